This is an optimization exercise on Yosys and OpenROAD, whose aim is small area, not a production implementation. At most, simulation tests tie the RTL to the original design; equivalence was not proved. The runs stand in the order in which they began. Some may have run side by side, so a run need not build on the results above it, and the first need not be the original design. Not every run is shown, and edits may drop behaviour that the tests do not exercise. Only the layout flow was run in runs 6 and 12; the RTL was not checked for function there.

--- flow/design.v ---
package io_pkg;
  typedef logic [31:0] word_t;
  localparam int CLKS_PER_BIT = 8;
  localparam logic [7:0] BYTE_GREETING = 8'h99;  
  localparam logic [7:0] BYTE_LOADED   = 8'haa;  
  localparam int IMG_WIDTH  = 4;
  localparam int IMG_HEIGHT = 2;
  localparam int PIXELS     = IMG_WIDTH * IMG_HEIGHT;
  localparam int COLOR_MAX  = 255;
  localparam word_t DATA_BASE_ADDR = 32'h0000_0000;  
  localparam int FIFO_DEPTH = 8;
  localparam int FIFO_AW    = 3;
  localparam logic [7:0] ASCII_ZERO    = 8'h30;
  localparam logic [7:0] ASCII_SPACE   = 8'h20;
  localparam logic [7:0] ASCII_NEWLINE = 8'h0a;
  localparam logic [7:0] ASCII_P       = 8'h50;
  typedef struct packed {
    logic [31:0] addr;  
    word_t       data;
  } instr_wr_t;
  typedef struct packed {
    logic [31:0] addr;
    logic        rd;    
  } mem_rd_t;
  typedef struct packed {
    logic [7:0] blue;
    logic [7:0] green;
    logic [7:0] red;
  } rgb_pixel_t;
  typedef struct packed {
    logic [3:0] hund;
    logic [3:0] tens;
    logic [3:0] ones;
  } dec3_t;
  typedef enum logic [1:0] {LD_LEN, LD_WORD, LD_DONE} loader_state_e;
  typedef enum logic [3:0] {
    WR_INIT, WR_GREET, WR_WAIT_START, WR_LOADED, WR_WAIT_END, WR_HEADER,
    WR_READ, WR_WAIT_DATA, WR_HUND, WR_TENS, WR_ONES, WR_PIXEL, WR_IDLE
  } writer_state_e;
  typedef enum logic [1:0] {UART_IDLE, UART_START, UART_DATA, UART_STOP} uart_state_e;
endpackage
module uart_rx (
  input  logic       clk,
  input  logic       rstn,
  input  logic       rxd,
  output logic [7:0] rx_byte,
  output logic       rx_valid
);
  io_pkg::uart_state_e state;
  logic        rxd_meta;
  logic        rxd_s;      
  logic [15:0] clk_cnt;
  logic [2:0]  bit_cnt;
  always_ff @(posedge clk) begin
    if (!rstn) begin
      rxd_meta <= 1'b1;
      rxd_s    <= 1'b1;
    end else begin
      rxd_meta <= rxd;
      rxd_s    <= rxd_meta;
    end
  end
  always_ff @(posedge clk) begin
    if (!rstn) begin
      state    <= io_pkg::UART_IDLE;
      clk_cnt  <= '0;
      bit_cnt  <= '0;
      rx_valid <= 1'b0;
    end else begin
      rx_valid <= 1'b0;
      clk_cnt  <= clk_cnt + 16'd1;
      case (state)
        io_pkg::UART_IDLE: begin
          clk_cnt <= '0;
          if (!rxd_s) state <= io_pkg::UART_START;  
        end
        io_pkg::UART_START: begin
          if (clk_cnt == 16'(io_pkg::CLKS_PER_BIT / 2 - 1)) begin
            clk_cnt <= '0;
            bit_cnt <= '0;
            state   <= rxd_s ? io_pkg::UART_IDLE : io_pkg::UART_DATA;
          end
        end
        io_pkg::UART_DATA: begin
          if (clk_cnt == 16'(io_pkg::CLKS_PER_BIT - 1)) begin
            clk_cnt <= '0;
            bit_cnt <= bit_cnt + 3'd1;
            if (bit_cnt == 3'd7) state <= io_pkg::UART_STOP;
          end
        end
        default: begin
          if (clk_cnt == 16'(io_pkg::CLKS_PER_BIT - 1)) begin
            rx_valid <= rxd_s;                
            state    <= io_pkg::UART_IDLE;
          end
        end
      endcase
    end
  end
  always_ff @(posedge clk) begin
    if (state == io_pkg::UART_DATA && clk_cnt == 16'(io_pkg::CLKS_PER_BIT - 1))
      rx_byte <= {rxd_s, rx_byte[7:1]};
  end
endmodule
module uart_tx (
  input  logic       clk,
  input  logic       rstn,
  input  logic       fifo_empty,
  input  logic [7:0] fifo_byte,
  output logic       pop,
  output logic       txd
);
  io_pkg::uart_state_e state;
  logic [15:0] clk_cnt;
  logic [2:0]  bit_cnt;
  logic [7:0]  shreg;
  assign pop = (state == io_pkg::UART_IDLE) && !fifo_empty;
  always_ff @(posedge clk) begin
    if (!rstn) begin
      state   <= io_pkg::UART_IDLE;
      clk_cnt <= '0;
      bit_cnt <= '0;
      txd     <= 1'b1;                          
    end else begin
      clk_cnt <= clk_cnt + 16'd1;
      case (state)
        io_pkg::UART_IDLE: begin
          clk_cnt <= '0;
          bit_cnt <= '0;
          txd     <= !pop;                      
          if (pop) state <= io_pkg::UART_START;
        end
        io_pkg::UART_START, io_pkg::UART_DATA: begin
          if (clk_cnt == 16'(io_pkg::CLKS_PER_BIT - 1)) begin
            clk_cnt <= '0;
            if (state == io_pkg::UART_DATA && bit_cnt == 3'd7) begin
              txd   <= 1'b1;
              state <= io_pkg::UART_STOP;
            end else begin
              txd <= shreg[0];
              if (state == io_pkg::UART_DATA) bit_cnt <= bit_cnt + 3'd1;
              state <= io_pkg::UART_DATA;
            end
          end
        end
        default: begin
          if (clk_cnt == 16'(io_pkg::CLKS_PER_BIT - 1)) state <= io_pkg::UART_IDLE;
        end
      endcase
    end
  end
  always_ff @(posedge clk) begin
    if (pop)
      shreg <= fifo_byte;
    else if (state != io_pkg::UART_IDLE && clk_cnt == 16'(io_pkg::CLKS_PER_BIT - 1))
      shreg <= {1'b0, shreg[7:1]};
  end
endmodule
module program_loader (
  input  logic              clk,
  input  logic              rstn,
  input  logic [7:0]        rx_byte,
  input  logic              rx_valid,
  output io_pkg::instr_wr_t instr_wr,
  output logic              instr_wr_en,
  output logic              core_start
);
  io_pkg::loader_state_e state;
  logic [1:0]  byte_cnt;    
  logic [31:0] len_bytes;
  logic [31:0] len_next;
  logic [29:0] num_words;
  logic [29:0] word_idx;
  assign len_next = {rx_byte, len_bytes[31:8]};  
  always_ff @(posedge clk) begin
    if (!rstn) begin
      state       <= io_pkg::LD_LEN;
      byte_cnt    <= '0;
      len_bytes   <= '0;
      num_words   <= '0;
      word_idx    <= '0;
      instr_wr_en <= 1'b0;
      core_start  <= 1'b0;
    end else begin
      instr_wr_en <= 1'b0;
      core_start  <= 1'b0;
      case (state)
        io_pkg::LD_LEN: begin
          if (rx_valid) begin
            len_bytes <= len_next;
            byte_cnt  <= byte_cnt + 2'd1;
            if (byte_cnt == 2'd3) begin
              num_words <= len_next[31:2];      
              if (len_next[31:2] == '0) begin
                core_start <= 1'b1;
                state      <= io_pkg::LD_DONE;
              end else begin
                state <= io_pkg::LD_WORD;
              end
            end
          end
        end
        io_pkg::LD_WORD: begin
          if (rx_valid) begin
            byte_cnt <= byte_cnt + 2'd1;
            if (byte_cnt == 2'd3) begin
              instr_wr_en <= 1'b1;
              word_idx    <= word_idx + 30'd1;
              if (word_idx == num_words - 30'd1) begin
                core_start <= 1'b1;             
                state      <= io_pkg::LD_DONE;
              end
            end
          end
        end
        default: ;  
      endcase
    end
  end
  always_ff @(posedge clk) begin
    if (state == io_pkg::LD_WORD && rx_valid) begin
      instr_wr.data <= {rx_byte, instr_wr.data[31:8]};
      instr_wr.addr <= {word_idx, 2'b00};
    end
  end
endmodule
module tx_byte_fifo (
  input  logic       clk,
  input  logic       rstn,
  input  logic       push,
  input  logic [7:0] push_byte,
  input  logic       pop,
  output logic [7:0] fifo_byte,
  output logic       fifo_full,
  output logic       fifo_empty
);
  logic [7:0]                 mem [io_pkg::FIFO_DEPTH];
  logic [io_pkg::FIFO_AW-1:0] wr_ptr;
  logic [io_pkg::FIFO_AW-1:0] rd_ptr;
  logic [io_pkg::FIFO_AW:0]   count;
  assign fifo_byte  = mem[rd_ptr];    
  assign fifo_full  = (count == (io_pkg::FIFO_AW + 1)'(io_pkg::FIFO_DEPTH));
  assign fifo_empty = (count == '0);
  always_ff @(posedge clk) begin
    if (push) mem[wr_ptr] <= push_byte;
  end
  always_ff @(posedge clk) begin
    if (!rstn) begin
      wr_ptr <= '0;
      rd_ptr <= '0;
      count  <= '0;
    end else begin
      if (push) wr_ptr <= wr_ptr + 1'b1;    
      if (pop)  rd_ptr <= rd_ptr + 1'b1;
      case ({push, pop})
        2'b10:   count <= count + 1'b1;
        2'b01:   count <= count - 1'b1;
        default: ;
      endcase
    end
  end
endmodule
module frame_writer (
  input  logic            clk,
  input  logic            rstn,
  input  logic            core_start,
  input  logic            core_end,
  input  logic            fifo_full,
  output logic            push,
  output logic [7:0]      push_byte,
  output io_pkg::mem_rd_t mem_rd,
  input  io_pkg::word_t   mem_data,
  input  logic            mem_data_ready
);
  io_pkg::writer_state_e state;
  logic [3:0]         byte_idx;    
  logic [15:0]        pix_idx;
  logic               rd_pending;
  io_pkg::rgb_pixel_t pix;
  logic [7:0]         chan [3];    
  logic [7:0]         rem  [3];
  logic [3:0]         dec_hund [3];
  logic [3:0]         dec_tens [3];
  logic [3:0]         dec_ones [3];
  io_pkg::dec3_t      cur_dec;
  logic [7:0]         pixel_byte;
  function automatic logic [11:0] split_digit(input logic [7:0] value, input logic [7:0] unit);
    logic [3:0] digit;
    logic [7:0] rest;
    digit = 4'd0;
    rest  = value;
    for (int k = 0; k < 9; k++) begin
      if (rest >= unit) begin
        rest  = rest - unit;
        digit = digit + 4'd1;
      end
    end
    split_digit = {digit, rest};
  endfunction
  function automatic logic [7:0] const_digit(input int value, input int place);
    const_digit = 8'(io_pkg::ASCII_ZERO + (value / place) % 10);
  endfunction
  function automatic logic [7:0] header_byte(input logic [3:0] idx);
    case (idx)
      4'd0:        header_byte = io_pkg::ASCII_P;
      4'd1:        header_byte = const_digit(3, 1);
      4'd3:        header_byte = const_digit(io_pkg::IMG_WIDTH, 100);
      4'd4:        header_byte = const_digit(io_pkg::IMG_WIDTH, 10);
      4'd5:        header_byte = const_digit(io_pkg::IMG_WIDTH, 1);
      4'd6, 4'd10: header_byte = io_pkg::ASCII_SPACE;
      4'd7:        header_byte = const_digit(io_pkg::IMG_HEIGHT, 100);
      4'd8:        header_byte = const_digit(io_pkg::IMG_HEIGHT, 10);
      4'd9:        header_byte = const_digit(io_pkg::IMG_HEIGHT, 1);
      4'd11:       header_byte = const_digit(io_pkg::COLOR_MAX, 100);
      4'd12:       header_byte = const_digit(io_pkg::COLOR_MAX, 10);
      4'd13:       header_byte = const_digit(io_pkg::COLOR_MAX, 1);
      default:     header_byte = io_pkg::ASCII_NEWLINE;
    endcase
  endfunction
  assign chan[0] = pix.red;
  assign chan[1] = pix.green;
  assign chan[2] = pix.blue;
  assign cur_dec.hund = dec_hund[byte_idx[3:2]];
  assign cur_dec.tens = dec_tens[byte_idx[3:2]];
  assign cur_dec.ones = dec_ones[byte_idx[3:2]];
  always_comb begin
    case (byte_idx[1:0])
      2'd0:    pixel_byte = io_pkg::ASCII_ZERO + {4'd0, cur_dec.hund};
      2'd1:    pixel_byte = io_pkg::ASCII_ZERO + {4'd0, cur_dec.tens};
      2'd2:    pixel_byte = io_pkg::ASCII_ZERO + {4'd0, cur_dec.ones};
      default: pixel_byte = (byte_idx[3:2] == 2'd2) ? io_pkg::ASCII_NEWLINE : io_pkg::ASCII_SPACE;
    endcase
  end
  assign push = !fifo_full && (state == io_pkg::WR_GREET || state == io_pkg::WR_LOADED ||
                                state == io_pkg::WR_HEADER || state == io_pkg::WR_PIXEL);
  always_comb begin
    case (state)
      io_pkg::WR_LOADED: push_byte = io_pkg::BYTE_LOADED;
      io_pkg::WR_HEADER: push_byte = header_byte(byte_idx);
      io_pkg::WR_PIXEL:  push_byte = pixel_byte;
      default:           push_byte = io_pkg::BYTE_GREETING;
    endcase
  end
  always_ff @(posedge clk) begin
    if (!rstn) begin
      state      <= io_pkg::WR_INIT;
      byte_idx   <= '0;
      pix_idx    <= '0;
      rd_pending <= 1'b0;
      mem_rd     <= '0;
    end else begin
      mem_rd.rd <= 1'b0;
      if (mem_rd.rd) rd_pending <= 1'b1;
      else if (mem_data_ready) rd_pending <= 1'b0;
      case (state)
        io_pkg::WR_INIT:       state <= io_pkg::WR_GREET;
        io_pkg::WR_GREET:      if (push) state <= io_pkg::WR_WAIT_START;
        io_pkg::WR_WAIT_START: if (core_start) state <= io_pkg::WR_LOADED;
        io_pkg::WR_LOADED:     if (push) state <= io_pkg::WR_WAIT_END;
        io_pkg::WR_WAIT_END: begin
          byte_idx <= '0;
          if (core_end) state <= io_pkg::WR_HEADER;
        end
        io_pkg::WR_HEADER: begin
          if (push) begin
            byte_idx <= (byte_idx == 4'd14) ? 4'd0 : byte_idx + 4'd1;
            if (byte_idx == 4'd14) state <= io_pkg::WR_READ;
          end
        end
        io_pkg::WR_READ: begin
          mem_rd.addr <= io_pkg::DATA_BASE_ADDR + {14'd0, pix_idx, 2'b00};
          mem_rd.rd   <= 1'b1;
          state       <= io_pkg::WR_WAIT_DATA;
        end
        io_pkg::WR_WAIT_DATA: if (mem_data_ready) state <= io_pkg::WR_HUND;
        io_pkg::WR_HUND:      state <= io_pkg::WR_TENS;
        io_pkg::WR_TENS:      state <= io_pkg::WR_ONES;
        io_pkg::WR_ONES:      state <= io_pkg::WR_PIXEL;
        io_pkg::WR_PIXEL: begin
          if (push) begin
            byte_idx <= (byte_idx == 4'd11) ? 4'd0 : byte_idx + 4'd1;
            if (byte_idx == 4'd11) begin
              pix_idx <= pix_idx + 16'd1;
              state   <= (pix_idx == 16'(io_pkg::PIXELS - 1)) ? io_pkg::WR_IDLE
                                                             : io_pkg::WR_READ;
            end
          end
        end
        default: ;  
      endcase
    end
  end
  always_ff @(posedge clk) begin
    if (state == io_pkg::WR_WAIT_DATA && mem_data_ready) pix <= mem_data[23:0];
    for (int c = 0; c < 3; c++) begin
      if (state == io_pkg::WR_HUND) {dec_hund[c], rem[c]} <= split_digit(chan[c], 8'd100);
      if (state == io_pkg::WR_TENS) {dec_tens[c], rem[c]} <= split_digit(rem[c], 8'd10);
      if (state == io_pkg::WR_ONES) dec_ones[c] <= rem[c][3:0];
    end
  end
endmodule
module io_top (
  input  logic              clk,
  input  logic              rstn,
  input  logic              rxd,
  output logic              txd,
  output logic [31:0]       instr_wr_addr,
  output logic [31:0]       instr_wr_data,
  output logic              instr_wr_en,
  output logic              core_start,
  input  logic              core_end,
  output logic [31:0]       mem_rd_addr,
  output logic              mem_rd_rd,
  input  logic [31:0]       mem_data,
  input  logic              mem_data_ready
);
  logic [7:0] rx_byte;
  logic       rx_valid;
  logic       push;
  logic [7:0] push_byte;
  logic       pop;
  logic [7:0] fifo_byte;
  logic       fifo_full;
  logic       fifo_empty;
  io_pkg::instr_wr_t instr_wr;
  io_pkg::mem_rd_t   mem_rd;
  assign instr_wr_addr = instr_wr.addr;
  assign instr_wr_data = instr_wr.data;
  assign mem_rd_addr   = mem_rd.addr;
  assign mem_rd_rd     = mem_rd.rd;
  uart_rx u_uart_rx (
    .clk      (clk),
    .rstn     (rstn),
    .rxd      (rxd),
    .rx_byte  (rx_byte),
    .rx_valid (rx_valid)
  );
  program_loader u_program_loader (
    .clk         (clk),
    .rstn        (rstn),
    .rx_byte     (rx_byte),
    .rx_valid    (rx_valid),
    .instr_wr    (instr_wr),
    .instr_wr_en (instr_wr_en),
    .core_start  (core_start)
  );
  frame_writer u_frame_writer (
    .clk            (clk),
    .rstn           (rstn),
    .core_start     (core_start),
    .core_end       (core_end),
    .fifo_full      (fifo_full),
    .push           (push),
    .push_byte      (push_byte),
    .mem_rd         (mem_rd),
    .mem_data       (mem_data),
    .mem_data_ready (mem_data_ready)
  );
  tx_byte_fifo u_tx_byte_fifo (
    .clk        (clk),
    .rstn       (rstn),
    .push       (push),
    .push_byte  (push_byte),
    .pop        (pop),
    .fifo_byte  (fifo_byte),
    .fifo_full  (fifo_full),
    .fifo_empty (fifo_empty)
  );
  uart_tx u_uart_tx (
    .clk        (clk),
    .rstn       (rstn),
    .fifo_empty (fifo_empty),
    .fifo_byte  (fifo_byte),
    .pop        (pop),
    .txd        (txd)
  );
endmodule
--- flow/run.sh ---
#!/bin/bash
# synth_recipe.tcl (not shown) runs the flow's synth.tcl, then flattens the netlist and writes it again
# the make line also repeats each setting of config.mk as NAME=value (left out here)
make -C /OpenROAD-flow-scripts/flow DESIGN_CONFIG=/design/flow/config.mk WORK_HOME=/design/flow/orfs CLKGATE_MAP_FILE= SYNTH_SCRIPT=/design/flow/synth_recipe.tcl finish
--- flow/config.mk ---
export PLATFORM = sky130hd
export DESIGN_NAME = io_top
export DESIGN_NICKNAME = io_top
export VERILOG_FILES = /design/flow/design.v
export SDC_FILE = /design/flow/constraint.sdc
export NUM_CORES = 4
export LEC_CHECK = 0
export CAP_MARGIN = 20
export CORE_MARGIN = 2
export CORE_UTILIZATION = 40
export SLEW_MARGIN = 20
--- flow/constraint.sdc ---
create_clock -name core_clock -period 12.0 [get_ports {clk}]
set_input_delay 2.4000 -clock core_clock [delete_from_list [all_inputs] [get_ports {clk}]]
set_output_delay 2.4000 -clock core_clock [all_outputs]
set_load 0.01 [all_outputs]
==> impl_results.md, run 1 <==
* Outcome: timing/DRC/antenna clean
* Share of cells above drive strength 1 at 12.0%
* Ys flop type: edfxtp_1
* Hold Crit Depth at 1
* Avg Cell Area, Syn at 8.46 µm²
* Vias at 30300
* Crit-path most repeated cell: nand2_1
* Reg-to-Reg Start: u_frame_writer.pix[3]
* DP Area at 36900 µm²
* Post-CTS Hold Fix Bufs at 0
* GRT Residual Overflow at 0
* Clock latency (worst-skew pair) at 0.61 ns
* Commonest cells after routing, fill and taps aside: nand2_1 (519), nor2_1 (325), a21oi_1 (250)
* Buf+Inv Stages, Crit Path at 8
* Fraction of registers with async set/reset at 0%
* FP Rows at 107
* WL final at 86.1 mm
* Post-layout min period at roughly 11 ns
* Post-synthesis sequential area ratio at 31.1%
* DRC Markers at 0
* Cells after Synth at roughly 4000
* Number of enable flip-flop cells after synthesis at 226
* Ant diodes at 0
* Fmax at just under 0.09 GHz
* # nets final at 4363
* Origin of the worst setup path: u_frame_writer.pix[3]
* Largest net degree at the start of global routing at about 100
* Relative slew slack at a little over a quarter
* Critical path arrival at roughly 12 ns
* Drt wl/cell at between 15 and 20 µm
* Internal reg-to-reg setup slack at 0.72 ns
* Max-slew violation count at 0
* Antenna violations before repair at 0
* CTS Buf Count at 47
* Die W at 297 µm
* Final Instance Area at between 30000 and 40000 µm²
* Non-Filler Instances at roughly 5400
* Pre-antenna DRT Iters at 6
* Drt via density at approximately 5.7
* Worst Hold Path EP: u_uart_rx.rxd_s
* Area of the die at 88200 µm²
* YS warnings at 10
* Yosys cell types at 138
* Clock-pin slew on the worst setup and hold paths at 0.06 ns
* TritonCTS Sinks at 421
* Core area at 85100 µm²
* Placed Cells at 5256
* Post-Syn Area at roughly 34000 µm²
* CTS tree: done
* Synth Register Bits at 421
* R2R cell count at 60
* CP Capture Type: register
* Worst path slowest cell: or4_1
* Critical Path Fanout Max at 6
* Reg-to-Reg End: u_frame_writer.rem[0][7]
* Max-cap violations at 0
* Final ANT Viol Nets at 0
* HPWL after DPL at 64.2 mm
* CP top delay family: simple AND/OR/NAND/NOR gates
* GR Util met2 at 31.0%
* GRT Max-Usage Layer: met2
* Initial core utilization at 40.3%
* M1 GR Usage at 25.4%
* GR Util met3 at 1.87%
* Max Root-Sink Buffers at 3
* Worst min path class: register to register
* Final hold viol count at 0
* Most common cell after layout, fill and taps aside: nand2_1
* Crit share post-route at roughly 94%
* Startpoint class of the critical path: register
* Slew @ Worst Pin at between 1 and 1.5 ns
* First-pass GRT wire length at 140 mm
* Area Growth Syn to Fin at 14.1%
* Vias in the first global route at about 28000
* Final setup fails at 0
* IO Port Bufs at 110
* Critical Path RT at 12.42 ns
* Top Ports at 137
* Tot GR Track Use at 18.5%
* H-tree levels at 2
* Crit path kind: register to register
* Min-delay src: u_uart_rx.rxd_meta
* Die Ht at ~300 µm
* Crit-path max cell delay at around 0.52 ns
* GPL Wtd Cong at a little under 0.9
* Initial drt markers at 2004
* Root Buffer: clkbuf_16
* Final Skew at 0.0381 ns
-- flip-flops by register name (all words and copies together) (netlist names), 12 cells and up, named ones only --
signal / flops
u_frame_writer.dec_tens: 12
u_frame_writer.mem_rd: 17
u_uart_tx.clk_cnt: 16
u_frame_writer.pix_idx: 16
u_program_loader.instr_wr: 62
u_tx_byte_fifo.mem: 64
u_frame_writer.rem: 24
u_program_loader.len_bytes: 22
u_frame_writer.dec_ones: 12
u_frame_writer.pix: 24
u_uart_rx.clk_cnt: 16
u_program_loader.num_words: 30
u_frame_writer.dec_hund: 12
u_program_loader.word_idx: 30
-- cell usage after synthesis (50+ instances only) --
| cell type | n | area [µm²] |
|---|---|---|
| nor2b_1 | 50 | 313 |
| nand3_1 | 131 | 656 |
| o21ai_0 | 192 | 961 |
| mux2_2 | 63 | 709 |
| dfxtp_1 | 195 | 3900 |
| edfxtp_1 | 226 | 6790 |
| nor3_1 | 106 | 531 |
| mux2i_1 | 72 | 721 |
| a21oi_1 | 258 | 1290 |
| nor2_1 | 328 | 1230 |
| a211oi_1 | 50 | 375 |
| and2_1 | 58 | 363 |
| nand4_1 | 50 | 313 |
| xor2_1 | 115 | 1010 |
| xnor2_1 | 154 | 1350 |
| nand2_1 | 522 | 1960 |
| clkbuf_1 | 108 | 405 |
| inv_1 | 153 | 574 |
| ha_1 | 149 | 1860 |
-- kinds of logic after synthesis --
| family | count (synthesis) | synth area share [%] |
|---|---|---|
| flops | 421 | 31.1 |
| other cells | 1 | 0.0109 |
| fa+ha+maj | 150 | 5.49 |
| xor+xnor | 273 | 7.09 |
| buf+inv | 345 | 4.32 |
| mux | 155 | 5.40 |
| compound gates | 1126 | 23.7 |
| simple gates | 1586 | 22.8 |
-- area by class of cell --
type | instances | area (µm²)
Sequential cell | 421 | 10700
Fill cell | 8451 | 46000
Clock inverter | 20 | 295
Tap cell | 1144 | 1430
Inverter | 162 | 617
Timing Repair Buffer | 236 | 2060
Multi-Input combinational cell | 3308 | 22600
Clock buffer | 68 | 1440
-- what timing repair did --
action | 4_1_cts | 5_1_grt
setup buffers | 0 | 15
setup endpoints to repair | 2 | 30
gates resized for setup | 1 | 80
pin swaps | 0 | 13
-- per-layer routing --
| layer | vias up | wire length, µm |
|---|---|---|
| met5 | - | 0 |
| met4 | 0 | 1650 |
| met3 | 99 | 3060 |
| met2 | 611 | 40100 |
| met1 | 14300 | 41300 |
| li1 | 15400 | - |
-- per-stage QoR --
stage	worst slack [ns]	setup TNS [ns]	hold WS [ns]	util, %
floorplan	0.146	0	0.386	-
global placement	0.131	0	0.406	43.4
detailed placement	0.0553	0	0.399	43.4
CTS	0.00105	0	0.417	45.4
global route	-0.122	-0.469	0.443	46.0
finish	0.721	0	0.416	46.0
-- worst max path at each step --
stage / depth (start not counted) / slack, ns / endpoint
final: 60 / 0.72 / u_frame_writer.rem[0][7]
after detailed placement: 59 / 0.06 / u_frame_writer.dec_hund[0][1]
after CTS: 59 / 0.001 / u_frame_writer.dec_hund[0][1]
after global placement: 59 / 0.13 / u_frame_writer.dec_hund[0][1]
after floorplan: 60 / 0.15 / u_frame_writer.dec_hund[0][1]
after global routing: 62 / -0.12 / u_frame_writer.dec_hund[2][1]
Power of run 1 is not shown: the default activity estimate is doubtful for this run.
==> run 2, diff against run 1 <==
==> flow/design.v (replaced) <==
module io_top (
  input  logic              clk,
  input  logic              rstn,
  input  logic              rxd,
  output logic              txd,
  output logic [31:0]       instr_wr_addr,
  output logic [31:0]       instr_wr_data,
  output logic              instr_wr_en,
  output logic              core_start,
  input  logic              core_end,
  output logic [31:0]       mem_rd_addr,
  output logic              mem_rd_rd,
  input  logic [31:0]       mem_data,
  input  logic              mem_data_ready
);
  localparam logic [3:0] S_SP = 4'd10, S_NL = 4'd11, S_P = 4'd12,
                         S_GREET = 4'd13, S_LOADED = 4'd14;
  logic       rxd_meta, rxd_s;
  logic [6:0] rc;
  logic       rx_valid;
  logic [7:0] rx_byte;
  logic       rx_idle, rx_data, rx_stop;
  assign rx_idle = rc[6] & rc[3] & ~rc[4];
  assign rx_data = ~rc[6];
  assign rx_stop = rc[6] & ~rc[5] & ~rc[3];
  always_ff @(posedge clk) begin
    if (!rstn) begin
      rxd_meta <= 1'b1;
      rxd_s    <= 1'b1;
      rc       <= 7'd72;
      rx_valid <= 1'b0;
    end else begin
      rxd_meta <= rxd;
      rxd_s    <= rxd_meta;
      rx_valid <= rx_stop && rc[2:0] == 3'd7 && rxd_s;
      if (rx_idle)
        rc <= rxd_s ? 7'd72 : 7'd124;
      else if (rc == 7'd127 && rxd_s)
        rc <= 7'd72;
      else
        rc <= rc + 7'd1;
    end
  end
  always_ff @(posedge clk) begin
    if (rx_data && rc[2:0] == 3'd7)
      rx_byte <= {rxd_s, rx_byte[7:1]};
  end
  localparam logic [1:0] LD_LEN = 2'd0, LD_WORD = 2'd1, LD_DONE = 2'd2;
  logic [1:0]  ld_st;
  logic [1:0]  byte_cnt;
  logic [23:0] wdata;
  logic [29:0] num_words;
  logic [29:0] word_idx;
  logic [29:0] len_words;
  logic [29:0] word_idx_inc;
  assign len_words    = {rx_byte, wdata[23:2]};
  assign word_idx_inc = word_idx + 30'd1;
  always_ff @(posedge clk) begin
    if (!rstn) begin
      ld_st       <= LD_LEN;
      byte_cnt    <= 2'd0;
      word_idx    <= 30'd0;
      instr_wr_en <= 1'b0;
      core_start  <= 1'b0;
    end else begin
      instr_wr_en <= 1'b0;
      core_start  <= 1'b0;
      if (instr_wr_en) word_idx <= word_idx_inc;
      if (rx_valid && ld_st != LD_DONE) begin
        byte_cnt <= byte_cnt + 2'd1;
        if (byte_cnt == 2'd3) begin
          if (ld_st == LD_LEN) begin
            if (len_words == 30'd0) begin
              core_start <= 1'b1;
              ld_st      <= LD_DONE;
            end else begin
              ld_st <= LD_WORD;
            end
          end else begin
            instr_wr_en <= 1'b1;
            if (word_idx_inc == num_words) begin
              core_start <= 1'b1;
              ld_st      <= LD_DONE;
            end
          end
        end
      end
    end
  end
  always_ff @(posedge clk) begin
    if (rx_valid && byte_cnt != 2'd3) wdata <= {rx_byte, wdata[23:8]};
    if (rx_valid && byte_cnt == 2'd3 && ld_st == LD_LEN) num_words <= len_words;
  end
  assign instr_wr_addr = {word_idx, 2'b00};
  assign instr_wr_data = {rx_byte, wdata};
  localparam logic [3:0] W_INIT = 4'd0, W_GREET = 4'd1, W_WSTART = 4'd2, W_LOADED = 4'd3,
                         W_WEND = 4'd4, W_HEADER = 4'd5, W_READ = 4'd6, W_IDLE = 4'd7,
                         W_STROBE = 4'd8, W_WDATA = 4'd9, W_HUND = 4'd10, W_TENS = 4'd11,
                         W_ONES = 4'd12, W_PIXEL = 4'd13;
  logic [3:0]  wst;
  logic [3:0]  byte_idx;
  logic [2:0]  pix_idx;
  logic [23:0] pix;
  logic        push;
  logic [3:0]  push_sym;
  logic        fifo_full, fifo_empty;
  logic [7:0]  chan;
  logic [1:0]  hund;
  logic [6:0]  rem1;
  logic [3:0]  tens, ones;
  logic [3:0]  digit;
  logic [3:0]  hdr_sym;
  always_comb begin
    case (byte_idx[3:2])
      2'd0:    chan = pix[7:0];
      2'd1:    chan = pix[15:8];
      default: chan = pix[23:16];
    endcase
    hund = (chan >= 8'd200) ? 2'd2 : (chan >= 8'd100) ? 2'd1 : 2'd0;
    rem1 = 7'(chan - 8'd100 * hund);
    tens = 4'(rem1 / 7'd10);
    ones = 4'(rem1 % 7'd10);
    case (byte_idx[1:0])
      2'd0:    digit = {2'b00, hund};
      2'd1:    digit = tens;
      2'd2:    digit = ones;
      default: digit = (byte_idx[3:2] == 2'd2) ? S_NL : S_SP;
    endcase
  end
  always_comb begin
    case (byte_idx)
      4'd0:        hdr_sym = S_P;
      4'd1:        hdr_sym = 4'd3;
      4'd2, 4'd14: hdr_sym = S_NL;
      4'd5:        hdr_sym = 4'd4;
      4'd6, 4'd10: hdr_sym = S_SP;
      4'd9, 4'd11: hdr_sym = 4'd2;
      4'd12, 4'd13: hdr_sym = 4'd5;
      default:     hdr_sym = 4'd0;
    endcase
  end
  always_comb begin
    case (wst)
      W_GREET:  push_sym = S_GREET;
      W_LOADED: push_sym = S_LOADED;
      W_HEADER: push_sym = hdr_sym;
      default:  push_sym = digit;
    endcase
  end
  assign push = !fifo_full && (wst == W_GREET || wst == W_LOADED ||
                               wst == W_HEADER || wst == W_PIXEL);
  assign mem_rd_rd   = (wst == W_STROBE);
  assign mem_rd_addr = {27'd0, pix_idx, 2'b00};
  always_ff @(posedge clk) begin
    if (!rstn) begin
      wst     <= W_INIT;
      pix_idx <= 3'd0;
    end else begin
      case (wst)
        W_INIT:   wst <= W_GREET;
        W_GREET:  if (push) wst <= W_WSTART;
        W_WSTART: if (core_start) wst <= W_LOADED;
        W_LOADED: if (push) wst <= W_WEND;
        W_WEND:   if (core_end) wst <= W_HEADER;
        W_HEADER: if (push && byte_idx == 4'd14) wst <= W_READ;
        W_READ:   wst <= W_STROBE;
        W_STROBE, W_WDATA: wst <= mem_data_ready ? W_HUND : W_WDATA;
        W_HUND:   wst <= W_TENS;
        W_TENS:   wst <= W_ONES;
        W_ONES:   wst <= W_PIXEL;
        W_PIXEL: begin
          if (push && byte_idx == 4'd11) begin
            pix_idx <= pix_idx + 3'd1;
            wst     <= (pix_idx == 3'd7) ? W_IDLE : W_READ;
          end
        end
        default: ;
      endcase
    end
  end
  always_ff @(posedge clk) begin
    if (wst == W_WEND)
      byte_idx <= 4'd0;
    else if (push && (byte_idx == 4'd14 || (wst == W_PIXEL && byte_idx == 4'd11)))
      byte_idx <= 4'd0;
    else if (push)
      byte_idx <= byte_idx + 4'd1;
    if ((wst == W_STROBE || wst == W_WDATA) && mem_data_ready) pix <= mem_data[23:0];
  end
  logic [3:0] fmem [8];
  logic [3:0] wp, rp;
  logic       pop;
  assign fifo_empty = (wp == rp);
  assign fifo_full  = (wp == {~rp[3], rp[2:0]});
  always_ff @(posedge clk) begin
    if (push) fmem[wp[2:0]] <= push_sym;
  end
  always_ff @(posedge clk) begin
    if (!rstn) begin
      wp <= 4'd0;
      rp <= 4'd0;
    end else begin
      if (push) wp <= wp + 4'd1;
      if (pop)  rp <= rp + 4'd1;
    end
  end
  logic [6:0] tc;
  logic [3:0] tsym;
  logic [7:0] tbyte;
  logic       tx_idle;
  assign tx_idle = tc[6] & tc[3] & ~tc[4];
  assign pop     = tx_idle && !fifo_empty;
  always_ff @(posedge clk) begin
    if (!rstn)
      tc <= 7'd72;
    else if (tx_idle)
      tc <= pop ? 7'd120 : 7'd72;
    else
      tc <= tc + 7'd1;
  end
  always_ff @(posedge clk) begin
    if (pop) tsym <= fmem[rp[2:0]];
  end
  always_comb begin
    case (tsym)
      S_SP:     tbyte = 8'h20;
      S_NL:     tbyte = 8'h0a;
      S_P:      tbyte = 8'h50;
      S_GREET:  tbyte = 8'h99;
      S_LOADED: tbyte = 8'haa;
      default:  tbyte = {4'h3, tsym};
    endcase
  end
  assign txd = tc[6] ? ~tc[5] : tbyte[tc[5:3]];
endmodule
--- a/flow/config.mk
+++ b/flow/config.mk
@@ -5,6 +5,7 @@
 export SDC_FILE = /design/flow/constraint.sdc
 export NUM_CORES = 4
 export LEC_CHECK = 0
+export ABC_AREA = 1
 export CAP_MARGIN = 20
 export CORE_MARGIN = 2
 export CORE_UTILIZATION = 40
==> run 2 against run 1 <==
Net effect: cell count shrank 73%; non-clock buffer count shrank 134; sequential cell count shrank 223; die area shrank 72%; still clean on timing, DRC and antenna.
==> impl_results.md, run 2 <==
* Most common cell after layout, fill and taps aside: nand2_1
* Cells after Synth at 1003 (-75%)
* YS warnings at 1 (-9)
* Drt wl/cell at 13.5 µm (-16%)
* Initial core utilization at 40.6% (+0.29 points)
* Final ANT Viol Nets at 0 (unchanged)
* Fmax at 0.184 GHz (+110%)
* Clock latency (worst-skew pair) at 0.44 ns (-0.17 ns)
* Max Root-Sink Buffers at 2 (-1)
* Number of enable flip-flop cells after synthesis at 122 (-46%)
* Drt via density at 4.74 (-16%)
* Outcome: timing/DRC/antenna clean
* Crit-path most repeated cell: nand2_1
* DP Area at 10700 µm² (-71%)
* Core area at 23400 µm² (-73%)
* Max-cap violations at 0 (unchanged)
* GRT Residual Overflow at 0 (unchanged)
* Crit share post-route at 45.2% (-49 points)
* Post-CTS Hold Fix Bufs at 0 (unchanged)
* WL final at 19.4 mm (-77%)
* Relative slew slack at 48.7% (+22 points)
* Slew @ Worst Pin at 0.769 ns (-0.324 ns)
* Reg-to-Reg Start: byte_idx[3]
* Origin of the worst setup path: byte_idx[3]
* Utilization after layout at 48.5% (+2.5 points)
* # nets final at 1164 (-73%)
* CTS tree: done
* Synth top area cells: edfxtp_1 (39%), dfxtp_1 (16%), nand2_1 (5.7%), inv_1 (4.4%), nor2_1 (4.0%)
* Top cells by count, synth: nand2_1 (144), edfxtp_1 (122), inv_1 (111), nor2_1 (102), dfxtp_1 (76)
* Internal reg-to-reg setup slack at 6.57 ns (+5.85 ns)
* Critical path arrival at 5.55 ns (-6.15 ns)
* Critical Path Fanout Max at 11 (+5)
* Initial drt markers at 436 (-78%)
* Antenna violations before repair at 0 (unchanged)
* Final Skew at 0.0207 ns (-0.0174 ns)
* CTS Buf Count at 17 (-64%)
* Reg-to-Reg End: fmem[4][3]
* IO Port Bufs at 97 (-12%)
* CTS-repair resized insts at 0 (-1)
* Setup Buffers After CTS at 0 (unchanged)
* Top Ports at 137 (unchanged)
* Worst path slowest cell: dfxtp_1
* Post-synthesis sequential area ratio at 54.6% (+23 points)
* Tot GR Track Use at 15.9% (-2.6 points)
* Setup_tns at 0 ns (unchanged)
* FP Rows at 56 (-48%)
* Pre-antenna DRT Iters at 4 (-2)
* DRC Markers at 0 (unchanged)
* Root Buffer: clkbuf_16
* HPWL after DPL at 14.3 mm (-78%)
* CP Capture Type: register
* Largest net degree at the start of global routing at 53 (-48%)
* First-pass GRT wire length at 31.5 mm (-78%)
* Fraction of registers with async set/reset at 0% (unchanged)
* Crit-path max cell delay at 0.74 ns (+0.22 ns)
* H-tree levels at 4 (+2)
* Crit path kind: register to register
* Yosys cell types at 54 (-61%)
* Die W at 158 µm (-47%)
* Worst Setup EP: fmem[4][3]
* R2R cell count at 33 (-45%)
* Avg Cell Area, Syn at 9.47 µm² (+12%)
* RSZ-0062 raised after global routing: no
* Fillers at 2155 (-75%)
* Dominant cell type by area after synthesis: edfxtp_1
* Worst min path class: register to register
* Final hold viol count at 0 (unchanged)
* Post-layout min period at 5.43 ns (-5.85 ns)
* Most frequent cell after synthesis: nand2_1
* Post-Syn Area at 9500 µm² (-72%)
* Share of cells above drive strength 1 at 7.16% (-4.9 points)
* GPL Wtd Cong at 0.838 (-4.3%)
* Ys flop type: edfxtp_1
* Area Growth Syn to Fin at 19.4%
* Vias in the first global route at 6362 (-77%)
* Final Instance Area at 11300 µm² (-71%)
* Max-slew violation count at 0 (unchanged)
* Startpoint class of the critical path: register
* Clock-pin slew on the worst setup and hold paths at 0.08 ns (+0.02 ns)
* Area of the die at 25000 µm² (-72%)
* Critical Path RT at 12.12 ns (-0.30 ns)
* Vias at 6802 (-78%)
* Final setup fails at 0 (unchanged)
* TritonCTS Sinks at 198 (-53%)
* Die Ht at 158 µm (-47%)
* Commonest cells after routing, fill and taps aside: nand2_1 (144), edfxtp_1 (122), inv_1 (111)
* Ant diodes at 0 (unchanged)
* Synth top area share at 38.6% (+19 points)
* Synth Register Bits at 198 (-53%)
* Max reg flops at 32 (-50%)
[run 2: changes by cell type after synthesis, moves of 104 or more]
cell      previous run  this run
a21oi_1            258        50
dfxtp_1            195        76
edfxtp_1           226       122
ha_1               149        22
nand2_1            522       144
nor2_1             328       102
o21ai_0            192        71
xnor2_1            154        20
[run 2: critical path, delay by kind of cell (launching register included)]
kind                       cells  cell delay, ns
and+or+nand+nor               20            2.02
adders and majority gates      4            0.92
AOI/OAI and AO/OA              2            0.82
DFF                            1            0.74
buffers and inverters          7            0.61
[run 2: worst min-delay path by stage]
stage	from	end	slack, ns	depth (start not counted)
2_1_floorplan	rxd_meta	rxd_s	0.39	1
3_3_place_gp	rxd_meta	rxd_s	0.39	1
3_5_place_dp	rxd_meta	rxd_s	0.40	1
4_1_cts	rxd_meta	rxd_s	0.42	1
5_1_grt	rxd_meta	rxd_s	0.45	1
6_report	rxd_meta	rxd_s	0.43	1
[run 2: final cells by class]
cell class / count / area [µm²] / area share (%)
Sequential cell: 198 / 5180 / 45.7
Clock buffer: 17 / 425 / 3.75
Clock inverter: 15 / 204 / 1.80
Timing Repair Buffer: 102 / 1010 / 8.89
Tap cell: 319 / 399 / 3.52
Multi-Input combinational cell: 663 / 3660 / 32.3
Inverter: 122 / 460 / 4.06
[run 2: through the flow]
stage,hold WS (ns),setup slack [ns],std cells
finish,0.431,6.57,1436
CTS,0.419,6.48,1436
global route,0.450,5.98,1436
detailed placement,0.400,6.55,1404
global placement,0.395,6.65,1404
floorplan,0.393,7.32,1033
[run 2: layer usage]
layer | routed length [µm] | GRT usage, %
met1 | 9410 | 21.4
met2 | 9050 | 26.0
met3 | 847 | 3.37
met4 | 101 | 4.42
met5 | 0 | 0
[run 2: cells by family after synthesis]
logic type      count (synthesis)  share of synthesized area (%)
simple gates                  388                           18.9
flops                         198                           54.6
buf+inv                       172                           8.20
compound gates                159                           9.43
xor+xnor                       62                           5.72
fa+ha+maj                      23                           3.11
other cells                     1                         0.0395
Power of run 2 is not shown: the default activity estimate is doubtful for this run.
==> run 3, diff against run 2 <==
--- a/flow/design.v
+++ b/flow/design.v
@@ -15,6 +15,27 @@
 );
   localparam logic [3:0] S_SP = 4'd10, S_NL = 4'd11, S_P = 4'd12,
                          S_GREET = 4'd13, S_LOADED = 4'd14;
+  localparam logic [3:0] W_INIT = 4'd0, W_GREET = 4'd1, W_WSTART = 4'd2, W_LOADED = 4'd3,
+                         W_WEND = 4'd4, W_HEADER = 4'd5, W_READ = 4'd6, W_IDLE = 4'd7,
+                         W_STROBE = 4'd8, W_WDATA = 4'd9, W_HUND = 4'd10, W_TENS = 4'd11,
+                         W_ONES = 4'd12, W_PIXEL = 4'd13;
+  logic [3:0]  wst;
+  logic [3:0]  byte_idx;
+  logic [2:0]  pix_idx;
+  logic [23:0] pix;
+  assign pix = wdata;
+  logic        push;
+  logic [3:0]  push_sym;
+  logic        fifo_full, fifo_empty;
+  logic [7:0]  chan;
+  logic [1:0]  hund;
+  logic [6:0]  rem1;
+  logic [3:0]  tens, ones;
+  logic [3:0]  digit;
+  logic [3:0]  hdr_sym;
+  logic [3:0] fmem [8];
+  logic [3:0] wp, rp;
+  logic       pop;
   logic       rxd_meta, rxd_s;
   logic [6:0] rc;
   logic       rx_valid;
@@ -65,7 +86,11 @@
     end else begin
       instr_wr_en <= 1'b0;
       core_start  <= 1'b0;
-      if (instr_wr_en) word_idx <= word_idx_inc;
+      if (ld_st == LD_DONE) begin
+        if (push && wp[2:0] == 3'd7) word_idx[1:0] <= push_sym[3:2];
+      end else if (instr_wr_en) begin
+        word_idx <= word_idx_inc;
+      end
       if (rx_valid && ld_st != LD_DONE) begin
         byte_cnt <= byte_cnt + 2'd1;
         if (byte_cnt == 2'd3) begin
@@ -88,28 +113,18 @@
     end
   end
   always_ff @(posedge clk) begin
-    if (rx_valid && byte_cnt != 2'd3) wdata <= {rx_byte, wdata[23:8]};
+    if (ld_st == LD_DONE) begin
+      if ((wst == W_STROBE || wst == W_WDATA) && mem_data_ready) wdata <= mem_data[23:0];
+    end else if (rx_valid && byte_cnt != 2'd3) begin
+      wdata <= {rx_byte, wdata[23:8]};
+    end
     if (rx_valid && byte_cnt == 2'd3 && ld_st == LD_LEN) num_words <= len_words;
+    for (int k = 0; k < 7; k++)
+      if (push && wp[2:0] == 3'(k)) num_words[4*k +: 4] <= push_sym;
+    if (push && wp[2:0] == 3'd7) num_words[29:28] <= push_sym[1:0];
   end
   assign instr_wr_addr = {word_idx, 2'b00};
   assign instr_wr_data = {rx_byte, wdata};
-  localparam logic [3:0] W_INIT = 4'd0, W_GREET = 4'd1, W_WSTART = 4'd2, W_LOADED = 4'd3,
-                         W_WEND = 4'd4, W_HEADER = 4'd5, W_READ = 4'd6, W_IDLE = 4'd7,
-                         W_STROBE = 4'd8, W_WDATA = 4'd9, W_HUND = 4'd10, W_TENS = 4'd11,
-                         W_ONES = 4'd12, W_PIXEL = 4'd13;
-  logic [3:0]  wst;
-  logic [3:0]  byte_idx;
-  logic [2:0]  pix_idx;
-  logic [23:0] pix;
-  logic        push;
-  logic [3:0]  push_sym;
-  logic        fifo_full, fifo_empty;
-  logic [7:0]  chan;
-  logic [1:0]  hund;
-  logic [6:0]  rem1;
-  logic [3:0]  tens, ones;
-  logic [3:0]  digit;
-  logic [3:0]  hdr_sym;
   always_comb begin
     case (byte_idx[3:2])
       2'd0:    chan = pix[7:0];
@@ -127,18 +142,8 @@
       default: digit = (byte_idx[3:2] == 2'd2) ? S_NL : S_SP;
     endcase
   end
-  always_comb begin
-    case (byte_idx)
-      4'd0:        hdr_sym = S_P;
-      4'd1:        hdr_sym = 4'd3;
-      4'd2, 4'd14: hdr_sym = S_NL;
-      4'd5:        hdr_sym = 4'd4;
-      4'd6, 4'd10: hdr_sym = S_SP;
-      4'd9, 4'd11: hdr_sym = 4'd2;
-      4'd12, 4'd13: hdr_sym = 4'd5;
-      default:     hdr_sym = 4'd0;
-    endcase
-  end
+  localparam logic [63:0] HDR_TAB = 64'h0B552A200A400B3C;
+  assign hdr_sym = 4'(HDR_TAB >> {byte_idx, 2'b00});
   always_comb begin
     case (wst)
       W_GREET:  push_sym = S_GREET;
@@ -185,16 +190,13 @@
       byte_idx <= 4'd0;
     else if (push)
       byte_idx <= byte_idx + 4'd1;
-    if ((wst == W_STROBE || wst == W_WDATA) && mem_data_ready) pix <= mem_data[23:0];
-  end
-  logic [3:0] fmem [8];
-  logic [3:0] wp, rp;
-  logic       pop;
+  end
+  always_comb begin
+    for (int k = 0; k < 7; k++) fmem[k] = num_words[4*k +: 4];
+    fmem[7] = {word_idx[1:0], num_words[29:28]};
+  end
   assign fifo_empty = (wp == rp);
   assign fifo_full  = (wp == {~rp[3], rp[2:0]});
-  always_ff @(posedge clk) begin
-    if (push) fmem[wp[2:0]] <= push_sym;
-  end
   always_ff @(posedge clk) begin
     if (!rstn) begin
       wp <= 4'd0;
==> run 3 against run 2 <==
Net effect: worst setup slack got worse by 0.51 ns; final area decreased by 8.8%; core utilization increased by 0.56 points; first-iteration DRC count increased by 33%; global-route usage increased by 5.2 points; still clean on timing, DRC and antenna.
==> impl_results.md, run 3 <==
* Internal reg-to-reg setup slack at 6.07 ns (-0.51 ns)
* Fillers at 2138 (-0.79%)
* First-pass GRT wire length at 37.0 mm (+18%)
* Top cells by count, synth: nand2_1 (231), inv_1 (152), o21ai_0 (110), nor2_1 (76), dfxtp_1 (72)
* R2R cell count at 36 (+9.1%)
* Tot GR Track Use at 21.1% (+5.2 points)
* Vias at 7719 (+13%)
* H-tree levels at 4 (unchanged)
* Synth top area cells: edfxtp_1 (23%), dfxtp_1 (17%), nand2_1 (10%), inv_1 (6.6%), o21ai_0 (6.4%)
* GPL Wtd Cong at 0.925 (+10%)
* Crit-path most repeated cell: nand2_1
* Area of the die at 22700 µm² (-9.1%)
* Die W at 151 µm (-4.7%)
* CP Capture Type: register
* Clock latency (worst-skew pair) at 0.43 ns (about the same)
* Worst path slowest cell: o311ai_1
* Crit path kind: register to register
* Cells after Synth at 1134 (+13%)
* Most frequent cell after synthesis: nand2_1
* Ant diodes at 0 (unchanged)
* Ys flop type: dfxtp_1
* CTS tree: done
* HPWL after DPL at 18.0 mm (+26%)
* Most common cell after layout, fill and taps aside: nand2_1
* Post-layout min period at 5.93 ns (+0.506 ns)
* Final setup fails at 0 (unchanged)
* Initial core utilization at 40.8% (+0.23 points)
* Vias in the first global route at 7076 (+11%)
* Crit share post-route at 49.5% (+4.2 points)
* Drt via density at 5.10 (+7.6%)
* IO Port Bufs at 97 (unchanged)
* Max Root-Sink Buffers at 2 (unchanged)
* Avg Cell Area, Syn at 7.59 µm² (-20%)
* Origin of the worst setup path: byte_idx[3]
* WL final at 23.3 mm (+20%)
* # nets final at 1295 (+11%)
* Total stage count of the critical path at 36 (+9.1%)
* Outcome: timing/DRC/antenna clean
* Fmax at 0.169 GHz (-8.5%)
* CTS Buf Count at 17 (unchanged)
* Critical path arrival at 6.07 ns (+0.52 ns)
* Setup_tns at 0 ns (unchanged)
* Post-synthesis sequential area ratio at 39.8% (-15 points)
* Drt wl/cell at 15.4 µm (+14%)
* TritonCTS Sinks at 138 (-30%)
* Reg-to-Reg End: num_words[4]
* Post-Syn Area at 8610 µm² (-9.4%)
* Antenna violations before repair at 0 (unchanged)
* Yosys cell types at 57 (+5.6%)
* Synth top area share at 23.0% (-16 points)
* Final hold viol count at 0 (unchanged)
* Worst min path class: register to register
* RSZ-0062 raised after global routing: no
* Final Skew at 0.0136 ns (-0.00703 ns)
* Area Growth Syn to Fin at 20.1%
* Dominant cell type by area after synthesis: edfxtp_1
* Relative slew slack at 31.4% (-17 points)
* Largest net degree at the start of global routing at 53 (unchanged)
* Setup Buffers After CTS at 0 (unchanged)
* YS warnings at 2 (+1)
* Post-CTS Hold Fix Bufs at 0 (unchanged)
* Critical Path Fanout Max at 14 (+3)
* Max-cap violations at 0 (unchanged)
* FP Rows at 53 (-5.4%)
* Final ANT Viol Nets at 0 (unchanged)
* Max-slew violation count at 0 (unchanged)
* Core area at 21100 µm² (-9.9%)
* Share of cells above drive strength 1 at 6.53% (-0.63 points)
* Slew @ Worst Pin at 1.02 ns (+0.252 ns)
* Commonest cells after routing, fill and taps aside: nand2_1 (231), inv_1 (152), o21ai_0 (110)
* CP top delay family: simple AND/OR/NAND/NOR gates
* Critical Path RT at 12.14 ns (+0.02 ns)
* Initial drt markers at 578 (+33%)
* CTS-repair resized insts at 0 (unchanged)
* Root Buffer: clkbuf_16
* Die Ht at 151 µm (-4.7%)
* Synth Register Bits at 138 (-30%)
* Top Ports at 137 (unchanged)
* Worst Setup EP: num_words[4]
* Buf+Inv Stages, Crit Path at 6 (-1)
* Startpoint class of the critical path: register
* Crit-path max cell delay at 0.66 ns (-0.08 ns)
* Pre-antenna DRT Iters at 7 (+3)
* GRT Residual Overflow at 0 (unchanged)
* DRC Markers at 0 (unchanged)
* Clock-pin slew on the worst setup and hold paths at 0.06 ns (-0.02 ns)
* Fraction of registers with async set/reset at 0% (unchanged)
* Number of enable flip-flop cells after synthesis at 66 (-46%)
* Reg-to-Reg Start: byte_idx[3]
## run 3: per-stage QoR
stage | area [µm²] | hold WS, ns | setup slack [ns] | instances | utilization [%]
2_1_floorplan | 8720 | 0.393 | 7.27 | 1164 | -
3_3_place_gp | 9730 | 0.396 | 5.89 | 1483 | 46.1
3_5_place_dp | 9730 | 0.405 | 5.79 | 1483 | 46.1
4_1_cts | 10300 | 0.420 | 5.77 | 1515 | 49.0
5_1_grt | 10300 | 0.437 | 5.40 | 1515 | 49.0
6_report | 10300 | 0.417 | 6.07 | 1515 | 49.0
## run 3: logic make-up (layout without fill, tap and decap cells)
kind of cell               after synthesis  after routing  share of synthesized area, %
AOI/OAI and AO/OA                      216            216                          13.9
xor gates and xnor gates                50             50                          5.09
muxes                                    1              1                         0.131
DFF                                    138            138                          39.8
other                                    1             31                        0.0436
and+or+nand+nor                        484            484                          25.6
buffers and inverters                  213            289                          10.9
adders and majority gates               31             31                          4.59
## run 3: area by class of cell
type / count / area (µm²) / area share (%)
Clock inverter: 12 / 136 / 1.32
Tap cell: 275 / 344 / 3.33
Inverter: 156 / 586 / 5.66
Sequential cell: 138 / 3420 / 33.1
Multi-Input combinational cell: 813 / 4380 / 42.4
Clock buffer: 20 / 469 / 4.54
Timing Repair Buffer: 101 / 1000 / 9.68
## run 3: how the worst min path moves through the flow
stage                  start  depth (start not counted)  slack (ns)     to
floorplan           rxd_meta                          1        0.39  rxd_s
global placement    rxd_meta                          1        0.40  rxd_s
detailed placement  rxd_meta                          1        0.41  rxd_s
CTS                 rxd_meta                          1        0.42  rxd_s
global route        rxd_meta                          1        0.44  rxd_s
finish              rxd_meta                          1        0.42  rxd_s
## run 3: metal layers
| layer | vias to the layer above | global-route usage [%] | share of wire [%] |
|---|---|---|---|
| met2 | 236 | 34.5 | 46 |
| met3 | 35 | 3.79 | 5.3 |
| met5 | - | 0 | 0 |
| li1 | 3919 | - | - |
| met1 | 3529 | 28.5 | 46 |
| met4 | 0 | 6.36 | 2.1 |
## run 3: worst reg2reg max path: cells and delay by family (launching register included)
| family | cells | cell delay [ns] |
|---|---|---|
| and+or+nand+nor | 24 | 2.76 |
| AOI/OAI and AO/OA | 3 | 0.86 |
| DFF | 1 | 0.60 |
| adders and majority gates | 3 | 0.74 |
| buffers and inverters | 6 | 0.69 |
Power of run 3 is not shown: the default activity estimate is doubtful for this run.
==> run 4, diff against run 3 <==
==> flow/design.v (replaced) <==
module io_top (
  input  logic              clk,
  input  logic              rstn,
  input  logic              rxd,
  output logic              txd,
  output logic [31:0]       instr_wr_addr,
  output logic [31:0]       instr_wr_data,
  output logic              instr_wr_en,
  output logic              core_start,
  input  logic              core_end,
  output logic [31:0]       mem_rd_addr,
  output logic              mem_rd_rd,
  input  logic [31:0]       mem_data,
  input  logic              mem_data_ready
);
  localparam logic [3:0] W_INIT = 4'd0, W_GREET = 4'd1, W_WSTART = 4'd2, W_LOADED = 4'd3,
                         W_WEND = 4'd4, W_HEADER = 4'd5, W_READ = 4'd6, W_IDLE = 4'd7,
                         W_STROBE = 4'd8, W_WDATA = 4'd9, W_HUND = 4'd10, W_TENS = 4'd11,
                         W_ONES = 4'd12, W_PIXEL = 4'd13;
  localparam logic [1:0] LD_LEN = 2'd0, LD_WORD = 2'd1, LD_DONE = 2'd2;
  logic [3:0]  wst;         
  logic [3:0]  byte_idx;    
  logic [2:0]  pix_idx;
  logic        push, pop;
  logic [3:0]  fcount;      
  logic        pix_last;    
  logic [1:0]  ld_st;
  logic [1:0]  byte_cnt;
  logic [23:0] wdata;       
  logic [29:0] num_words;   
  logic [29:0] word_idx;
  logic       rxd_meta, rxd_s;
  logic [6:0] rc;
  logic       rx_valid;
  logic [7:0] rx_byte;
  logic       rx_idle, rx_data, rx_stop;
  assign rx_idle = rc[6] & rc[3] & ~rc[4];
  assign rx_data = ~rc[6];
  assign rx_stop = rc[6] & ~rc[5] & ~rc[3];
  always_ff @(posedge clk) begin
    if (!rstn) begin
      rxd_meta <= 1'b1;
      rxd_s    <= 1'b1;
      rc       <= 7'd72;
      rx_valid <= 1'b0;
    end else begin
      rxd_meta <= rxd;
      rxd_s    <= rxd_meta;
      rx_valid <= rx_stop && rc[2:0] == 3'd7 && rxd_s;
      if (rx_idle)
        rc <= rxd_s ? 7'd72 : 7'd124;
      else if (rc == 7'd127 && rxd_s)
        rc <= 7'd72;
      else
        rc <= rc + 7'd1;
    end
  end
  always_ff @(posedge clk) begin
    if (rx_data && rc[2:0] == 3'd7)
      rx_byte <= {rxd_s, rx_byte[7:1]};
  end
  logic       len_borrow;
  logic [7:0] len_sub;
  logic [8:0] len_diff;
  assign len_sub  = (ld_st != LD_LEN) ? 8'd0 : (byte_cnt == 2'd0) ? 8'd4 : {7'd0, len_borrow};
  assign len_diff = {1'b0, rx_byte} - {1'b0, len_sub};
  always_ff @(posedge clk) begin
    if (!rstn) begin
      ld_st       <= LD_LEN;
      byte_cnt    <= 2'd0;
      word_idx    <= 30'd0;
      instr_wr_en <= 1'b0;
      core_start  <= 1'b0;
    end else begin
      instr_wr_en <= 1'b0;
      core_start  <= 1'b0;
      if (instr_wr_en) word_idx <= word_idx + 30'd1;
      if (rx_valid && ld_st != LD_DONE) begin
        byte_cnt <= byte_cnt + 2'd1;
        if (byte_cnt == 2'd3) begin
          if (ld_st == LD_LEN) begin
            if (len_diff[8]) begin
              core_start <= 1'b1;
              ld_st      <= LD_DONE;
            end else begin
              ld_st <= LD_WORD;
            end
          end else begin
            instr_wr_en <= 1'b1;
            if (word_idx == num_words) begin
              core_start <= 1'b1;
              ld_st      <= LD_DONE;
            end
          end
        end
      end
    end
  end
  always_ff @(posedge clk) begin
    if (ld_st == LD_DONE) begin
      if ((wst == W_STROBE || wst == W_WDATA) && mem_data_ready) wdata <= mem_data[23:0];
    end else if (rx_valid && byte_cnt != 2'd3) begin
      wdata <= {len_diff[7:0], wdata[23:8]};
    end
    if (ld_st == LD_DONE) begin
      if (pix_last) num_words[15:0] <= wdata[23:8];
    end else if (rx_valid && byte_cnt == 2'd3 && ld_st == LD_LEN) begin
      num_words <= {len_diff[7:0], wdata[23:2]};
    end
    if (rx_valid) len_borrow <= len_diff[8];
  end
  assign instr_wr_addr = {word_idx, 2'b00};
  assign instr_wr_data = {rx_byte, wdata};
  assign push = (fcount != 4'd8) && (wst == W_GREET || wst == W_LOADED ||
                                     wst == W_HEADER || wst == W_PIXEL);
  assign pix_last    = push && wst == W_PIXEL && byte_idx == 4'd11;
  assign mem_rd_rd   = (wst == W_STROBE);
  assign mem_rd_addr = {27'd0, pix_idx, 2'b00};
  always_ff @(posedge clk) begin
    if (!rstn) begin
      wst     <= W_INIT;
      pix_idx <= 3'd0;
    end else begin
      case (wst)
        W_INIT:   wst <= W_GREET;
        W_GREET:  if (push) wst <= W_WSTART;
        W_WSTART: if (core_start) wst <= W_LOADED;
        W_LOADED: if (push) wst <= W_WEND;
        W_WEND:   if (core_end) wst <= W_HEADER;
        W_HEADER: if (push && byte_idx == 4'd14) wst <= W_READ;
        W_READ:   wst <= W_STROBE;
        W_STROBE, W_WDATA: wst <= mem_data_ready ? W_HUND : W_WDATA;
        W_HUND:   wst <= W_TENS;
        W_TENS:   wst <= W_ONES;
        W_ONES:   wst <= W_PIXEL;
        W_PIXEL: begin
          if (pix_last) begin
            pix_idx <= pix_idx + 3'd1;
            wst     <= (pix_idx == 3'd7) ? W_IDLE : W_READ;
          end
        end
        default: ;
      endcase
    end
  end
  always_ff @(posedge clk) begin
    if (wst == W_WEND)
      byte_idx <= 4'd0;
    else if (push && (byte_idx == 4'd14 || pix_last))
      byte_idx <= 4'd0;
    else if (push)
      byte_idx <= byte_idx + 4'd1;
  end
  always_ff @(posedge clk) begin
    if (!rstn)
      fcount <= 4'd0;
    else if (push && !pop)
      fcount <= fcount + 4'd1;
    else if (pop && !push)
      fcount <= fcount - 4'd1;
  end
  logic [6:0] tc;
  logic       tx_idle;
  logic [1:0] rseg;
  logic [3:0] rbyte;
  logic       rprev;     
  logic       rwrap;
  assign tx_idle = tc[6] & tc[3] & ~tc[4];
  assign pop     = tx_idle && (fcount != 4'd0);
  assign rwrap   = (rseg == 2'd0) ? (rbyte == 4'd2) :
                   (rseg == 2'd1) ? (rbyte == 4'd14) : (rbyte == 4'd11);
  always_ff @(posedge clk) begin
    if (!rstn) begin
      tc    <= 7'd72;
      rseg  <= 2'd0;
      rbyte <= 4'd0;
      rprev <= 1'b0;
    end else begin
      if (tx_idle)
        tc <= pop ? 7'd120 : 7'd72;
      else
        tc <= tc + 7'd1;
      if (pix_last) rprev <= 1'b1;
      if (pop) begin
        if (rwrap) begin
          rbyte <= 4'd0;
          if (rseg != 2'd2) rseg <= rseg + 2'd1;
          rprev <= 1'b0;
        end else begin
          rbyte <= rbyte + 4'd1;
        end
      end
    end
  end
  logic [7:0] chan;
  logic [1:0] hund;
  logic [6:0] rem1;
  logic [3:0] tens, ones, digit;
  logic [7:0] tbyte;
  logic [7:0] hdr_byte;
  always_comb begin
    if (rprev)
      chan = rbyte[3] ? num_words[15:8] : num_words[7:0];
    else case (rbyte[3:2])
      2'd0:    chan = wdata[7:0];
      2'd1:    chan = wdata[15:8];
      default: chan = wdata[23:16];
    endcase
    hund = (chan >= 8'd200) ? 2'd2 : (chan >= 8'd100) ? 2'd1 : 2'd0;
    rem1 = 7'(chan - 8'd100 * hund);
    tens = 4'(rem1 / 7'd10);
    ones = 4'(rem1 % 7'd10);
    case (rbyte[1:0])
      2'd0:    digit = {2'b00, hund};
      2'd1:    digit = tens;
      default: digit = ones;
    endcase
  end
  localparam logic [119:0] HDR_TAB = {8'h0a, "552 200 400", 8'h0a, "3P"};
  assign hdr_byte = 8'(HDR_TAB >> {rbyte, 3'b000});
  always_comb begin
    case (rseg)
      2'd0:    tbyte = rbyte[0] ? 8'h99 : 8'haa;
      2'd1:    tbyte = hdr_byte;
      default: tbyte = (rbyte[1:0] != 2'd3) ? {4'h3, digit} :
                       (rbyte[3] ? 8'h0a : 8'h20);
    endcase
  end
  assign txd = tc[6] ? ~tc[5] : tbyte[tc[5:3]];
endmodule
==> run 4 against run 3 <==
Net effect: maximum frequency is 32% lower; still clean; register-to-register slack improved by 3.1 ns; global-route usage is 2.0 points lower; die area fell by 5.0%; cell count fell by 4.7%; worst hold slack got worse by 0.0031 ns.
==> impl_results.md, run 4 <==
* Outcome: timing/DRC/antenna clean
* Synth Register Bits at 138 (unchanged)
* Worst path slowest cell: dfxtp_1
* Die Ht at 147 µm (-2.5%)
* CTS tree: done
* H-tree levels at 4 (unchanged)
* Initial drt markers at 458 (-21%)
* Number of enable flip-flop cells after synthesis at 63 (-4.5%)
* Largest net degree at the start of global routing at 44 (-17%)
* Post-CTS Hold Fix Bufs at 0 (unchanged)
* Synth top area cells: edfxtp_1 (23%), dfxtp_1 (18%), nand2_1 (11%), inv_1 (6.8%), ha_1 (4.4%)
* CTS Buf Count at 17 (unchanged)
* Synth top area share at 23.2% (+0.14 points)
* Fmax at 0.114 GHz (-32%)
* CP Capture Type: output port
* Final ANT Viol Nets at 0 (unchanged)
* Antenna violations before repair at 0 (unchanged)
* Max Root-Sink Buffers at 2 (unchanged)
* Clock-pin slew on the worst setup and hold paths at 0.06 ns (about the same)
* Critical Path RT at 9.60 ns (-2.54 ns)
* Vias in the first global route at 6400 (-9.6%)
* Final hold viol count at 0 (unchanged)
* FP Rows at 52 (-1.9%)
* Crit share post-route at 72.9% (+23 points)
* Final Skew at 0.00985 ns (-0.00377 ns)
* Fraction of registers with async set/reset at 0% (unchanged)
* Area Growth Syn to Fin at 21.7%
* Drt wl/cell at 14.2 µm (-7.7%)
* DRC Markers at 0 (unchanged)
* Internal reg-to-reg setup slack at 9.18 ns (+3.11 ns)
* Setup Buffers After CTS at 0 (unchanged)
* Dominant cell type by area after synthesis: edfxtp_1
* WL final at 20.5 mm (-12%)
* Fillers at 1991 (-6.9%)
* Most frequent cell after synthesis: nand2_1
* HPWL after DPL at 15.6 mm (-13%)
* Commonest cells after routing, fill and taps aside: nand2_1 (242), inv_1 (148), clkdlybuf4s50_1 (97)
* RSZ-0062 raised after global routing: no
* Initial core utilization at 40.5% (-0.32 points)
* Root Buffer: clkbuf_16
* Most common cell after layout, fill and taps aside: nand2_1
* Top cells by count, synth: nand2_1 (242), inv_1 (148), nor2_1 (91), dfxtp_1 (75), o21ai_0 (64)
* Setup_tns at 0 ns (unchanged)
* Critical path arrival at 6.35 ns (+0.28 ns)
* Avg Cell Area, Syn at 7.66 µm² (+0.94%)
* Clock latency (worst-skew pair) at 0.43 ns (about the same)
* Origin of the worst setup path: rbyte[3]
* Final setup fails at 0 (unchanged)
* Slew @ Worst Pin at 1.06 ns (+0.0350 ns)
* YS warnings at 1 (-1)
* Crit-path most repeated cell: nand2_1
* IO Port Bufs at 97 (unchanged)
* Tot GR Track Use at 19.1% (-2.0 points)
* Relative slew slack at 29.5% (-1.9 points)
* CP top delay family: simple AND/OR/NAND/NOR gates
* R2R cell count at 6 (-83%)
* Post-synthesis sequential area ratio at 41.5% (+1.8 points)
* First-pass GRT wire length at 32.7 mm (-12%)
* Share of cells above drive strength 1 at 7.58% (+1.0 points)
* Max-cap violations at 0 (unchanged)
* Max-slew violation count at 0 (unchanged)
* Crit-path max cell delay at 1.02 ns (+0.36 ns)
* Area of the die at 21600 µm² (-5.0%)
* Critical Path Fanout Max at 26 (+12)
* Hold Crit Depth at 1 (unchanged)
* Worst min path class: register to register
* Reg-to-Reg Start: ld_st[1]
* Core area at 20200 µm² (-4.4%)
* Top Ports at 137 (unchanged)
* Drt via density at 4.90 (-3.9%)
* Worst Setup EP: txd
* Crit path kind: register to output port
* Vias at 7070 (-8.4%)
* Ant diodes at 0 (unchanged)
* Buf+Inv Stages, Crit Path at 10 (+4)
* Startpoint class of the critical path: register
* Total stage count of the critical path at 42 (+17%)
* Reg-to-Reg End: wdata[0]
* GPL Wtd Cong at 0.850 (-8.1%)
* TritonCTS Sinks at 138 (unchanged)
* Ys flop type: dfxtp_1
* Die W at 147 µm (-2.5%)
* Pre-antenna DRT Iters at 6 (-1)
* Yosys cell types at 53 (-7.0%)
* GRT Residual Overflow at 0 (unchanged)
* Post-layout min period at 8.75 ns (+2.81 ns)
* # nets final at 1228 (-5.2%)
* Post-Syn Area at 8170 µm² (-5.1%)
* CTS-repair resized insts at 0 (unchanged)
* Cells after Synth at 1066 (-6.0%)
-- run 4: layout make-up --
cell class	count	area, µm²	share of cell area, %
well taps	270	338	3.40
clock inverters	12	180	1.81
repair buffers	101	1000	10.1
multi-input cells	748	3970	39.9
inverters	155	583	5.87
flip-flops and latches	138	3390	34.1
clock buffers	20	479	4.82
-- run 4: worst register-to-register path, delay by kind of cell (launching register included) --
family	cells	cell delay [ns]
DFF	1	0.33
buffers and inverters	3	1.06
and+or+nand+nor	2	1.08
AOI/OAI and AO/OA	1	0.07
-- run 4: per-layer routing --
layer  wire length [µm]  global-route usage, %  share of wire, %
met4                305                   4.95               1.5
met3                993                   4.53               4.9
met1               9300                   24.8                45
met5                  0                      0                 0
met2               9860                   32.3                48
-- run 4: how the worst min path moves through the flow --
stage               startpoint  slack [ns]       end
floorplan             rxd_meta        0.39     rxd_s
global placement      rxd_meta        0.40     rxd_s
detailed placement    rxd_meta        0.40     rxd_s
CTS                   rxd_meta        0.42     rxd_s
global route             rc[5]        0.43  rx_valid
finish                rxd_meta        0.41     rxd_s
-- run 4: cells by family (layout without fill, tap and decap cells) --
logic type,Yosys count,count (layout),share of synthesized area [%]
flip-flops,138,138,41.5
AND/OR/NAND/NOR,491,491,27.2
XOR/XNOR,36,36,3.95
adder cells (fa/ha/maj),30,30,4.69
AO/OA/AOI/OAI,160,160,11.1
other,1,31,0.0459
buffers and inverters,210,288,11.5
-- run 4: metrics by stage --
| stage | worst slack (ns) | instance area [µm²] | hold slack (ns) | std cells | utilization, % |
|---|---|---|---|---|---|
| floorplan | 5.53 | 8280 | 0.393 | 1096 | - |
| global placement | 3.75 | 9280 | 0.405 | 1412 | 46.0 |
| detailed placement | 3.75 | 9280 | 0.404 | 1412 | 46.0 |
| CTS | 3.28 | 9940 | 0.416 | 1444 | 49.3 |
| global route | 2.56 | 9940 | 0.434 | 1444 | 49.3 |
| finish | 3.25 | 9940 | 0.414 | 1444 | 49.3 |
Power of run 4 is not shown: the default activity estimate is doubtful for this run.
==> run 5, diff against run 4 <==
==> flow/flow/run.sh (new file) <==
#!/bin/bash
# Standard layout, with the smallest buffer on the ports and no dummy loads
# in the clock tree.
set -euo pipefail
export BUFFER_PORTS_ARGS="-buffer_cell sky130_fd_sc_hd__buf_1"
export CTS_ARGS="-sink_clustering_enable -repair_clock_nets -dont_use_dummy_load"
bash standard.sh > standard_flow.log 2>&1
==> flow/standard.sh (new file) <==
#!/bin/bash
# synth_recipe.tcl (not shown) runs the flow's synth.tcl, then flattens the netlist and writes it again
# the make line also repeats each setting of config.mk as NAME=value (left out here)
make -C /OpenROAD-flow-scripts/flow DESIGN_CONFIG=/design/flow/config.mk WORK_HOME=/design/flow/orfs CLKGATE_MAP_FILE= SYNTH_SCRIPT=/design/flow/synth_recipe.tcl "${@:-finish}"
removed: flow/run.sh
==> run 5 against run 4 <==
Net effect: still clean; sequential share of layout area up 3.2 points; register-to-register slack about the same; core utilization down 4.2 points; synthesized cell count unchanged; worst setup slack better by 0.41 ns; worst hold slack better by 0.0052 ns; final area down 8.5%; global-route usage down 0.19 points; critical endpoint unchanged; largest cell class unchanged.
==> impl_results.md, run 5 <==
* Outcome: timing/DRC/antenna clean
* Critical Path Fanout Max at 26 (unchanged)
* Yosys cell types at 53 (unchanged)
* CTS Buf Count at 17 (unchanged)
* Fillers at 2108 (+5.9%)
* Synth top area share at 23.2% (unchanged)
* Non-Filler Instances at 1428 (-1.1%)
* Dominant cell type by area after synthesis: edfxtp_1
* Slew @ Worst Pin at 1.02 ns (-0.0354 ns)
* Most frequent cell after synthesis: nand2_1
* Placed Cells at 1411 (-0.071%)
* Startpoint class of the critical path: register
* Final hold viol count at 0 (unchanged)
* Post-synthesis sequential area ratio at 41.5% (unchanged)
* Buf+Inv Stages, Crit Path at 10 (unchanged)
* Core area at 20200 µm² (unchanged)
* GPL Wtd Cong at 0.868 (+2.1%)
* Largest net degree at the start of global routing at 44 (unchanged)
* Crit path kind: register to output port
* Synth Register Bits at 138 (unchanged)
* First-pass GRT wire length at 32.4 mm (-0.82%)
* Critical Path RT at 9.60 ns (about the same)
* Crit-path most repeated cell: nand2_1
* Antenna violations before repair at 0 (unchanged)
* Max-slew violation count at 0 (unchanged)
* RSZ-0062 raised after global routing: no
* Worst min path class: register to register
* Crit share post-route at 69.5% (-3.4 points)
* GRT Residual Overflow at 0 (unchanged)
* CTS-repair resized insts at 0 (unchanged)
* Post-CTS Hold Fix Bufs at 0 (unchanged)
* TritonCTS Sinks at 138 (unchanged)
* Setup Buffers After CTS at 0 (unchanged)
* Die Ht at 147 µm (unchanged)
* DRC Markers at 0 (unchanged)
* Final ANT Viol Nets at 0 (unchanged)
* IO Port Bufs at 97 (unchanged)
* HPWL after DPL at 15.5 mm (-1.2%)
* # nets final at 1227 (-0.081%)
* Fmax at 0.120 GHz (+4.9%)
* Worst path slowest cell: dfxtp_1
* Root Buffer: clkbuf_16
* Drt wl/cell at 14.1 µm (-0.30%)
* Tot GR Track Use at 19.0% (-0.19 points)
* Clock latency (worst-skew pair) at 0.41 ns (-0.02 ns)
* WL final at 20.2 mm (-1.4%)
* Vias in the first global route at 6482 (+1.3%)
* CP Capture Type: output port
* Setup_tns at 0 ns (unchanged)
* Ant diodes at 0 (unchanged)
* Avg Cell Area, Syn at 7.66 µm² (unchanged)
* H-tree levels at 4 (unchanged)
* Top cells by count, synth: nand2_1 (242), inv_1 (148), nor2_1 (91), dfxtp_1 (75), o21ai_0 (64)
* DP Area at 8660 µm² (-6.6%)
* Area Growth Syn to Fin at 11.3%
* Area of the die at 21600 µm² (unchanged)
* Initial drt markers at 321 (-30%)
* Final setup fails at 0 (unchanged)
* Synth top area cells: edfxtp_1 (23%), dfxtp_1 (18%), nand2_1 (11%), inv_1 (6.8%), ha_1 (4.4%)
* Critical path arrival at 5.94 ns (-0.41 ns)
* Ys flop type: dfxtp_1
* Top Ports at 137 (unchanged)
* Relative slew slack at 31.9% (+2.4 points)
* Post-layout min period at 8.34 ns (-0.409 ns)
* Initial core utilization at 40.5% (unchanged)
* Share of cells above drive strength 1 at 6.39% (-1.2 points)
* Final-layout worst hold slack at 0.420 ns (+0.00523 ns)
* Cells after Synth at 1066 (unchanged)
* Final Instance Area at 9090 µm² (-8.5%)
* Crit-path max cell delay at 0.99 ns (-0.03 ns)
* Pre-antenna DRT Iters at 6 (unchanged)
* Vias at 7042 (-0.40%)
* FP Rows at 52 (unchanged)
* YS warnings at 1 (unchanged)
* Most common cell after layout, fill and taps aside: nand2_1
* Commonest cells after routing, fill and taps aside: nand2_1 (242), inv_1 (148), buf_1 (97)
* Post-Syn Area at 8170 µm² (unchanged)
* Clock-pin slew on the worst setup and hold paths at 0.06 ns (about the same)
* CTS tree: done
* Max Root-Sink Buffers at 2 (unchanged)
* CP top delay family: simple AND/OR/NAND/NOR gates
* Number of enable flip-flop cells after synthesis at 63 (unchanged)
* Die W at 147 µm (unchanged)
* Drt via density at 4.93 (+0.72%)
* Fraction of registers with async set/reset at 0% (unchanged)
* Max-cap violations at 0 (unchanged)
* Final Skew at 0.0286 ns (+0.0188 ns)
[run 5: cell counts after synthesis]
Identical to the previous run, type by type.
[run 5: routing by layer]
layer	track usage (%)	vias up	part of all wire, %
li1	-	3605	-
met1	24.9	3235	46
met2	31.1	175	48
met3	3.73	27	4.1
met4	7.12	0	1.9
met5	0	-	0
[run 5: worst paths after layout]
path / start / end / slack (ns) / cells past startpoint
setup / recovery: rbyte[3] / txd / 3.66 / 40
hold / removal: rxd_meta / rxd_s / 0.42 / 1
setup reg to reg: ld_st[0] / wdata[2] / 9.17 / 5
hold reg to reg: rxd_meta / rxd_s / 0.42 / 1
[run 5: area by class of cell]
| class | count | area [µm²] | area share (%) |
|---|---|---|---|
| multi-input combinational | 748 | 3970 | 43.6 |
| sequential | 138 | 3390 | 37.3 |
| inverter | 155 | 583 | 6.41 |
| clock buffer | 17 | 425 | 4.68 |
| timing repair buffer | 100 | 387 | 4.25 |
| tap | 270 | 338 | 3.72 |
[run 5: cell families (layout without fill, tap and decap cells)]
logic type,Yosys count,after routing,share of synthesized area (%)
AOI/OAI and AO/OA,160,160,11.1
xor gates and xnor gates,36,36,3.95
adders and majority gates,30,30,4.69
buffers and inverters,210,272,11.5
DFF,138,138,41.5
other,1,31,0.0459
and+or+nand+nor,491,491,27.2
[run 5: metrics by stage]
step           util (%)  setup WS [ns]
4_1_cts            45.1           3.65
6_report           45.1           3.66
2_1_floorplan         -           5.53
5_1_grt            45.1           3.00
3_3_place_gp       43.0           4.12
3_5_place_dp       43.0           4.11
Power of run 5 is not shown: the default activity estimate is doubtful for this run.
==> run 6, diff against run 5 <==
==> flow/design.v (replaced) <==
module io_top (
  input  logic              clk,
  input  logic              rstn,
  input  logic              rxd,
  output logic              txd,
  output logic [31:0]       instr_wr_addr,
  output logic [31:0]       instr_wr_data,
  output logic              instr_wr_en,
  output logic              core_start,
  input  logic              core_end,
  output logic [31:0]       mem_rd_addr,
  output logic              mem_rd_rd,
  input  logic [31:0]       mem_data,
  input  logic              mem_data_ready
);
  localparam logic [2:0] W_WSTART = 3'd0, W_WEND = 3'd1, W_HEADER = 3'd2, W_PIXEL = 3'd3,
                         W_GAP1 = 3'd4, W_WDATA = 3'd5, W_GAP2 = 3'd6, W_IDLE = 3'd7;
  localparam logic [1:0] LD_LEN = 2'd0, LD_WORD = 2'd1, LD_START = 2'd2, LD_DONE = 2'd3;
  logic [2:0]  wst;         
  logic [3:0]  byte_idx;    
  logic [2:0]  pix_idx;
  logic        push, pop;
  logic [3:0]  fcount;      
  logic        line_end;    
  logic        pix_last;    
  logic        capture;
  logic [1:0]  ld_st;
  logic [1:0]  byte_cnt;
  logic [23:0] wdata;       
  logic [29:0] num_words;   
  logic [29:0] word_idx;
  logic       rxd_meta, rxd_s;
  logic [6:0] rc;
  logic       rx_valid;
  logic [7:0] rx_byte;
  logic       rx_idle, rx_data;
  assign rx_idle  = rc[6] & rc[3] & ~rc[4];
  assign rx_data  = ~rc[6];
  assign rx_valid = rx_idle & rc[0];
  always_ff @(posedge clk) begin
    if (!rstn) begin
      rxd_meta <= 1'b1;
      rxd_s    <= 1'b1;
      rc       <= 7'd72;
    end else begin
      rxd_meta <= rxd;
      rxd_s    <= rxd_meta;
      if (rx_idle)
        rc <= rxd_s ? 7'd72 : 7'd124;
      else if (rc == 7'd127 && rxd_s)
        rc <= 7'd72;
      else if (rc == 7'd71)
        rc <= {6'b100100, rxd_s};
      else
        rc <= rc + 7'd1;
    end
  end
  always_ff @(posedge clk) begin
    if (rx_data && rc[2:0] == 3'd7)
      rx_byte <= {rxd_s, rx_byte[7:1]};
  end
  logic       len_borrow;
  logic [7:0] len_sub;
  logic [8:0] len_diff;
  assign len_sub  = (ld_st != LD_LEN) ? 8'd0 : (byte_cnt == 2'd0) ? 8'd4 : {7'd0, len_borrow};
  assign len_diff = {1'b0, rx_byte} - {1'b0, len_sub};
  always_ff @(posedge clk) begin
    if (!rstn) begin
      ld_st       <= LD_LEN;
      byte_cnt    <= 2'd0;
      word_idx    <= 30'd0;
      instr_wr_en <= 1'b0;
    end else begin
      instr_wr_en <= 1'b0;
      if (instr_wr_en) word_idx <= word_idx + 30'd1;
      if (ld_st == LD_START) ld_st <= LD_DONE;
      if (rx_valid && !ld_st[1]) begin
        byte_cnt <= byte_cnt + 2'd1;
        if (byte_cnt == 2'd3) begin
          if (ld_st == LD_LEN) begin
            ld_st <= len_diff[8] ? LD_START : LD_WORD;
          end else begin
            instr_wr_en <= 1'b1;
            if (word_idx == num_words) ld_st <= LD_START;
          end
        end
      end
    end
  end
  always_ff @(posedge clk) begin
    if (ld_st[1]) begin
      if (capture) wdata <= mem_data[23:0];
    end else if (rx_valid && byte_cnt != 2'd3) begin
      wdata <= {len_diff[7:0], wdata[23:8]};
    end
    if (ld_st[1]) begin
      if (pix_last) num_words[15:0] <= wdata[23:8];
    end else if (rx_valid && byte_cnt == 2'd3 && ld_st == LD_LEN) begin
      num_words <= {len_diff[7:0], wdata[23:2]};
    end
    if (rx_valid) len_borrow <= len_diff[8];
  end
  assign core_start    = (ld_st == LD_START);
  assign instr_wr_addr = {word_idx, 2'b00};
  assign instr_wr_data = {rx_byte, wdata};
  assign push        = (fcount != 4'd8) && (wst == W_HEADER || wst == W_PIXEL);
  assign line_end    = push && byte_idx == 4'd11;
  assign pix_last    = line_end && wst == W_PIXEL;
  assign capture     = ((wst == W_GAP1 && byte_idx[0]) || wst == W_WDATA) && mem_data_ready;
  assign mem_rd_rd   = (wst == W_GAP1) && byte_idx[0];
  assign mem_rd_addr = {27'd0, pix_idx, 2'b00};
  always_ff @(posedge clk) begin
    if (!rstn) begin
      wst     <= W_WSTART;
      pix_idx <= 3'd0;
    end else begin
      case (wst)
        W_WSTART: if (core_start) wst <= W_WEND;
        W_WEND:   if (core_end) wst <= W_HEADER;
        W_HEADER: if (line_end) wst <= W_GAP1;
        W_GAP1:   if (capture) wst <= W_GAP2;
                  else if (byte_idx[0]) wst <= W_WDATA;
        W_WDATA:  if (capture) wst <= W_GAP2;
        W_GAP2:   if (byte_idx == 4'd15) wst <= W_PIXEL;
        W_PIXEL: begin
          if (line_end) begin
            pix_idx <= pix_idx + 3'd1;
            wst     <= (pix_idx == 3'd7) ? W_IDLE : W_GAP1;
          end
        end
        default: ;
      endcase
    end
  end
  always_ff @(posedge clk) begin
    if (wst == W_WEND || capture)
      byte_idx <= 4'd13;
    else if (push || wst == W_GAP1 || wst == W_GAP2)
      byte_idx <= byte_idx + 4'd1;
  end
  always_ff @(posedge clk) begin
    if (!rstn)
      fcount <= 4'd0;
    else if (push && !pop)
      fcount <= fcount + 4'd1;
    else if (pop && !push)
      fcount <= fcount - 4'd1;
  end
  logic [6:0] tc;
  logic       tx_idle;
  logic [1:0] rseg;
  logic [3:0] rbyte;
  logic       rprev;     
  assign tx_idle = tc[6] & tc[3] & ~tc[4];
  assign pop     = tx_idle && (fcount != 4'd0);
  always_ff @(posedge clk) begin
    if (!rstn) begin
      tc    <= 7'd117;
      rseg  <= 2'd0;
      rbyte <= 4'd1;
      rprev <= 1'b0;
    end else begin
      if (tx_idle)
        tc <= pop ? 7'd120 : core_start ? 7'd118 : 7'd72;
      else
        tc <= tc + 7'd1;
      if (pix_last) rprev <= 1'b1;
      if (core_start) rbyte <= 4'd2;
      if (pop) begin
        if (rbyte == 4'd11) begin
          rbyte <= 4'd0;
          rseg  <= 2'd2;
          rprev <= 1'b0;
        end else if (rseg == 2'd0) begin
          rbyte <= 4'd13;
          rseg  <= 2'd1;
        end else begin
          rbyte <= rbyte + 4'd1;
        end
      end
    end
  end
  logic [7:0] chan;
  logic [1:0] hund;
  logic [6:0] rem1;
  logic [3:0] tens, ones, digit;
  logic [7:0] tbyte;
  logic [7:0] const_byte;
  always_comb begin
    if (!rseg[1])
      chan = rbyte[3] ? 8'd255 : rbyte[2] ? 8'd2 : 8'd4;
    else if (rprev)
      chan = rbyte[3] ? num_words[15:8] : num_words[7:0];
    else case (rbyte[3:2])
      2'd0:    chan = wdata[7:0];
      2'd1:    chan = wdata[15:8];
      default: chan = wdata[23:16];
    endcase
    hund = (chan >= 8'd200) ? 2'd2 : (chan >= 8'd100) ? 2'd1 : 2'd0;
    rem1 = 7'(chan - 8'd100 * hund);
    tens = 4'(rem1 / 7'd10);
    ones = 4'(rem1 % 7'd10);
    case (rbyte[1:0])
      2'd0:    digit = {2'b00, hund};
      2'd1:    digit = tens;
      default: digit = ones;
    endcase
  end
  always_comb begin
    case (rbyte[1:0])
      2'd1:    const_byte = rbyte[3] ? 8'h50 : 8'h99;
      2'd2:    const_byte = rbyte[3] ? 8'h33 : 8'haa;
      default: const_byte = 8'h0a;
    endcase
  end
  always_comb begin
    if (rseg == 2'd0 || rbyte[3:2] == 2'd3)
      tbyte = const_byte;
    else if (rbyte[1:0] != 2'd3)
      tbyte = {4'h3, digit};
    else
      tbyte = rbyte[3] ? 8'h0a : 8'h20;
  end
  assign txd = (tc[6] & tc[5] & tc[4] & tc[3]) ? 1'b0 :
               tc[6] ? 1'b1 : tbyte[tc[5:3]];
endmodule
==> flow/flow/run.sh (replaced) <==
#!/bin/bash
# Layout flow: the standard flow with
#  - a stronger area-oriented ABC script for the combinational logic
#    (the registers come out of synthesis exactly as in the standard flow,
#    which this script checks),
#  - the smallest buffer on every port,
#  - small clock-tree leaf buffers and no dummy loads.
set -euo pipefail
here=$(pwd)

mkdir -p ref
sed "s|WORK_HOME=[^ ]*|WORK_HOME=$here/ref/orfs|" standard.sh > ref/standard_ref.sh
bash ref/standard_ref.sh synth > ref_synth.log 2>&1

# Synthesis with the area-oriented ABC script.
cp -r "$FLOW_HOME/scripts" "$here/scripts_mod"
cp "$here/flow/abc_area.script" "$here/scripts_mod/abc_area.script"
SCRIPTS_DIR="$here/scripts_mod" bash standard.sh synth > synth.log 2>&1

regs() { grep -oE 'sky130_fd_sc_hd__(e?df[a-z]*|sdf[a-z]*)_[0-9]+ +[^ ]+' "$1" | sed -E 's/_[0-9]+ +/ /' | sort; }
net=orfs/results/sky130hd/io_top/base/1_2_yosys.v
ref=ref/orfs/results/sky130hd/io_top/base/1_2_yosys.v
if ! diff <(regs "$ref") <(regs "$net") > regs_diff.log; then
  echo "registers differ from the standard synthesis; using it instead" | tee -a synth.log
  rm -rf orfs
  bash standard.sh synth > synth_std.log 2>&1
fi

export BUFFER_PORTS_ARGS="-buffer_cell sky130_fd_sc_hd__buf_1"
export CTS_ARGS="-sink_clustering_enable -repair_clock_nets -dont_use_dummy_load -buf_list sky130_fd_sc_hd__clkbuf_8 -root_buf sky130_fd_sc_hd__clkbuf_16"
bash standard.sh > layout.log 2>&1
==> flow/flow/abc_area.script (new file) <==
strash
balance
rewrite
refactor
balance
rewrite
rewrite -z
balance
refactor -z
rewrite -z
balance
balance
rewrite
refactor
balance
rewrite
rewrite -z
balance
refactor -z
rewrite -z
balance
dch -f
amap -F 4 -A 8
topo
==> run 6 against run 5 <==
Net effect: area after synthesis shrank 13%; die area decreased by 13%; sequential cell count is 3 lower; synthesized cell count fell by 25%; clock skew grew 0.0064 ns; core utilization rose by 0.73 points; maximum frequency shrank 22%; via count shrank 11%; final area decreased by 13%; worst hold slack gained 0.0047 ns; sequential share of layout area grew 4.7 points; global-route usage increased by 0.91 points.
==> impl_results.md, run 6 <==
* Outcome: timing/DRC/antenna clean
* Fmax at 0.0936 GHz (-22%)
* Largest net degree at the start of global routing at 48 (+9.1%)
* Initial drt markers at 427 (+33%)
* Clock latency (worst-skew pair) at 0.37 ns (-0.04 ns)
* Setup_tns at 0 ns (unchanged)
* Dominant cell type by area after synthesis: edfxtp_1
* Final Instance Area at 7920 µm² (-13%)
* Startpoint class of the critical path: register
* Critical path arrival at 8.29 ns (+2.35 ns)
* Fillers at 1772 (-16%)
* Pre-antenna DRT Iters at 6 (unchanged)
* Placed Cells at 1130 (-20%)
* First-pass GRT wire length at 28.7 mm (-11%)
* Most frequent cell after synthesis: clkinv_1
* Most common cell after layout, fill and taps aside: clkinv_1
* Seq. cell area at 3330 µm² (-1.8%)
* HPWL after DPL at 13.6 mm (-12%)
* Final hold viol count at 0 (unchanged)
* CTS tree: done
* Worst path slowest cell: fa_1
* Max-cap violations at 0 (unchanged)
* Die W at 137 µm (-6.8%)
* Setup Buffers After CTS at 0 (unchanged)
* Core area at 17300 µm² (-14%)
* DRC Markers at 0 (unchanged)
* Number of enable flip-flop cells after synthesis at 63 (unchanged)
* CTS-repair resized insts at 0 (unchanged)
* Post-layout min period at 10.69 ns (+2.35 ns)
* Vias at 6256 (-11%)
* Ys flop type: dfxtp_1
* Tot GR Track Use at 19.9% (+0.91 points)
* # nets final at 988 (-19%)
* IO Port Bufs at 97 (unchanged)
* Slew @ Worst Pin at 0.774 ns (-0.246 ns)
* Antenna violations before repair at 0 (unchanged)
* Crit-path most repeated cell: nor2_1
* DP Area at 7680 µm² (-11%)
* Root Buffer: clkbuf_16
* Multi-input gate area in the final layout at 3230 µm² (-19%)
* Critical Path RT at 9.60 ns (about the same)
* CTS Buf Count at 17 (unchanged)
* Yosys cell types at 46 (-13%)
* RSZ-0062 raised after global routing: no
* Synth Register Bits at 135 (-2.2%)
* WL final at 18.0 mm (-11%)
* Crit path kind: register to output port
* Top cells by count, synth: clkinv_1 (106), nor2_1 (86), o21ai_0 (78), a21oi_1 (72), dfxtp_1 (72)
* Synth top area cells: edfxtp_1 (27%), dfxtp_1 (20%), clkinv_1 (5.6%), o21ai_0 (5.5%), a21oi_1 (5.1%)
* Crit-path max cell delay at 0.38 ns (-0.61 ns)
* Clock-pin slew on the worst setup and hold paths at 0.08 ns (+0.02 ns)
* Area of the die at 18800 µm² (-13%)
* H-tree levels at 4 (unchanged)
* Avg Cell Area, Syn at 8.85 µm² (+15%)
* Final setup fails at 0 (unchanged)
* Share of cells above drive strength 1 at 3.15% (-3.2 points)
* Die Ht at 137 µm (-6.8%)
* Vias in the first global route at 5595 (-14%)
* Final Skew at 0.0351 ns (+0.00641 ns)
* TritonCTS Sinks at 135 (-2.2%)
* Initial core utilization at 40.9% (+0.36 points)
* Commonest cells after routing, fill and taps aside: clkinv_1 (106), buf_1 (97), nor2_1 (85)
* Drt wl/cell at 15.7 µm (+11%)
* CP Capture Type: output port
* Cells after Synth at 799 (-25%)
* Max-slew violation count at 0 (unchanged)
* Crit share post-route at 89.1% (+20 points)
* Fraction of registers with async set/reset at 0% (unchanged)
* Post-synthesis sequential area ratio at 47.2% (+5.6 points)
* Ant diodes at 0 (unchanged)
* Worst min path class: register to register
* Critical Path Fanout Max at 23 (-12%)
* Max Root-Sink Buffers at 2 (unchanged)
* Relative slew slack at 47.8% (+16 points)
* Top Ports at 137 (unchanged)
* YS warnings at 1 (unchanged)
* Buf+Inv Stages, Crit Path at 6 (-4)
* Post-Syn Area at 7070 µm² (-13%)
* Synth top area share at 26.8% (+3.6 points)
* GPL Wtd Cong at 0.887 (+2.2%)
* Area Growth Syn to Fin at 12.1%
* Drt via density at 5.45 (+11%)
* Post-CTS Hold Fix Bufs at 0 (unchanged)
* GRT Residual Overflow at 0 (unchanged)
* Final ANT Viol Nets at 0 (unchanged)
* FP Rows at 48 (-7.7%)
* Non-Filler Instances at 1147 (-20%)
* CP top delay family: compound AO/OA/AOI/OAI gates
## run 6: worst paths after layout
path                             startpoint            to  slack, ns  cells after the start
worst max-delay path               rbyte[3]           txd       1.31                     41
worst min-delay path               rxd_meta         rxd_s       0.42                      1
worst max register to register  word_idx[0]  word_idx[29]       8.09                     17
worst min register to register     rxd_meta         rxd_s       0.42                      1
## run 6: logic make-up after synthesis
group,count (synthesis),synth area share [%]
AOI/OAI and AO/OA,270,24.2
and+or+nand+nor,228,14.6
buffers and inverters,137,8.92
DFF,135,47.2
adders and majority gates,27,4.99
xor gates and xnor gates,1,0.124
other,1,0.0530
## run 6: area by class of cell
class / count / share of cell area, %
Tap cell: 225 / 3.55
Sequential cell: 135 / 42.1
Clock buffer: 17 / 3.09
Timing Repair Buffer: 107 / 5.54
Multi-Input combinational cell: 557 / 40.7
Inverter: 106 / 5.02
## run 6: through the flow
stage / setup WS, ns / hold WS (ns) / utilization (%)
2_1_floorplan: 2.66 / 0.391 / -
3_3_place_gp: 1.86 / 0.395 / 44.4
3_5_place_dp: 1.81 / 0.410 / 44.4
4_1_cts: 1.35 / 0.429 / 45.8
5_1_grt: 0.310 / 0.477 / 45.8
6_report: 1.31 / 0.424 / 45.8
## run 6: routing by layer
metal / vias to the layer above / wire [µm] / GRT usage [%]
met5: - / 0 / 0
met3: 30 / 1270 / 5.81
li1: 3137 / - / -
met1: 2890 / 8110 / 26.5
met2: 199 / 8210 / 30.6
met4: 0 / 427 / 7.16
## run 6: worst register-to-register path, delay by kind of cell, from the launching register on
family                 cells  cell delay (ns)
AO/OA/AOI/OAI              2             0.33
buffers and inverters      1             0.17
AND/OR/NAND/NOR           14             2.92
flip-flops                 1             0.39
Power of run 6 is not shown: the default activity estimate is doubtful for this run.
==> run 7, diff against run 6 <==
--- a/flow/design.v
+++ b/flow/design.v
@@ -93,11 +93,8 @@
     end else if (rx_valid && byte_cnt != 2'd3) begin
       wdata <= {len_diff[7:0], wdata[23:8]};
     end
-    if (ld_st[1]) begin
-      if (pix_last) num_words[15:0] <= wdata[23:8];
-    end else if (rx_valid && byte_cnt == 2'd3 && ld_st == LD_LEN) begin
+    if ((rx_valid && byte_cnt == 2'd3 && ld_st == LD_LEN) || rline)
       num_words <= {len_diff[7:0], wdata[23:2]};
-    end
     if (rx_valid) len_borrow <= len_diff[8];
   end
   assign core_start    = (ld_st == LD_START);
@@ -148,32 +145,26 @@
   end
   logic [6:0] tc;
   logic       tx_idle;
-  logic [1:0] rseg;
+  logic       rpix;
   logic [3:0] rbyte;
-  logic       rprev;     
+  logic       rline;     
   assign tx_idle = tc[6] & tc[3] & ~tc[4];
   assign pop     = tx_idle && (fcount != 4'd0);
+  assign rline   = pop && rbyte == 4'd11;
   always_ff @(posedge clk) begin
     if (!rstn) begin
       tc    <= 7'd117;
-      rseg  <= 2'd0;
-      rbyte <= 4'd1;
-      rprev <= 1'b0;
+      rpix  <= 1'b0;
+      rbyte <= 4'd12;
     end else begin
       if (tx_idle)
         tc <= pop ? 7'd120 : core_start ? 7'd118 : 7'd72;
       else
         tc <= tc + 7'd1;
-      if (pix_last) rprev <= 1'b1;
-      if (core_start) rbyte <= 4'd2;
       if (pop) begin
         if (rbyte == 4'd11) begin
           rbyte <= 4'd0;
-          rseg  <= 2'd2;
-          rprev <= 1'b0;
-        end else if (rseg == 2'd0) begin
-          rbyte <= 4'd13;
-          rseg  <= 2'd1;
+          rpix  <= 1'b1;
         end else begin
           rbyte <= rbyte + 4'd1;
         end
@@ -187,15 +178,10 @@
   logic [7:0] tbyte;
   logic [7:0] const_byte;
   always_comb begin
-    if (!rseg[1])
+    if (!rpix)
       chan = rbyte[3] ? 8'd255 : rbyte[2] ? 8'd2 : 8'd4;
-    else if (rprev)
-      chan = rbyte[3] ? num_words[15:8] : num_words[7:0];
-    else case (rbyte[3:2])
-      2'd0:    chan = wdata[7:0];
-      2'd1:    chan = wdata[15:8];
-      default: chan = wdata[23:16];
-    endcase
+    else
+      chan = rbyte[3] ? num_words[21:14] : rbyte[2] ? num_words[13:6] : wdata[7:0];
     hund = (chan >= 8'd200) ? 2'd2 : (chan >= 8'd100) ? 2'd1 : 2'd0;
     rem1 = 7'(chan - 8'd100 * hund);
     tens = 4'(rem1 / 7'd10);
@@ -208,13 +194,14 @@
   end
   always_comb begin
     case (rbyte[1:0])
-      2'd1:    const_byte = rbyte[3] ? 8'h50 : 8'h99;
-      2'd2:    const_byte = rbyte[3] ? 8'h33 : 8'haa;
+      2'd0:    const_byte = ld_st[1] ? 8'haa : 8'h99;
+      2'd1:    const_byte = 8'h50;
+      2'd2:    const_byte = 8'h33;
       default: const_byte = 8'h0a;
     endcase
   end
   always_comb begin
-    if (rseg == 2'd0 || rbyte[3:2] == 2'd3)
+    if (rbyte[3:2] == 2'd3)
       tbyte = const_byte;
     else if (rbyte[1:0] != 2'd3)
       tbyte = {4'h3, digit};
--- a/flow/flow/run.sh
+++ b/flow/flow/run.sh
@@ -27,5 +27,5 @@
 fi
 
 export BUFFER_PORTS_ARGS="-buffer_cell sky130_fd_sc_hd__buf_1"
-export CTS_ARGS="-sink_clustering_enable -repair_clock_nets -dont_use_dummy_load -buf_list sky130_fd_sc_hd__clkbuf_8 -root_buf sky130_fd_sc_hd__clkbuf_16"
+export CTS_ARGS="-sink_clustering_enable -repair_clock_nets -dont_use_dummy_load -buf_list {sky130_fd_sc_hd__clkbuf_4 sky130_fd_sc_hd__clkbuf_8} -root_buf sky130_fd_sc_hd__clkbuf_16"
 bash standard.sh > layout.log 2>&1
==> run 7 against run 6 <==
Net effect: via count down 8.8%; still clean on timing, DRC and antenna; worst setup slack better by 0.34 ns; critical path depth decreased by 4; routed wire length is 9.1% lower; clock-buffer cell count is the same; register-to-register slack got worse by 0.07 ns; final area is 4.7% lower; cell count down 7.6%; maximum frequency grew 3.2%; sequential cell count fell by 2; non-clock buffer count is 5 lower; die area fell by 4.5%.
==> impl_results.md, run 7 <==
* Ant diodes at 0 (unchanged)
* CTS-repair resized insts at 0 (unchanged)
* Ys flop type: dfxtp_1
* RSZ-0062 raised after global routing: no
* Startpoint class of the critical path: register
* Tot GR Track Use at 18.6% (-1.3 points)
* GPL Wtd Cong at 0.913 (+2.9%)
* Synth top area share at 28.1% (+1.3 points)
* Clock-pin slew on the worst setup and hold paths at 0.06 ns (-0.02 ns)
* FP Rows at 47 (-2.1%)
* TritonCTS Sinks at 133 (-1.5%)
* Critical path arrival at 7.95 ns (-0.34 ns)
* GRT Residual Overflow at 0 (unchanged)
* Slew @ Worst Pin at 0.835 ns (+0.0609 ns)
* DRC Markers at 0 (unchanged)
* Post-synthesis sequential area ratio at 48.8% (+1.7 points)
* Max Root-Sink Buffers at 2 (unchanged)
* Internal reg-to-reg setup slack at 8.02 ns (-0.07 ns)
* HPWL after DPL at 12.4 mm (-9.1%)
* Number of enable flip-flop cells after synthesis at 63 (unchanged)
* Final setup margin at 1.65 ns (+0.336 ns)
* Commonest cells after routing, fill and taps aside: buf_1 (97), clkinv_1 (88), nor2_1 (77)
* Crit-path max cell delay at 0.53 ns (+0.15 ns)
* Origin of the worst setup path: rbyte[2]
* Max-cap violations at 0 (unchanged)
* Non-Filler Instances at 1060 (-7.6%)
* Fmax at 0.0966 GHz (+3.2%)
* Die Ht at 134 µm (-2.3%)
* Synth Register Bits at 133 (-1.5%)
* CTS Buf Count at 17 (unchanged)
* Relative slew slack at 44.0% (-3.9 points)
* Drt wl/cell at 15.4 µm (-1.6%)
* Seq. cell area at 3290 µm² (-1.2%)
* Final setup fails at 0 (unchanged)
* YS warnings at 1 (unchanged)
* Area of the die at 17900 µm² (-4.5%)
* Initial core utilization at 40.8% (-0.074 points)
* Most common cell after layout, fill and taps aside: buf_1
* Crit share post-route at 86.3% (-2.8 points)
* Synth top area cells: edfxtp_1 (28%), dfxtp_1 (21%), o21ai_0 (5.0%), clkinv_1 (4.9%), a21oi_1 (4.7%)
* Share of cells above drive strength 1 at 2.86% (-0.29 points)
* Crit-path most repeated cell: clkinv_1
* Min-delay src: rxd_meta
* Antenna violations before repair at 0 (unchanged)
* Cells after Synth at 723 (-9.5%)
* Reg-to-Reg Start: instr_wr_en
* Fraction of registers with async set/reset at 0% (unchanged)
* Placed Cells at 1043 (-7.7%)
* Worst path slowest cell: dfxtp_1
* Area Growth Syn to Fin at 12.0% (about the same)
* Setup Buffers After CTS at 0 (unchanged)
* Multi-input gate area in the final layout at 3000 µm² (-6.9%)
* Initial drt markers at 454 (+6.3%)
* Post-layout min period at 10.35 ns (-0.336 ns)
* Post-Syn Area at 6740 µm² (-4.6%)
* Clock latency (worst-skew pair) at 0.37 ns (about the same)
* Critical Path Fanout Max at 11 (-52%)
* Pre-antenna DRT Iters at 5 (-1)
* First-pass GRT wire length at 25.8 mm (-10%)
* Root Buffer: clkbuf_16
* Fillers at 1627 (-8.2%)
* Final Skew at 0.0245 ns (-0.0106 ns)
* Final hold viol count at 0 (unchanged)
* Die W at 134 µm (-2.3%)
* CTS tree: done
* Top cells by count, synth: clkinv_1 (88), nor2_1 (77), dfxtp_1 (70), o21ai_0 (68)
* Vias at 5708 (-8.8%)
* Largest net degree at the start of global routing at 38 (-21%)
* # nets final at 906 (-8.3%)
* CP Capture Type: output port
* Vias in the first global route at 5135 (-8.2%)
* Critical Path RT at 9.60 ns (about the same)
* Yosys cell types at 50 (+8.7%)
* Dominant cell type by area after synthesis: edfxtp_1
* H-tree levels at 4 (unchanged)
* Final ANT Viol Nets at 0 (unchanged)
* Outcome: timing/DRC/antenna clean
* Place WS at 2.08 ns (+0.271 ns)
* Most frequent cell after synthesis: clkinv_1
* Top Ports at 137 (unchanged)
* Post-CTS Hold Fix Bufs at 0 (unchanged)
* IO Port Bufs at 97 (unchanged)
* Crit path kind: register to output port
* Setup_tns at 0 ns (unchanged)
* Core area at 16500 µm² (-4.5%)
* WL final at 16.4 mm (-9.1%)
* Drt via density at 5.38 (-1.3%)
* Worst min path class: register to register
* Max-slew violation count at 0 (unchanged)
* Avg Cell Area, Syn at 9.32 µm² (+5.4%)
-- run 7: cell count changes after synthesis, sizes merged, moves of 6 or more --
| cell | change |
|---|---|
| o22ai | -12 |
| o22a | +14 |
| o21ai | -10 |
| nand2 | -26 |
| a221oi | -6 |
| clkinv | -18 |
| a21oi | -9 |
| nor2 | -9 |
| a222oi | -6 |
-- run 7: cells by family (layout without fill, tap and decap cells) --
kind of cell               Yosys count  count (layout)  synth area share [%]
other                                1              31                0.0556
buffers and inverters              120             207                  8.41
AOI/OAI and AO/OA                  246             246                  23.7
adders and majority gates           27              27                  5.23
xor gates and xnor gates             3               3                 0.390
DFF                                133             133                  48.8
and+or+nand+nor                    193             193                  13.4
-- run 7: layout make-up --
type / count / area share, %
clock buffer: 17 / 3.25
inverter: 88 / 4.38
multi-input combinational: 500 / 39.8
sequential: 133 / 43.6
tap: 220 / 3.65
timing repair buffer: 102 / 5.32
-- run 7: path summary, 6_finish.rpt --
path,endpoint,cells after the start
worst max register to register,word_idx[29],17
worst min register to register,rxd_s,1
worst min-delay path,rxd_s,1
worst max-delay path,txd,37
-- run 7: metrics by stage --
stage | area [µm²] | hold WS (ns) | util, %
CTS | 7550 | 0.425 | 45.7
global route | 7550 | 0.445 | 45.7
floorplan | 6850 | 0.391 | -
global placement | 7300 | 0.394 | 44.2
finish | 7550 | 0.420 | 45.7
detailed placement | 7300 | 0.400 | 44.2
-- run 7: critical path: cells and delay by family, from the launching register on --
family / cells / cell delay (ns)
adders and majority gates: 4 / 1.01
DFF: 1 / 0.53
buffers and inverters: 7 / 1.10
AOI/OAI and AO/OA: 17 / 3.60
and+or+nand+nor: 9 / 1.34
-- run 7: metal layers --
| layer | GRT usage (%) | vias to the layer above | wire length (µm) |
|---|---|---|---|
| met5 | 0 | - | 0 |
| met4 | 6.21 | 0 | 275 |
| met3 | 6.31 | 27 | 1430 |
| met2 | 29.6 | 204 | 7470 |
| met1 | 23.7 | 2616 | 7200 |
| li1 | - | 2861 | - |
Power of run 7 is not shown: the default activity estimate is doubtful for this run.
==> run 8, diff against run 7 <==
--- a/flow/flow/run.sh
+++ b/flow/flow/run.sh
@@ -27,5 +27,6 @@
 fi
 
 export BUFFER_PORTS_ARGS="-buffer_cell sky130_fd_sc_hd__buf_1"
-export CTS_ARGS="-sink_clustering_enable -repair_clock_nets -dont_use_dummy_load -buf_list {sky130_fd_sc_hd__clkbuf_4 sky130_fd_sc_hd__clkbuf_8} -root_buf sky130_fd_sc_hd__clkbuf_16"
+export CTS_ARGS="-sink_clustering_enable -repair_clock_nets -dont_use_dummy_load -buf_list sky130_fd_sc_hd__clkbuf_8 -root_buf sky130_fd_sc_hd__clkbuf_8"
+export SKIP_REPAIR_TIE_FANOUT=1
 bash standard.sh > layout.log 2>&1
==> run 8 against run 7 <==
Net effect: worst setup slack lost 0.17 ns; cell count shrank 2.8%; synthesized cell count unchanged; core utilization is 0.75 points lower; final area shrank 1.6%.
==> impl_results.md, run 8 <==
* Die Ht at 134 µm (unchanged)
* Buf+Inv Stages, Crit Path at 7 (unchanged)
* Worst min path class: register to register
* Initial drt markers at 315 (-31%)
* Number of enable flip-flop cells after synthesis at 63 (unchanged)
* Reg-to-Reg Start: instr_wr_en
* Critical Path Fanout Max at 11 (unchanged)
* Crit-path max cell delay at 0.55 ns (+0.02 ns)
* Avg Cell Area, Syn at 9.32 µm² (unchanged)
* Post-CTS Hold Fix Bufs at 0 (unchanged)
* Final setup margin at 1.48 ns (-0.167 ns)
* Final setup fails at 0 (unchanged)
* Fillers at 1619 (-0.49%)
* Fraction of registers with async set/reset at 0% (unchanged)
* Vias in the first global route at 5086 (-0.95%)
* GPL Wtd Cong at 0.886 (-3.0%)
* Yosys cell types at 50 (unchanged)
* CP top delay family: compound AO/OA/AOI/OAI gates
* Area Growth Syn to Fin at 10.2%
* Place WS at 1.97 ns (-0.110 ns)
* GR Util met2 at 29.0% (-0.60 points)
* Initial core utilization at 40.8% (unchanged)
* Origin of the worst setup path: rbyte[2]
* Crit path kind: register to output port
* Critical Path RT at 9.60 ns (about the same)
* CP Capture Type: output port
* Clock-pin slew on the worst setup and hold paths at 0.07 ns (about the same)
* Post-synthesis sequential area ratio at 48.8% (unchanged)
* CTS tree: done
* GR Util met3 at 4.76% (-1.5 points)
* Final hold viol count at 0 (unchanged)
* Synth top area share at 28.1% (unchanged)
* Max Root-Sink Buffers at 2 (unchanged)
* Post-Syn Area at 6740 µm² (unchanged)
* First-pass GRT wire length at 25.9 mm (+0.64%)
* Synth top area cells: edfxtp_1 (28%), dfxtp_1 (21%), o21ai_0 (5.0%), clkinv_1 (4.9%), a21oi_1 (4.7%)
* H-tree levels at 4 (unchanged)
* Synth Register Bits at 133 (unchanged)
* Drt wl/cell at 15.7 µm (+1.9%)
* Most frequent cell after synthesis: clkinv_1
* Clock latency (worst-skew pair) at 0.44 ns (+0.07 ns)
* Cells after Synth at 723 (unchanged)
* Area of the die at 17900 µm² (unchanged)
* Crit-path most repeated cell: clkinv_1
* Startpoint class of the critical path: register
* GRT Residual Overflow at 0 (unchanged)
* Core area at 16500 µm² (unchanged)
* Pre-antenna DRT Iters at 9 (+4)
* Root Buffer: clkbuf_8
* Die W at 134 µm (unchanged)
* HPWL after DPL at 12.3 mm (-0.40%)
* FP Rows at 47 (unchanged)
* CTS Buf Count at 17 (unchanged)
* Drt via density at 5.37 (-0.21%)
* Setup Buffers After CTS at 0 (unchanged)
* Top cells by count, synth: clkinv_1 (88), nor2_1 (77), dfxtp_1 (70), o21ai_0 (68)
* Largest net degree at the start of global routing at 38 (unchanged)
* RSZ-0062 raised after global routing: no
* Antenna violations before repair at 0 (unchanged)
* Ys flop type: dfxtp_1
* Min-delay src: rxd_meta
* TritonCTS Sinks at 133 (unchanged)
* Post-layout min period at 10.52 ns (+0.167 ns)
* Share of cells above drive strength 1 at 2.96% (+0.11 points)
* Worst path slowest cell: dfxtp_1
* IO Port Bufs at 97 (unchanged)
* # nets final at 876 (-3.3%)
* YS warnings at 1 (unchanged)
* Vias at 5535 (-3.0%)
* DRC Markers at 0 (unchanged)
* Ant diodes at 0 (unchanged)
* Outcome: timing/DRC/antenna clean
* Final ANT Viol Nets at 0 (unchanged)
* Top Ports at 137 (unchanged)
* Fmax at 0.0951 GHz (-1.6%)
* CTS-repair resized insts at 0 (unchanged)
* Setup_tns at 0 ns (unchanged)
* Commonest cells after routing, fill and taps aside: buf_1 (97), clkinv_1 (88), nor2_1 (77)
* Most common cell after layout, fill and taps aside: buf_1
* WL final at 16.2 mm (-0.96%)
* Final Skew at 0.0177 ns (-0.00682 ns)
* Tot GR Track Use at 18.5% (-0.059 points)
* GRT Max-Usage Layer: met2
* Slew @ Worst Pin at 0.888 ns (+0.0527 ns)
* Relative slew slack at 40.4% (-3.5 points)
* M1 GR Usage at 25.0% (+1.3 points)
* Dominant cell type by area after synthesis: edfxtp_1
* Max-cap violations at 0 (unchanged)
* Crit share post-route at 87.7% (+1.4 points)
* Final-layout worst hold slack at 0.417 ns (-0.00254 ns)
* Max-slew violation count at 0 (unchanged)
* Critical path arrival at 8.12 ns (+0.17 ns)
[run 8: through the flow]
step	utilization, %	instance area (µm²)	std cells
2_1_floorplan	-	6740	723
3_3_place_gp	43.5	7190	1013
3_5_place_dp	43.5	7190	1013
4_1_cts	44.9	7430	1030
5_1_grt	44.9	7430	1030
6_report	44.9	7430	1030
[run 8: cell type report]
class	count	area, µm²	share of cell area (%)
Clock buffer	17	234	3.15
Inverter	88	330	4.45
Multi-Input combinational cell	470	2890	38.9
Sequential cell	133	3290	44.3
Tap cell	220	275	3.71
Timing Repair Buffer	102	402	5.41
[run 8: final timing paths]
| check | cells past startpoint | slack (ns) | to |
|---|---|---|---|
| min | 1 | 0.42 | rxd_s |
| max | 37 | 1.48 | txd |
| min reg2reg | 1 | 0.42 | rxd_s |
| max reg2reg | 17 | 7.99 | word_idx[29] |
[run 8: kinds of logic after synthesis]
logic type / after synthesis / share of synthesized area [%]
AO/OA/AOI/OAI: 246 / 23.7
AND/OR/NAND/NOR: 193 / 13.4
flip-flops: 133 / 48.8
buffers and inverters: 120 / 8.41
adder cells (fa/ha/maj): 27 / 5.23
XOR/XNOR: 3 / 0.390
other: 1 / 0.0556
[run 8: routing by layer]
| metal | part of all wire (%) | up-vias |
|---|---|---|
| met1 | 47 | 2554 |
| met5 | 0 | - |
| met2 | 45 | 142 |
| li1 | - | 2819 |
| met4 | 1.7 | 0 |
| met3 | 6.7 | 20 |
Power of run 8 is not shown: the default activity estimate is doubtful for this run.
==> run 9, diff against run 8 <==
--- a/flow/flow/run.sh
+++ b/flow/flow/run.sh
@@ -27,6 +27,5 @@
 fi
 
 export BUFFER_PORTS_ARGS="-buffer_cell sky130_fd_sc_hd__buf_1"
-export CTS_ARGS="-sink_clustering_enable -repair_clock_nets -dont_use_dummy_load -buf_list sky130_fd_sc_hd__clkbuf_8 -root_buf sky130_fd_sc_hd__clkbuf_8"
-export SKIP_REPAIR_TIE_FANOUT=1
+export CTS_ARGS="-sink_clustering_enable -repair_clock_nets -dont_use_dummy_load -sink_clustering_max_diameter 25 -buf_list sky130_fd_sc_hd__clkbuf_4 -root_buf sky130_fd_sc_hd__clkbuf_16"
 bash standard.sh > layout.log 2>&1
==> run 9 against run 8 <==
Net effect: clock skew grew 0.013 ns; clock-buffer cell count stayed put; synthesized cell count unchanged; sequential cell count is the same; routed wire length increased by 0.12%; first-iteration DRC count grew 25%; critical path depth did not move; final area is 0.32% higher; worst hold slack better by 0.0093 ns; critical path type unchanged.
==> impl_results.md, run 9 <==
* Setup_tns at 0 ns (unchanged)
* R2R cell count at 17 (unchanged)
* Origin of the worst setup path: rbyte[2]
* Max-slew violation count at 0 (unchanged)
* Setup Buffers After CTS at 0 (unchanged)
* Max Root-Sink Buffers at 2 (unchanged)
* Avg Cell Area, Syn at 9.32 µm² (unchanged)
* Fmax at 0.0966 GHz (+1.6%)
* Share of cells above drive strength 1 at 2.86% (-0.11 points)
* CTS-repair resized insts at 0 (unchanged)
* Synth top area share at 28.1% (unchanged)
* Pre-antenna DRT Iters at 5 (-4)
* Final setup fails at 0 (unchanged)
* Ant diodes at 0 (unchanged)
* Most common cell after layout, fill and taps aside: buf_1
* GPL Wtd Cong at 0.913 (+3.1%)
* Clock-pin slew on the worst setup and hold paths at 0.09 ns (+0.02 ns)
* GRT Residual Overflow at 0 (unchanged)
* Post-layout min period at 10.35 ns (-0.168 ns)
* Fraction of registers with async set/reset at 0% (unchanged)
* Number of enable flip-flop cells after synthesis at 63 (unchanged)
* Tot GR Track Use at 18.3% (-0.18 points)
* Slew @ Worst Pin at 0.859 ns (-0.0284 ns)
* FP Rows at 47 (unchanged)
* Critical Path RT at 9.60 ns (about the same)
* HPWL after DPL at 12.4 mm (+0.40%)
* Initial drt markers at 394 (+25%)
* Drt wl/cell at 15.3 µm (-2.7%)
* Critical Path Fanout Max at 11 (unchanged)
* Place WS at 2.08 ns (+0.110 ns)
* Commonest cells after routing, fill and taps aside: buf_1 (97), clkinv_1 (88), nor2_1 (77)
* Core area at 16500 µm² (unchanged)
* Initial core utilization at 40.8% (unchanged)
* Seq. cell area at 3290 µm² (unchanged)
* Outcome: timing/DRC/antenna clean
* Top cells by count, synth: clkinv_1 (88), nor2_1 (77), dfxtp_1 (70), o21ai_0 (68)
* Root Buffer: clkbuf_16
* Final-layout worst hold slack at 0.427 ns (+0.00925 ns)
* Placed Cells at 1043 (+3.0%)
* WL final at 16.2 mm (+0.12%)
* Crit-path most repeated cell: clkinv_1
* Vias at 5653 (+2.1%)
* Drt via density at 5.33 (-0.76%)
* Top Ports at 137 (unchanged)
* Vias in the first global route at 5120 (+0.67%)
* Area Growth Syn to Fin at 10.5%
* Reg-to-Reg End: word_idx[29]
* Critical path arrival at 7.95 ns (-0.17 ns)
* Non-Filler Instances at 1060 (+2.9%)
* Ys flop type: dfxtp_1
* Relative slew slack at 42.3% (+1.9 points)
* Crit path kind: register to output port
* Crit share post-route at 86.2% (-1.4 points)
* CTS tree: done
* Reg-to-Reg Start: instr_wr_en
* TritonCTS Sinks at 133 (unchanged)
* Max-cap violations at 0 (unchanged)
* Worst path slowest cell: dfxtp_1
* Final hold viol count at 0 (unchanged)
* Largest net degree at the start of global routing at 38 (unchanged)
* Startpoint class of the critical path: register
* Worst min path class: register to register
* # nets final at 906 (+3.4%)
* Die Ht at 134 µm (unchanged)
* IO Port Bufs at 97 (unchanged)
* Post-CTS Hold Fix Bufs at 0 (unchanged)
* Final setup margin at 1.65 ns (+0.168 ns)
* Antenna violations before repair at 0 (unchanged)
* Dominant cell type by area after synthesis: edfxtp_1
* Final ANT Viol Nets at 0 (unchanged)
* Yosys cell types at 50 (unchanged)
* Internal reg-to-reg setup slack at 8.01 ns (+0.02 ns)
* Post-Syn Area at 6740 µm² (unchanged)
* Post-synthesis sequential area ratio at 48.8% (unchanged)
* Die W at 134 µm (unchanged)
* YS warnings at 1 (unchanged)
* Clock latency (worst-skew pair) at 0.36 ns (-0.08 ns)
* RSZ-0062 raised after global routing: no
* H-tree levels at 4 (unchanged)
* Fillers at 1634 (+0.93%)
* First-pass GRT wire length at 25.6 mm (-1.2%)
* Crit-path max cell delay at 0.54 ns (about the same)
* Synth top area cells: edfxtp_1 (28%), dfxtp_1 (21%), o21ai_0 (5.0%), clkinv_1 (4.9%), a21oi_1 (4.7%)
* Multi-input gate area in the final layout at 3000 µm² (+3.9%)
* Final Skew at 0.0309 ns (+0.0132 ns)
* Synth Register Bits at 133 (unchanged)
* CTS Buf Count at 17 (unchanged)
* Most frequent cell after synthesis: clkinv_1
* CP Capture Type: output port
* Cells after Synth at 723 (unchanged)
* DRC Markers at 0 (unchanged)
* Area of the die at 17900 µm² (unchanged)
* Worst Setup EP: txd
[run 9: layout make-up]
cell class | count | share of cell area [%]
Multi-Input combinational cell | 500 | 40.3
Clock buffer | 17 | 1.95
Inverter | 88 | 4.43
Tap cell | 220 | 3.69
Timing Repair Buffer | 102 | 5.39
Sequential cell | 133 | 44.2
[run 9: per-layer routing]
layer	global-route usage, %	vias up	routed length [µm]
li1	-	2861	-
met1	23.7	2577	7250
met2	29.5	196	7350
met3	5.40	19	1340
met4	6.21	0	302
met5	0	-	0
[run 9: critical path, delay by kind of cell (launching register included)]
| family | cells | cell delay (ns) |
|---|---|---|
| adder cells (fa/ha/maj) | 4 | 1.01 |
| buffers and inverters | 7 | 1.10 |
| AO/OA/AOI/OAI | 17 | 3.58 |
| flip-flops | 1 | 0.54 |
| AND/OR/NAND/NOR | 9 | 1.34 |
[run 9: cells by family (layout without fill, tap and decap cells)]
family | Yosys count | in the layout | synth area share, %
adders and majority gates | 27 | 27 | 5.23
and+or+nand+nor | 193 | 193 | 13.4
buffers and inverters | 120 | 207 | 8.41
DFF | 133 | 133 | 48.8
other | 1 | 31 | 0.0556
AOI/OAI and AO/OA | 246 | 246 | 23.7
xor gates and xnor gates | 3 | 3 | 0.390
[run 9: worst min path at each step]
stage                  start    end  cells past startpoint
floorplan           rxd_meta  rxd_s                      1
finish              rxd_meta  rxd_s                      1
detailed placement  rxd_meta  rxd_s                      1
global placement    rxd_meta  rxd_s                      1
CTS                 rxd_meta  rxd_s                      1
global route        rxd_meta  rxd_s                      1
[run 9: per-stage QoR]
stage / cell area (µm²) / util [%]
after floorplan: 6850 / -
after global placement: 7300 / 44.2
after detailed placement: 7300 / 44.2
after CTS: 7450 / 45.1
after global routing: 7450 / 45.1
final: 7450 / 45.1
Power of run 9 is not shown: the default activity estimate is doubtful for this run.
==> run 10, diff against run 9 <==
==> flow/flow/run.sh (replaced) <==
#!/bin/bash
# Layout flow: the standard flow with
#  - synthesis that leaves all arithmetic to ABC (no adder cell mapping) and
#    maps it with a deeper area-oriented ABC script; the registers come out
#    exactly as in the standard synthesis, which this script checks, and it
#    falls back to the standard synthesis otherwise,
#  - the smallest buffer on every port,
#  - small clock-tree leaf buffers and no dummy loads,
#  - one tie cell for the constant outputs.
set -euo pipefail
here=$(pwd)
ROOT_BUF=${ROOT_BUF:-sky130_fd_sc_hd__clkbuf_16}

mkdir -p ref
sed "s|WORK_HOME=[^ ]*|WORK_HOME=$here/ref/orfs|" standard.sh > ref/standard_ref.sh
bash ref/standard_ref.sh synth > ref_synth.log 2>&1

# Synthesis with the area-oriented ABC script and no adder cells.
cp -r "$FLOW_HOME/scripts" "$here/scripts_mod"
cp "$here/flow/abc_area.script" "$here/scripts_mod/abc_area.script"
ADDER_MAP_FILE= SCRIPTS_DIR="$here/scripts_mod" bash standard.sh synth > synth.log 2>&1

regs() { grep -oE 'sky130_fd_sc_hd__(e?df[a-z]*|sdf[a-z]*)_[0-9]+ +[^ ]+' "$1" | sed -E 's/_[0-9]+ +/ /' | sort; }
net=orfs/results/sky130hd/io_top/base/1_2_yosys.v
ref=ref/orfs/results/sky130hd/io_top/base/1_2_yosys.v
if ! diff <(regs "$ref") <(regs "$net") > regs_diff.log; then
  echo "registers differ from the standard synthesis; using it instead" | tee -a synth.log
  rm -rf orfs
  bash standard.sh synth > synth_std.log 2>&1
fi

export BUFFER_PORTS_ARGS="-buffer_cell sky130_fd_sc_hd__buf_1"
export CTS_ARGS="-sink_clustering_enable -repair_clock_nets -dont_use_dummy_load -sink_clustering_max_diameter 25 -buf_list sky130_fd_sc_hd__clkbuf_4 -root_buf $ROOT_BUF"
export SKIP_REPAIR_TIE_FANOUT=1
bash standard.sh > layout.log 2>&1
==> flow/flow/abc_area.script (replaced) <==
strash
&get -n
&deepsyn -T 120 -S 7
&put
balance
rewrite
refactor
balance
rewrite
rewrite -z
balance
refactor -z
rewrite -z
balance
dch -f
amap -F 4 -A 8
topo
==> run 10 against run 9 <==
Net effect: critical path depth is 8 lower; die area shrank 9.1%; maximum frequency up 26%; non-clock buffer count unchanged; worst hold slack better by 0.020 ns; routed wire length decreased by 3.1%; largest cell class unchanged; clock-buffer cell count unchanged; worst setup slack better by 2.1 ns; final area is 10% lower; highest routed layer unchanged; sequential cell count is the same; area after synthesis fell by 9.4%; via count fell by 9.5%.
==> impl_results.md, run 10 <==
* Outcome: timing/DRC/antenna clean
* Antenna violations before repair at 0 (unchanged)
* Vias at 5115 (-9.5%)
* CTS-repair resized insts at 0 (unchanged)
* Setup_tns at 0 ns (unchanged)
* Most common cell after layout, fill and taps aside: clkinv_1
* Area Growth Syn to Fin at 9.42%
* Post-layout min period at 8.21 ns (-2.14 ns)
* Most frequent cell after synthesis: clkinv_1
* # nets final at 786 (-13%)
* GRT Residual Overflow at 0 (unchanged)
* Die W at 128 µm (-4.6%)
* Die Ht at 128 µm (-4.6%)
* Setup Buffers After CTS at 0 (unchanged)
* Ant diodes at 0 (unchanged)
* TritonCTS Sinks at 133 (unchanged)
* WL final at 15.7 mm (-3.1%)
* Pre-antenna DRT Iters at 6 (+1)
* Root Buffer: clkbuf_16
* Adder-Cell Fraction of Synth Area at 0% (-5.2 points)
* DRC Markers at 0 (unchanged)
* Fraction of registers with async set/reset at 0% (unchanged)
* GPL Wtd Cong at 0.932 (+2.1%)
* Max-cap violations at 0 (unchanged)
* Startpoint class of the critical path: register
* Drt wl/cell at 16.8 µm (+9.8%)
* Fillers at 1521 (-6.9%)
* Multiplexer share of the synthesized area at 0% (unchanged)
* Final setup fails at 0 (unchanged)
* Number of enable flip-flop cells after synthesis at 63 (unchanged)
* Slew @ Worst Pin at 0.898 ns (+0.0383 ns)
* Share of cells above drive strength 1 at 3.21% (+0.36 points)
* Final ANT Viol Nets at 0 (unchanged)
* Crit-path most repeated cell: nor2_1
* Drt via density at 5.47 (+2.6%)
* Synth top area cells: edfxtp_1 (31%), dfxtp_1 (23%), clkinv_1 (6.4%), nor2_1 (5.3%), o21ai_0 (4.1%)
* Commonest cells after routing, fill and taps aside: clkinv_1 (104), buf_1 (97), nor2_1 (87)
* Max-slew violation count at 0 (unchanged)
* Top Ports at 137 (unchanged)
* CTS tree: done
* Largest family of logic cells by synthesized area: compound AO/OA/AOI/OAI gates
* Final hold viol count at 0 (unchanged)
* Largest net degree at the start of global routing at 34 (-11%)
* YS warnings at 1 (unchanged)
* IO Port Bufs at 97 (unchanged)
* Tot GR Track Use at 19.4% (+1.1 points)
* Final Skew at 0.0460 ns (+0.0152 ns)
* Synth Register Bits at 133 (unchanged)
* Core area at 15100 µm² (-8.7%)
* Vias in the first global route at 4725 (-7.7%)
* First-pass GRT wire length at 24.3 mm (-5.2%)
* Synth top area share at 31.0% (+2.9 points)
* Ys flop type: dfxtp_1
* Critical Path Fanout Max at 10 (-1)
* CP Capture Type: output port
* H-tree levels at 4 (unchanged)
* FP Rows at 45 (-4.3%)
* Post-synthesis sequential area ratio at 53.9% (+5.0 points)
* Clock-pin slew on the worst setup and hold paths at 0.11 ns (+0.02 ns)
* Worst path slowest cell: dfxtp_1
* Cells after Synth at 659 (-8.9%)
* Xor/xnor share of the synthesized area at 0% (-0.39 points)
* Critical path arrival at 5.81 ns (-2.14 ns)
* Yosys cell types at 45 (-10%)
* Top cells by count, synth: clkinv_1 (104), nor2_1 (87), dfxtp_1 (70), edfxtp_1 (63), o21ai_0 (50)
* Relative slew slack at 39.7% (-2.7 points)
* Multi-input gate area in the final layout at 2220 µm² (-26%)
* Area of the die at 16300 µm² (-9.1%)
* Post-CTS Hold Fix Bufs at 0 (unchanged)
* CTS Buf Count at 17 (unchanged)
* Avg Cell Area, Syn at 9.27 µm² (-0.55%)
* Crit path kind: register to output port
* Compound-gate portion of the synthesized area at 22.9% (-0.81 points)
* Initial drt markers at 467 (+19%)
* RSZ-0062 raised after global routing: no
* Seq. cell area at 3290 µm² (unchanged)
* Initial core utilization at 40.5% (-0.30 points)
* Post-Syn Area at 6110 µm² (-9.4%)
* Critical Path RT at 9.60 ns (about the same)
* Post-synthesis simple-gate area fraction at 13.0% (-0.40 points)
* Fmax at 0.122 GHz (+26%)
* Dominant cell type by area after synthesis: edfxtp_1
* Clock latency (worst-skew pair) at 0.36 ns (about the same)
* Worst min path class: register to register
* Crit-path max cell delay at 0.43 ns (-0.11 ns)
* HPWL after DPL at 11.9 mm (-3.6%)
* Max Root-Sink Buffers at 2 (unchanged)
* Crit share post-route at 68.4% (-18 points)
run 10: cell count changes in the layout (fill, tap and decap cells not counted), sizes merged, moves of 8 or more:
cell	previous run	this run
nand2	30	45
nand3	13	5
conb	31	1
a211oi	8	29
o21ai	68	50
a22oi	13	5
ha	25	0
a21oi	63	39
clkinv	88	104
and3	23	5
nor2	77	87
run 10: cell type report:
| type | count | share of cell area, % |
|---|---|---|
| Sequential cell | 133 | 49.3 |
| Multi-Input combinational cell | 391 | 33.2 |
| Timing Repair Buffer | 102 | 6.06 |
| Inverter | 104 | 5.84 |
| Tap cell | 188 | 3.52 |
| Clock buffer | 17 | 2.17 |
run 10: final timing paths:
path,slack [ns],startpoint,end,depth (start not counted)
worst min-delay path,0.45,rxd_meta,rxd_s,1
worst max-delay path,3.79,rpix,txd,29
worst max register to register,5.43,word_idx[1],word_idx[29],43
worst min register to register,0.45,rxd_meta,rxd_s,1
run 10: critical path: cells and delay by family, from the launching register on:
family                 cells  cell delay, ns
buffers and inverters      4            0.72
AND/OR/NAND/NOR           11            1.67
flip-flops                 1            0.43
AO/OA/AOI/OAI             14            2.63
run 10: kinds of logic (layout without fill, tap and decap cells):
logic type | Yosys count | after routing
AO/OA/AOI/OAI | 207 | 207
other | 1 | 1
flip-flops | 133 | 133
AND/OR/NAND/NOR | 183 | 183
buffers and inverters | 135 | 223
run 10: routing by layer:
metal	vias to the layer above	wire, µm	global-route usage (%)
met5	-	0	0
met4	0	207	6.33
met3	19	861	5.32
met2	154	7320	31.4
met1	2405	7340	25.5
li1	2537	-	-
run 10: stage by stage:
stage	cells	worst slack [ns]	hold WS [ns]	utilization, %	instance area, µm²
2_1_floorplan	659	5.21	0.391	-	6110
3_3_place_gp	917	4.48	0.409	43.3	6530
3_5_place_dp	918	4.31	0.418	43.3	6540
4_1_cts	935	3.83	0.446	44.3	6690
5_1_grt	935	2.98	0.479	44.3	6690
6_report	935	3.79	0.446	44.3	6690
Power of run 10 is not shown: the default activity estimate is doubtful for this run.
==> run 11, diff against run 10 <==
--- a/flow/flow/run.sh
+++ b/flow/flow/run.sh
@@ -9,7 +9,7 @@
 #  - one tie cell for the constant outputs.
 set -euo pipefail
 here=$(pwd)
-ROOT_BUF=${ROOT_BUF:-sky130_fd_sc_hd__clkbuf_16}
+ROOT_BUF=${ROOT_BUF:-sky130_fd_sc_hd__clkbuf_8}
 
 mkdir -p ref
 sed "s|WORK_HOME=[^ ]*|WORK_HOME=$here/ref/orfs|" standard.sh > ref/standard_ref.sh
==> run 11 against run 10 <==
Net effect: clock skew shrank 0.0011 ns; via count grew 0.14%; synthesized cell count is the same; maximum frequency shrank 0.71%; cell count is the same.
==> impl_results.md, run 11 <==
* Outcome: timing/DRC/antenna clean
* Fmax at 0.121 GHz (-0.71%)
* WL final at 15.7 mm (about the same)
* Critical Path RT at 9.60 ns (about the same)
* Slew @ Worst Pin at 0.865 ns (-0.0328 ns)
* Most frequent cell after synthesis: clkinv_1
* Critical Path Fanout Max at 10 (unchanged)
* CTS-repair resized insts at 0 (unchanged)
* Multiplexer share of the synthesized area at 0% (unchanged)
* Clock latency (worst-skew pair) at 0.41 ns (+0.05 ns)
* # nets final at 786 (unchanged)
* Max-cap violations at 0 (unchanged)
* Max-slew violation count at 0 (unchanged)
* Drt wl/cell at 16.8 µm (about the same)
* Final Skew at 0.0449 ns (-0.00109 ns)
* Synth top area share at 31.0% (unchanged)
* Compound-gate portion of the synthesized area at 22.9% (unchanged)
* DRC Markers at 0 (unchanged)
* Most common cell after layout, fill and taps aside: clkinv_1
* First-pass GRT wire length at 24.3 mm (about the same)
* Crit-path max cell delay at 0.43 ns (about the same)
* Initial core utilization at 40.5% (unchanged)
* Dominant cell type by area after synthesis: edfxtp_1
* Vias in the first global route at 4724 (-0.021%)
* YS warnings at 1 (unchanged)
* Synth top area cells: edfxtp_1 (31%), dfxtp_1 (23%), clkinv_1 (6.4%), nor2_1 (5.3%), o21ai_0 (4.1%)
* Area of the die at 16300 µm² (unchanged)
* Post-Syn Area at 6110 µm² (unchanged)
* Critical path arrival at 5.87 ns (+0.06 ns)
* Post-CTS Hold Fix Bufs at 0 (unchanged)
* H-tree levels at 4 (unchanged)
* Post-layout min period at 8.27 ns (+0.0590 ns)
* Die Ht at 128 µm (unchanged)
* Seq. cell area at 3290 µm² (unchanged)
* Die W at 128 µm (unchanged)
* Crit path kind: register to output port
* Fillers at 1523 (+0.13%)
* Vias at 5122 (+0.14%)
* Relative slew slack at 41.9% (+2.2 points)
* Final hold viol count at 0 (unchanged)
* HPWL after DPL at 11.9 mm (unchanged)
* TritonCTS Sinks at 133 (unchanged)
* Largest net degree at the start of global routing at 34 (unchanged)
* Area Growth Syn to Fin at 9.23%
* Adder-Cell Fraction of Synth Area at 0% (unchanged)
* Final setup fails at 0 (unchanged)
* Avg Cell Area, Syn at 9.27 µm² (unchanged)
* Tot GR Track Use at 19.4% (unchanged)
* Ant diodes at 0 (unchanged)
* Cells after Synth at 659 (unchanged)
* Post-synthesis simple-gate area fraction at 13.0% (unchanged)
* Worst min path class: register to register
* GRT Residual Overflow at 0 (unchanged)
* Xor/xnor share of the synthesized area at 0% (unchanged)
* Setup Buffers After CTS at 0 (unchanged)
* Startpoint class of the critical path: register
* CTS Buf Count at 17 (unchanged)
* CTS tree: done
* Fraction of registers with async set/reset at 0% (unchanged)
* Crit-path most repeated cell: nor2_1
* Root Buffer: clkbuf_8
* Final ANT Viol Nets at 0 (unchanged)
* CP Capture Type: output port
* Synth Register Bits at 133 (unchanged)
* Initial drt markers at 415 (-11%)
* Crit share post-route at 68.9% (+0.49 points)
* Yosys cell types at 45 (unchanged)
* Post-synthesis sequential area ratio at 53.9% (unchanged)
* Number of enable flip-flop cells after synthesis at 63 (unchanged)
* RSZ-0062 raised after global routing: no
* Drt via density at 5.48 (+0.14%)
* Top Ports at 137 (unchanged)
* Commonest cells after routing, fill and taps aside: clkinv_1 (104), buf_1 (97), nor2_1 (87)
* FP Rows at 45 (unchanged)
* Clock-pin slew on the worst setup and hold paths at 0.11 ns (about the same)
* IO Port Bufs at 97 (unchanged)
* GPL Wtd Cong at 0.932 (unchanged)
* Share of cells above drive strength 1 at 3.21% (unchanged)
* Antenna violations before repair at 0 (unchanged)
* Worst path slowest cell: dfxtp_1
* Multi-input gate area in the final layout at 2220 µm² (unchanged)
* Pre-antenna DRT Iters at 6 (unchanged)
* Max Root-Sink Buffers at 2 (unchanged)
* Top cells by count, synth: clkinv_1 (104), nor2_1 (87), dfxtp_1 (70), edfxtp_1 (63), o21ai_0 (50)
* Core area at 15100 µm² (unchanged)
* Largest family of logic cells by synthesized area: compound AO/OA/AOI/OAI gates
* Ys flop type: dfxtp_1
* Setup_tns at 0 ns (unchanged)
[run 11: worst paths after layout]
path,startpoint,end,slack (ns),cells after the start
max,rpix,txd,3.73,29
min,rxd_meta,rxd_s,0.45,1
min reg2reg,rxd_meta,rxd_s,0.45,1
max reg2reg,word_idx[1],word_idx[29],5.43,43
[run 11: per-layer routing]
metal | wire length, µm | global-route usage [%] | vias up
met4 | 229 | 6.72 | 0
met2 | 7280 | 31.4 | 173
met3 | 967 | 5.07 | 17
li1 | - | - | 2536
met5 | 0 | 0 | -
met1 | 7240 | 25.5 | 2396
[run 11: cells by family after synthesis]
kind of cell / Yosys count
other cells: 1
compound gates: 207
flops: 133
buf+inv: 135
simple gates: 183
[run 11: layout make-up]
| cell class | count | area share, % |
|---|---|---|
| multi-input cells | 391 | 33.2 |
| inverters | 104 | 5.85 |
| flip-flops and latches | 133 | 49.3 |
| well taps | 188 | 3.52 |
| clock buffers | 17 | 2.01 |
| repair buffers | 102 | 6.07 |
[run 11: critical path, delay by kind of cell, from the launching register on]
family | cells | cell delay, ns
DFF | 1 | 0.43
buffers and inverters | 4 | 0.72
and+or+nand+nor | 11 | 1.67
AOI/OAI and AO/OA | 14 | 2.65
[run 11: stage by stage]
stage	instances	setup WS (ns)	hold slack [ns]	instance area [µm²]	utilization, %
finish	935	3.73	0.446	6680	44.2
CTS	935	3.77	0.446	6680	44.2
global route	935	2.92	0.479	6680	44.2
detailed placement	918	4.31	0.418	6540	43.3
floorplan	659	5.21	0.391	6110	-
global placement	917	4.48	0.409	6530	43.3
Power of run 11 is not shown: the default activity estimate is doubtful for this run.
==> run 12, diff against run 11 <==
==> flow/design.v (replaced) <==
module io_top (
  input  logic              clk,
  input  logic              rstn,
  input  logic              rxd,
  output logic              txd,
  output logic [31:0]       instr_wr_addr,
  output logic [31:0]       instr_wr_data,
  output logic              instr_wr_en,
  output logic              core_start,
  input  logic              core_end,
  output logic [31:0]       mem_rd_addr,
  output logic              mem_rd_rd,
  input  logic [31:0]       mem_data,
  input  logic              mem_data_ready
);
  localparam logic [2:0] W_WEND = 3'd0, W_HEADER = 3'd1, W_PIXEL = 3'd2, W_IDLE = 3'd3,
                         W_GAP1 = 3'd4, W_WDATA = 3'd5, W_GAP2 = 3'd6;
  localparam logic [1:0] LD_LEN = 2'd0, LD_WORD = 2'd1, LD_START = 2'd2, LD_DONE = 2'd3;
  logic [1:0]  ld_st;
  logic        done;        
  logic [1:0]  byte_cnt;
  logic [23:0] wdata;       
  logic [29:0] num_words;   
  logic [29:0] word_idx;    
  logic [2:0]  wst;         
  logic [3:0]  byte_idx;    
  logic [2:0]  pix_idx;
  logic [3:0]  fcount;      
  logic [3:0]  rbyte;       
  logic        rpix;
  logic [3:0]  rbyte_x;     
  logic [18:0] pstate, pstate_next;
  localparam logic [18:0] PSTATE_INIT = {W_WEND, 4'd13, 3'd0, 4'd0, 4'd0, 1'b0};
  assign done   = (ld_st == LD_DONE);
  assign pstate = word_idx[18:0];
  assign {wst, byte_idx, pix_idx, fcount, rbyte_x, rpix} = pstate;
  assign rbyte  = rbyte_x ^ 4'd12;
  logic        push, pop;
  logic        line_end;    
  logic        capture;
  logic        rline;       
  logic       rxd_meta, rxd_s;
  logic [6:0] rc;
  logic       rx_valid;
  logic [7:0] rx_byte;
  logic       rx_idle, rx_data;
  assign rx_idle  = rc[6] & rc[3] & ~rc[4];
  assign rx_data  = ~rc[6];
  assign rx_valid = rx_idle & rc[0];
  always_ff @(posedge clk) begin
    if (!rstn) begin
      rxd_meta <= 1'b1;
      rxd_s    <= 1'b1;
      rc       <= 7'd72;
    end else begin
      rxd_meta <= rxd;
      rxd_s    <= rxd_meta;
      if (rx_idle)
        rc <= rxd_s ? 7'd72 : 7'd124;
      else if (rc == 7'd127 && rxd_s)
        rc <= 7'd72;
      else if (rc == 7'd71)
        rc <= {6'b100100, rxd_s};
      else
        rc <= rc + 7'd1;
    end
  end
  always_ff @(posedge clk) begin
    if (rx_data && rc[2:0] == 3'd7)
      rx_byte <= {rxd_s, rx_byte[7:1]};
  end
  logic       len_borrow;
  logic [7:0] len_sub;
  logic [8:0] len_diff;
  assign len_sub  = (ld_st != LD_LEN) ? 8'd0 : (byte_cnt == 2'd0) ? 8'd4 : {7'd0, len_borrow};
  assign len_diff = {1'b0, rx_byte} - {1'b0, len_sub};
  always_ff @(posedge clk) begin
    if (!rstn) begin
      ld_st       <= LD_LEN;
      byte_cnt    <= 2'd0;
      word_idx    <= 30'd0;
      instr_wr_en <= 1'b0;
    end else begin
      instr_wr_en <= 1'b0;
      if (ld_st == LD_START)
        word_idx[18:0] <= PSTATE_INIT;
      else if (done)
        word_idx[18:0] <= pstate_next;
      else if (instr_wr_en)
        word_idx <= word_idx + 30'd1;
      if (ld_st == LD_START) ld_st <= LD_DONE;
      if (rx_valid && !ld_st[1]) begin
        byte_cnt <= byte_cnt + 2'd1;
        if (byte_cnt == 2'd3) begin
          if (ld_st == LD_LEN) begin
            ld_st <= len_diff[8] ? LD_START : LD_WORD;
          end else begin
            instr_wr_en <= 1'b1;
            if (word_idx == num_words) ld_st <= LD_START;
          end
        end
      end
    end
  end
  always_ff @(posedge clk) begin
    if (ld_st[1]) begin
      if (capture) wdata <= mem_data[23:0];
    end else if (rx_valid && byte_cnt != 2'd3) begin
      wdata <= {len_diff[7:0], wdata[23:8]};
    end
    if ((rx_valid && byte_cnt == 2'd3 && ld_st == LD_LEN) || rline)
      num_words <= {len_diff[7:0], wdata[23:2]};
    if (rx_valid) len_borrow <= len_diff[8];
  end
  assign core_start    = (ld_st == LD_START);
  assign instr_wr_addr = {word_idx, 2'b00};
  assign instr_wr_data = {rx_byte, wdata};
  assign push        = done && (fcount != 4'd8) && (wst == W_HEADER || wst == W_PIXEL);
  assign line_end    = push && byte_idx == 4'd11;
  assign capture     = done && ((wst == W_GAP1 && byte_idx[0]) || wst == W_WDATA) && mem_data_ready;
  assign mem_rd_rd   = done && (wst == W_GAP1) && byte_idx[0];
  assign mem_rd_addr = {27'd0, pix_idx, 2'b00};
  logic [6:0] tc;
  logic       tx_idle;
  logic [3:0] tbyte_idx;
  logic       tpix;
  assign tx_idle   = tc[6] & tc[3] & ~tc[4];
  assign pop       = done && tx_idle && (fcount != 4'd0);
  assign rline     = pop && rbyte == 4'd11;
  assign tbyte_idx = rbyte;
  assign tpix      = rpix;
  always_ff @(posedge clk) begin
    if (!rstn)
      tc <= 7'd117;
    else if (tx_idle)
      tc <= pop ? 7'd120 : core_start ? 7'd118 : 7'd72;
    else
      tc <= tc + 7'd1;
  end
  always_comb begin
    logic [2:0] wst_n;
    logic [3:0] byte_idx_n;
    logic [2:0] pix_idx_n;
    logic [3:0] fcount_n;
    logic [3:0] rbyte_n;
    logic       rpix_n;
    wst_n     = wst;
    pix_idx_n = pix_idx;
    case (wst)
      W_WEND:   if (core_end) wst_n = W_HEADER;
      W_HEADER: if (line_end) wst_n = W_GAP1;
      W_GAP1:   if (capture) wst_n = W_GAP2;
                else if (byte_idx[0]) wst_n = W_WDATA;
      W_WDATA:  if (capture) wst_n = W_GAP2;
      W_GAP2:   if (byte_idx == 4'd15) wst_n = W_PIXEL;
      W_PIXEL: begin
        if (line_end) begin
          pix_idx_n = pix_idx + 3'd1;
          wst_n     = (pix_idx == 3'd7) ? W_IDLE : W_GAP1;
        end
      end
      default: ;
    endcase
    if (wst == W_WEND || capture)
      byte_idx_n = 4'd13;
    else if (push || wst == W_GAP1 || wst == W_GAP2)
      byte_idx_n = byte_idx + 4'd1;
    else
      byte_idx_n = byte_idx;
    if (push && !pop)
      fcount_n = fcount + 4'd1;
    else if (pop && !push)
      fcount_n = fcount - 4'd1;
    else
      fcount_n = fcount;
    rbyte_n = rbyte;
    rpix_n  = rpix;
    if (pop) begin
      if (rbyte == 4'd11) begin
        rbyte_n = 4'd0;
        rpix_n  = 1'b1;
      end else begin
        rbyte_n = rbyte + 4'd1;
      end
    end
    pstate_next = {wst_n, byte_idx_n, pix_idx_n, fcount_n, rbyte_n ^ 4'd12, rpix_n};
  end
  logic [7:0] chan;
  logic [1:0] hund;
  logic [6:0] rem1;
  logic [3:0] tens, ones, digit;
  logic [7:0] tbyte;
  logic [7:0] const_byte;
  always_comb begin
    if (!tpix)
      chan = tbyte_idx[3] ? 8'd255 : tbyte_idx[2] ? 8'd2 : 8'd4;
    else
      chan = tbyte_idx[3] ? num_words[21:14] : tbyte_idx[2] ? num_words[13:6] : wdata[7:0];
    hund = (chan >= 8'd200) ? 2'd2 : (chan >= 8'd100) ? 2'd1 : 2'd0;
    rem1 = 7'(chan - 8'd100 * hund);
    tens = 4'(rem1 / 7'd10);
    ones = 4'(rem1 % 7'd10);
    case (tbyte_idx[1:0])
      2'd0:    digit = {2'b00, hund};
      2'd1:    digit = tens;
      default: digit = ones;
    endcase
  end
  always_comb begin
    case (tbyte_idx[1:0])
      2'd0:    const_byte = ld_st[1] ? 8'haa : 8'h99;
      2'd1:    const_byte = 8'h50;
      2'd2:    const_byte = 8'h33;
      default: const_byte = 8'h0a;
    endcase
  end
  always_comb begin
    if (tbyte_idx[3:2] == 2'd3)
      tbyte = const_byte;
    else if (tbyte_idx[1:0] != 2'd3)
      tbyte = {4'h3, digit};
    else
      tbyte = tbyte_idx[3] ? 8'h0a : 8'h20;
  end
  assign txd = (tc[6] & tc[5] & tc[4] & tc[3]) ? 1'b0 :
               tc[6] ? 1'b1 : tbyte[tc[5:3]];
endmodule
==> run 12 against run 11 <==
Net effect: critical path type unchanged; clock-buffer cell count did not move; maximum frequency is 6.2% lower; worst setup slack lost 0.55 ns; sequential cell count is 19 lower; still clean on timing, DRC and antenna; via count is 23% higher; area after synthesis rose by 18%; final area is 15% higher; routed wire length rose by 17%; worst hold slack got worse by 0.026 ns; critical path depth increased by 20; critical endpoint unchanged.
==> impl_results.md, run 12 <==
* Relative slew slack at 46.9% (+5.0 points)
* Non-Filler Instances at 1230 (+32%)
* Setup_tns at 0 ns (unchanged)
* WL final at 18.4 mm (+17%)
* Worst min path class: register to register
* Area Growth Syn to Fin at 6.49%
* First-pass GRT wire length at 30.0 mm (+24%)
* Worst Setup EP: txd
* Crit path kind: register to output port
* Crit share post-route at 73.5% (+4.6 points)
* Synth top area cells: edfxtp_1 (26%), dfxtp_1 (14%), nand2_1 (13%), inv_1 (5.3%), ha_1 (4.2%)
* Vias at 6319 (+23%)
* Ant diodes at 0 (unchanged)
* Max Root-Sink Buffers at 2 (unchanged)
* Largest net degree at the start of global routing at 32 (-5.9%)
* Antenna violations before repair at 0 (unchanged)
* GRT Residual Overflow at 0 (unchanged)
* Critical Path RT at 9.60 ns (about the same)
* Die W at 138 µm (+8.3%)
* Max-cap violations at 0 (unchanged)
* Fillers at 1848 (+21%)
* Final Instance Area at 7680 µm² (+15%)
* CTS tree: done
* Fmax at 0.113 GHz (-6.2%)
* DRC Markers at 0 (unchanged)
* Critical Path Fanout Max at 15 (+5)
* Crit-path max cell delay at 0.74 ns (+0.31 ns)
* Post-layout min period at 8.82 ns (+0.549 ns)
* Post-synthesis sequential area ratio at 40.4% (-13 points)
* Initial core utilization at 40.4% (-0.088 points)
* Critical path arrival at 6.42 ns (+0.55 ns)
* Final-layout worst hold slack at 0.420 ns (-0.0262 ns)
* TritonCTS Sinks at 114 (-14%)
* Synth top area share at 26.2% (-4.7 points)
* Final setup fails at 0 (unchanged)
* Origin of the worst setup path: word_idx[0]
* Number of enable flip-flop cells after synthesis at 63 (unchanged)
* Worst path slowest cell: dfxtp_1
* Crit-path most repeated cell: nand2_1
* DP Area at 7540 µm² (+15%)
* Post-CTS Hold Fix Bufs at 0 (unchanged)
* Top Ports at 137 (unchanged)
* GPL Wtd Cong at 0.861 (-7.7%)
* Initial drt markers at 541 (+30%)
* Setup Buffers After CTS at 0 (unchanged)
* Post-Syn Area at 7210 µm² (+18%)
* Avg Cell Area, Syn at 7.69 µm² (-17%)
* IO Port Bufs at 97 (unchanged)
* Synth Register Bits at 114 (-14%)
* Root Buffer: clkbuf_8
* Ys flop type: edfxtp_1
* Tot GR Track Use at 19.5% (+0.066 points)
* CTS-repair resized insts at 0 (unchanged)
* Reg-to-Reg Start: ld_st[1]
* Top cells by count, synth: nand2_1 (244), inv_1 (101), nor2_1 (70), edfxtp_1 (63), dfxtp_1 (51)
* HPWL after DPL at 14.0 mm (+18%)
* Vias in the first global route at 5849 (+24%)
* Placed Cells at 1213 (+32%)
* Clock latency (worst-skew pair) at 0.42 ns (about the same)
* Fraction of registers with async set/reset at 0% (unchanged)
* Drt via density at 5.14 (-6.2%)
* Max reg flops at 30
* Pre-antenna DRT Iters at 5 (-1)
* Dominant cell type by area after synthesis: edfxtp_1
* Share of cells above drive strength 1 at 9.39% (+6.2 points)
* Final hold viol count at 0 (unchanged)
* Area of the die at 19100 µm² (+17%)
* Cells after Synth at 937 (+42%)
* Commonest cells after routing, fill and taps aside: nand2_1 (244), inv_1 (101), buf_1 (97)
* Internal reg-to-reg setup slack at 8.21 ns (+2.78 ns)
* Startpoint class of the critical path: register
* Most frequent cell after synthesis: nand2_1
* Final Skew at 0.0312 ns (-0.0138 ns)
* # nets final at 1066 (+36%)
* Most common cell after layout, fill and taps aside: nand2_1
* CP Capture Type: output port
* Slew @ Worst Pin at 0.794 ns (-0.0709 ns)
* R2R cell count at 14 (-67%)
* Clock-pin slew on the worst setup and hold paths at 0.09 ns (-0.02 ns)
* Die Ht at 138 µm (+8.3%)
* Outcome: timing/DRC/antenna clean
* H-tree levels at 4 (unchanged)
* Yosys cell types at 55 (+22%)
* Reg-to-Reg End: word_idx[8]
* YS warnings at 1 (unchanged)
* CTS Buf Count at 17 (unchanged)
* RSZ-0062 raised after global routing: no
* Drt wl/cell at 15.0 µm (-11%)
* Final ANT Viol Nets at 0 (unchanged)
* FP Rows at 49 (+8.9%)
* Core area at 17800 µm² (+18%)
* Max-slew violation count at 0 (unchanged)
[run 12: changes by cell type after synthesis, moves of 13 or more]
cell	before	now
nand2_2	0	15
o22a_1	19	0
nor2_1	87	70
nand3_1	5	50
or2_2	0	21
clkbuf_1	0	15
dfxtp_1	70	51
xor2_1	0	15
clkinv_1	104	2
a211oi_1	29	5
nand2_1	45	244
ha_1	0	24
nand4_1	1	14
inv_1	0	101
[run 12: how the worst min path moves through the flow]
stage / startpoint / end / slack, ns / depth (start not counted)
2_1_floorplan: rxd_meta / rxd_s / 0.39 / 1
4_1_cts: rxd_meta / rxd_s / 0.42 / 1
3_5_place_dp: rxd_meta / rxd_s / 0.40 / 1
3_3_place_gp: rxd_meta / rxd_s / 0.40 / 1
5_1_grt: rxd_meta / rxd_s / 0.43 / 1
6_report: rxd_meta / rxd_s / 0.42 / 1
[run 12: area by class of cell]
| type | instances | area [µm²] | area share (%) |
|---|---|---|---|
| sequential | 114 | 2910 | 37.9 |
| timing repair buffer | 103 | 409 | 5.33 |
| multi-input combinational | 651 | 3490 | 45.5 |
| tap | 229 | 287 | 3.73 |
| clock buffer | 17 | 134 | 1.74 |
| inverter | 116 | 443 | 5.77 |
[run 12: per-layer routing]
metal | share of wire [%] | wire length (µm) | GRT usage, % | vias to the layer above
li1 | - | - | - | 3203
met1 | 46 | 8560 | 26.5 | 2896
met2 | 46 | 8540 | 31.9 | 194
met3 | 5.5 | 1010 | 4.12 | 26
met4 | 1.6 | 303 | 5.10 | 0
met5 | 0 | 0 | 0 | -
[run 12: logic make-up after synthesis]
kind of cell | synth area share [%]
xor+xnor | 3.28
simple gates | 28.4
flops | 40.4
mux | 0.139
buf+inv | 11.2
fa+ha+maj | 4.72
compound gates | 11.7
other cells | 0.0520
[run 12: critical path, delay by kind of cell, from the launching register on]
kind	cells	cell delay (ns)
fa+ha+maj	4	0.86
compound gates	3	0.99
flops	1	0.74
simple gates	33	2.58
buf+inv	9	0.82
[run 12: metrics by stage]
step / setup slack [ns] / utilization (%)
6_report: 3.18 / 43.0
2_1_floorplan: 4.45 / -
5_1_grt: 2.22 / 43.0
3_3_place_gp: 3.34 / 42.3
3_5_place_dp: 3.25 / 42.3
4_1_cts: 2.77 / 43.0
Power of run 12 is not shown: the default activity estimate is doubtful for this run.
==> run 13, diff against run 12 <==
--- a/flow/design.v
+++ b/flow/design.v
@@ -28,13 +28,11 @@
   logic [3:0]  fcount;      
   logic [3:0]  rbyte;       
   logic        rpix;
-  logic [3:0]  rbyte_x;     
   logic [18:0] pstate, pstate_next;
   localparam logic [18:0] PSTATE_INIT = {W_WEND, 4'd13, 3'd0, 4'd0, 4'd0, 1'b0};
   assign done   = (ld_st == LD_DONE);
   assign pstate = word_idx[18:0];
-  assign {wst, byte_idx, pix_idx, fcount, rbyte_x, rpix} = pstate;
-  assign rbyte  = rbyte_x ^ 4'd12;
+  assign {wst, byte_idx, pix_idx, fcount, rbyte, rpix} = pstate;
   logic        push, pop;
   logic        line_end;    
   logic        capture;
@@ -126,7 +124,7 @@
   logic       tpix;
   assign tx_idle   = tc[6] & tc[3] & ~tc[4];
   assign pop       = done && tx_idle && (fcount != 4'd0);
-  assign rline     = pop && rbyte == 4'd11;
+  assign rline     = pop && rbyte == 4'd15;
   assign tbyte_idx = rbyte;
   assign tpix      = rpix;
   always_ff @(posedge clk) begin
@@ -176,14 +174,14 @@
     rbyte_n = rbyte;
     rpix_n  = rpix;
     if (pop) begin
-      if (rbyte == 4'd11) begin
-        rbyte_n = 4'd0;
+      if (rbyte == 4'd15) begin
+        rbyte_n = 4'd4;
         rpix_n  = 1'b1;
       end else begin
         rbyte_n = rbyte + 4'd1;
       end
     end
-    pstate_next = {wst_n, byte_idx_n, pix_idx_n, fcount_n, rbyte_n ^ 4'd12, rpix_n};
+    pstate_next = {wst_n, byte_idx_n, pix_idx_n, fcount_n, rbyte_n, rpix_n};
   end
   logic [7:0] chan;
   logic [1:0] hund;
@@ -193,9 +191,9 @@
   logic [7:0] const_byte;
   always_comb begin
     if (!tpix)
-      chan = tbyte_idx[3] ? 8'd255 : tbyte_idx[2] ? 8'd2 : 8'd4;
-    else
-      chan = tbyte_idx[3] ? num_words[21:14] : tbyte_idx[2] ? num_words[13:6] : wdata[7:0];
+      chan = (tbyte_idx[3:2] == 2'd3) ? 8'd255 : tbyte_idx[3] ? 8'd2 : 8'd4;
+    else
+      chan = (tbyte_idx[3:2] == 2'd3) ? num_words[21:14] : tbyte_idx[3] ? num_words[13:6] : wdata[7:0];
     hund = (chan >= 8'd200) ? 2'd2 : (chan >= 8'd100) ? 2'd1 : 2'd0;
     rem1 = 7'(chan - 8'd100 * hund);
     tens = 4'(rem1 / 7'd10);
@@ -215,12 +213,12 @@
     endcase
   end
   always_comb begin
-    if (tbyte_idx[3:2] == 2'd3)
+    if (tbyte_idx[3:2] == 2'd0)
       tbyte = const_byte;
     else if (tbyte_idx[1:0] != 2'd3)
       tbyte = {4'h3, digit};
     else
-      tbyte = tbyte_idx[3] ? 8'h0a : 8'h20;
+      tbyte = (tbyte_idx[3:2] == 2'd3) ? 8'h0a : 8'h20;
   end
   assign txd = (tc[6] & tc[5] & tc[4] & tc[3]) ? 1'b0 :
                tc[6] ? 1'b1 : tbyte[tc[5:3]];
==> run 13 against run 12 <==
Net effect: non-clock buffer count fell by 1; clock-buffer cell count did not move; sequential share of layout area rose by 9.9 points; cell count fell by 28%; critical endpoint unchanged; final area fell by 21%; core utilization rose by 1.1 points; first-iteration DRC count fell by 21%; via count fell by 23%; maximum frequency rose by 3.7%.
==> impl_results.md, run 13 <==
* Outcome: timing/DRC/antenna clean
* Post-layout min period at 8.51 ns (-0.311 ns)
* GPL Wtd Cong at 1.00 (+17%)
* Synth top area cells: edfxtp_1 (34%), dfxtp_1 (18%), nor2_1 (6.7%), clkinv_1 (5.8%), buf_4 (4.7%)
* Max Root-Sink Buffers at 2 (unchanged)
* Dominant cell type by area after synthesis: edfxtp_1
* DRC Markers at 0 (unchanged)
* Top cells by count, synth: nor2_1 (99), clkinv_1 (86), edfxtp_1 (63), dfxtp_1 (51), o21ai_0 (47)
* Initial core utilization at 40.5% (+0.097 points)
* Tot GR Track Use at 21.2% (+1.7 points)
* Commonest cells after routing, fill and taps aside: nor2_1 (99), buf_1 (97), clkinv_1 (86)
* Final Skew at 0.0301 ns (-0.00110 ns)
* Critical Path Fanout Max at 12 (-3)
* Cells after Synth at 616 (-34%)
* Fraction of registers with async set/reset at 0% (unchanged)
* Critical Path RT at 9.60 ns (about the same)
* Area of the die at 14900 µm² (-22%)
* Share of cells above drive strength 1 at 3.29% (-6.1 points)
* Slew @ Worst Pin at 0.859 ns (+0.0654 ns)
* Top Ports at 137 (unchanged)
* Synth Register Bits at 114 (unchanged)
* Setup_tns at 0 ns (unchanged)
* Die W at 122 µm (-12%)
* Final hold viol count at 0 (unchanged)
* Largest net degree at the start of global routing at 33 (+3.1%)
* Vias in the first global route at 4609 (-21%)
* Post-CTS Hold Fix Bufs at 0 (unchanged)
* Final setup fails at 0 (unchanged)
* Critical path arrival at 6.11 ns (-0.31 ns)
* Post-Syn Area at 5580 µm² (-23%)
* Drt via density at 5.50 (+7.1%)
* Post-synthesis sequential area ratio at 52.2% (+12 points)
* Avg Cell Area, Syn at 9.06 µm² (+18%)
* RSZ-0062 raised after global routing: no
* Most frequent cell after synthesis: nor2_1
* Fmax at 0.118 GHz (+3.7%)
* Pre-antenna DRT Iters at 5 (unchanged)
* Vias at 4842 (-23%)
* Setup Buffers After CTS at 0 (unchanged)
* Ys flop type: edfxtp_1
* Ant diodes at 0 (unchanged)
* Crit share post-route at 70.9% (-2.6 points)
* Initial drt markers at 427 (-21%)
* Worst min path class: register to register
* Max-slew violation count at 0 (unchanged)
* Synth top area share at 33.9% (+7.7 points)
* Drt wl/cell at 17.3 µm (+16%)
* IO Port Bufs at 97 (unchanged)
* Die Ht at 122 µm (-12%)
* First-pass GRT wire length at 23.8 mm (-21%)
* Antenna violations before repair at 0 (unchanged)
* Internal reg-to-reg setup slack at 6.61 ns (-1.60 ns)
* Yosys cell types at 42 (-24%)
* H-tree levels at 4 (unchanged)
* FP Rows at 43 (-12%)
* Relative slew slack at 42.7% (-4.2 points)
* Root Buffer: clkbuf_8
* Final-layout worst hold slack at 0.428 ns (+0.00736 ns)
* TritonCTS Sinks at 114 (unchanged)
* CTS-repair resized insts at 0 (unchanged)
* Core area at 13800 µm² (-23%)
* CP Capture Type: output port
* Crit path kind: register to output port
* Clock-pin slew on the worst setup and hold paths at 0.10 ns (about the same)
* # nets final at 739 (-31%)
* Max-cap violations at 0 (unchanged)
* Number of enable flip-flop cells after synthesis at 63 (unchanged)
* Area Growth Syn to Fin at 9.04%
* CTS tree: done
* GRT Residual Overflow at 0 (unchanged)
* Utilization after layout at 44.2% (+1.1 points)
* WL final at 15.2 mm (-17%)
* Most common cell after layout, fill and taps aside: nor2_1
* Final ANT Viol Nets at 0 (unchanged)
* CTS Buf Count at 17 (unchanged)
* Clock latency (worst-skew pair) at 0.42 ns (about the same)
* YS warnings at 1 (unchanged)
* Startpoint class of the critical path: register
* HPWL after DPL at 11.8 mm (-16%)
## run 13: cell count changes after synthesis, moves of 24 or more
cell	change
nor2_1	+29
ha_1	-24
nand3_1	-39
inv_1	-101
clkinv_1	+84
nand2_1	-202
## run 13: kinds of logic (layout without fill, tap and decap cells)
| group | count (synthesis) | count (layout) | share of synthesized area [%] |
|---|---|---|---|
| compound gates | 183 | 183 | 22.0 |
| buf+inv | 121 | 205 | 10.5 |
| flops | 114 | 114 | 52.2 |
| other cells | 1 | 1 | 0.0672 |
| simple gates | 197 | 197 | 15.3 |
## run 13: cell type report
cell class	instances	area [µm²]
tap	180	225
timing repair buffer	102	402
clock buffer	17	134
multi-input combinational	381	2090
inverter	86	323
sequential	114	2910
fill	1403	7690
## run 13: stage by stage
stage | worst slack, ns | std cells | cell area [µm²]
finish | 3.49 | 880 | 6080
global route | 2.81 | 880 | 6080
CTS | 3.60 | 880 | 6080
detailed placement | 4.09 | 863 | 5950
global placement | 4.28 | 863 | 5950
floorplan | 5.25 | 616 | 5580
## run 13: path summary, 6_finish.rpt
path	from	to	cells after the start
max	word_idx[0]	txd	27
min	rxd_meta	rxd_s	1
max reg2reg	word_idx[3]	word_idx[29]	24
min reg2reg	rxd_meta	rxd_s	1
## run 13: worst max-delay path, cell delays in order (launching register included)
cell and delay [ns]:
dfxtp_1 0.52, clkinv_1 0.40, o311ai_0 0.76, clkinv_1 0.24, o21ai_0 0.25, a21oi_1 0.12
nor3_1 0.22, nor2_1 0.08, a21oi_1 0.28, a21oi_1 0.14, o31ai_1 0.47, o21ai_0 0.23
clkinv_1 0.08, o21a_1 0.17, nor2_1 0.06, nor2_1 0.10, nor2_1 0.08, nor2_1 0.19
clkinv_1 0.11, o21ai_0 0.31, nor2_1 0.07, nor4_1 0.17, nor3_1 0.08, nor2_1 0.08
o21ai_0 0.09, nand2_1 0.06, a21boi_0 0.16, buf_1 0.17
## run 13: layer usage
layer	vias up	track usage [%]	share of wire, %
li1	2364	-	-
met1	2240	26.7	44
met2	200	34.8	47
met3	38	4.73	6.5
met4	0	9.99	3.3
met5	-	0	0
Power of run 13 is not shown: the default activity estimate is doubtful for this run.
==> run 14, diff against run 13 <==
--- a/flow/design.v
+++ b/flow/design.v
@@ -67,7 +67,7 @@
     if (rx_data && rc[2:0] == 3'd7)
       rx_byte <= {rxd_s, rx_byte[7:1]};
   end
-  logic       len_borrow;
+  logic       len_borrow;   
   logic [7:0] len_sub;
   logic [8:0] len_diff;
   assign len_sub  = (ld_st != LD_LEN) ? 8'd0 : (byte_cnt == 2'd0) ? 8'd4 : {7'd0, len_borrow};
@@ -106,10 +106,16 @@
     end else if (rx_valid && byte_cnt != 2'd3) begin
       wdata <= {len_diff[7:0], wdata[23:8]};
     end
-    if ((rx_valid && byte_cnt == 2'd3 && ld_st == LD_LEN) || rline)
+    if (rx_valid && byte_cnt == 2'd3 && ld_st == LD_LEN) begin
       num_words <= {len_diff[7:0], wdata[23:2]};
-    if (rx_valid) len_borrow <= len_diff[8];
-  end
+    end else begin
+      if (rline) num_words[21:6] <= wdata[23:8];
+      if (tx_on || core_start) num_words[28:22] <= tc_next;
+      if (rx_valid && ld_st == LD_LEN) num_words[5] <= len_diff[8];
+    end
+    if (!rstn) num_words[28:22] <= 7'd117;
+  end
+  assign len_borrow = num_words[5];
   assign core_start    = (ld_st == LD_START);
   assign instr_wr_addr = {word_idx, 2'b00};
   assign instr_wr_data = {rx_byte, wdata};
@@ -118,23 +124,19 @@
   assign capture     = done && ((wst == W_GAP1 && byte_idx[0]) || wst == W_WDATA) && mem_data_ready;
   assign mem_rd_rd   = done && (wst == W_GAP1) && byte_idx[0];
   assign mem_rd_addr = {27'd0, pix_idx, 2'b00};
-  logic [6:0] tc;
+  logic [6:0] tc, tc_next;
+  logic       tx_on;     
   logic       tx_idle;
   logic [3:0] tbyte_idx;
   logic       tpix;
-  assign tx_idle   = tc[6] & tc[3] & ~tc[4];
+  assign tx_on     = (ld_st == LD_LEN) || done;
+  assign tc        = num_words[28:22];
+  assign tx_idle   = !tx_on || (tc[6] & tc[3] & ~tc[4]);
   assign pop       = done && tx_idle && (fcount != 4'd0);
   assign rline     = pop && rbyte == 4'd15;
   assign tbyte_idx = rbyte;
   assign tpix      = rpix;
-  always_ff @(posedge clk) begin
-    if (!rstn)
-      tc <= 7'd117;
-    else if (tx_idle)
-      tc <= pop ? 7'd120 : core_start ? 7'd118 : 7'd72;
-    else
-      tc <= tc + 7'd1;
-  end
+  assign tc_next = tx_idle ? (pop ? 7'd120 : core_start ? 7'd118 : 7'd72) : tc + 7'd1;
   always_comb begin
     logic [2:0] wst_n;
     logic [3:0] byte_idx_n;
@@ -220,6 +222,7 @@
     else
       tbyte = (tbyte_idx[3:2] == 2'd3) ? 8'h0a : 8'h20;
   end
-  assign txd = (tc[6] & tc[5] & tc[4] & tc[3]) ? 1'b0 :
+  assign txd = !tx_on ? 1'b1 :
+               (tc[6] & tc[5] & tc[4] & tc[3]) ? 1'b0 :
                tc[6] ? 1'b1 : tbyte[tc[5:3]];
 endmodule
==> run 14 against run 13 <==
Net effect: core utilization is 0.58 points higher; via count is 1.7% higher; global-route usage grew 1.6 points; sequential share of layout area down 3.1 points; final area fell by 1.8%; routed wire length increased by 7.3%; cell count increased by 0.34%; worst hold slack better by 0.0055 ns; synthesized cell count up 2.6%.
==> impl_results.md, run 14 <==
* Top cells by count, synth: nor2_1 (101), clkinv_1 (99), edfxtp_1 (55), dfxtp_1 (51)
* Ant diodes at 0 (unchanged)
* Worst min path class: register to register
* Die Ht at 121 µm (-0.75%)
* M1 WL at 7.44 mm (+12%)
* First-pass GRT wire length at 25.1 mm (+5.7%)
* Vias in the first global route at 4616 (+0.15%)
* Most common cell after layout, fill and taps aside: nor2_1
* Area Growth Syn to Fin at 8.75%
* Commonest cells after routing, fill and taps aside: nor2_1 (101), clkinv_1 (99), buf_1 (97)
* Cells after Synth at 632 (+2.6%)
* IO Port Bufs at 97 (unchanged)
* Initial core utilization at 41.2% (+0.64 points)
* Core area at 13300 µm² (-3.1%)
* Post-synthesis sequential area ratio at 48.7% (-3.6 points)
* Post-CTS Hold Fix Bufs at 0 (unchanged)
* Number of enable flip-flop cells after synthesis at 55 (-13%)
* H-tree levels at 3 (-1)
* Hold Crit Depth at 1 (unchanged)
* GPL Wtd Cong at 0.914 (-8.9%)
* CTS tree: done
* Tot GR Track Use at 22.8% (+1.6 points)
* # nets final at 746 (+0.95%)
* CTS Buf Count at 9 (-8)
* Setup_tns at 0 ns (unchanged)
* Critical Path Fanout Max at 10 (-2)
* Post-Syn Area at 5490 µm² (-1.5%)
* Clock-pin slew on the worst setup and hold paths at 0.09 ns (about the same)
* Area of the die at 14700 µm² (-1.5%)
* Slew @ Worst Pin at 0.871 ns (+0.0119 ns)
* Vias at 4924 (+1.7%)
* Avg Cell Area, Syn at 8.69 µm² (-4.0%)
* Routed length on met3 at 882 µm (-11%)
* Most frequent cell after synthesis: nor2_1
* Worst path slowest cell: dfxtp_1
* Max-slew violation count at 0 (unchanged)
* GRT Residual Overflow at 0 (unchanged)
* Place WS at 3.67 ns (-0.418 ns)
* Seq. cell area at 2670 µm² (-8.2%)
* CTS-repair resized insts at 0 (unchanged)
* Final setup fails at 0 (unchanged)
* Final Skew at 0.0245 ns (-0.00554 ns)
* Met2 Routed Length at 7.60 mm (+7.0%)
* Relative slew slack at 41.7% (-1.0 points)
* Critical Path RT at 9.60 ns (about the same)
* Pre-antenna DRT Iters at 7 (+2)
* Crit path kind: register to output port
* Top Ports at 137 (unchanged)
* Yosys cell types at 43 (+2.4%)
* Outcome: timing/DRC/antenna clean
* Crit-path max cell delay at 0.52 ns (-0.24 ns)
* WL final at 16.3 mm (+7.3%)
* DRC Markers at 0 (unchanged)
* Critical path arrival at 6.55 ns (+0.44 ns)
* Synth Register Bits at 106 (-7.0%)
* Final hold viol count at 0 (unchanged)
* Fillers at 1395 (-0.57%)
* Dominant cell type by area after synthesis: edfxtp_1
* Antenna violations before repair at 0 (unchanged)
* Drt wl/cell at 18.5 µm (+6.9%)
* Multi-input gate area in the final layout at 2190 µm² (+5.0%)
* Final ANT Viol Nets at 0 (unchanged)
* RSZ-0062 raised after global routing: no
* Setup Buffers After CTS at 0 (unchanged)
* Max-cap violations at 0 (unchanged)
* YS warnings at 1 (unchanged)
* Share of cells above drive strength 1 at 1.98% (-1.3 points)
* Largest net degree at the start of global routing at 32 (-3.0%)
* FP Rows at 42 (-2.3%)
* Root Buffer: clkbuf_8
* CP Capture Type: output port
* Initial drt markers at 508 (+19%)
* Startpoint class of the critical path: register
* Highest metal layer with signal wires: met4
* Clock latency (worst-skew pair) at 0.39 ns (-0.03 ns)
* Post-layout min period at 8.95 ns (+0.439 ns)
* Synth top area share at 30.1% (-3.8 points)
* Synth top area cells: edfxtp_1 (30%), dfxtp_1 (19%), nor2_1 (6.9%), clkinv_1 (6.8%), buf_4 (4.8%)
* HPWL after DPL at 12.8 mm (+8.5%)
* R2R cell count at 25 (+4.2%)
* Final setup margin at 3.05 ns (-0.439 ns)
* TritonCTS Sinks at 106 (-7.0%)
* Fraction of registers with async set/reset at 0% (unchanged)
* Ys flop type: edfxtp_1
* Crit share post-route at 74.6% (+3.7 points)
* Drt via density at 5.58 (+1.3%)
* Fmax at 0.112 GHz (-4.9%)
* Max Root-Sink Buffers at 2 (unchanged)
* Die W at 121 µm (-0.75%)
==> run 14: cell count changes in the layout (fill, tap and decap cells not counted), moves of 6 or more <==
cell	before	now
a21oi_1	34	41
clkbuf_8	1	9
clkinv_1	86	99
o21ai_0	47	37
clkbuf_4	16	0
a22oi_1	1	7
o221ai_1	1	11
edfxtp_1	63	55
==> run 14: logic make-up (layout without fill, tap and decap cells) <==
kind of cell    after synthesis  in the layout  synth area share, %
simple gates                197            197                 15.4
buf+inv                     134            209                 11.5
xor+xnor                      1              1                0.159
compound gates              193            193                 24.2
other cells                   1              1               0.0683
flops                       106            106                 48.7
==> run 14: final timing paths <==
check	start	end	slack, ns
min reg2reg	rxd_meta	rxd_s	0.43
max reg2reg	word_idx[4]	word_idx[29]	6.41
max	word_idx[0]	txd	3.05
min	rxd_meta	rxd_s	0.43
==> run 14: routing by layer <==
metal	track usage, %	vias to the layer above
met2	36.2	163
li1	-	2420
met4	8.91	0
met3	3.24	24
met5	0	-
met1	31.5	2317
==> run 14: metrics by stage <==
step	std cells	hold WS, ns	util (%)	area (µm²)
finish	883	0.433	44.8	5970
global route	883	0.451	44.8	5970
CTS	883	0.438	44.7	5970
detailed placement	874	0.418	43.8	5850
global placement	874	0.402	43.8	5850
floorplan	632	0.391	-	5490
==> run 14: layout make-up <==
class	instances	share of cell area (%)
clock buffer	9	2.07
multi-input combinational	392	36.7
sequential	106	44.7
timing repair buffer	101	6.60
inverter	99	6.22
tap	176	3.69
==> run 14: worst max-delay path: cells and delay by family, from the launching register on <==
kind | cells | cell delay, ns
buffers and inverters | 4 | 0.78
flip-flops | 1 | 0.52
AO/OA/AOI/OAI | 11 | 2.57
XOR/XNOR | 1 | 0.19
AND/OR/NAND/NOR | 14 | 2.10
Power of run 14 is not shown: the default activity estimate is doubtful for this run.
==> run 15, diff against run 14 <==
--- a/flow/flow/run.sh
+++ b/flow/flow/run.sh
@@ -30,6 +30,6 @@
 fi
 
 export BUFFER_PORTS_ARGS="-buffer_cell sky130_fd_sc_hd__buf_1"
-export CTS_ARGS="-sink_clustering_enable -repair_clock_nets -dont_use_dummy_load -sink_clustering_max_diameter 25 -buf_list sky130_fd_sc_hd__clkbuf_4 -root_buf $ROOT_BUF"
+export CTS_ARGS="-sink_clustering_enable -repair_clock_nets -dont_use_dummy_load -sink_clustering_max_diameter 35 -buf_list sky130_fd_sc_hd__clkbuf_4 -root_buf $ROOT_BUF"
 export SKIP_REPAIR_TIE_FANOUT=1
 bash standard.sh > layout.log 2>&1
==> run 15 against run 14 <==
Net effect: clock-buffer cell count did not move; critical path depth did not move; core utilization did not move.
==> impl_results.md, run 15 <==
* Outcome: timing/DRC/antenna clean
* Fraction of registers with async set/reset at 0% (unchanged)
* Critical path arrival at 6.55 ns (about the same)
* Max Root-Sink Buffers at 2 (unchanged)
* Top cells by count, synth: nor2_1 (101), clkinv_1 (99), edfxtp_1 (55), dfxtp_1 (51)
* IO Port Bufs at 97 (unchanged)
* Area of the die at 14700 µm² (unchanged)
* Clock latency (worst-skew pair) at 0.39 ns (about the same)
* Yosys cell types at 43 (unchanged)
* Slew @ Worst Pin at 0.871 ns (unchanged)
* YS warnings at 1 (unchanged)
* Share of cells above drive strength 1 at 1.98% (unchanged)
* Setup Buffers After CTS at 0 (unchanged)
* # nets final at 746 (unchanged)
* Area Growth Syn to Fin at 8.75% (unchanged)
* Crit share post-route at 74.6% (unchanged)
* Crit-path max cell delay at 0.52 ns (about the same)
* TritonCTS Sinks at 106 (unchanged)
* Utilization after layout at 44.8% (unchanged)
* Fmax at 0.112 GHz (unchanged)
* Largest net degree at the start of global routing at 32 (unchanged)
* RSZ-0062 raised after global routing: no
* CP Capture Type: output port
* Synth top area share at 30.1% (unchanged)
* DRC Markers at 0 (unchanged)
* Initial core utilization at 41.2% (unchanged)
* Final Skew at 0.0245 ns (unchanged)
* HPWL after DPL at 12.8 mm (unchanged)
* First-pass GRT wire length at 25.1 mm (unchanged)
* GRT Residual Overflow at 0 (unchanged)
* CTS tree: done
* Synth Register Bits at 106 (unchanged)
* Drt wl/cell at 18.5 µm (unchanged)
* Initial drt markers at 508 (unchanged)
* Dominant cell type by area after synthesis: edfxtp_1
* Multi-input gate area in the final layout at 2190 µm² (unchanged)
* Final-layout worst hold slack at 0.433 ns (unchanged)
* Critical Path RT at 9.60 ns (about the same)
* Tot GR Track Use at 22.8% (unchanged)
* Antenna violations before repair at 0 (unchanged)
* Avg Cell Area, Syn at 8.69 µm² (unchanged)
* Max-slew violation count at 0 (unchanged)
* Max-cap violations at 0 (unchanged)
* Crit path kind: register to output port
* Root Buffer: clkbuf_8
* Cells after Synth at 632 (unchanged)
* Post-synthesis sequential area ratio at 48.7% (unchanged)
* FP Rows at 42 (unchanged)
* Top Ports at 137 (unchanged)
* Worst min path class: register to register
* Clock-pin slew on the worst setup and hold paths at 0.09 ns (about the same)
* Final ANT Viol Nets at 0 (unchanged)
* GPL Wtd Cong at 0.914 (unchanged)
* Setup_tns at 0 ns (unchanged)
* Vias in the first global route at 4616 (unchanged)
* Seq. cell area at 2670 µm² (unchanged)
* Core area at 13300 µm² (unchanged)
* H-tree levels at 3 (unchanged)
* WL final at 16.3 mm (unchanged)
* Vias at 4924 (unchanged)
* CTS-repair resized insts at 0 (unchanged)
* Commonest cells after routing, fill and taps aside: nor2_1 (101), clkinv_1 (99), buf_1 (97)
* Ys flop type: edfxtp_1
* Post-CTS Hold Fix Bufs at 0 (unchanged)
* Post-layout min period at 8.95 ns (unchanged)
* Number of enable flip-flop cells after synthesis at 55 (unchanged)
* Worst path slowest cell: dfxtp_1
* Die Ht at 121 µm (unchanged)
* Fillers at 1395 (unchanged)
* Most common cell after layout, fill and taps aside: nor2_1
* Synth top area cells: edfxtp_1 (30%), dfxtp_1 (19%), nor2_1 (6.9%), clkinv_1 (6.8%), buf_4 (4.8%)
* Die W at 121 µm (unchanged)
* Final setup fails at 0 (unchanged)
* Final hold viol count at 0 (unchanged)
* Relative slew slack at 41.7% (unchanged)
* Critical Path Fanout Max at 10 (unchanged)
* Ant diodes at 0 (unchanged)
* Drt via density at 5.58 (unchanged)
* Most frequent cell after synthesis: nor2_1
* Pre-antenna DRT Iters at 7 (unchanged)
* CTS Buf Count at 9 (unchanged)
* Post-Syn Area at 5490 µm² (unchanged)
* Startpoint class of the critical path: register
-- run 15: cell counts after synthesis --
No cell type changed its count.
-- run 15: worst max-delay path: cells and delay by family (launching register included) --
family | cells | cell delay, ns
xor gates and xnor gates | 1 | 0.19
buffers and inverters | 4 | 0.78
AOI/OAI and AO/OA | 11 | 2.57
DFF | 1 | 0.52
and+or+nand+nor | 14 | 2.10
-- run 15: path summary, 6_finish.rpt --
| kind | from | to | slack [ns] | cells after the start |
|---|---|---|---|---|
| worst min register to register | rxd_meta | rxd_s | 0.43 | 1 |
| worst min-delay path | rxd_meta | rxd_s | 0.43 | 1 |
| worst max-delay path | word_idx[0] | txd | 3.05 | 30 |
| worst max register to register | word_idx[4] | word_idx[29] | 6.41 | 25 |
-- run 15: metrics by stage --
step                instance area (µm²)  setup slack [ns]  std cells
global placement                   5850              3.88        874
global route                       5970              2.34        883
detailed placement                 5850              3.67        874
finish                             5970              3.05        883
floorplan                          5490              4.86        632
CTS                                5970              3.20        883
-- run 15: final cells by class --
cell class	count	area share [%]
sequential	106	44.7
timing repair buffer	101	6.60
tap	176	3.69
multi-input combinational	392	36.7
inverter	99	6.22
clock buffer	9	2.07
-- run 15: cells by family after synthesis --
logic type	count (synthesis)	synth area share, %
other	1	0.0683
flip-flops	106	48.7
XOR/XNOR	1	0.159
AO/OA/AOI/OAI	193	24.2
buffers and inverters	134	11.5
AND/OR/NAND/NOR	197	15.4
-- run 15: per-layer routing --
metal  share of wire [%]  track usage [%]
met4                 2.5             8.91
met5                   0                0
met2                  47             36.2
met3                 5.4             3.24
met1                  46             31.5
Power of run 15 is not shown: the default activity estimate is doubtful for this run.

## what the ideal ports hide
How much do the figures lean on ideal ports? The routed layouts below were timed once more, with nothing changed but the port constraints. Step 1 sets driving cells, clkbuf_16 on the clock port and buf_2 on the other inputs (assumed; they add their load-dependent delay and slew). Step 2 adds t to the input delays and takes it off the output delays; t is the mean of the earliest and latest rising clock arrival at the registers after step 1. Input paths then give back, and output paths get back, about the clock's delay inside the block. a / b / c = ideal / step 1 / step 2; a / b = the first two.
run | t, ns | setup WS [ns] | worst hold slack (ns) | worst setup path after step 2 | clock arrival spread, ns
run 1 | 0.657 | 0.721 / 0.721 / 0.721 | 0.416 / 0.416 / 0.416 | register to register | 0.041 / 0.041
run 2 | 0.473 | 6.571 / 6.571 / 6.571 | 0.431 / 0.431 / 0.431 | register to register | 0.023 / 0.023
run 3 | 0.472 | 6.066 / 6.066 / 6.066 | 0.417 / 0.417 / 0.417 | register to register | 0.014 / 0.014
run 4 | 0.468 | 3.251 / 3.204 / 3.671 | 0.414 / 0.414 / 0.414 | register to output | 0.012 / 0.011
run 5 | 0.449 | 3.660 / 3.613 / 4.062 | 0.420 / 0.420 / 0.420 | register to output | 0.033 / 0.032
run 6 | 0.395 | 1.312 / 1.269 / 1.665 | 0.424 / 0.424 / 0.424 | register to output | 0.035 / 0.035
run 7 | 0.400 | 1.649 / 1.607 / 2.007 | 0.420 / 0.420 / 0.420 | register to output | 0.025 / 0.026
run 8 | 0.466 | 1.482 / 1.445 / 1.911 | 0.417 / 0.417 / 0.417 | register to output | 0.018 / 0.018
run 9 | 0.391 | 1.650 / 1.608 / 2.000 | 0.427 / 0.427 / 0.427 | register to output | 0.037 / 0.037
run 10 | 0.380 | 3.787 / 3.748 / 4.127 | 0.446 / 0.446 / 0.446 | register to output | 0.047 / 0.047
run 11 | 0.427 | 3.728 / 3.691 / 4.118 | 0.446 / 0.446 / 0.446 | register to output | 0.046 / 0.046
run 12 | 0.448 | 3.179 / 3.140 / 3.588 | 0.420 / 0.420 / 0.420 | register to output | 0.032 / 0.031
run 13 | 0.439 | 3.491 / 3.455 / 3.894 | 0.428 / 0.428 / 0.428 | register to output | 0.030 / 0.030
run 14 | 0.416 | 3.051 / 3.014 / 3.430 | 0.433 / 0.433 / 0.433 | register to output | 0.025 / 0.026
run 15 | 0.416 | 3.051 / 3.014 / 3.430 | 0.433 / 0.433 / 0.433 | register to output | 0.025 / 0.026
After both steps setup and hold are still met in every run listed.
